This is an optimization exercise on Yosys and OpenROAD, whose aim is small area and a short achievable clock period, not a production implementation.
RTL that was checked went through simulation tests only; none was proved equivalent to the original.
The runs stand in the order in which they began. Some may have run side by side, so a run need not build on the results above it, and the first need not be the original design.
Not every run is shown, and edits may drop behaviour that the tests do not exercise.
No functional check of the RTL was part of runs 4 to 8.

[flow/config.mk]
export PLATFORM = sky130hd
export DESIGN_NAME = logo_key
export DESIGN_NICKNAME = logo_key
export VERILOG_FILES = /design/flow/design.v
export SDC_FILE = /design/flow/constraint.sdc
export NUM_CORES = 4
export LEC_CHECK = 0
export CAP_MARGIN = 20
export CORE_MARGIN = 2
export CORE_UTILIZATION = 40
export SLEW_MARGIN = 20
[flow/constraint.sdc]
create_clock -name core_clock -period 8.0 [get_ports {Pclk_Rx}]
set_input_delay 1.6000 -clock core_clock [delete_from_list [all_inputs] [get_ports {Pclk_Rx}]]
set_output_delay 1.6000 -clock core_clock [all_outputs]
set_load 0.01 [all_outputs]
[flow/design.v]
package logo_key_pkg;
  typedef struct packed {
    logic [8-1:0] hi;    
    logic [8-1:0] lo;    
    logic [8-1:0] key;   
  } logo_pixel_t;
  typedef struct packed {
    logic [12-1:0] x;
    logic [11-1:0] y;
  } raster_pos_t;
  typedef struct packed {
    logic [12-1:0] x_start;
    logic [11-1:0] y_start;
    logic [12-1:0] x_end;
    logic [11-1:0] y_end;
  } window_t;
  typedef struct packed {
    logic [10-1:0] hi;
    logic [10-1:0] lo;
  } video_word_t;
  typedef struct packed {
    logic f;
    logic v;
    logic h;
  } hvf_t;
  typedef enum logic [4-1:0] {
    REG_MODE    = 4'd0,
    REG_X_START = 4'd1,
    REG_Y_START = 4'd2,
    REG_X_END   = 4'd3,
    REG_Y_END   = 4'd4
  } reg_addr_e;
  typedef enum logic [2:0] {
    FS_IDLE,
    FS_FILL_FIRST,    
    FS_FILL_SECOND,   
    FS_REFILL         
  } fetch_state_e;
endpackage
`timescale 1ns/1ps
module raster_counter (
  input  logic                      Pclk_Rx,
  input  logic                      reset_n,
  input  logo_key_pkg::hvf_t        rx_hvf,
  input  logo_key_pkg::window_t     window,
  output logo_key_pkg::raster_pos_t pos,
  output logic                      frame_start,
  output logic                      in_window
);
  logic [12-1:0] x_cnt;
  logic [11-1:0] y_cnt;
  logic               h_d;   
  logic               v_d;
  logic               x_hit;
  logic               y_hit;
  always_ff @(posedge Pclk_Rx or negedge reset_n)
  begin
    if (!reset_n)
    begin
      x_cnt <= '0;
      y_cnt <= '0;
      h_d   <= 1'b0;
      v_d   <= 1'b0;
    end
    else
    begin
      h_d <= rx_hvf.h;
      v_d <= rx_hvf.v;
      if (rx_hvf.h)
        x_cnt <= '0;
      else
        x_cnt <= x_cnt + 1'b1;
      if (rx_hvf.h && !h_d)   
      begin
        if (rx_hvf.v)
          y_cnt <= '0;   
        else
          y_cnt <= y_cnt + 1'b1;
      end
    end
  end
  assign pos.x = x_cnt;
  assign pos.y = y_cnt;
  assign frame_start = v_d && !rx_hvf.v;
  assign x_hit = (x_cnt >= window.x_start) && (x_cnt < window.x_end);
  assign y_hit = (y_cnt >= window.y_start) && (y_cnt < window.y_end);
  assign in_window = !rx_hvf.h && !rx_hvf.v && x_hit && y_hit;
endmodule
`timescale 1ns/1ps
module key_regs (
  input  logic                    Pclk_Rx,
  input  logic                    reset_n,
  input  logic                    reg_wr,
  input  logic [4-1:0] reg_addr,
  input  logic [16-1:0]    reg_data,
  input  logic                    frame_start,
  output logo_key_pkg::window_t   window,
  output logic                    key_enable
);
  logo_key_pkg::window_t win_pend;   
  logic    en_pend;
  always_ff @(posedge Pclk_Rx or negedge reset_n)
  begin
    if (!reset_n)
    begin
      win_pend <= '0;
      en_pend  <= 1'b0;
    end
    else if (reg_wr)
    begin
      case (reg_addr)
        logo_key_pkg::REG_MODE:    en_pend          <= reg_data[0];
        logo_key_pkg::REG_X_START: win_pend.x_start <= reg_data[12-1:0];
        logo_key_pkg::REG_Y_START: win_pend.y_start <= reg_data[11-1:0];
        logo_key_pkg::REG_X_END:   win_pend.x_end   <= reg_data[12-1:0];
        logo_key_pkg::REG_Y_END:   win_pend.y_end   <= reg_data[11-1:0];
        default: ;   
      endcase
    end
  end
  always_ff @(posedge Pclk_Rx or negedge reset_n)
  begin
    if (!reset_n)
    begin
      window     <= '0;   
      key_enable <= 1'b0;
    end
    else if (frame_start)
    begin
      window     <= win_pend;
      key_enable <= en_pend;
    end
  end
endmodule
`timescale 1ns/1ps
module logo_fetch_fsm (
  input  logic Pclk_Rx,
  input  logic reset_n,
  input  logic frame_start,
  input  logic refill_need,
  input  logic mem_valid,
  output logic fetch_req,
  output logic fetch_restart
);
  logo_key_pkg::fetch_state_e state;
  logic [5:0]   word_cnt;     
  logic         pending;      
  logic         burst_done;
  assign burst_done = mem_valid && (word_cnt == 6'(48 - 1));
  always_ff @(posedge Pclk_Rx or negedge reset_n)
  begin
    if (!reset_n)
    begin
      state         <= logo_key_pkg::FS_IDLE;
      word_cnt      <= '0;
      pending       <= 1'b0;
      fetch_req     <= 1'b0;
      fetch_restart <= 1'b0;
    end
    else
    begin
      fetch_req     <= 1'b0;   
      fetch_restart <= 1'b0;
      if (frame_start)
      begin
        state         <= logo_key_pkg::FS_FILL_FIRST;
        word_cnt      <= '0;
        pending       <= 1'b0;
        fetch_req     <= 1'b1;
        fetch_restart <= 1'b1;
      end
      else
      begin
        if (mem_valid)
          word_cnt <= burst_done ? '0 : word_cnt + 1'b1;
        case (state)
          logo_key_pkg::FS_IDLE:
            if (refill_need)
            begin
              fetch_req <= 1'b1;
              state     <= logo_key_pkg::FS_REFILL;
            end
          logo_key_pkg::FS_FILL_FIRST:
          begin
            if (refill_need)
              pending <= 1'b1;
            if (burst_done)
            begin
              fetch_req <= 1'b1;   
              state     <= logo_key_pkg::FS_FILL_SECOND;
            end
          end
          default:  
            if (burst_done)
            begin
              if (pending || refill_need)
              begin
                fetch_req <= 1'b1;
                pending   <= 1'b0;
                state     <= logo_key_pkg::FS_REFILL;
              end
              else
                state <= logo_key_pkg::FS_IDLE;
            end
            else if (refill_need)
              pending <= 1'b1;
        endcase
      end
    end
  end
endmodule
`timescale 1ns/1ps
module logo_buffer (
  input  logic                      Pclk_Rx,
  input  logic                      reset_n,
  input  logic                      frame_start,
  input  logic                      in_window,
  input  logic                      mem_valid,
  input  logo_key_pkg::logo_pixel_t mem_pixel,
  output logo_key_pkg::logo_pixel_t logo_pixel,
  output logic                      refill_need
);
  localparam int PTR_W = $clog2(96);
  localparam logic [PTR_W-1:0] LAST = PTR_W'(96 - 1);
  localparam logic [PTR_W-1:0] HALF_LAST = PTR_W'(48 - 1);
  logic [3*8-1:0] ring [0:96-1];
  logic [PTR_W-1:0] wr_ptr;
  logic [PTR_W-1:0] rd_ptr;
  always_ff @(posedge Pclk_Rx)
  begin
    if (mem_valid)
      ring[wr_ptr] <= mem_pixel;
  end
  assign logo_pixel = ring[rd_ptr];   
  always_ff @(posedge Pclk_Rx or negedge reset_n)
  begin
    if (!reset_n)
    begin
      wr_ptr      <= '0;
      rd_ptr      <= '0;
      refill_need <= 1'b0;
    end
    else if (frame_start)
    begin
      wr_ptr      <= '0;
      rd_ptr      <= '0;
      refill_need <= 1'b0;
    end
    else
    begin
      if (mem_valid)
        wr_ptr <= (wr_ptr == LAST) ? '0 : wr_ptr + 1'b1;
      if (in_window)
        rd_ptr <= (rd_ptr == LAST) ? '0 : rd_ptr + 1'b1;
      refill_need <= in_window && (rd_ptr == HALF_LAST || rd_ptr == LAST);
    end
  end
endmodule
`timescale 1ns/1ps
module video_keyer (
  input  logic                      Pclk_Rx,
  input  logic                      reset_n,
  input  logo_key_pkg::video_word_t rx_data,
  input  logo_key_pkg::hvf_t        rx_hvf,
  input  logo_key_pkg::logo_pixel_t logo_pixel,
  input  logic                      key_on,
  output logo_key_pkg::video_word_t tx_data,
  output logo_key_pkg::hvf_t        tx_hvf
);
  logo_key_pkg::video_word_t s1_video;
  logo_key_pkg::logo_pixel_t s1_logo;
  logic        s1_key_on;
  logo_key_pkg::hvf_t        s1_hvf;
  function automatic logic [8-1:0] blend8(input logic [7:0] fg,
                                                   input logic [7:0] bg,
                                                   input logic [7:0] key);
    logic [16:0] fg_term;
    logic [16:0] bg_term;
    logic [16:0] acc;
    fg_term = {9'd0, fg} * {9'd0, key};
    bg_term = {9'd0, bg} * (17'd256 - {9'd0, key});
    acc = fg_term + bg_term;
    blend8 = acc[15:8];
  endfunction
  always_ff @(posedge Pclk_Rx or negedge reset_n)
  begin
    if (!reset_n)
    begin
      s1_video  <= '0;
      s1_key_on <= 1'b0;
      s1_hvf    <= '0;
      tx_data   <= '0;
      tx_hvf    <= '0;
    end
    else
    begin
      s1_video  <= rx_data;
      s1_key_on <= key_on;
      s1_hvf    <= rx_hvf;
      if (s1_key_on)
      begin
        tx_data.hi <= {blend8(s1_logo.hi, s1_video.hi[9:2], s1_logo.key), 2'b11};
        tx_data.lo <= {blend8(s1_logo.lo, s1_video.lo[9:2], s1_logo.key), 2'b11};
      end
      else
        tx_data <= s1_video;
      tx_hvf <= s1_hvf;
    end
  end
  always_ff @(posedge Pclk_Rx)
  begin
    s1_logo <= logo_pixel;
  end
endmodule
`timescale 1ns/1ps
module logo_key (
  input  logic                      Pclk_Rx,
  input  logic                      reset_n,
  input  logic [2*10-1:0] rx_data,     
  input  logic [2:0]                rx_hvf,      
  input  logic                      reg_wr,
  input  logic [4-1:0] reg_addr,
  input  logic [16-1:0]      reg_data,
  input  logic                      mem_valid,
  input  logic [3*8-1:0]   mem_pixel,   
  output logic [2*10-1:0] tx_data,     
  output logic [2:0]                tx_hvf,      
  output logic                      fetch_req,
  output logic                      fetch_restart
);
  logo_key_pkg::video_word_t rx_word;
  logo_key_pkg::hvf_t        rx_sync;
  logo_key_pkg::logo_pixel_t mem_word;
  logo_key_pkg::video_word_t tx_word;
  logo_key_pkg::hvf_t        tx_sync;
  assign rx_word  = rx_data;
  assign rx_sync  = rx_hvf;
  assign mem_word = mem_pixel;
  assign tx_data  = tx_word;
  assign tx_hvf   = tx_sync;
  logo_key_pkg::window_t     window;
  logo_key_pkg::logo_pixel_t logo_pixel;
  logic        frame_start;
  logic        in_window;
  logic        key_enable;
  logic        key_on;
  logic        refill_need;
  raster_counter u_raster_counter (
    .Pclk_Rx     (Pclk_Rx),
    .reset_n     (reset_n),
    .rx_hvf      (rx_sync),
    .window      (window),
    .pos         (),
    .frame_start (frame_start),
    .in_window   (in_window)
  );
  key_regs u_key_regs (
    .Pclk_Rx     (Pclk_Rx),
    .reset_n     (reset_n),
    .reg_wr      (reg_wr),
    .reg_addr    (reg_addr),
    .reg_data    (reg_data),
    .frame_start (frame_start),
    .window      (window),
    .key_enable  (key_enable)
  );
  logo_fetch_fsm u_logo_fetch_fsm (
    .Pclk_Rx       (Pclk_Rx),
    .reset_n       (reset_n),
    .frame_start   (frame_start),
    .refill_need   (refill_need),
    .mem_valid     (mem_valid),
    .fetch_req     (fetch_req),
    .fetch_restart (fetch_restart)
  );
  logo_buffer u_logo_buffer (
    .Pclk_Rx     (Pclk_Rx),
    .reset_n     (reset_n),
    .frame_start (frame_start),
    .in_window   (in_window),
    .mem_valid   (mem_valid),
    .mem_pixel   (mem_word),
    .logo_pixel  (logo_pixel),
    .refill_need (refill_need)
  );
  assign key_on = in_window && key_enable;
  video_keyer u_video_keyer (
    .Pclk_Rx    (Pclk_Rx),
    .reset_n    (reset_n),
    .rx_data    (rx_word),
    .rx_hvf     (rx_sync),
    .logo_pixel (logo_pixel),
    .key_on     (key_on),
    .tx_data    (tx_word),
    .tx_hvf     (tx_sync)
  );
endmodule
[flow/run.sh]
#!/bin/bash
# synth_recipe.tcl (not shown) runs the flow's synth.tcl, then flattens the netlist and writes it again
# the make line also repeats each setting of config.mk as NAME=value (left out here)
make -C /OpenROAD-flow-scripts/flow DESIGN_CONFIG=/design/flow/config.mk WORK_HOME=/design/flow/orfs CLKGATE_MAP_FILE= SYNTH_SCRIPT=/design/flow/synth_recipe.tcl finish
==> run summary, run 1 <==
* Routed WL at 254,000 um
* Worst min path class: reg -> reg
* TritonRoute pass-1 iters at 7
* M1 WL at 106,000 um
* Final setup fails at 0
* Unrepaired setup endpoints after global routing: false
* Top post-synthesis cells by area: edfxtp_1 66%, mux4_2 16%, dfrtp_1 4.5%
* Hold_buf cts at 0
* Vias in the first global route at 52,100
* Yosys warning count at 5
* Syn_nets at 5,668
* Final hold violation count at 0
* Met2 routed WL at 125,000 um
* Die area at 267,000 um^2
* Standard-cell rows at 188
* Worst Hold End: u_video_keyer.tx_hvf[2]
* Clk slew on worst S/H paths at 0.07 ns
* DPL Wire Length at 140,000 um
* Initial antenna violation count at 24
* Type of destination of the critical path: flop
* CP Class: reg -> reg
* Fin. max-slew vios at 0
* Min Clock Period, post-route at 7.19 ns
* Max-cap violation count at 0
* Synth top area share at 65.8%
* Initial core utilization at 40.1%
* R2R setup slack at 0.81 ns
* Routability congestion estimate from global placement at 0.787
* DIE WIDTH at 517 um
* Fmax at 0.139 GHz
* Clock latency at the later pin of the worst-skew pair at 0.97 ns
* Nets at 5,920
* Global-route wire length before repair at 366,000 um
* Crit Path Max Fanout at 7
* Vias at 50,400
* Clock skew at 0.109 ns
* Top layer in use: met5
* Post-synth EDFFs at 2,304
* Ys flop type: edfxtp_1
* Count leader, synth: edfxtp_1
* Distinct cells, synth at 55
* Status: no timing/DRC/antenna violations
* Resized cells post-CTS at 0
* Core Footprint at 262,000 um^2
* Postcts setup bufs at 0
* Fin Setup TNS at 0 ns
* CTS tree: built
* Synth Instances at 5,224
* CTS H-Tree Depth at 5
* Yosys reg bits at 2,518
* Total grt overflow at 0
* Startpoint types: flop
* CTS max path bufs at 4
* Worst EP required at 8.79 ns
* First DRT Iteration DRCs at 5,125
* Root buffer cell: clkbuf_16
* Asr flop ratio synth at 7.55%
* Worst slew margin at 24.0%
* CTS buffer count at 285
* Reg2Reg Capture Point: u_video_keyer.tx_data[9]
* Io pins at 96
* Met3 WL at 17,300 um
* Post-synth top cells: 2,304 x edfxtp_1, 744 x mux4_2, 330 x inv_1, 284 x nand2_1, 200 x fa_1
* Seq. cell area at 74,400 um^2
* Fillers at 22,000
* RR Startpoint: u_video_keyer.s1_logo[0]
* DRC viols at 0
* Mean Syn Cell Area at 20.1 um^2
* Sink Count at 2,518
* Least-Margin Pin Slew at 1.14 ns
* IO buf count at 91
* Critical path arrival at 7.98 ns
* Die Y at 517 um
* Wire length per cell at 27.6 um
* Worst Setup SP: u_video_keyer.s1_logo[0]
* Layout area overhead at 14.4%
* Hold path depth at 0
* Hold Path Origin: u_video_keyer.s1_hvf[2]
* Synthesized cell area at 105,000 um^2
* Largest net degree at the start of global routing at 140
* Final period utilization at 89.9%
* FF-to-FF path depth at 26
* Synth area leader: edfxtp_1
* Number of routed nets with antenna violations at 0
* Share of layout cells above drive strength 1 at 25.4%
* Via density at 5.47
* Gr usage total at 19.1%
* Footprint of the multi-input gates at 29,100 um^2
* Sequential area share after synthesis at 70.8%
## cells by family after synthesis
kind of cell,share of synthesized area [%]
compound gates,0.973
xor+xnor,0.450
fa+ha+maj,5.86
buf+inv,2.18
flops,70.8
mux,16.6
simple gates,3.16
## layout make-up
cell class / instances / area share, %
Sequential cell: 2518 / 61.9
Clock buffer: 349 / 6.21
Inverter: 332 / 1.04
Timing Repair Buffer: 215 / 1.91
Clock inverter: 143 / 1.09
Tap cell: 3515 / 3.66
Multi-Input combinational cell: 2124 / 24.2
Antenna cell: 7 / 0.0146
## through the flow
stage               cell area, um^2  cells  setup slack [ns]  utilization [%]  hold slack [ns]
floorplan                    105000   5224              1.21                -            0.331
global placement             111000   8680             0.817             42.3            0.336
detailed placement           111000   8682             0.792             42.4            0.346
global route                 120000   9197             0.404             45.9            0.368
CTS                          120000   9174             0.752             45.7            0.354
finish                       120000   9203             0.810             45.9            0.349
## placed cells by master (no fill, tap or decap), types with 31 or more instances in the layout
| cell | count |
|---|---|
| nand2_1 | 284 |
| clkinv_1 | 58 |
| inv_1 | 330 |
| nor2_4 | 79 |
| buf_4 | 111 |
| clkinv_2 | 37 |
| clkbuf_16 | 286 |
| ha_1 | 173 |
| clkdlybuf4s50_1 | 66 |
| mux2_2 | 60 |
| fa_1 | 200 |
| edfxtp_1 | 2304 |
| dfrtp_1 | 185 |
| xnor2_1 | 31 |
| nor2_1 | 81 |
| and2_1 | 145 |
| o21ai_0 | 68 |
| mux4_2 | 744 |
| clkbuf_1 | 55 |
## sequential cells by signal (all words and copies together) (netlist names), 2 cells and up
signal / flops
u_logo_buffer.rd_ptr: 7
u_video_keyer.s1_hvf: 3
u_key_regs.window: 46
u_logo_fetch_fsm.state: 2
u_raster_counter.y_cnt: 11
u_video_keyer.tx_data: 20
u_key_regs.win_pend: 46
u_logo_buffer.ring: 2304
u_logo_buffer.wr_ptr: 7
u_logo_fetch_fsm.word_cnt: 6
u_video_keyer.tx_hvf: 3
u_video_keyer.s1_video: 20
u_raster_counter.x_cnt: 12
u_video_keyer.s1_logo: 24
## metal layers
| layer | vias up | GRT usage, % |
|---|---|---|
| met4 | 4 | 5.19 |
| met5 | - | 0 |
| met3 | 334 | 3.38 |
| met1 | 27200 | 26.5 |
| met2 | 1659 | 31.2 |
| li1 | 21100 | - |
## worst max-delay path by stage
stage                               end  slack (ns)  cells after the start
2_1_floorplan  u_video_keyer.tx_data[9]        1.21                     26
3_3_place_gp   u_video_keyer.tx_data[9]        0.82                     26
3_5_place_dp   u_video_keyer.tx_data[9]        0.79                     26
4_1_cts        u_video_keyer.tx_data[9]        0.75                     26
5_1_grt        u_video_keyer.tx_data[9]        0.40                     26
6_report       u_video_keyer.tx_data[9]        0.81                     26
## critical path, stage by stage, from the launching register on
cell and delay [ns]:
dfxtp_1 0.31, inv_1 0.07, ha_1 0.18, nand2_1 0.08, or3_1 0.36, xor2_1 0.23
buf_4 0.20, nand2_1 0.07, fa_1 0.48, fa_1 0.51, inv_1 0.05, fa_1 0.57
fa_1 0.45, fa_1 0.49, inv_1 0.05, fa_1 0.48, inv_1 0.04, ha_1 0.19
nor3_1 0.20, o211ai_1 0.16, a31oi_1 0.31, o21bai_1 0.22, a2111o_1 0.50, and3_1 0.16
a311oi_1 0.33, mux2i_1 0.24, a22oi_1 0.11
Power of run 1 is not shown: the default activity estimate is doubtful for this run.
==> run 2, diff against run 1 <==
--- a/flow/design.v
+++ b/flow/design.v
@@ -40,11 +40,11 @@
 `timescale 1ns/1ps
 module raster_counter (
-  input  logic                      Pclk_Rx,
-  input  logic                      reset_n,
-  input  logo_key_pkg::hvf_t        rx_hvf,
-  input  logo_key_pkg::window_t     window,
-  output logo_key_pkg::raster_pos_t pos,
-  output logic                      frame_start,
-  output logic                      in_window
+  input  logic                  Pclk_Rx,
+  input  logic                  reset_n,
+  input  logo_key_pkg::hvf_t    rx_hvf,
+  input  logo_key_pkg::window_t window,     
+  input  logo_key_pkg::window_t win_pend,   
+  output logic                  frame_start,
+  output logic                  in_window
 );
   logic [12-1:0] x_cnt;
@@ -52,6 +52,41 @@
   logic               h_d;   
   logic               v_d;
-  logic               x_hit;
-  logic               y_hit;
+  logic               x_hit;   
+  logic               y_hit;   
+  logic [12-1:0] x_inc;
+  logic [11-1:0] y_inc;
+  logic               h_rise;
+  logic               xz_w, xz_p, xi_w, xi_p;
+  logic               yz_w, yz_p, yi_w, yi_p, yc_p;
+  logic               x_hit_nx, y_hit_nx;
+  assign x_inc = x_cnt + 1'b1;
+  assign y_inc = y_cnt + 1'b1;
+  assign xz_w = (window.x_start == '0) && (window.x_end != '0);
+  assign xz_p = (win_pend.x_start == '0) && (win_pend.x_end != '0);
+  assign xi_w = (x_inc >= window.x_start) && (x_inc < window.x_end);
+  assign xi_p = (x_inc >= win_pend.x_start) && (x_inc < win_pend.x_end);
+  assign yz_w = (window.y_start == '0) && (window.y_end != '0);
+  assign yz_p = (win_pend.y_start == '0) && (win_pend.y_end != '0);
+  assign yi_w = (y_inc >= window.y_start) && (y_inc < window.y_end);
+  assign yi_p = (y_inc >= win_pend.y_start) && (y_inc < win_pend.y_end);
+  assign yc_p = (y_cnt >= win_pend.y_start) && (y_cnt < win_pend.y_end);
+  assign frame_start = v_d && !rx_hvf.v;
+  assign h_rise      = rx_hvf.h && !h_d;
+  always_comb
+  begin
+    if (rx_hvf.h)
+      x_hit_nx = frame_start ? xz_p : xz_w;
+    else
+      x_hit_nx = frame_start ? xi_p : xi_w;
+    if (h_rise)
+    begin
+      if (rx_hvf.v)
+        y_hit_nx = frame_start ? yz_p : yz_w;
+      else
+        y_hit_nx = frame_start ? yi_p : yi_w;
+    end
+    else
+      y_hit_nx = frame_start ? yc_p : y_hit;
+  end
   always_ff @(posedge Pclk_Rx or negedge reset_n)
   begin
@@ -62,42 +97,41 @@
       h_d   <= 1'b0;
       v_d   <= 1'b0;
+      x_hit <= 1'b0;
+      y_hit <= 1'b0;
     end
     else
     begin
-      h_d <= rx_hvf.h;
-      v_d <= rx_hvf.v;
+      h_d   <= rx_hvf.h;
+      v_d   <= rx_hvf.v;
+      x_hit <= x_hit_nx;
+      y_hit <= y_hit_nx;
       if (rx_hvf.h)
         x_cnt <= '0;
       else
-        x_cnt <= x_cnt + 1'b1;
-      if (rx_hvf.h && !h_d)   
+        x_cnt <= x_inc;
+      if (h_rise)   
       begin
         if (rx_hvf.v)
           y_cnt <= '0;   
         else
-          y_cnt <= y_cnt + 1'b1;
+          y_cnt <= y_inc;
       end
     end
   end
-  assign pos.x = x_cnt;
-  assign pos.y = y_cnt;
-  assign frame_start = v_d && !rx_hvf.v;
-  assign x_hit = (x_cnt >= window.x_start) && (x_cnt < window.x_end);
-  assign y_hit = (y_cnt >= window.y_start) && (y_cnt < window.y_end);
   assign in_window = !rx_hvf.h && !rx_hvf.v && x_hit && y_hit;
 endmodule
 `timescale 1ns/1ps
 module key_regs (
-  input  logic                    Pclk_Rx,
-  input  logic                    reset_n,
-  input  logic                    reg_wr,
+  input  logic                      Pclk_Rx,
+  input  logic                      reset_n,
+  input  logic                      reg_wr,
   input  logic [4-1:0] reg_addr,
-  input  logic [16-1:0]    reg_data,
-  input  logic                    frame_start,
-  output logo_key_pkg::window_t   window,
-  output logic                    key_enable
+  input  logic [16-1:0]      reg_data,
+  input  logic                      frame_start,
+  output logo_key_pkg::window_t     win_pend,     
+  output logo_key_pkg::window_t     window,       
+  output logic                      key_enable
 );
-  logo_key_pkg::window_t win_pend;   
-  logic    en_pend;
+  logic en_pend;
   always_ff @(posedge Pclk_Rx or negedge reset_n)
   begin
@@ -212,19 +246,23 @@
 `timescale 1ns/1ps
 module logo_buffer (
-  input  logic                      Pclk_Rx,
-  input  logic                      reset_n,
-  input  logic                      frame_start,
-  input  logic                      in_window,
-  input  logic                      mem_valid,
-  input  logo_key_pkg::logo_pixel_t mem_pixel,
-  output logo_key_pkg::logo_pixel_t logo_pixel,
-  output logic                      refill_need
+  input  logic        Pclk_Rx,
+  input  logic        reset_n,
+  input  logic        frame_start,
+  input  logic        in_window,
+  input  logic        mem_valid,
+  input  logic [23:0] mem_pixel,
+  output logic [23:0] logo_pixel,    
+  output logic        refill_need
 );
   localparam int PTR_W = $clog2(96);
   localparam logic [PTR_W-1:0] LAST = PTR_W'(96 - 1);
   localparam logic [PTR_W-1:0] HALF_LAST = PTR_W'(48 - 1);
-  logic [3*8-1:0] ring [0:96-1];
+  logic [23:0] ring [0:96-1];
   logic [PTR_W-1:0] wr_ptr;
   logic [PTR_W-1:0] rd_ptr;
+  logic [PTR_W-1:0] rd_nxt;    
+  logic [23:0] nxt_word;       
+  logic [96-1:0] nxt_sel;
+  logic wr_at_rd, wr_at_nxt, wr_at_0;
   always_ff @(posedge Pclk_Rx)
   begin
@@ -232,5 +270,25 @@
       ring[wr_ptr] <= mem_pixel;
   end
-  assign logo_pixel = ring[rd_ptr];   
+  always_comb
+  begin
+    nxt_word = '0;
+    for (int i = 0; i < 96; i++)
+    begin
+      nxt_sel[i] = (rd_nxt == PTR_W'(i));
+      nxt_word = nxt_word | (ring[i] & {24{nxt_sel[i]}});
+    end
+  end
+  assign wr_at_rd  = mem_valid && (wr_ptr == rd_ptr);
+  assign wr_at_nxt = mem_valid && (wr_ptr == rd_nxt);
+  assign wr_at_0   = mem_valid && (wr_ptr == '0);
+  always_ff @(posedge Pclk_Rx)
+  begin
+    if (frame_start)
+      logo_pixel <= wr_at_0 ? mem_pixel : ring[0];
+    else if (in_window)
+      logo_pixel <= wr_at_nxt ? mem_pixel : nxt_word;
+    else if (wr_at_rd)
+      logo_pixel <= mem_pixel;
+  end
   always_ff @(posedge Pclk_Rx or negedge reset_n)
   begin
@@ -239,4 +297,5 @@
       wr_ptr      <= '0;
       rd_ptr      <= '0;
+      rd_nxt      <= PTR_W'(1);
       refill_need <= 1'b0;
     end
@@ -245,4 +304,5 @@
       wr_ptr      <= '0;
       rd_ptr      <= '0;
+      rd_nxt      <= PTR_W'(1);
       refill_need <= 1'b0;
     end
@@ -252,5 +312,8 @@
         wr_ptr <= (wr_ptr == LAST) ? '0 : wr_ptr + 1'b1;
       if (in_window)
-        rd_ptr <= (rd_ptr == LAST) ? '0 : rd_ptr + 1'b1;
+      begin
+        rd_ptr <= rd_nxt;
+        rd_nxt <= (rd_nxt == LAST) ? '0 : rd_nxt + 1'b1;
+      end
       refill_need <= in_window && (rd_ptr == HALF_LAST || rd_ptr == LAST);
     end
@@ -258,29 +321,318 @@
 endmodule
 `timescale 1ns/1ps
+module blend_csa (
+  input  logic [7:0]  fg,
+  input  logic [7:0]  bg,
+  input  logic [7:0]  key,
+  output logic [15:0] s,
+  output logic [15:0] c
+);
+  wire [7:0] m0 = key[0] ? fg : bg;
+  wire [7:0] m1 = key[1] ? fg : bg;
+  wire [7:0] m2 = key[2] ? fg : bg;
+  wire [7:0] m3 = key[3] ? fg : bg;
+  wire [7:0] m4 = key[4] ? fg : bg;
+  wire [7:0] m5 = key[5] ? fg : bg;
+  wire [7:0] m6 = key[6] ? fg : bg;
+  wire [7:0] m7 = key[7] ? fg : bg;
+  wire ts0 = m0[5] ^ m1[4];
+  wire tc0 = m0[5] & m1[4];
+  wire ts1 = m0[6] ^ m1[5] ^ m2[4];
+  wire tc1 = (m0[6] & m1[5]) | (m0[6] & m2[4]) | (m1[5] & m2[4]);
+  wire ts2 = m3[3] ^ m4[2];
+  wire tc2 = m3[3] & m4[2];
+  wire ts3 = m0[7] ^ m1[6] ^ m2[5];
+  wire tc3 = (m0[7] & m1[6]) | (m0[7] & m2[5]) | (m1[6] & m2[5]);
+  wire ts4 = m3[4] ^ m4[3] ^ m5[2];
+  wire tc4 = (m3[4] & m4[3]) | (m3[4] & m5[2]) | (m4[3] & m5[2]);
+  wire ts5 = m6[1] ^ m7[0];
+  wire tc5 = m6[1] & m7[0];
+  wire ts6 = m1[7] ^ m2[6] ^ m3[5];
+  wire tc6 = (m1[7] & m2[6]) | (m1[7] & m3[5]) | (m2[6] & m3[5]);
+  wire ts7 = m4[4] ^ m5[3] ^ m6[2];
+  wire tc7 = (m4[4] & m5[3]) | (m4[4] & m6[2]) | (m5[3] & m6[2]);
+  wire ts8 = m2[7] ^ m3[6] ^ m4[5];
+  wire tc8 = (m2[7] & m3[6]) | (m2[7] & m4[5]) | (m3[6] & m4[5]);
+  wire ts9 = m0[3] ^ m1[2];
+  wire tc9 = m0[3] & m1[2];
+  wire ts10 = m0[4] ^ m1[3] ^ m2[2];
+  wire tc10 = (m0[4] & m1[3]) | (m0[4] & m2[2]) | (m1[3] & m2[2]);
+  wire ts11 = m3[1] ^ m4[0];
+  wire tc11 = m3[1] & m4[0];
+  wire ts12 = m2[3] ^ m3[2] ^ m4[1];
+  wire tc12 = (m2[3] & m3[2]) | (m2[3] & m4[1]) | (m3[2] & m4[1]);
+  wire ts13 = m5[0] ^ bg[5] ^ ts0;
+  wire tc13 = (m5[0] & bg[5]) | (m5[0] & ts0) | (bg[5] & ts0);
+  wire ts14 = m5[1] ^ m6[0] ^ bg[6];
+  wire tc14 = (m5[1] & m6[0]) | (m5[1] & bg[6]) | (m6[0] & bg[6]);
+  wire ts15 = ts1 ^ ts2 ^ tc0;
+  wire tc15 = (ts1 & ts2) | (ts1 & tc0) | (ts2 & tc0);
+  wire ts16 = bg[7] ^ ts3 ^ ts4;
+  wire tc16 = (bg[7] & ts3) | (bg[7] & ts4) | (ts3 & ts4);
+  wire ts17 = ts5 ^ tc1 ^ tc2;
+  wire tc17 = (ts5 & tc1) | (ts5 & tc2) | (tc1 & tc2);
+  wire ts18 = m7[1] ^ ts6 ^ ts7;
+  wire tc18 = (m7[1] & ts6) | (m7[1] & ts7) | (ts6 & ts7);
+  wire ts19 = tc3 ^ tc4 ^ tc5;
+  wire tc19 = (tc3 & tc4) | (tc3 & tc5) | (tc4 & tc5);
+  wire ts20 = m5[4] ^ m6[3] ^ m7[2];
+  wire tc20 = (m5[4] & m6[3]) | (m5[4] & m7[2]) | (m6[3] & m7[2]);
+  wire ts21 = ts8 ^ tc6 ^ tc7;
+  wire tc21 = (ts8 & tc6) | (ts8 & tc7) | (tc6 & tc7);
+  wire ts22 = m3[7] ^ m4[6] ^ m5[5];
+  wire tc22 = (m3[7] & m4[6]) | (m3[7] & m5[5]) | (m4[6] & m5[5]);
+  wire ts23 = m6[4] ^ m7[3] ^ tc8;
+  wire tc23 = (m6[4] & m7[3]) | (m6[4] & tc8) | (m7[3] & tc8);
+  wire ts24 = m4[7] ^ m5[6] ^ m6[5];
+  wire tc24 = (m4[7] & m5[6]) | (m4[7] & m6[5]) | (m5[6] & m6[5]);
+  wire ts25 = m0[2] ^ m1[1];
+  wire tc25 = m0[2] & m1[1];
+  wire ts26 = m2[1] ^ m3[0] ^ bg[3];
+  wire tc26 = (m2[1] & m3[0]) | (m2[1] & bg[3]) | (m3[0] & bg[3]);
+  wire ts27 = bg[4] ^ ts10 ^ ts11;
+  wire tc27 = (bg[4] & ts10) | (bg[4] & ts11) | (ts10 & ts11);
+  wire ts28 = ts12 ^ ts13 ^ tc10;
+  wire tc28 = (ts12 & ts13) | (ts12 & tc10) | (ts13 & tc10);
+  wire ts29 = ts14 ^ ts15 ^ tc12;
+  wire tc29 = (ts14 & ts15) | (ts14 & tc12) | (ts15 & tc12);
+  wire ts30 = ts16 ^ ts17 ^ tc14;
+  wire tc30 = (ts16 & ts17) | (ts16 & tc14) | (ts17 & tc14);
+  wire ts31 = ts18 ^ ts19 ^ tc16;
+  wire tc31 = (ts18 & ts19) | (ts18 & tc16) | (ts19 & tc16);
+  wire ts32 = ts20 ^ ts21 ^ tc18;
+  wire tc32 = (ts20 & ts21) | (ts20 & tc18) | (ts21 & tc18);
+  wire ts33 = ts22 ^ ts23 ^ tc20;
+  wire tc33 = (ts22 & ts23) | (ts22 & tc20) | (ts23 & tc20);
+  wire ts34 = m7[4] ^ ts24 ^ tc22;
+  wire tc34 = (m7[4] & ts24) | (m7[4] & tc22) | (ts24 & tc22);
+  wire ts35 = m5[7] ^ m6[6] ^ m7[5];
+  wire tc35 = (m5[7] & m6[6]) | (m5[7] & m7[5]) | (m6[6] & m7[5]);
+  wire ts36 = m0[1] ^ m1[0];
+  wire tc36 = m0[1] & m1[0];
+  wire ts37 = m2[0] ^ bg[2] ^ ts25;
+  wire tc37 = (m2[0] & bg[2]) | (m2[0] & ts25) | (bg[2] & ts25);
+  wire ts38 = ts9 ^ ts26 ^ tc25;
+  wire tc38 = (ts9 & ts26) | (ts9 & tc25) | (ts26 & tc25);
+  wire ts39 = tc9 ^ ts27 ^ tc26;
+  wire tc39 = (tc9 & ts27) | (tc9 & tc26) | (ts27 & tc26);
+  wire ts40 = tc11 ^ ts28 ^ tc27;
+  wire tc40 = (tc11 & ts28) | (tc11 & tc27) | (ts28 & tc27);
+  wire ts41 = tc13 ^ ts29 ^ tc28;
+  wire tc41 = (tc13 & ts29) | (tc13 & tc28) | (ts29 & tc28);
+  wire ts42 = tc15 ^ ts30 ^ tc29;
+  wire tc42 = (tc15 & ts30) | (tc15 & tc29) | (ts30 & tc29);
+  wire ts43 = tc17 ^ ts31 ^ tc30;
+  wire tc43 = (tc17 & ts31) | (tc17 & tc30) | (ts31 & tc30);
+  wire ts44 = tc19 ^ ts32 ^ tc31;
+  wire tc44 = (tc19 & ts32) | (tc19 & tc31) | (ts32 & tc31);
+  wire ts45 = tc21 ^ ts33 ^ tc32;
+  wire tc45 = (tc21 & ts33) | (tc21 & tc32) | (ts33 & tc32);
+  wire ts46 = tc23 ^ ts34 ^ tc33;
+  wire tc46 = (tc23 & ts34) | (tc23 & tc33) | (ts34 & tc33);
+  wire ts47 = tc24 ^ ts35 ^ tc34;
+  wire tc47 = (tc24 & ts35) | (tc24 & tc34) | (ts35 & tc34);
+  wire ts48 = m6[7] ^ m7[6] ^ tc35;
+  wire tc48 = (m6[7] & m7[6]) | (m6[7] & tc35) | (m7[6] & tc35);
+  assign s[0] = m0[0];
+  assign c[0] = bg[0];
+  assign s[1] = bg[1];
+  assign c[1] = ts36;
+  assign s[2] = ts37;
+  assign c[2] = tc36;
+  assign s[3] = ts38;
+  assign c[3] = tc37;
+  assign s[4] = ts39;
+  assign c[4] = tc38;
+  assign s[5] = ts40;
+  assign c[5] = tc39;
+  assign s[6] = ts41;
+  assign c[6] = tc40;
+  assign s[7] = ts42;
+  assign c[7] = tc41;
+  assign s[8] = ts43;
+  assign c[8] = tc42;
+  assign s[9] = ts44;
+  assign c[9] = tc43;
+  assign s[10] = ts45;
+  assign c[10] = tc44;
+  assign s[11] = ts46;
+  assign c[11] = tc45;
+  assign s[12] = ts47;
+  assign c[12] = tc46;
+  assign s[13] = ts48;
+  assign c[13] = tc47;
+  assign s[14] = m7[7];
+  assign c[14] = tc48;
+  assign s[15] = 1'b0;
+  assign c[15] = 1'b0;
+endmodule
+module blend_add (
+  input  logic [15:0] s,
+  input  logic [15:0] c,
+  output logic [7:0]  q
+);
+  wire [15:0] g0 = s & c;
+  wire [15:0] p0 = s ^ c;
+  wire [15:0] g1, p1;
+  assign g1[0] = g0[0];
+  assign p1[0] = p0[0];
+  assign g1[1] = g0[1] | (p0[1] & g0[0]);
+  assign p1[1] = p0[1] & p0[0];
+  assign g1[2] = g0[2] | (p0[2] & g0[1]);
+  assign p1[2] = p0[2] & p0[1];
+  assign g1[3] = g0[3] | (p0[3] & g0[2]);
+  assign p1[3] = p0[3] & p0[2];
+  assign g1[4] = g0[4] | (p0[4] & g0[3]);
+  assign p1[4] = p0[4] & p0[3];
+  assign g1[5] = g0[5] | (p0[5] & g0[4]);
+  assign p1[5] = p0[5] & p0[4];
+  assign g1[6] = g0[6] | (p0[6] & g0[5]);
+  assign p1[6] = p0[6] & p0[5];
+  assign g1[7] = g0[7] | (p0[7] & g0[6]);
+  assign p1[7] = p0[7] & p0[6];
+  assign g1[8] = g0[8] | (p0[8] & g0[7]);
+  assign p1[8] = p0[8] & p0[7];
+  assign g1[9] = g0[9] | (p0[9] & g0[8]);
+  assign p1[9] = p0[9] & p0[8];
+  assign g1[10] = g0[10] | (p0[10] & g0[9]);
+  assign p1[10] = p0[10] & p0[9];
+  assign g1[11] = g0[11] | (p0[11] & g0[10]);
+  assign p1[11] = p0[11] & p0[10];
+  assign g1[12] = g0[12] | (p0[12] & g0[11]);
+  assign p1[12] = p0[12] & p0[11];
+  assign g1[13] = g0[13] | (p0[13] & g0[12]);
+  assign p1[13] = p0[13] & p0[12];
+  assign g1[14] = g0[14] | (p0[14] & g0[13]);
+  assign p1[14] = p0[14] & p0[13];
+  assign g1[15] = g0[15] | (p0[15] & g0[14]);
+  assign p1[15] = p0[15] & p0[14];
+  wire [15:0] g2, p2;
+  assign g2[0] = g1[0];
+  assign p2[0] = p1[0];
+  assign g2[1] = g1[1];
+  assign p2[1] = p1[1];
+  assign g2[2] = g1[2] | (p1[2] & g1[0]);
+  assign p2[2] = p1[2] & p1[0];
+  assign g2[3] = g1[3] | (p1[3] & g1[1]);
+  assign p2[3] = p1[3] & p1[1];
+  assign g2[4] = g1[4] | (p1[4] & g1[2]);
+  assign p2[4] = p1[4] & p1[2];
+  assign g2[5] = g1[5] | (p1[5] & g1[3]);
+  assign p2[5] = p1[5] & p1[3];
+  assign g2[6] = g1[6] | (p1[6] & g1[4]);
+  assign p2[6] = p1[6] & p1[4];
+  assign g2[7] = g1[7] | (p1[7] & g1[5]);
+  assign p2[7] = p1[7] & p1[5];
+  assign g2[8] = g1[8] | (p1[8] & g1[6]);
+  assign p2[8] = p1[8] & p1[6];
+  assign g2[9] = g1[9] | (p1[9] & g1[7]);
+  assign p2[9] = p1[9] & p1[7];
+  assign g2[10] = g1[10] | (p1[10] & g1[8]);
+  assign p2[10] = p1[10] & p1[8];
+  assign g2[11] = g1[11] | (p1[11] & g1[9]);
+  assign p2[11] = p1[11] & p1[9];
+  assign g2[12] = g1[12] | (p1[12] & g1[10]);
+  assign p2[12] = p1[12] & p1[10];
+  assign g2[13] = g1[13] | (p1[13] & g1[11]);
+  assign p2[13] = p1[13] & p1[11];
+  assign g2[14] = g1[14] | (p1[14] & g1[12]);
+  assign p2[14] = p1[14] & p1[12];
+  assign g2[15] = g1[15] | (p1[15] & g1[13]);
+  assign p2[15] = p1[15] & p1[13];
+  wire [15:0] g3, p3;
+  assign g3[0] = g2[0];
+  assign p3[0] = p2[0];
+  assign g3[1] = g2[1];
+  assign p3[1] = p2[1];
+  assign g3[2] = g2[2];
+  assign p3[2] = p2[2];
+  assign g3[3] = g2[3];
+  assign p3[3] = p2[3];
+  assign g3[4] = g2[4] | (p2[4] & g2[0]);
+  assign p3[4] = p2[4] & p2[0];
+  assign g3[5] = g2[5] | (p2[5] & g2[1]);
+  assign p3[5] = p2[5] & p2[1];
+  assign g3[6] = g2[6] | (p2[6] & g2[2]);
+  assign p3[6] = p2[6] & p2[2];
+  assign g3[7] = g2[7] | (p2[7] & g2[3]);
+  assign p3[7] = p2[7] & p2[3];
+  assign g3[8] = g2[8] | (p2[8] & g2[4]);
+  assign p3[8] = p2[8] & p2[4];
+  assign g3[9] = g2[9] | (p2[9] & g2[5]);
+  assign p3[9] = p2[9] & p2[5];
+  assign g3[10] = g2[10] | (p2[10] & g2[6]);
+  assign p3[10] = p2[10] & p2[6];
+  assign g3[11] = g2[11] | (p2[11] & g2[7]);
+  assign p3[11] = p2[11] & p2[7];
+  assign g3[12] = g2[12] | (p2[12] & g2[8]);
+  assign p3[12] = p2[12] & p2[8];
+  assign g3[13] = g2[13] | (p2[13] & g2[9]);
+  assign p3[13] = p2[13] & p2[9];
+  assign g3[14] = g2[14] | (p2[14] & g2[10]);
+  assign p3[14] = p2[14] & p2[10];
+  assign g3[15] = g2[15] | (p2[15] & g2[11]);
+  assign p3[15] = p2[15] & p2[11];
+  wire [15:0] g4, p4;
+  assign g4[0] = g3[0];
+  assign p4[0] = p3[0];
+  assign g4[1] = g3[1];
+  assign p4[1] = p3[1];
+  assign g4[2] = g3[2];
+  assign p4[2] = p3[2];
+  assign g4[3] = g3[3];
+  assign p4[3] = p3[3];
+  assign g4[4] = g3[4];
+  assign p4[4] = p3[4];
+  assign g4[5] = g3[5];
+  assign p4[5] = p3[5];
+  assign g4[6] = g3[6];
+  assign p4[6] = p3[6];
+  assign g4[7] = g3[7];
+  assign p4[7] = p3[7];
+  assign g4[8] = g3[8] | (p3[8] & g3[0]);
+  assign p4[8] = p3[8] & p3[0];
+  assign g4[9] = g3[9] | (p3[9] & g3[1]);
+  assign p4[9] = p3[9] & p3[1];
+  assign g4[10] = g3[10] | (p3[10] & g3[2]);
+  assign p4[10] = p3[10] & p3[2];
+  assign g4[11] = g3[11] | (p3[11] & g3[3]);
+  assign p4[11] = p3[11] & p3[3];
+  assign g4[12] = g3[12] | (p3[12] & g3[4]);
+  assign p4[12] = p3[12] & p3[4];
+  assign g4[13] = g3[13] | (p3[13] & g3[5]);
+  assign p4[13] = p3[13] & p3[5];
+  assign g4[14] = g3[14] | (p3[14] & g3[6]);
+  assign p4[14] = p3[14] & p3[6];
+  assign g4[15] = g3[15] | (p3[15] & g3[7]);
+  assign p4[15] = p3[15] & p3[7];
+  assign q[0] = p0[8] ^ g4[7];
+  assign q[1] = p0[9] ^ g4[8];
+  assign q[2] = p0[10] ^ g4[9];
+  assign q[3] = p0[11] ^ g4[10];
+  assign q[4] = p0[12] ^ g4[11];
+  assign q[5] = p0[13] ^ g4[12];
+  assign q[6] = p0[14] ^ g4[13];
+  assign q[7] = p0[15] ^ g4[14];
+endmodule
 module video_keyer (
-  input  logic                      Pclk_Rx,
-  input  logic                      reset_n,
-  input  logo_key_pkg::video_word_t rx_data,
-  input  logo_key_pkg::hvf_t        rx_hvf,
-  input  logo_key_pkg::logo_pixel_t logo_pixel,
-  input  logic                      key_on,
-  output logo_key_pkg::video_word_t tx_data,
-  output logo_key_pkg::hvf_t        tx_hvf
+  input  logic        Pclk_Rx,
+  input  logic        reset_n,
+  input  logic [19:0] rx_data,      
+  input  logic [2:0]  rx_hvf,
+  input  logic [23:0] logo_pixel,   
+  input  logic        key_on,
+  output logic [19:0] tx_data,
+  output logic [2:0]  tx_hvf
 );
-  logo_key_pkg::video_word_t s1_video;
-  logo_key_pkg::logo_pixel_t s1_logo;
+  logic [19:0] s1_video;
   logic        s1_key_on;
-  logo_key_pkg::hvf_t        s1_hvf;
-  function automatic logic [8-1:0] blend8(input logic [7:0] fg,
-                                                   input logic [7:0] bg,
-                                                   input logic [7:0] key);
-    logic [16:0] fg_term;
-    logic [16:0] bg_term;
-    logic [16:0] acc;
-    fg_term = {9'd0, fg} * {9'd0, key};
-    bg_term = {9'd0, bg} * (17'd256 - {9'd0, key});
-    acc = fg_term + bg_term;
-    blend8 = acc[15:8];
-  endfunction
+  logic [2:0]  s1_hvf;
+  logic [15:0] s1_s_hi, s1_c_hi, s1_s_lo, s1_c_lo;
+  logic [15:0] s_hi, c_hi, s_lo, c_lo;
+  logic [7:0]  q_hi, q_lo;
+  blend_csa u_csa_hi (.fg(logo_pixel[23:16]), .bg(rx_data[19:12]), .key(logo_pixel[7:0]),
+                      .s(s_hi), .c(c_hi));
+  blend_csa u_csa_lo (.fg(logo_pixel[15:8]),  .bg(rx_data[9:2]),   .key(logo_pixel[7:0]),
+                      .s(s_lo), .c(c_lo));
   always_ff @(posedge Pclk_Rx or negedge reset_n)
   begin
@@ -290,6 +642,4 @@
       s1_key_on <= 1'b0;
       s1_hvf    <= '0;
-      tx_data   <= '0;
-      tx_hvf    <= '0;
     end
     else
@@ -298,9 +648,26 @@
       s1_key_on <= key_on;
       s1_hvf    <= rx_hvf;
+    end
+  end
+  always_ff @(posedge Pclk_Rx)
+  begin
+    s1_s_hi <= s_hi;
+    s1_c_hi <= c_hi;
+    s1_s_lo <= s_lo;
+    s1_c_lo <= c_lo;
+  end
+  blend_add u_add_hi (.s(s1_s_hi), .c(s1_c_hi), .q(q_hi));
+  blend_add u_add_lo (.s(s1_s_lo), .c(s1_c_lo), .q(q_lo));
+  always_ff @(posedge Pclk_Rx or negedge reset_n)
+  begin
+    if (!reset_n)
+    begin
+      tx_data <= '0;
+      tx_hvf  <= '0;
+    end
+    else
+    begin
       if (s1_key_on)
-      begin
-        tx_data.hi <= {blend8(s1_logo.hi, s1_video.hi[9:2], s1_logo.key), 2'b11};
-        tx_data.lo <= {blend8(s1_logo.lo, s1_video.lo[9:2], s1_logo.key), 2'b11};
-      end
+        tx_data <= {q_hi, 2'b11, q_lo, 2'b11};
       else
         tx_data <= s1_video;
@@ -308,8 +675,4 @@
     end
   end
-  always_ff @(posedge Pclk_Rx)
-  begin
-    s1_logo <= logo_pixel;
-  end
 endmodule
 `timescale 1ns/1ps
@@ -329,21 +692,13 @@
   output logic                      fetch_restart
 );
-  logo_key_pkg::video_word_t rx_word;
-  logo_key_pkg::hvf_t        rx_sync;
-  logo_key_pkg::logo_pixel_t mem_word;
-  logo_key_pkg::video_word_t tx_word;
-  logo_key_pkg::hvf_t        tx_sync;
-  assign rx_word  = rx_data;
-  assign rx_sync  = rx_hvf;
-  assign mem_word = mem_pixel;
-  assign tx_data  = tx_word;
-  assign tx_hvf   = tx_sync;
-  logo_key_pkg::window_t     window;
-  logo_key_pkg::logo_pixel_t logo_pixel;
+  logo_key_pkg::hvf_t    rx_sync;
+  logo_key_pkg::window_t window;
+  logo_key_pkg::window_t win_pend;
+  logic [23:0] logo_pixel;
   logic        frame_start;
   logic        in_window;
   logic        key_enable;
-  logic        key_on;
   logic        refill_need;
+  assign rx_sync = rx_hvf;
   raster_counter u_raster_counter (
     .Pclk_Rx     (Pclk_Rx),
@@ -351,5 +706,5 @@
     .rx_hvf      (rx_sync),
     .window      (window),
-    .pos         (),
+    .win_pend    (win_pend),
     .frame_start (frame_start),
     .in_window   (in_window)
@@ -362,4 +717,5 @@
     .reg_data    (reg_data),
     .frame_start (frame_start),
+    .win_pend    (win_pend),
     .window      (window),
     .key_enable  (key_enable)
@@ -380,18 +736,17 @@
     .in_window   (in_window),
     .mem_valid   (mem_valid),
-    .mem_pixel   (mem_word),
+    .mem_pixel   (mem_pixel),
     .logo_pixel  (logo_pixel),
     .refill_need (refill_need)
   );
-  assign key_on = in_window && key_enable;
   video_keyer u_video_keyer (
     .Pclk_Rx    (Pclk_Rx),
     .reset_n    (reset_n),
-    .rx_data    (rx_word),
-    .rx_hvf     (rx_sync),
+    .rx_data    (rx_data),
+    .rx_hvf     (rx_hvf),
     .logo_pixel (logo_pixel),
-    .key_on     (key_on),
-    .tx_data    (tx_word),
-    .tx_hvf     (tx_sync)
+    .key_on     (in_window && key_enable),
+    .tx_data    (tx_data),
+    .tx_hvf     (tx_hvf)
   );
 endmodule
==> run summary, run 2 <==
* Max FFs per register at 2,304 (unchanged)
* Type of destination of the critical path: flop (unchanged)
* Clock latency at the later pin of the worst-skew pair at 0.92 ns (was 0.97 ns)
* Commonest non-fill, non-tap cell in the layout: edfxtp_1 (unchanged)
* CP peak stage delay at 1.08 ns (was 0.57 ns)
* Hold slack at 0.363 ns (was 0.349 ns)
* Fin. max-slew vios at 0 (unchanged)
* Largest registers: u_logo_buffer.ring (2304), u_key_regs.win_pend (46), u_key_regs.window (46) (unchanged)
* Worst Setup SP: u_logo_buffer.rd_nxt[6] (was u_video_keyer.s1_logo[0])
* Final setup fails at 0 (unchanged)
* Count leader, synth: edfxtp_1 (unchanged)
* Worst Hold End: u_video_keyer.tx_hvf[2] (unchanged)
* Synth Instances at 6,194 (was 5,224)
* Vias at 65,600 (was 50,400)
* Io pins at 96 (unchanged)
* Synth area leader: edfxtp_1 (unchanged)
* DPL Wire Length at 221,000 um (was 140,000 um)
* Hold path depth at 0 (unchanged)
* Status: no timing/DRC/antenna violations (unchanged)
* Routability congestion estimate from global placement at 0.882 (was 0.787)
* R2R setup slack at 2.55 ns (was 0.81 ns)
* Reg2Reg Capture Point: u_logo_buffer.logo_pixel[5] (was u_video_keyer.tx_data[9])
* DRC viols at 0 (unchanged)
* Gr usage total at 29.7% (was 19.1%)
* Post-synth top cells: 2,328 x edfxtp_1, 980 x a22oi_1, 322 x nand2_1, 261 x clkbuf_1, 198 x dfrtp_1 (was 2,304 x edfxtp_1, 744 x mux4_2, 330 x inv_1, 284 x nand2_1, 200 x fa_1)
* Final period utilization at 68.1% (was 89.9%)
* CTS H-Tree Depth at 4 (was 5)
* Total grt overflow at 0 (unchanged)
* RR Startpoint: u_logo_buffer.rd_nxt[6] (was u_video_keyer.s1_logo[0])
* CP max-delay cell: dfrtp_1 (was fa_1)
* Top reg by flops: u_logo_buffer.ring (unchanged)
* TritonRoute pass-1 iters at 9 (was 7)
* Critical path arrival at 6.03 ns (was 7.98 ns)
* Distinct cells, synth at 78 (was 55)
* Hold Path Origin: u_video_keyer.s1_hvf[2] (unchanged)
* Crit Path Max Fanout at 28 (was 7)
* Max-cap violation count at 0 (unchanged)
* Sequential area share after synthesis at 75.4% (was 70.8%)
* Syn_nets at 6,509 (was 5,668)
* Core Footprint at 251,000 um^2 (was 262,000 um^2)
* Synth top area share at 69.3% (was 65.8%)
* Hold_buf cts at 0 (unchanged)
* Number of routed nets with antenna violations at 0 (unchanged)
* Worst path cell trace: nor4bb_2 > buf_4 > and2_1 > buf_4 > a22oi_1 > nand2_1 > or4_1 > nor4_2 > a21oi_1
* Root buffer cell: clkbuf_16 (unchanged)
* Nets at 6,776 (was 5,920)
* Yosys warning count at 5 (unchanged)
* Startpoint types: flop (unchanged)
* Unrepaired setup endpoints after global routing: false (unchanged)
* DIE WIDTH at 506 um (was 517 um)
* First DRT Iteration DRCs at 13,200 (was 5,125)
* Final Non-Filler Cells at 10,000 (was 9,203)
* Via density at 6.54 (was 5.47)
* Sink Count at 2,587 (was 2,518)
* Worst min path class: reg -> reg (unchanged)
* Fin Setup TNS at 0 ns (unchanged)
* CTS max path bufs at 3 (was 4)
* Clk slew on worst S/H paths at 0.07 ns (about the same)
* Most used cell, CP: buf_4 (was fa_1)
* Top post-synthesis cells by area: edfxtp_1 69%, a22oi_1 7.3%, dfrtp_1 4.9% (was edfxtp_1 66%, mux4_2 16%, dfrtp_1 4.5%)
* Layout area overhead at 14.7% (was 14.4%)
* FF-to-FF path depth at 9 (was 26)
* Initial antenna violation count at 23 (was 24)
* Asr flop ratio synth at 7.69% (was 7.55%)
* Initial core utilization at 40.2% (was 40.1%)
* Fmax at 0.183 GHz (was 0.139 GHz)
* Vias in the first global route at 60,900 (was 52,100)
* Min Clock Period, post-route at 5.45 ns (was 7.19 ns)
* CP Class: reg -> reg (unchanged)
* DP Cell Count at 9,567 (was 8,682)
* Postcts setup bufs at 0 (unchanged)
* Global-route wire length before repair at 522,000 um (was 366,000 um)
* Synthesized cell area at 101,000 um^2 (was 105,000 um^2)
* Final hold violation count at 0 (unchanged)
* CTS buffer count at 238 (was 285)
* Resized cells post-CTS at 0 (unchanged)
* CTS tree: built (unchanged)
* Standard-cell rows at 184 (was 188)
* Wire length per cell at 38.8 um (was 27.6 um)
* Final core area utilization at 46.1% (was 45.9%)
* Share of layout cells above drive strength 1 at 14.0% (was 25.4%)
* Worst slew margin at 12.6% (was 24.0%)
* Yosys reg bits at 2,587 (was 2,518)
* Worst EP required at 8.58 ns (was 8.79 ns)
* Post-synth EDFFs at 2,328 (was 2,304)
* Largest net degree at the start of global routing at 123 (was 140)
* Most frequent cells in the layout: 2,328 x edfxtp_1, 980 x a22oi_1, 321 x nand2_1 (was 2,304 x edfxtp_1, 744 x mux4_2, 330 x inv_1)
* IO buf count at 91 (unchanged)
* Least-Margin Pin Slew at 1.30 ns (was 1.14 ns)
* Die area at 256,000 um^2 (was 267,000 um^2)
* Ys flop type: edfxtp_1 (unchanged)
* Routed WL at 390,000 um (was 254,000 um)
* Die Y at 506 um (was 517 um)
* Mean Syn Cell Area at 16.3 um^2 (was 20.1 um^2)
* Clock skew at 0.0698 ns (was 0.109 ns)
-- run 2: worst max-delay path by stage --
| stage | cells after the start | to | slack (ns) |
|---|---|---|---|
| floorplan | 4 | u_logo_buffer.ring[49][0] | 3.53 |
| global placement | 5 | u_logo_buffer.ring[60][2] | 2.53 |
| detailed placement | 5 | u_logo_buffer.ring[60][3] | 2.42 |
| CTS | 7 | u_logo_buffer.logo_pixel[10] | 3.13 |
| global route | 9 | u_logo_buffer.logo_pixel[5] | 2.63 |
| finish | 9 | u_logo_buffer.logo_pixel[5] | 2.55 |
-- run 2: kinds of logic after synthesis --
| kind of cell | Yosys count | synth area share, % |
|---|---|---|
| adder cells (fa/ha/maj) | 244 | 3.65 |
| AND/OR/NAND/NOR | 1207 | 6.25 |
| AO/OA/AOI/OAI | 1402 | 10.3 |
| buffers and inverters | 528 | 2.09 |
| XOR/XNOR | 48 | 0.417 |
| flip-flops | 2587 | 75.4 |
| multiplexers | 178 | 1.89 |
-- run 2: layout make-up --
type                    instances  area (um^2)
clock inverters               153         1770
flip-flops and latches       2587        76100
inverters                     183          688
fillers                     21300       136000
repair buffers                372         2980
clock buffers                 295         6260
well taps                    3348         4190
multi-input cells            3079        23600
diodes                         16         40.0
-- run 2: worst max-delay path: cells and delay by family (launching register included) --
kind,cells,cell delay [ns]
AND/OR/NAND/NOR,5,2.09
AO/OA/AOI/OAI,2,1.25
flip-flops,1,1.08
buffers and inverters,2,0.65
-- run 2: metrics by stage --
stage	setup WS, ns	instance area (um^2)
3_3_place_gp	2.53	108000
3_5_place_dp	2.42	108000
2_1_floorplan	3.53	101000
6_report	2.55	116000
4_1_cts	3.13	116000
5_1_grt	2.63	116000
-- run 2: per-layer routing --
layer,wire (um),track usage (%),vias up,part of all wire (%)
met1,139000,39.3,33500,36
met2,173000,45.2,5749,44
li1,-,-,25300,-
met3,56500,8.85,1050,15
met4,20800,13.2,10,5.3
met5,100,0,-,0.026
Power of run 2 is not shown: the default activity estimate is doubtful for this run.
==> run 3, diff against run 2 <==
--- a/flow/config.mk
+++ b/flow/config.mk
@@ -9,3 +9,4 @@
 export CORE_MARGIN = 2
 export CORE_UTILIZATION = 40
+export SETUP_SLACK_MARGIN = 4.8
 export SLEW_MARGIN = 20
==> run summary, run 3 <==
* Clock latency at the later pin of the worst-skew pair at 0.93 ns (was 0.92 ns)
* Min Clock Period, post-route at 3.69 ns (was 5.45 ns)
* Crit Path Max Fanout at 17 (was 28)
* Standard-cell rows at 184 (unchanged)
* CTS tree: built (unchanged)
* Via density at 6.62 (was 6.54)
* Routability congestion estimate from global placement at 0.887 (was 0.882)
* Share of layout cells above drive strength 1 at 22.6% (was 14.0%)
* IO buf count at 91 (unchanged)
* Die area at 256,000 um^2 (unchanged)
* Synth Instances at 6,194 (unchanged)
* Top layer in use: met5 (unchanged)
* DIE WIDTH at 506 um (unchanged)
* DRC viols at 0 (unchanged)
* WP buf/inv at 2 (unchanged)
* Unrepaired setup endpoints after global routing: true (was false)
* Ys flop type: edfxtp_1 (unchanged)
* Worst path cell trace: inv_4 > ha_4 > and4bb_4 > and2_4 > buf_8 > a22oi_2 > nand4_1 > nor4_2 > nand4_1 > o21a_1 (was nor4bb_2 > buf_4 > and2_1 > buf_4 > a22oi_1 > nand2_1 > or4_1 > nor4_2 > a21oi_1)
* CTS buffer count at 237 (was 238)
* Yosys reg bits at 2,587 (unchanged)
* Post-synth top cells: 2,328 x edfxtp_1, 980 x a22oi_1, 322 x nand2_1, 261 x clkbuf_1, 198 x dfrtp_1 (unchanged)
* CP max-delay cell: dfstp_2 (was dfrtp_1)
* Final period utilization at 46.1% (was 68.1%)
* Routed WL at 413,000 um (was 390,000 um)
* Worst EP required at 8.64 ns (was 8.58 ns)
* CP peak stage delay at 0.62 ns (was 1.08 ns)
* Count leader, synth: edfxtp_1 (unchanged)
* Io pins at 96 (unchanged)
* Fillers at 20,700 (was 21,300)
* Type of destination of the critical path: flop (unchanged)
* Largest net degree at the start of global routing at 98 (was 123)
* Footprint of the multi-input gates at 25,800 um^2 (was 23,600 um^2)
* CP Class: reg -> reg (unchanged)
* Asr flop ratio synth at 7.69% (unchanged)
* Global-route wire length before repair at 544,000 um (was 522,000 um)
* Seq. cell area at 76,100 um^2 (about the same)
* Max-cap violation count at 0 (unchanged)
* Clk slew on worst S/H paths at 0.06 ns (was 0.07 ns)
* Top reg by flops: u_logo_buffer.ring (unchanged)
* DPL Wire Length at 225,000 um (was 221,000 um)
* Distinct cells, synth at 78 (unchanged)
* CP top delay family: simple AND/OR/NAND/NOR gates (unchanged)
* Yosys warning count at 5 (unchanged)
* Synth top area share at 69.3% (unchanged)
* Layout area overhead at 21.0% (was 14.7%)
* Sink Count at 2,587 (unchanged)
* Worst slew margin at 19.8% (was 12.6%)
* Syn_nets at 6,509 (unchanged)
* Wire length per cell at 40.1 um (was 38.8 um)
* Largest registers: u_logo_buffer.ring (2304), u_key_regs.win_pend (46), u_key_regs.window (46) (unchanged)
* Met3 WL at 64,300 um (was 56,500 um)
* Critical path arrival at 4.33 ns (was 6.03 ns)
* Vias at 68,300 (was 65,600)
* TritonRoute pass-1 iters at 9 (unchanged)
* Met2 routed WL at 180,000 um (was 173,000 um)
* Vias in the first global route at 62,900 (was 60,900)
* Number of routed nets with antenna violations at 0 (unchanged)
* Most used cell, CP: nand4_1 (was buf_4)
* Clock skew at 0.0960 ns (was 0.0698 ns)
* Fmax at 0.271 GHz (was 0.183 GHz)
* Core Footprint at 251,000 um^2 (unchanged)
* Nets at 7,045 (was 6,776)
* Top post-synthesis cells by area: edfxtp_1 69%, a22oi_1 7.3%, dfrtp_1 4.9% (unchanged)
* Die Y at 506 um (unchanged)
* Post-synth EDFFs at 2,328 (unchanged)
* Startpoint types: flop (unchanged)
* Commonest non-fill, non-tap cell in the layout: edfxtp_1 (unchanged)
* Synth area leader: edfxtp_1 (unchanged)
* Max FFs per register at 2,304 (unchanged)
* Initial core utilization at 40.2% (unchanged)
* Total grt overflow at 0 (unchanged)
* Final setup fails at 0 (unchanged)
* Status: no timing/DRC/antenna violations (unchanged)
* Mean Syn Cell Area at 16.3 um^2 (unchanged)
* Root buffer cell: clkbuf_16 (unchanged)
* Initial antenna violation count at 31 (was 23)
* Gr usage total at 31.1% (was 29.7%)
* Fin. max-slew vios at 0 (unchanged)
* Least-Margin Pin Slew at 1.20 ns (was 1.30 ns)
* Synthesized cell area at 101,000 um^2 (unchanged)
* M1 WL at 140,000 um (was 139,000 um)
* Worst min path class: reg -> reg (unchanged)
* Sequential area share after synthesis at 75.4% (unchanged)
* Fin Setup TNS at 0 ns (unchanged)
* CTS H-Tree Depth at 4 (unchanged)
* First DRT Iteration DRCs at 12,700 (was 13,200)
* Most frequent cells in the layout: 2,328 x edfxtp_1, 908 x a22oi_1, 371 x buf_4 (was 2,328 x edfxtp_1, 980 x a22oi_1, 321 x nand2_1)
* Final hold violation count at 0 (unchanged)
* CTS max path bufs at 3 (unchanged)
-- run 3: cell types whose count changed in the layout (fill, tap and decap cells not counted), sizes merged, moves of 4 or more --
cell,delta
bufinv,+10
dlygate4sd2,+23
bufbuf,+5
clkbuf,-4
buf,+274
clkinvlp,+8
clkdlybuf4s50,-42
-- run 3: area by class of cell --
class	instances	area share, %
diodes	19	0.0389
clock buffers	284	5.08
clock inverters	167	1.72
inverters	183	0.575
multi-input cells	3079	21.2
flip-flops and latches	2587	62.3
well taps	3348	3.43
repair buffers	642	5.67
-- run 3: logic make-up (layout without fill, tap and decap cells) --
group | after synthesis | count (layout) | synth area share (%)
flip-flops | 2587 | 2587 | 75.4
other | 0 | 19 | 0
adder cells (fa/ha/maj) | 244 | 244 | 3.65
buffers and inverters | 528 | 1276 | 2.09
AND/OR/NAND/NOR | 1207 | 1207 | 6.25
AO/OA/AOI/OAI | 1402 | 1402 | 10.3
multiplexers | 178 | 178 | 1.89
XOR/XNOR | 48 | 48 | 0.417
-- run 3: repair_timing --
action                      CTS  global route
hold buffers                  0             0
cloned                        9             6
gates resized for setup     667           228
pin swaps                   173           121
setup endpoints to repair  2436           351
setup buffers               189            68
-- run 3: final timing paths --
check                                             start  depth (start not counted)                              to  slack [ns]
worst max-delay path            u_logo_buffer.rd_nxt[0]                         10    u_logo_buffer.logo_pixel[16]        4.31
worst min-delay path            u_video_keyer.s1_hvf[2]                          0         u_video_keyer.tx_hvf[2]        0.36
worst max register to register  u_logo_buffer.rd_nxt[0]                         10    u_logo_buffer.logo_pixel[16]        4.31
worst min register to register  u_video_keyer.s1_hvf[2]                          0         u_video_keyer.tx_hvf[2]        0.36
max in group asynchronous                       reset_n                          2       u_raster_counter.y_cnt[4]        5.92
min in group asynchronous                       reset_n                          1  u_logo_fetch_fsm.fetch_restart        0.70
-- run 3: worst register-to-register path, cell delays in order (launching register included) --
cell	delay (ns)
dfstp_2	0.62
inv_4	0.07
ha_4	0.21
and4bb_4	0.28
and2_4	0.23
buf_8	0.22
a22oi_2	0.26
nand4_1	0.31
nor4_2	0.34
nand4_1	0.55
o21a_1	0.38
-- run 3: per-layer routing --
layer  vias to the layer above  global-route usage (%)
met1                     34700                    39.2
met3                      1408                    11.1
met5                         -                   0.167
met2                      6292                    46.5
li1                      25900                       -
met4                        24                    17.7
-- run 3: per-stage QoR --
stage                     util [%]  worst slack (ns)  area [um^2]  cells  hold WS, ns
final                         48.6              4.31       122000  10300        0.358
after detailed placement      42.9              2.54       108000   9567        0.349
after floorplan                  -              4.02       102000   6194        0.331
after global routing          48.6              4.39       122000  10300        0.363
after global placement        42.9              2.54       108000   9565        0.342
after CTS                     47.9              4.41       120000  10200        0.362
Power of run 3 is not shown: the default activity estimate is doubtful for this run.
==> run 4, diff against run 3 <==
--- a/flow/design.v
+++ b/flow/design.v
@@ -258,10 +258,13 @@
   localparam logic [PTR_W-1:0] LAST = PTR_W'(96 - 1);
   localparam logic [PTR_W-1:0] HALF_LAST = PTR_W'(48 - 1);
+  localparam int NL = 8;                    
+  localparam int NG = 96 / NL;
   logic [23:0] ring [0:96-1];
   logic [PTR_W-1:0] wr_ptr;
   logic [PTR_W-1:0] rd_ptr;
   logic [PTR_W-1:0] rd_nxt;    
+  logic [NG-1:0]    nxt_grp;   
+  logic [NL-1:0]    nxt_lane;  
   logic [23:0] nxt_word;       
-  logic [96-1:0] nxt_sel;
   logic wr_at_rd, wr_at_nxt, wr_at_0;
   always_ff @(posedge Pclk_Rx)
@@ -274,8 +277,5 @@
     nxt_word = '0;
     for (int i = 0; i < 96; i++)
-    begin
-      nxt_sel[i] = (rd_nxt == PTR_W'(i));
-      nxt_word = nxt_word | (ring[i] & {24{nxt_sel[i]}});
-    end
+      nxt_word = nxt_word | (ring[i] & {24{nxt_grp[i / NL] & nxt_lane[i % NL]}});
   end
   assign wr_at_rd  = mem_valid && (wr_ptr == rd_ptr);
@@ -298,4 +298,6 @@
       rd_ptr      <= '0;
       rd_nxt      <= PTR_W'(1);
+      nxt_grp     <= NG'(1);
+      nxt_lane    <= NL'(2);
       refill_need <= 1'b0;
     end
@@ -305,4 +307,6 @@
       rd_ptr      <= '0;
       rd_nxt      <= PTR_W'(1);
+      nxt_grp     <= NG'(1);
+      nxt_lane    <= NL'(2);
       refill_need <= 1'b0;
     end
@@ -313,6 +317,9 @@
       if (in_window)
       begin
-        rd_ptr <= rd_nxt;
-        rd_nxt <= (rd_nxt == LAST) ? '0 : rd_nxt + 1'b1;
+        rd_ptr   <= rd_nxt;
+        rd_nxt   <= (rd_nxt == LAST) ? '0 : rd_nxt + 1'b1;
+        nxt_lane <= {nxt_lane[NL-2:0], nxt_lane[NL-1]};
+        if (nxt_lane[NL-1])
+          nxt_grp <= {nxt_grp[NG-2:0], nxt_grp[NG-1]};
       end
       refill_need <= in_window && (rd_ptr == HALF_LAST || rd_ptr == LAST);
==> run summary, run 4 <==
* DRC viols at 0 (unchanged)
* CP top delay family: simple AND/OR/NAND/NOR gates (unchanged)
* Asr flop ratio synth at 8.40% (was 7.69%)
* Top post-synthesis cells by area: edfxtp_1 68%, dfrtp_1 5.2%, a22oi_1 5.0% (was edfxtp_1 69%, a22oi_1 7.3%, dfrtp_1 4.9%)
* CP Class: reg -> reg (unchanged)
* CTS tree: built (unchanged)
* Crit path depth at 8 (was 10)
* Final hold violation count at 0 (unchanged)
* Type of destination of the critical path: flop (unchanged)
* Initial antenna violation count at 44 (was 31)
* Max-cap violation count at 0 (unchanged)
* Fmax at 0.292 GHz (was 0.271 GHz)
* Synth top area share at 67.8% (was 69.3%)
* Total grt overflow at 0 (unchanged)
* Syn_nets at 6,786 (was 6,509)
* CTS H-Tree Depth at 5 (was 4)
* Initial core utilization at 40.2% (about the same)
* Synthesized cell area at 103,000 um^2 (was 101,000 um^2)
* Ys flop type: edfxtp_1 (unchanged)
* Max FFs per register at 2,304 (unchanged)
* CP peak stage delay at 0.60 ns (was 0.62 ns)
* Global-route wire length before repair at 587,000 um (was 544,000 um)
* Wire length per cell at 42.4 um (was 40.1 um)
* Sequential area share after synthesis at 74.3% (was 75.4%)
* Status: no timing/DRC/antenna violations (unchanged)
* Yosys warning count at 5 (unchanged)
* Final period utilization at 42.8% (was 46.1%)
* Sink Count at 2,607 (was 2,587)
* FF-to-FF path depth at 8 (was 10)
* Routability congestion estimate from global placement at 0.932 (was 0.887)
* Top reg by flops: u_logo_buffer.ring (unchanged)
* Largest net degree at the start of global routing at 110 (was 98)
* Number of routed nets with antenna violations at 0 (unchanged)
* TritonRoute pass-1 iters at 9 (unchanged)
* DPL Wire Length at 242,000 um (was 225,000 um)
* Distinct cells, synth at 83 (was 78)
* Yosys reg bits at 2,607 (was 2,587)
* Routed WL at 447,000 um (was 413,000 um)
* Core Footprint at 256,000 um^2 (was 251,000 um^2)
* Vias in the first global route at 66,500 (was 62,900)
* Post-synth EDFFs at 2,328 (unchanged)
* Worst slew margin at 21.3% (was 19.8%)
* Synth area leader: edfxtp_1 (unchanged)
* Startpoint types: flop (unchanged)
* Crit Path Max Fanout at 50 (was 17)
* Commonest non-fill, non-tap cell in the layout: edfxtp_1 (unchanged)
* Die area at 262,000 um^2 (was 256,000 um^2)
* Worst min path class: reg -> reg (unchanged)
* Least-Margin Pin Slew at 1.18 ns (was 1.20 ns)
* First DRT Iteration DRCs at 16,600 (was 12,700)
* Synth Instances at 6,474 (was 6,194)
* Fin. max-slew vios at 0 (unchanged)
* Worst EP required at 8.61 ns (was 8.64 ns)
* Io pins at 96 (unchanged)
* Nets at 7,223 (was 7,045)
* Min Clock Period, post-route at 3.43 ns (was 3.69 ns)
* Clk slew on worst S/H paths at 0.06 ns (about the same)
* Hold path depth at 0 (unchanged)
* Root buffer cell: clkbuf_16 (unchanged)
* Clock latency at the later pin of the worst-skew pair at 0.97 ns (was 0.93 ns)
* Clock skew at 0.0714 ns (was 0.0960 ns)
* Largest registers: u_logo_buffer.ring (2304), u_key_regs.win_pend (46), u_key_regs.window (46) (unchanged)
* Worst path cell trace: buf_4 > inv_2 > buf_12 > o22ai_1 > nor2_2 > nand4_1 > nand4bb_1 > o211a_1 (was inv_4 > ha_4 > and4bb_4 > and2_4 > buf_8 > a22oi_2 > nand4_1 > nor4_2 > nand4_1 > o21a_1)
* Fin Setup TNS at 0 ns (unchanged)
* Share of layout cells above drive strength 1 at 18.3% (was 22.6%)
* CTS buffer count at 282 (was 237)
* WP buf/inv at 3 (was 2)
* DIE WIDTH at 512 um (was 506 um)
* Post-synth top cells: 2,328 x edfxtp_1, 684 x a22oi_1, 230 x nor2_1, 223 x nand2_1, 216 x dfrtp_1 (was 2,328 x edfxtp_1, 980 x a22oi_1, 322 x nand2_1, 261 x clkbuf_1, 198 x dfrtp_1)
* IO buf count at 91 (unchanged)
* Die Y at 512 um (was 506 um)
* CTS max path bufs at 4 (was 3)
* Layout area overhead at 17.9% (was 21.0%)
* Most frequent cells in the layout: 2,328 x edfxtp_1, 683 x a22oi_1, 339 x buf_4 (was 2,328 x edfxtp_1, 908 x a22oi_1, 371 x buf_4)
* Unrepaired setup endpoints after global routing: true (unchanged)
* Fillers at 21,600 (was 20,700)
* Standard-cell rows at 186 (was 184)
* CP max-delay cell: dfrtp_4 (was dfstp_2)
* Via density at 7.04 (was 6.62)
* Count leader, synth: edfxtp_1 (unchanged)
* Final setup fails at 0 (unchanged)
* Gr usage total at 32.9% (was 31.1%)
* Critical path arrival at 4.03 ns (was 4.33 ns)
* Mean Syn Cell Area at 15.9 um^2 (was 16.3 um^2)
* Footprint of the multi-input gates at 25,400 um^2 (was 25,800 um^2)
* Vias at 74,100 (was 68,300)
* Seq. cell area at 76,700 um^2 (was 76,100 um^2)
-- run 4: final cells by class --
| class | count | share of cell area (%) |
|---|---|---|
| Timing Repair Buffer | 586 | 4.88 |
| Multi-Input combinational cell | 3236 | 20.9 |
| Inverter | 198 | 0.638 |
| Clock buffer | 337 | 6.12 |
| Sequential cell | 2607 | 63.1 |
| Tap cell | 3384 | 3.48 |
| Clock inverter | 134 | 0.817 |
| Antenna cell | 41 | 0.0844 |
-- run 4: repair_timing --
| action | in CTS | in global routing |
|---|---|---|
| cloned | 2 | 0 |
| endpoints found under the setup margin | 1903 | 528 |
| setup buffers | 172 | 41 |
| pin swaps | 83 | 29 |
| hold buffers | 0 | 0 |
| gates resized for setup | 335 | 92 |
-- run 4: logic make-up (layout without fill, tap and decap cells) --
logic type,count (synthesis),in the layout,share of synthesized area [%]
buffers and inverters,631,1255,2.52
other,0,41,0
adders and majority gates,241,241,3.54
muxes,172,172,1.79
DFF,2607,2607,74.3
xor gates and xnor gates,45,45,0.382
and+or+nand+nor,1062,1062,5.21
AOI/OAI and AO/OA,1716,1716,12.2
-- run 4: metal layers --
layer / GRT usage [%] / share of wire, % / vias to the layer above
li1: - / - / 27100
met1: 41.6 / 34 / 37200
met2: 45.9 / 41 / 7769
met3: 15.0 / 18 / 1947
met4: 20.1 / 7.8 / 42
met5: 0.694 / 0.18 / -
-- run 4: worst paths after layout --
kind | from | end | slack [ns]
worst max-delay path | u_logo_buffer.nxt_lane[7] | u_logo_buffer.logo_pixel[21] | 4.57
worst min-delay path | u_video_keyer.s1_hvf[2] | u_video_keyer.tx_hvf[2] | 0.36
worst max register to register | u_logo_buffer.nxt_lane[7] | u_logo_buffer.logo_pixel[21] | 4.57
worst min register to register | u_video_keyer.s1_hvf[2] | u_video_keyer.tx_hvf[2] | 0.36
max in group asynchronous | reset_n | u_logo_buffer.nxt_lane[2] | 5.60
min in group asynchronous | reset_n | u_raster_counter.y_cnt[2] | 0.70
-- run 4: through the flow --
step / worst slack [ns] / util [%] / instances / instance area [um^2] / hold slack, ns
after global routing: 4.66 / 47.4 / 10500 / 121000 / 0.378
final: 4.57 / 47.4 / 10500 / 122000 / 0.364
after global placement: 2.50 / 42.7 / 9789 / 109000 / 0.344
after floorplan: 4.02 / - / 6474 / 104000 / 0.331
after CTS: 4.71 / 47.1 / 10400 / 121000 / 0.366
after detailed placement: 2.56 / 42.8 / 9796 / 110000 / 0.340
Power of run 4 is not shown: the default activity estimate is doubtful for this run.
==> run 5, diff against run 4 <==
--- a/flow/design.v
+++ b/flow/design.v
@@ -332,6 +332,5 @@
   input  logic [7:0]  bg,
   input  logic [7:0]  key,
-  output logic [15:0] s,
-  output logic [15:0] c
+  output logic [47:0] r   
 );
   wire [7:0] m0 = key[0] ? fg : bg;
@@ -415,68 +414,122 @@
   wire ts35 = m5[7] ^ m6[6] ^ m7[5];
   wire tc35 = (m5[7] & m6[6]) | (m5[7] & m7[5]) | (m6[6] & m7[5]);
-  wire ts36 = m0[1] ^ m1[0];
-  wire tc36 = m0[1] & m1[0];
-  wire ts37 = m2[0] ^ bg[2] ^ ts25;
-  wire tc37 = (m2[0] & bg[2]) | (m2[0] & ts25) | (bg[2] & ts25);
-  wire ts38 = ts9 ^ ts26 ^ tc25;
-  wire tc38 = (ts9 & ts26) | (ts9 & tc25) | (ts26 & tc25);
-  wire ts39 = tc9 ^ ts27 ^ tc26;
-  wire tc39 = (tc9 & ts27) | (tc9 & tc26) | (ts27 & tc26);
-  wire ts40 = tc11 ^ ts28 ^ tc27;
-  wire tc40 = (tc11 & ts28) | (tc11 & tc27) | (ts28 & tc27);
-  wire ts41 = tc13 ^ ts29 ^ tc28;
-  wire tc41 = (tc13 & ts29) | (tc13 & tc28) | (ts29 & tc28);
-  wire ts42 = tc15 ^ ts30 ^ tc29;
-  wire tc42 = (tc15 & ts30) | (tc15 & tc29) | (ts30 & tc29);
-  wire ts43 = tc17 ^ ts31 ^ tc30;
-  wire tc43 = (tc17 & ts31) | (tc17 & tc30) | (ts31 & tc30);
-  wire ts44 = tc19 ^ ts32 ^ tc31;
-  wire tc44 = (tc19 & ts32) | (tc19 & tc31) | (ts32 & tc31);
-  wire ts45 = tc21 ^ ts33 ^ tc32;
-  wire tc45 = (tc21 & ts33) | (tc21 & tc32) | (ts33 & tc32);
-  wire ts46 = tc23 ^ ts34 ^ tc33;
-  wire tc46 = (tc23 & ts34) | (tc23 & tc33) | (ts34 & tc33);
-  wire ts47 = tc24 ^ ts35 ^ tc34;
-  wire tc47 = (tc24 & ts35) | (tc24 & tc34) | (ts35 & tc34);
-  wire ts48 = m6[7] ^ m7[6] ^ tc35;
-  wire tc48 = (m6[7] & m7[6]) | (m6[7] & tc35) | (m7[6] & tc35);
-  assign s[0] = m0[0];
-  assign c[0] = bg[0];
-  assign s[1] = bg[1];
-  assign c[1] = ts36;
-  assign s[2] = ts37;
-  assign c[2] = tc36;
-  assign s[3] = ts38;
-  assign c[3] = tc37;
-  assign s[4] = ts39;
-  assign c[4] = tc38;
-  assign s[5] = ts40;
-  assign c[5] = tc39;
-  assign s[6] = ts41;
-  assign c[6] = tc40;
-  assign s[7] = ts42;
-  assign c[7] = tc41;
-  assign s[8] = ts43;
-  assign c[8] = tc42;
-  assign s[9] = ts44;
-  assign c[9] = tc43;
-  assign s[10] = ts45;
-  assign c[10] = tc44;
-  assign s[11] = ts46;
-  assign c[11] = tc45;
-  assign s[12] = ts47;
-  assign c[12] = tc46;
-  assign s[13] = ts48;
-  assign c[13] = tc47;
-  assign s[14] = m7[7];
-  assign c[14] = tc48;
-  assign s[15] = 1'b0;
-  assign c[15] = 1'b0;
+  assign r[0] = m0[0];
+  assign r[16] = bg[0];
+  assign r[32] = 1'b0;
+  assign r[1] = m0[1];
+  assign r[17] = m1[0];
+  assign r[33] = bg[1];
+  assign r[2] = m2[0];
+  assign r[18] = bg[2];
+  assign r[34] = ts25;
+  assign r[3] = ts9;
+  assign r[19] = ts26;
+  assign r[35] = tc25;
+  assign r[4] = tc9;
+  assign r[20] = ts27;
+  assign r[36] = tc26;
+  assign r[5] = tc11;
+  assign r[21] = ts28;
+  assign r[37] = tc27;
+  assign r[6] = tc13;
+  assign r[22] = ts29;
+  assign r[38] = tc28;
+  assign r[7] = tc15;
+  assign r[23] = ts30;
+  assign r[39] = tc29;
+  assign r[8] = tc17;
+  assign r[24] = ts31;
+  assign r[40] = tc30;
+  assign r[9] = tc19;
+  assign r[25] = ts32;
+  assign r[41] = tc31;
+  assign r[10] = tc21;
+  assign r[26] = ts33;
+  assign r[42] = tc32;
+  assign r[11] = tc23;
+  assign r[27] = ts34;
+  assign r[43] = tc33;
+  assign r[12] = tc24;
+  assign r[28] = ts35;
+  assign r[44] = tc34;
+  assign r[13] = m6[7];
+  assign r[29] = m7[6];
+  assign r[45] = tc35;
+  assign r[14] = m7[7];
+  assign r[30] = 1'b0;
+  assign r[46] = 1'b0;
+  assign r[15] = 1'b0;
+  assign r[31] = 1'b0;
+  assign r[47] = 1'b0;
 endmodule
 module blend_add (
-  input  logic [15:0] s,
-  input  logic [15:0] c,
+  input  logic [47:0] r,
   output logic [7:0]  q
 );
+  wire us0 = r[0] ^ r[16];
+  wire uc0 = r[0] & r[16];
+  wire us1 = r[1] ^ r[17] ^ r[33];
+  wire uc1 = (r[1] & r[17]) | (r[1] & r[33]) | (r[17] & r[33]);
+  wire us2 = r[2] ^ r[18] ^ r[34];
+  wire uc2 = (r[2] & r[18]) | (r[2] & r[34]) | (r[18] & r[34]);
+  wire us3 = r[3] ^ r[19] ^ r[35];
+  wire uc3 = (r[3] & r[19]) | (r[3] & r[35]) | (r[19] & r[35]);
+  wire us4 = r[4] ^ r[20] ^ r[36];
+  wire uc4 = (r[4] & r[20]) | (r[4] & r[36]) | (r[20] & r[36]);
+  wire us5 = r[5] ^ r[21] ^ r[37];
+  wire uc5 = (r[5] & r[21]) | (r[5] & r[37]) | (r[21] & r[37]);
+  wire us6 = r[6] ^ r[22] ^ r[38];
+  wire uc6 = (r[6] & r[22]) | (r[6] & r[38]) | (r[22] & r[38]);
+  wire us7 = r[7] ^ r[23] ^ r[39];
+  wire uc7 = (r[7] & r[23]) | (r[7] & r[39]) | (r[23] & r[39]);
+  wire us8 = r[8] ^ r[24] ^ r[40];
+  wire uc8 = (r[8] & r[24]) | (r[8] & r[40]) | (r[24] & r[40]);
+  wire us9 = r[9] ^ r[25] ^ r[41];
+  wire uc9 = (r[9] & r[25]) | (r[9] & r[41]) | (r[25] & r[41]);
+  wire us10 = r[10] ^ r[26] ^ r[42];
+  wire uc10 = (r[10] & r[26]) | (r[10] & r[42]) | (r[26] & r[42]);
+  wire us11 = r[11] ^ r[27] ^ r[43];
+  wire uc11 = (r[11] & r[27]) | (r[11] & r[43]) | (r[27] & r[43]);
+  wire us12 = r[12] ^ r[28] ^ r[44];
+  wire uc12 = (r[12] & r[28]) | (r[12] & r[44]) | (r[28] & r[44]);
+  wire us13 = r[13] ^ r[29] ^ r[45];
+  wire uc13 = (r[13] & r[29]) | (r[13] & r[45]) | (r[29] & r[45]);
+  wire us14 = r[14] ^ r[30] ^ r[46];
+  wire uc14 = (r[14] & r[30]) | (r[14] & r[46]) | (r[30] & r[46]);
+  wire us15 = r[15] ^ r[31] ^ r[47];
+  wire uc15 = (r[15] & r[31]) | (r[15] & r[47]) | (r[31] & r[47]);
+  wire [15:0] s, c;
+  assign s[0] = r[32];
+  assign c[0] = us0;
+  assign s[1] = us1;
+  assign c[1] = uc0;
+  assign s[2] = us2;
+  assign c[2] = uc1;
+  assign s[3] = us3;
+  assign c[3] = uc2;
+  assign s[4] = us4;
+  assign c[4] = uc3;
+  assign s[5] = us5;
+  assign c[5] = uc4;
+  assign s[6] = us6;
+  assign c[6] = uc5;
+  assign s[7] = us7;
+  assign c[7] = uc6;
+  assign s[8] = us8;
+  assign c[8] = uc7;
+  assign s[9] = us9;
+  assign c[9] = uc8;
+  assign s[10] = us10;
+  assign c[10] = uc9;
+  assign s[11] = us11;
+  assign c[11] = uc10;
+  assign s[12] = us12;
+  assign c[12] = uc11;
+  assign s[13] = us13;
+  assign c[13] = uc12;
+  assign s[14] = us14;
+  assign c[14] = uc13;
+  assign s[15] = us15;
+  assign c[15] = uc14;
   wire [15:0] g0 = s & c;
   wire [15:0] p0 = s ^ c;
@@ -635,11 +688,11 @@
   logic        s1_key_on;
   logic [2:0]  s1_hvf;
-  logic [15:0] s1_s_hi, s1_c_hi, s1_s_lo, s1_c_lo;
-  logic [15:0] s_hi, c_hi, s_lo, c_lo;
+  logic [47:0] s1_r_hi, s1_r_lo;
+  logic [47:0] r_hi, r_lo;
   logic [7:0]  q_hi, q_lo;
   blend_csa u_csa_hi (.fg(logo_pixel[23:16]), .bg(rx_data[19:12]), .key(logo_pixel[7:0]),
-                      .s(s_hi), .c(c_hi));
+                      .r(r_hi));
   blend_csa u_csa_lo (.fg(logo_pixel[15:8]),  .bg(rx_data[9:2]),   .key(logo_pixel[7:0]),
-                      .s(s_lo), .c(c_lo));
+                      .r(r_lo));
   always_ff @(posedge Pclk_Rx or negedge reset_n)
   begin
@@ -659,11 +712,9 @@
   always_ff @(posedge Pclk_Rx)
   begin
-    s1_s_hi <= s_hi;
-    s1_c_hi <= c_hi;
-    s1_s_lo <= s_lo;
-    s1_c_lo <= c_lo;
+    s1_r_hi <= r_hi;
+    s1_r_lo <= r_lo;
   end
-  blend_add u_add_hi (.s(s1_s_hi), .c(s1_c_hi), .q(q_hi));
-  blend_add u_add_lo (.s(s1_s_lo), .c(s1_c_lo), .q(q_lo));
+  blend_add u_add_hi (.r(s1_r_hi), .q(q_hi));
+  blend_add u_add_lo (.r(s1_r_lo), .q(q_lo));
   always_ff @(posedge Pclk_Rx or negedge reset_n)
   begin
==> run summary, run 5 <==
* Status: no timing/DRC/antenna violations (unchanged)
* Top post-synthesis cells by area: edfxtp_1 68%, dfrtp_1 5.2%, a22oi_1 4.4% (was edfxtp_1 68%, dfrtp_1 5.2%, a22oi_1 5.0%)
* Largest net degree at the start of global routing at 118 (was 110)
* Mux share of post-synthesis cell area at 1.59% (was 1.79%)
* Root buffer cell: clkbuf_16 (unchanged)
* Least-Margin Pin Slew at 1.17 ns (was 1.18 ns)
* Synth area leader: edfxtp_1 (unchanged)
* Clock skew at 0.103 ns (was 0.0714 ns)
* WP buf/inv at 1 (was 3)
* Hold Path Origin: u_video_keyer.s1_hvf[2] (unchanged)
* Critical path arrival at 4.11 ns (was 4.03 ns)
* CTS buffer count at 288 (was 282)
* Global-route wire length before repair at 616,000 um (was 587,000 um)
* Yosys warning count at 5 (unchanged)
* CTS max path bufs at 4 (unchanged)
* Final setup fails at 0 (unchanged)
* RR Startpoint: u_logo_buffer.nxt_grp[8] (was u_logo_buffer.nxt_lane[7])
* Worst EP required at 8.63 ns (was 8.61 ns)
* Mean Syn Cell Area at 16.1 um^2 (was 15.9 um^2)
* Post-synth EDFFs at 2,328 (unchanged)
* XOR/XNOR Fraction of Synth Area at 0.417% (was 0.382%)
* Share of layout cells above drive strength 1 at 18.8% (was 18.3%)
* Largest family of logic cells by synthesized area: compound AO/OA/AOI/OAI gates (unchanged)
* Sink Count at 2,631 (was 2,607)
* Worst Setup Slack, final at 4.52 ns (was 4.57 ns)
* Worst path cell trace: buf_4 > and2_4 > a221oi_1 > nand4_1 > nor4_4 > nor3_2 (was buf_4 > inv_2 > buf_12 > o22ai_1 > nor2_2 > nand4_1 > nand4bb_1 > o211a_1)
* Number of routed nets with antenna violations at 0 (unchanged)
* Unrepaired setup endpoints after global routing: true (unchanged)
* Worst min path class: reg -> reg (unchanged)
* Initial antenna violation count at 49 (was 44)
* Core Footprint at 256,000 um^2 (unchanged)
* Via density at 7.25 (was 7.04)
* Commonest non-fill, non-tap cell in the layout: edfxtp_1 (unchanged)
* Count leader, synth: edfxtp_1 (unchanged)
* Placed inst area at 110,000 um^2 (about the same)
* Total grt overflow at 0 (unchanged)
* Final period utilization at 43.5% (was 42.8%)
* Synthesized cell area at 103,000 um^2 (about the same)
* Top reg by flops: u_logo_buffer.ring (unchanged)
* IO buf count at 91 (unchanged)
* Layout area overhead at 18.9% (was 17.9%)
* Nets at 7,150 (was 7,223)
* Standard-cell rows at 186 (unchanged)
* Wire length per cell at 45.6 um (was 42.4 um)
* CP Class: reg -> reg (unchanged)
* Fin. max-slew vios at 0 (unchanged)
* Yosys reg bits at 2,631 (was 2,607)
* Largest registers: u_logo_buffer.ring (2304), u_key_regs.win_pend (46), u_key_regs.window (46) (unchanged)
* Compound-gate portion of the synthesized area at 12.0% (was 12.2%)
* Final hold violation count at 0 (unchanged)
* Simple-Gate Fraction of Synth Area at 5.37% (was 5.21%)
* Clk slew on worst S/H paths at 0.06 ns (about the same)
* Syn_nets at 6,687 (was 6,786)
* Clock latency at the later pin of the worst-skew pair at 1.00 ns (was 0.97 ns)
* Fin Setup TNS at 0 ns (unchanged)
* Die area at 261,000 um^2 (was 262,000 um^2)
* Fmax at 0.288 GHz (was 0.292 GHz)
* Fin area at 122,000 um^2 (about the same)
* Synth Instances at 6,377 (was 6,474)
* Distinct cells, synth at 82 (was 83)
* Min Clock Period, post-route at 3.48 ns (was 3.43 ns)
* Routability congestion estimate from global placement at 0.944 (was 0.932)
* R2R setup slack at 4.52 ns (was 4.57 ns)
* Ys flop type: edfxtp_1 (unchanged)
* Pre-CTS setup slack at 2.85 ns (was 2.56 ns)
* Type of destination of the critical path: flop (unchanged)
* Asr flop ratio synth at 8.32% (was 8.40%)
* Synth top area share at 67.9% (was 67.8%)
* First DRT Iteration DRCs at 17,800 (was 16,600)
* CTS tree: built (unchanged)
* Die Y at 511 um (was 512 um)
* Io pins at 96 (unchanged)
* Post-synth top cells: 2,328 x edfxtp_1, 604 x a22oi_1, 239 x nand2_1, 216 x dfrtp_1, 214 x nor2_1 (was 2,328 x edfxtp_1, 684 x a22oi_1, 230 x nor2_1, 223 x nand2_1, 216 x dfrtp_1)
* DPL Wire Length at 262,000 um (was 242,000 um)
* Vias at 75,900 (was 74,100)
* Hold slack at 0.350 ns (was 0.364 ns)
* Sequential area share after synthesis at 74.9% (was 74.3%)
* Worst slew margin at 22.0% (was 21.3%)
* Post-synthesis adder-cell area fraction at 3.53% (was 3.54%)
* Max-cap violation count at 0 (unchanged)
* Worst Setup SP: u_logo_buffer.nxt_grp[8] (was u_logo_buffer.nxt_lane[7])
* Initial core utilization at 40.1% (was 40.2%)
* Routed WL at 477,000 um (was 447,000 um)
* Max FFs per register at 2,304 (unchanged)
* Gr usage total at 35.0% (was 32.9%)
* DRC viols at 0 (unchanged)
* CP max-delay cell: nor4_4 (was dfrtp_4)
* Most frequent cells in the layout: 2,328 x edfxtp_1, 598 x a22oi_1, 321 x buf_4 (was 2,328 x edfxtp_1, 683 x a22oi_1, 339 x buf_4)
* Startpoint types: flop (unchanged)
* CTS H-Tree Depth at 5 (unchanged)
* Crit Path Max Fanout at 17 (was 50)
* DIE WIDTH at 511 um (was 512 um)
* CP peak stage delay at 0.67 ns (was 0.60 ns)
* Vias in the first global route at 67,300 (was 66,500)
* CP top delay family: simple AND/OR/NAND/NOR gates (unchanged)
* TritonRoute pass-1 iters at 16 (was 9)
## run 5: cell count changes after synthesis, moves of 38 or more
cell and delta:
a22oi_1 -80, a22o_1 +69, a32oi_1 -68, buf_2 -53, a222oi_1 +48, a221oi_1 +42
clkbuf_1 +42, o22ai_1 -38
## run 5: worst paths after layout
path                                               end  cells past startpoint
hold reg to reg                u_video_keyer.tx_hvf[2]                      0
setup reg to reg           u_logo_buffer.logo_pixel[8]                      6
min in group asynchronous    u_raster_counter.y_cnt[8]                      1
hold / removal                 u_video_keyer.tx_hvf[2]                      0
setup / recovery           u_logo_buffer.logo_pixel[8]                      6
max in group asynchronous    u_video_keyer.s1_video[3]                      2
## run 5: logic make-up after synthesis
| kind of cell | Yosys count |
|---|---|
| xor gates and xnor gates | 49 |
| AOI/OAI and AO/OA | 1650 |
| adders and majority gates | 239 |
| muxes | 150 |
| buffers and inverters | 572 |
| and+or+nand+nor | 1086 |
| DFF | 2631 |
## run 5: metrics by stage
| stage | util, % | std cells |
|---|---|---|
| floorplan | - | 6377 |
| global placement | 42.7 | 9735 |
| detailed placement | 42.7 | 9737 |
| CTS | 47.3 | 10400 |
| global route | 47.7 | 10400 |
| finish | 47.7 | 10500 |
## run 5: layout make-up
cell class | count | area, um^2
diodes | 52 | 130
clock buffers | 378 | 7730
clock inverters | 113 | 991
fillers | 21600 | 134000
inverters | 160 | 654
multi-input cells | 3174 | 25500
flip-flops and latches | 2631 | 77100
well taps | 3384 | 4230
repair buffers | 585 | 6090
## run 5: routing by layer
layer  vias to the layer above  track usage (%)  share of wire [%]
met3                      2489             18.3                 19
met4                        46             25.6                9.6
li1                      26800                -                  -
met2                      9106             47.1                 39
met1                     37500             42.4                 32
met5                         -             1.68               0.29
## run 5: what timing repair did
action	4_1_cts	5_1_grt
cloned	5	5
resized for setup	349	139
endpoints found under the setup margin	1925	331
setup buffers	147	37
pin swaps	79	46
hold buffers	0	0
Power of run 5 is not shown: the default activity estimate is doubtful for this run.
==> run 6, diff against run 5 <==
--- a/flow/design.v
+++ b/flow/design.v
@@ -57,6 +57,6 @@
   logic [11-1:0] y_inc;
   logic               h_rise;
-  logic               xz_w, xz_p, xi_w, xi_p;
-  logic               yz_w, yz_p, yi_w, yi_p, yc_p;
+  logic               xz_w, xz_p, xi_w;
+  logic               yz_w, yi_w, yc_p;
   logic               x_hit_nx, y_hit_nx;
   assign x_inc = x_cnt + 1'b1;
@@ -65,9 +65,6 @@
   assign xz_p = (win_pend.x_start == '0) && (win_pend.x_end != '0);
   assign xi_w = (x_inc >= window.x_start) && (x_inc < window.x_end);
-  assign xi_p = (x_inc >= win_pend.x_start) && (x_inc < win_pend.x_end);
   assign yz_w = (window.y_start == '0) && (window.y_end != '0);
-  assign yz_p = (win_pend.y_start == '0) && (win_pend.y_end != '0);
   assign yi_w = (y_inc >= window.y_start) && (y_inc < window.y_end);
-  assign yi_p = (y_inc >= win_pend.y_start) && (y_inc < win_pend.y_end);
   assign yc_p = (y_cnt >= win_pend.y_start) && (y_cnt < win_pend.y_end);
   assign frame_start = v_d && !rx_hvf.v;
@@ -78,11 +75,11 @@
       x_hit_nx = frame_start ? xz_p : xz_w;
     else
-      x_hit_nx = frame_start ? xi_p : xi_w;
+      x_hit_nx = xi_w;
     if (h_rise)
     begin
       if (rx_hvf.v)
-        y_hit_nx = frame_start ? yz_p : yz_w;
+        y_hit_nx = yz_w;
       else
-        y_hit_nx = frame_start ? yi_p : yi_w;
+        y_hit_nx = yi_w;
     end
     else
@@ -266,10 +263,54 @@
   logic [NG-1:0]    nxt_grp;   
   logic [NL-1:0]    nxt_lane;  
+  logic [96-1:0] nxt_sel;   
+  logic [NG-1:0]    grp_nx;
+  logic [NL-1:0]    lane_nx;
   logic [23:0] nxt_word;       
   logic wr_at_rd, wr_at_nxt, wr_at_0;
+  logic             wq_valid;   
+  logic [PTR_W-1:0] wq_ptr;
+  logic [23:0]      wq_word;
+  logic [23:0]      nxt_read, zero_read;
+  logic [23:0]      rd_word;    
+  logic             use_wq;     
+  always_ff @(posedge Pclk_Rx or negedge reset_n)
+  begin
+    if (!reset_n)
+      wq_valid <= 1'b0;
+    else
+      wq_valid <= mem_valid;
+  end
+  always_ff @(posedge Pclk_Rx)
+  begin
+    wq_ptr  <= wr_ptr;
+    wq_word <= mem_pixel;
+  end
+  always_ff @(posedge Pclk_Rx)
+  begin
+    if (wq_valid)
+      ring[wq_ptr] <= wq_word;
+  end
+  always_comb
+  begin
+    if (frame_start)
+    begin
+      grp_nx  = NG'(1);
+      lane_nx = NL'(2);
+    end
+    else if (in_window)
+    begin
+      lane_nx = {nxt_lane[NL-2:0], nxt_lane[NL-1]};
+      grp_nx  = nxt_lane[NL-1] ? {nxt_grp[NG-2:0], nxt_grp[NG-1]} : nxt_grp;
+    end
+    else
+    begin
+      lane_nx = nxt_lane;
+      grp_nx  = nxt_grp;
+    end
+  end
   always_ff @(posedge Pclk_Rx)
   begin
-    if (mem_valid)
-      ring[wr_ptr] <= mem_pixel;
+    for (int i = 0; i < 96; i++)
+      nxt_sel[i] <= grp_nx[i / NL] & lane_nx[i % NL];
   end
   always_comb
@@ -277,17 +318,31 @@
     nxt_word = '0;
     for (int i = 0; i < 96; i++)
-      nxt_word = nxt_word | (ring[i] & {24{nxt_grp[i / NL] & nxt_lane[i % NL]}});
+      nxt_word = nxt_word | (ring[i] & {24{nxt_sel[i]}});
   end
+  assign nxt_read  = (wq_valid && wq_ptr == rd_nxt) ? wq_word : nxt_word;
+  assign zero_read = (wq_valid && wq_ptr == '0)     ? wq_word : ring[0];
   assign wr_at_rd  = mem_valid && (wr_ptr == rd_ptr);
   assign wr_at_nxt = mem_valid && (wr_ptr == rd_nxt);
   assign wr_at_0   = mem_valid && (wr_ptr == '0);
+  assign logo_pixel = use_wq ? wq_word : rd_word;
   always_ff @(posedge Pclk_Rx)
   begin
     if (frame_start)
-      logo_pixel <= wr_at_0 ? mem_pixel : ring[0];
+      rd_word <= zero_read;
     else if (in_window)
-      logo_pixel <= wr_at_nxt ? mem_pixel : nxt_word;
-    else if (wr_at_rd)
-      logo_pixel <= mem_pixel;
+      rd_word <= nxt_read;
+    else
+      rd_word <= logo_pixel;
+  end
+  always_ff @(posedge Pclk_Rx or negedge reset_n)
+  begin
+    if (!reset_n)
+      use_wq <= 1'b0;
+    else if (frame_start)
+      use_wq <= wr_at_0;
+    else if (in_window)
+      use_wq <= wr_at_nxt;
+    else
+      use_wq <= wr_at_rd;
   end
   always_ff @(posedge Pclk_Rx or negedge reset_n)
@@ -317,10 +372,9 @@
       if (in_window)
       begin
-        rd_ptr   <= rd_nxt;
-        rd_nxt   <= (rd_nxt == LAST) ? '0 : rd_nxt + 1'b1;
-        nxt_lane <= {nxt_lane[NL-2:0], nxt_lane[NL-1]};
-        if (nxt_lane[NL-1])
-          nxt_grp <= {nxt_grp[NG-2:0], nxt_grp[NG-1]};
+        rd_ptr <= rd_nxt;
+        rd_nxt <= (rd_nxt == LAST) ? '0 : rd_nxt + 1'b1;
       end
+      nxt_lane <= lane_nx;
+      nxt_grp  <= grp_nx;
       refill_need <= in_window && (rd_ptr == HALF_LAST || rd_ptr == LAST);
     end
--- a/flow/config.mk
+++ b/flow/config.mk
@@ -9,4 +9,4 @@
 export CORE_MARGIN = 2
 export CORE_UTILIZATION = 40
-export SETUP_SLACK_MARGIN = 4.8
+export SETUP_SLACK_MARGIN = 4.9
 export SLEW_MARGIN = 20
==> run summary, run 6 <==
* IO buf count at 91 (unchanged)
* Asr flop ratio synth at 8.01% (was 8.32%)
* Top post-synthesis cells by area: edfxtp_1 67%, a22oi_1 6.3%, dfrtp_1 5.3% (was edfxtp_1 68%, dfrtp_1 5.2%, a22oi_1 4.4%)
* Final core area utilization at 47.8% (was 47.7%)
* Routed WL at 472,000 um (was 477,000 um)
* Final hold violation count at 0 (unchanged)
* Root buffer cell: clkbuf_16 (unchanged)
* CP Class: reg -> reg (unchanged)
* Clk slew on worst S/H paths at 0.07 ns (was 0.06 ns)
* Most frequent cells in the layout: 2,304 x edfxtp_1, 846 x a22oi_1, 360 x buf_4 (was 2,328 x edfxtp_1, 598 x a22oi_1, 321 x buf_4)
* Simple-Gate Fraction of Synth Area at 5.30% (was 5.37%)
* CTS tree: built (unchanged)
* Max-cap violation count at 0 (unchanged)
* RR Startpoint: u_logo_buffer.nxt_sel[49] (was u_logo_buffer.nxt_grp[8])
* Routability congestion estimate from global placement at 0.998 (was 0.944)
* Mean Syn Cell Area at 16.5 um^2 (was 16.1 um^2)
* DIE WIDTH at 511 um (about the same)
* XOR/XNOR Fraction of Synth Area at 0.358% (was 0.417%)
* Crit Path Max Fanout at 20 (was 17)
* R2R setup slack at 4.55 ns (was 4.52 ns)
* Largest family of logic cells by synthesized area: compound AO/OA/AOI/OAI gates (unchanged)
* Core Footprint at 256,000 um^2 (about the same)
* Placed inst area at 110,000 um^2 (about the same)
* Die area at 261,000 um^2 (about the same)
* Gr usage total at 34.9% (was 35.0%)
* Min Clock Period, post-route at 3.45 ns (was 3.48 ns)
* Worst EP required at 8.83 ns (was 8.63 ns)
* Worst slew margin at 20.6% (was 22.0%)
* Largest registers: u_logo_buffer.ring (2304), u_logo_buffer.nxt_sel (96) (was u_logo_buffer.ring (2304), u_key_regs.win_pend (46), u_key_regs.window (46))
* Post-synth EDFFs at 2,304 (was 2,328)
* Fmax at 0.290 GHz (was 0.288 GHz)
* CTS buffer count at 300 (was 288)
* Max FFs per register at 2,304 (unchanged)
* Synth Instances at 6,231 (was 6,377)
* Largest net degree at the start of global routing at 110 (was 118)
* Share of layout cells above drive strength 1 at 19.0% (was 18.8%)
* Yosys reg bits at 2,760 (was 2,631)
* Post-synth top cells: 2,304 x edfxtp_1, 863 x a22oi_1, 355 x nor2_1, 235 x dfxtp_1, 234 x nand4_1 (was 2,328 x edfxtp_1, 604 x a22oi_1, 239 x nand2_1, 216 x dfrtp_1, 214 x nor2_1)
* Global-route wire length before repair at 606,000 um (was 616,000 um)
* Synth top area share at 67.4% (was 67.9%)
* Standard-cell rows at 186 (unchanged)
* Via density at 7.06 (was 7.25)
* Number of routed nets with antenna violations at 0 (unchanged)
* Final setup fails at 0 (unchanged)
* DRC viols at 0 (unchanged)
* Clock latency at the later pin of the worst-skew pair at 0.98 ns (was 1.00 ns)
* Critical path arrival at 4.28 ns (was 4.11 ns)
* TritonRoute pass-1 iters at 10 (was 16)
* CP peak stage delay at 0.72 ns (was 0.67 ns)
* Layout area overhead at 19.2% (was 18.9%)
* Distinct cells, synth at 64 (was 82)
* Compound-gate portion of the synthesized area at 11.3% (was 12.0%)
* FF-to-FF path depth at 7 (was 6)
* Mux share of post-synthesis cell area at 0.858% (was 1.59%)
* Io pins at 96 (unchanged)
* Startpoint types: flop (unchanged)
* Fin area at 122,000 um^2 (about the same)
* Fin Setup TNS at 0 ns (unchanged)
* Nets at 7,076 (was 7,150)
* Count leader, synth: edfxtp_1 (unchanged)
* Worst path cell trace: buf_8 > a22oi_1 > nand4_1 > or4_4 > nor4_4 > a31oi_1 > a311o_1 (was buf_4 > and2_4 > a221oi_1 > nand4_1 > nor4_4 > nor3_2)
* Fin. max-slew vios at 0 (unchanged)
* Vias in the first global route at 65,300 (was 67,300)
* Ys flop type: edfxtp_1 (unchanged)
* DPL Wire Length at 265,000 um (was 262,000 um)
* CTS H-Tree Depth at 5 (unchanged)
* Wire length per cell at 45.2 um (was 45.6 um)
* Die Y at 511 um (about the same)
* Total grt overflow at 0 (unchanged)
* Syn_nets at 6,497 (was 6,687)
* Worst Hold End: u_video_keyer.tx_hvf[2] (unchanged)
* Clock skew at 0.0904 ns (was 0.103 ns)
* Initial antenna violation count at 45 (was 49)
* Top reg by flops: u_logo_buffer.ring (unchanged)
* Sink Count at 2,760 (was 2,631)
* Initial core utilization at 40.1% (about the same)
* Synthesized cell area at 103,000 um^2 (about the same)
* Reg2Reg Capture Point: u_logo_buffer.rd_word[3] (was u_logo_buffer.logo_pixel[8])
* Type of destination of the critical path: flop (unchanged)
* Unrepaired setup endpoints after global routing: true (unchanged)
* First DRT Iteration DRCs at 16,400 (was 17,800)
* Yosys warning count at 5 (unchanged)
* Hold Path Origin: u_video_keyer.s1_hvf[2] (unchanged)
* Synth area leader: edfxtp_1 (unchanged)
* Worst min path class: reg -> reg (unchanged)
* CTS max path bufs at 4 (unchanged)
* Final period utilization at 43.1% (was 43.5%)
* Hold path depth at 0 (unchanged)
* Least-Margin Pin Slew at 1.19 ns (was 1.17 ns)
* Status: no timing/DRC/antenna violations (unchanged)
* Post-synthesis adder-cell area fraction at 3.00% (was 3.53%)
* Sequential area share after synthesis at 77.3% (was 74.9%)
* Vias at 73,800 (was 75,900)
* Commonest non-fill, non-tap cell in the layout: edfxtp_1 (unchanged)
* CP max-delay cell: or4_4 (was nor4_4)
run 6: changes by cell type in the layout (fill, tap and decap cells not counted), sizes merged, moves of 53 or more:
cell,change
dfxtp,+151
nand4,+138
a221oi,+53
a22oi,+266
o22ai,-143
mux2,-55
nor2,+141
a32oi,-56
a222oi,-130
and2,-75
run 6: per-stage QoR:
| stage | hold slack, ns | setup WS [ns] | instances |
|---|---|---|---|
| 4_1_cts | 0.364 | 4.53 | 10300 |
| 3_5_place_dp | 0.342 | 3.46 | 9704 |
| 5_1_grt | 0.371 | 4.70 | 10400 |
| 3_3_place_gp | 0.344 | 3.47 | 9702 |
| 6_report | 0.362 | 4.55 | 10500 |
| 2_1_floorplan | 0.331 | 4.50 | 6231 |
run 6: worst max-delay path, delay by kind of cell, from the launching register on:
family | cells | cell delay [ns]
buffers and inverters | 1 | 0.34
AND/OR/NAND/NOR | 3 | 1.66
flip-flops | 1 | 0.52
AO/OA/AOI/OAI | 3 | 0.73
run 6: timing repair:
action | CTS | global route
setup endpoints to repair | 1037 | 408
setup buffers | 88 | 85
pin swaps | 78 | 51
hold buffers | 0 | 0
gates resized for setup | 263 | 224
cloned | 12 | 3
run 6: how the worst max path moves through the flow:
stage | start | to | slack, ns | cells after the start
after floorplan | rx_data[9] | u_video_keyer.s1_r_lo[23] | 4.50 | 8
after global placement | rx_hvf[1] | u_logo_buffer.wr_ptr[3] | 3.47 | 9
after global routing | u_logo_buffer.nxt_sel[49] | u_logo_buffer.rd_word[3] | 4.70 | 7
final | u_logo_buffer.nxt_sel[49] | u_logo_buffer.rd_word[3] | 4.55 | 7
after CTS | u_logo_buffer.nxt_sel[59] | u_logo_buffer.rd_word[3] | 4.53 | 7
after detailed placement | rx_hvf[1] | u_logo_buffer.nxt_sel[4] | 3.46 | 8
run 6: metal layers:
layer	vias up	wire length (um)	track usage, %
li1	26200	-	-
met1	36800	151000	42.7
met2	8522	188000	48.0
met3	2186	90400	17.5
met4	32	41500	23.4
met5	-	1150	0.986
run 6: logic make-up (layout without fill, tap and decap cells):
logic type / count (synthesis) / after routing
flip-flops: 2760 / 2760
AO/OA/AOI/OAI: 1585 / 1585
AND/OR/NAND/NOR: 1118 / 1119
buffers and inverters: 449 / 1231
adder cells (fa/ha/maj): 195 / 195
multiplexers: 82 / 91
XOR/XNOR: 42 / 42
other: 0 / 45
run 6: area by class of cell:
type	instances	area (um^2)
Fill cell	21500	134000
Sequential cell	2760	79700
Multi-Input combinational cell	3032	23000
Clock buffer	387	8100
Timing Repair Buffer	586	5640
Tap cell	3384	4230
Clock inverter	128	1210
Inverter	130	514
Antenna cell	45	113
Power of run 6 is not shown: the default activity estimate is doubtful for this run.
==> run 7, diff against run 6 <==
--- a/flow/config.mk
+++ b/flow/config.mk
@@ -8,5 +8,5 @@
 export CAP_MARGIN = 20
 export CORE_MARGIN = 2
-export CORE_UTILIZATION = 40
+export CORE_UTILIZATION = 55
 export SETUP_SLACK_MARGIN = 4.9
 export SLEW_MARGIN = 20
==> run summary, run 7 <==
* Fin. max-slew vios at 0 (unchanged)
* Sequential area share after synthesis at 77.3% (unchanged)
* GRT busiest layer: met2 (unchanged)
* Least-Margin Pin Slew at 1.12 ns (was 1.19 ns)
* Hold_buf cts at 0 (unchanged)
* Post-synth top cells: 2,304 x edfxtp_1, 863 x a22oi_1, 355 x nor2_1, 235 x dfxtp_1, 234 x nand4_1 (unchanged)
* Final period utilization at 42.9% (was 43.1%)
* Type of destination of the critical path: flop (unchanged)
* Initial antenna violation count at 38 (was 45)
* Yosys warning count at 5 (unchanged)
* Number of routed nets with antenna violations at 0 (unchanged)
* CP peak stage delay at 0.94 ns (was 0.72 ns)
* Total grt overflow at 0 (unchanged)
* Worst Hold End: u_video_keyer.tx_hvf[2] (unchanged)
* Synth top area share at 67.4% (unchanged)
* FF-to-FF path depth at 7 (unchanged)
* Max FFs per register at 2,304 (unchanged)
* Root buffer cell: clkbuf_16 (unchanged)
* Final setup fails at 0 (unchanged)
* Mean Syn Cell Area at 16.5 um^2 (unchanged)
* Startpoint types: flop (unchanged)
* Synthesized cell area at 103,000 um^2 (unchanged)
* Distinct cells, synth at 64 (unchanged)
* Clock latency at the later pin of the worst-skew pair at 0.98 ns (about the same)
* Fin Setup TNS at 0 ns (unchanged)
* Routability congestion estimate from global placement at 0.983 (was 0.998)
* Routed WL at 468,000 um (was 472,000 um)
* Largest net degree at the start of global routing at 138 (was 110)
* Fmax at 0.292 GHz (was 0.290 GHz)
* CP max-delay cell: nor4_4 (was or4_4)
* Commonest non-fill, non-tap cell in the layout: edfxtp_1 (unchanged)
* Top reg by flops: u_logo_buffer.ring (unchanged)
* Worst path cell trace: buf_4 > a22oi_2 > nand4_1 > or4_4 > nor4_4 > a31oi_1 > or3_1 (was buf_8 > a22oi_1 > nand4_1 > or4_4 > nor4_4 > a31oi_1 > a311o_1)
* Wire length per cell at 49.1 um (was 45.2 um)
* Synth Instances at 6,231 (unchanged)
* IO buf count at 91 (unchanged)
* Worst EP required at 8.81 ns (was 8.83 ns)
* Global-route wire length before repair at 599,000 um (was 606,000 um)
* Min Clock Period, post-route at 3.43 ns (was 3.45 ns)
* DRC viols at 0 (unchanged)
* Met1 Use GR at 60.6% (was 42.7%)
* Via density at 7.72 (was 7.06)
* Io pins at 96 (unchanged)
* Clock skew at 0.0745 ns (was 0.0904 ns)
* Die area at 190,000 um^2 (was 261,000 um^2)
* Reg2Reg Capture Point: u_logo_buffer.rd_word[13] (was u_logo_buffer.rd_word[3])
* Synth area leader: edfxtp_1 (unchanged)
* Hold path depth at 0 (unchanged)
* Asr flop ratio synth at 8.01% (unchanged)
* CTS max path bufs at 4 (unchanged)
* Nets at 7,080 (was 7,076)
* Status: no timing/DRC/antenna violations (unchanged)
* Post-synth EDFFs at 2,304 (unchanged)
* Worst min path class: reg -> reg (unchanged)
* Crit Path Max Fanout at 24 (was 20)
* First DRT Iteration DRCs at 17,600 (was 16,400)
* CP Class: reg -> reg (unchanged)
* Critical path arrival at 4.24 ns (was 4.28 ns)
* Sink Count at 2,760 (unchanged)
* RR Startpoint: u_logo_buffer.nxt_sel[1] (was u_logo_buffer.nxt_sel[49])
* Max-cap violation count at 0 (unchanged)
* CP top delay family: simple AND/OR/NAND/NOR gates (unchanged)
* R2R setup slack at 4.57 ns (was 4.55 ns)
* CTS buffer count at 292 (was 300)
* Unrepaired setup endpoints after global routing: true (unchanged)
* CTS H-Tree Depth at 5 (unchanged)
* Vias at 73,500 (was 73,800)
* TritonRoute pass-1 iters at 7 (was 10)
* Vias in the first global route at 64,400 (was 65,300)
* DIE WIDTH at 436 um (was 511 um)
* Ys flop type: edfxtp_1 (unchanged)
* Largest registers: u_logo_buffer.ring (2304), u_logo_buffer.nxt_sel (96) (unchanged)
* Final hold violation count at 0 (unchanged)
* Gr usage total at 48.0% (was 34.9%)
* Initial core utilization at 55.4% (was 40.1%)
* Yosys reg bits at 2,760 (unchanged)
* Most frequent cells in the layout: 2,304 x edfxtp_1, 833 x a22oi_1, 366 x buf_4 (was 2,304 x edfxtp_1, 846 x a22oi_1, 360 x buf_4)
* M2 GR Usage at 63.9% (was 48.0%)
* Standard-cell rows at 158 (was 186)
* Syn_nets at 6,497 (unchanged)
* Die Y at 436 um (was 511 um)
* Hold Path Origin: u_video_keyer.s1_hvf[2] (unchanged)
* Share of layout cells above drive strength 1 at 19.1% (was 19.0%)
* CTS tree: built (unchanged)
* DPL Wire Length at 262,000 um (was 265,000 um)
* Count leader, synth: edfxtp_1 (unchanged)
* WP buf/inv at 1 (unchanged)
* Clk slew on worst S/H paths at 0.06 ns (was 0.07 ns)
* Layout area overhead at 17.7% (was 19.2%)
* Worst slew margin at 25.5% (was 20.6%)
* Core Footprint at 185,000 um^2 (was 256,000 um^2)
* GR Layer Usage met3 at 23.3% (was 17.5%)
* Top post-synthesis cells by area: edfxtp_1 67%, a22oi_1 6.3%, dfrtp_1 5.3% (unchanged)
run 7: layout make-up:
class / instances / area, um^2
Clock inverter: 109 / 835
Antenna cell: 31 / 77.6
Fill cell: 13100 / 64600
Multi-Input combinational cell: 3032 / 23000
Tap cell: 2480 / 3100
Timing Repair Buffer: 598 / 5730
Inverter: 130 / 505
Sequential cell: 2760 / 79700
Clock buffer: 383 / 7890
run 7: per-layer routing:
layer  up-vias  routed length [um]
li1      26200                   -
met1     36200              147000
met2      8671              184000
met3      2328               90400
met4        44               46000
met5         -                 626
run 7: logic make-up (layout without fill, tap and decap cells):
logic type               Yosys count  in the layout  share of synthesized area, %
flip-flops                      2760           2760                          77.3
XOR/XNOR                          42             42                         0.358
multiplexers                      82             92                         0.858
buffers and inverters            449           1220                          1.89
other                              0             31                             0
AND/OR/NAND/NOR                 1118           1118                          5.30
AO/OA/AOI/OAI                   1585           1585                          11.3
adder cells (fa/ha/maj)          195            195                          3.00
run 7: per-stage QoR:
stage	worst slack, ns	instances	hold WS, ns	util (%)	cell area, um^2
finish	4.57	9523	0.350	65.2	121000
detailed placement	2.96	8798	0.339	58.7	109000
floorplan	4.50	6231	0.331	-	103000
global placement	3.04	8797	0.340	58.7	109000
global route	4.75	9495	0.356	65.1	121000
CTS	4.86	9354	0.353	64.0	119000
run 7: worst max path at each step:
stage                                    from                         end  cells after the start
floorplan                          rx_data[9]   u_video_keyer.s1_r_lo[23]                      8
finish               u_logo_buffer.nxt_sel[1]   u_logo_buffer.rd_word[13]                      7
CTS                    u_logo_buffer.wq_valid  u_logo_buffer.ring[10][15]                      4
global route        u_logo_buffer.nxt_sel[68]   u_logo_buffer.rd_word[13]                      8
detailed placement                  rx_hvf[0]    u_logo_buffer.nxt_sel[7]                      7
global placement                    rx_hvf[0]    u_logo_buffer.nxt_sel[4]                      7
run 7: timing repair:
action | CTS | global route
pin swaps | 51 | 66
gates resized for setup | 269 | 234
setup endpoints to repair | 889 | 362
setup buffers | 61 | 127
cloned | 3 | 9
run 7: worst reg2reg max path, cell delays in order, from the launching register on:
cell and delay [ns]:
dfxtp_2 0.32, buf_4 0.31, a22oi_2 0.39, nand4_1 0.12, or4_4 0.57, nor4_4 0.94, a31oi_1 0.28, or3_1 0.37
Power of run 7 is not shown: the default activity estimate is doubtful for this run.
==> run 8, diff against run 7 <==
--- a/flow/design.v
+++ b/flow/design.v
@@ -255,39 +255,62 @@
   localparam logic [PTR_W-1:0] LAST = PTR_W'(96 - 1);
   localparam logic [PTR_W-1:0] HALF_LAST = PTR_W'(48 - 1);
+  localparam int DEPTH = 96;
   localparam int NL = 8;                    
-  localparam int NG = 96 / NL;
-  logic [23:0] ring [0:96-1];
+  localparam int NG = DEPTH / NL;
+  logic [23:0] ring [0:DEPTH-1];
   logic [PTR_W-1:0] wr_ptr;
   logic [PTR_W-1:0] rd_ptr;
-  logic [PTR_W-1:0] rd_nxt;    
-  logic [NG-1:0]    nxt_grp;   
-  logic [NL-1:0]    nxt_lane;  
-  logic [96-1:0] nxt_sel;   
+  logic [PTR_W-1:0] rd_nxt;      
+  logic [PTR_W-1:0] rd_nxt_inc;  
+  logic [NG-1:0]    nxt_grp;     
+  logic [NL-1:0]    nxt_lane;    
   logic [NG-1:0]    grp_nx;
   logic [NL-1:0]    lane_nx;
-  logic [23:0] nxt_word;       
-  logic wr_at_rd, wr_at_nxt, wr_at_0;
-  logic             wq_valid;   
+  logic [NG-1:0]    wr_grp;      
+  logic [NL-1:0]    wr_lane;
+  logic             wq_valid;    
   logic [PTR_W-1:0] wq_ptr;
   logic [23:0]      wq_word;
-  logic [23:0]      nxt_read, zero_read;
-  logic [23:0]      rd_word;    
-  logic             use_wq;     
+  logic [NG-1:0]    wq_grp;      
+  logic [NL-1:0]    wq_lane;
+  logic [DEPTH-1:0] nxt_sel;     
+  logic             nxt_wq;      
+  logic             nxt_wq_nx;
+  logic [23:0]      tree_lo, tree_hi;
+  logic [23:0]      rd_lo, rd_hi, zero_read;
+  logic             use_wq, use_lo, use_hi;
+  logic             use_wq_nx, use_hi_nx;
+  logic             wr_at_rd, wr_at_nxt, wr_at_0;
+  always_comb
+  begin
+    for (int g = 0; g < NG; g++)
+      wr_grp[g] = (wr_ptr[PTR_W-1:3] == 4'(g));
+    for (int l = 0; l < NL; l++)
+      wr_lane[l] = (wr_ptr[2:0] == 3'(l));
+  end
   always_ff @(posedge Pclk_Rx or negedge reset_n)
   begin
     if (!reset_n)
+    begin
       wq_valid <= 1'b0;
+      wq_grp   <= '0;
+    end
     else
+    begin
       wq_valid <= mem_valid;
+      wq_grp   <= wr_grp & {NG{mem_valid}};
+    end
   end
   always_ff @(posedge Pclk_Rx)
   begin
     wq_ptr  <= wr_ptr;
+    wq_lane <= wr_lane;
     wq_word <= mem_pixel;
   end
   always_ff @(posedge Pclk_Rx)
   begin
-    if (wq_valid)
-      ring[wq_ptr] <= wq_word;
+    for (int i = 0; i < DEPTH; i++)
+      if (wq_grp[i / NL] && wq_lane[i % NL])
+        ring[i] <= wq_word;
   end
   always_comb
@@ -297,4 +320,5 @@
       grp_nx  = NG'(1);
       lane_nx = NL'(2);
+      nxt_wq_nx = mem_valid && (wr_ptr == PTR_W'(1));
     end
     else if (in_window)
@@ -302,4 +326,5 @@
       lane_nx = {nxt_lane[NL-2:0], nxt_lane[NL-1]};
       grp_nx  = nxt_lane[NL-1] ? {nxt_grp[NG-2:0], nxt_grp[NG-1]} : nxt_grp;
+      nxt_wq_nx = mem_valid && (wr_ptr == rd_nxt_inc);
     end
     else
@@ -307,43 +332,72 @@
       lane_nx = nxt_lane;
       grp_nx  = nxt_grp;
+      nxt_wq_nx = mem_valid && (wr_ptr == rd_nxt);
     end
   end
   always_ff @(posedge Pclk_Rx)
   begin
-    for (int i = 0; i < 96; i++)
-      nxt_sel[i] <= grp_nx[i / NL] & lane_nx[i % NL];
+    for (int i = 0; i < DEPTH; i++)
+      nxt_sel[i] <= grp_nx[i / NL] && lane_nx[i % NL]
+                    && !(mem_valid && wr_grp[i / NL] && wr_lane[i % NL]);
+    nxt_wq <= nxt_wq_nx;
   end
   always_comb
   begin
-    nxt_word = '0;
-    for (int i = 0; i < 96; i++)
-      nxt_word = nxt_word | (ring[i] & {24{nxt_sel[i]}});
+    tree_lo = nxt_wq ? wq_word : '0;
+    tree_hi = '0;
+    for (int i = 0; i < DEPTH / 2; i++)
+      tree_lo = tree_lo | (ring[i] & {24{nxt_sel[i]}});
+    for (int i = DEPTH / 2; i < DEPTH; i++)
+      tree_hi = tree_hi | (ring[i] & {24{nxt_sel[i]}});
   end
-  assign nxt_read  = (wq_valid && wq_ptr == rd_nxt) ? wq_word : nxt_word;
-  assign zero_read = (wq_valid && wq_ptr == '0)     ? wq_word : ring[0];
+  assign zero_read = (wq_valid && wq_ptr == '0) ? wq_word : ring[0];
+  assign logo_pixel = ({24{use_wq}} & wq_word) | ({24{use_lo}} & rd_lo) | ({24{use_hi}} & rd_hi);
   assign wr_at_rd  = mem_valid && (wr_ptr == rd_ptr);
   assign wr_at_nxt = mem_valid && (wr_ptr == rd_nxt);
   assign wr_at_0   = mem_valid && (wr_ptr == '0);
-  assign logo_pixel = use_wq ? wq_word : rd_word;
+  always_comb
+  begin
+    if (frame_start)
+    begin
+      use_wq_nx = wr_at_0;
+      use_hi_nx = 1'b0;
+    end
+    else if (in_window)
+    begin
+      use_wq_nx = wr_at_nxt;
+      use_hi_nx = !wr_at_nxt && !nxt_wq && (|nxt_grp[NG-1:NG/2]);
+    end
+    else
+    begin
+      use_wq_nx = wr_at_rd;
+      use_hi_nx = 1'b0;
+    end
+  end
   always_ff @(posedge Pclk_Rx)
   begin
     if (frame_start)
-      rd_word <= zero_read;
+      rd_lo <= zero_read;
     else if (in_window)
-      rd_word <= nxt_read;
+      rd_lo <= tree_lo;
     else
-      rd_word <= logo_pixel;
+      rd_lo <= logo_pixel;
+    rd_hi <= tree_hi;
   end
   always_ff @(posedge Pclk_Rx or negedge reset_n)
   begin
     if (!reset_n)
+    begin
       use_wq <= 1'b0;
-    else if (frame_start)
-      use_wq <= wr_at_0;
-    else if (in_window)
-      use_wq <= wr_at_nxt;
+      use_lo <= 1'b1;
+      use_hi <= 1'b0;
+    end
     else
-      use_wq <= wr_at_rd;
+    begin
+      use_wq <= use_wq_nx;
+      use_lo <= !use_wq_nx && !use_hi_nx;
+      use_hi <= use_hi_nx;
+    end
   end
+  assign rd_nxt_inc = (rd_nxt == LAST) ? '0 : rd_nxt + 1'b1;
   always_ff @(posedge Pclk_Rx or negedge reset_n)
   begin
@@ -373,5 +427,5 @@
       begin
         rd_ptr <= rd_nxt;
-        rd_nxt <= (rd_nxt == LAST) ? '0 : rd_nxt + 1'b1;
+        rd_nxt <= rd_nxt_inc;
       end
       nxt_lane <= lane_nx;
--- a/flow/config.mk
+++ b/flow/config.mk
@@ -8,5 +8,5 @@
 export CAP_MARGIN = 20
 export CORE_MARGIN = 2
-export CORE_UTILIZATION = 55
+export CORE_UTILIZATION = 40
 export SETUP_SLACK_MARGIN = 4.9
 export SLEW_MARGIN = 20
==> run summary, run 8 <==
* Status: no timing/DRC/antenna violations (unchanged)
* Wire length per cell at 38.7 um (was 49.1 um)
* Number of routed nets with antenna violations at 0 (unchanged)
* Asr flop ratio synth at 8.37% (was 8.01%)
* Hold Path Origin: u_video_keyer.s1_hvf[2] (unchanged)
* Final period utilization at 44.6% (was 42.9%)
* TritonRoute pass-1 iters at 9 (was 7)
* Layout area overhead at 17.0% (was 17.7%)
* Via density at 6.66 (was 7.72)
* Fmax at 0.280 GHz (was 0.292 GHz)
* Initial core utilization at 40.2% (was 55.4%)
* IO buf count at 91 (unchanged)
* Synth area leader: edfxtp_1 (unchanged)
* Most frequent cells in the layout: 2,304 x edfxtp_1, 477 x a22o_1, 475 x a221oi_1 (was 2,304 x edfxtp_1, 833 x a22oi_1, 366 x buf_4)
* DRC viols at 0 (unchanged)
* Distinct cells, synth at 78 (was 64)
* CP Class: reg -> reg (unchanged)
* Hold_buf cts at 0 (unchanged)
* Largest registers: u_logo_buffer.ring (2304), u_logo_buffer.nxt_sel (96) (unchanged)
* CTS H-Tree Depth at 5 (unchanged)
* FF-to-FF path depth at 10 (was 7)
* Post-synth top cells: 2,304 x edfxtp_1, 477 x a22o_1, 475 x a221oi_1, 268 x dfxtp_1, 245 x clkbuf_1 (was 2,304 x edfxtp_1, 863 x a22oi_1, 355 x nor2_1, 235 x dfxtp_1, 234 x nand4_1)
* DPL Wire Length at 199,000 um (was 262,000 um)
* Yosys reg bits at 2,807 (was 2,760)
* Fillers at 21,700 (was 13,100)
* Syn_nets at 6,274 (was 6,497)
* Fin. max-slew vios at 0 (unchanged)
* CP max-delay cell: fa_2 (was nor4_4)
* Max FFs per register at 2,304 (unchanged)
* Clk slew on worst S/H paths at 0.06 ns (about the same)
* Global-route wire length before repair at 522,000 um (was 599,000 um)
* Unrepaired setup endpoints after global routing: true (unchanged)
* Final hold violation count at 0 (unchanged)
* Clock latency at the later pin of the worst-skew pair at 0.97 ns (was 0.98 ns)
* Worst Hold End: u_video_keyer.tx_hvf[2] (unchanged)
* Post-synth EDFFs at 2,304 (unchanged)
* Worst slew margin at 17.1% (was 25.5%)
* Count leader, synth: edfxtp_1 (unchanged)
* Synthesized cell area at 104,000 um^2 (was 103,000 um^2)
* Core Footprint at 260,000 um^2 (was 185,000 um^2)
* Hold path depth at 0 (unchanged)
* Synth top area share at 66.2% (was 67.4%)
* CTS buffer count at 308 (was 292)
* Top post-synthesis cells by area: edfxtp_1 66%, dfrtp_1 5.5%, dfxtp_1 5.1% (was edfxtp_1 67%, a22oi_1 6.3%, dfrtp_1 5.3%)
* Commonest non-fill, non-tap cell in the layout: edfxtp_1 (unchanged)
* Standard-cell rows at 187 (was 158)
* Footprint of the multi-input gates at 23,000 um^2 (about the same)
* CTS max path bufs at 4 (unchanged)
* CP peak stage delay at 0.54 ns (was 0.94 ns)
* Startpoint types: flop (unchanged)
* Sequential area share after synthesis at 77.0% (was 77.3%)
* Fin area at 122,000 um^2 (was 121,000 um^2)
* R2R setup slack at 4.43 ns (was 4.57 ns)
* Worst path cell trace: buf_12 > buf_16 > a222oi_1 > bufbuf_16 > buf_12 > buf_12 > a21oi_4 > fa_2 > fa_1 > fa_2 (was buf_4 > a22oi_2 > nand4_1 > or4_4 > nor4_4 > a31oi_1 > or3_1)
* Seq. cell area at 80,500 um^2 (was 79,700 um^2)
* Worst min path class: reg -> reg (unchanged)
* RR Startpoint: u_logo_buffer.use_wq (was u_logo_buffer.nxt_sel[1])
* Fin Setup TNS at 0 ns (unchanged)
* Gr usage total at 28.6% (was 48.0%)
* Root buffer cell: clkbuf_16 (unchanged)
* Vias in the first global route at 62,500 (was 64,400)
* Total grt overflow at 0 (unchanged)
* Final setup fails at 0 (unchanged)
* Die Y at 515 um (was 436 um)
* First DRT Iteration DRCs at 12,600 (was 17,600)
* CTS tree: built (unchanged)
* DIE WIDTH at 515 um (was 436 um)
* Hold slack at 0.356 ns (was 0.350 ns)
* Routed WL at 390,000 um (was 468,000 um)
* Worst EP required at 8.86 ns (was 8.81 ns)
* Top reg by flops: u_logo_buffer.ring (unchanged)
* Placed inst area at 111,000 um^2 (was 109,000 um^2)
* Most used cell, CP: buf_12
* Least-Margin Pin Slew at 1.24 ns (was 1.12 ns)
* Min Clock Period, post-route at 3.57 ns (was 3.43 ns)
* Routability congestion estimate from global placement at 0.854 (was 0.983)
* Type of destination of the critical path: flop (unchanged)
* Die area at 265,000 um^2 (was 190,000 um^2)
* Largest net degree at the start of global routing at 194 (was 138)
* Mean Syn Cell Area at 17.4 um^2 (was 16.5 um^2)
* Crit Path Max Fanout at 7 (was 24)
* Reg2Reg Capture Point: u_video_keyer.s1_r_hi[22] (was u_logo_buffer.rd_word[13])
* Sink Count at 2,807 (was 2,760)
* Initial antenna violation count at 22 (was 38)
* Ys flop type: edfxtp_1 (unchanged)
* Yosys warning count at 6 (was 5)
* Io pins at 96 (unchanged)
* Critical path arrival at 4.43 ns (was 4.24 ns)
* Synth Instances at 6,004 (was 6,231)
* Max-cap violation count at 0 (unchanged)
* Vias at 67,100 (was 73,500)
* Nets at 6,713 (was 7,080)
* Share of layout cells above drive strength 1 at 18.0% (was 19.1%)
* Clock skew at 0.0898 ns (was 0.0745 ns)
## run 8: cell count changes in the layout (fill, tap and decap cells not counted), moves of 100 or more
cell	before	now
a22o_1	150	477
nor2_1	247	102
a211oi_1	7	107
dfxtp_1	117	234
nor2_4	103	3
a221oi_1	145	475
a22oi_1	833	208
a21oi_1	161	52
## run 8: cell families after synthesis
group | Yosys count | synth area share (%)
buffers and inverters | 441 | 1.66
xor gates and xnor gates | 48 | 0.403
muxes | 178 | 1.87
AOI/OAI and AO/OA | 1561 | 12.1
adders and majority gates | 199 | 3.00
and+or+nand+nor | 770 | 3.95
DFF | 2807 | 77.0
## run 8: worst max-delay path by stage
stage / start / to / slack, ns / cells after the start
after floorplan: rx_data[16] / u_video_keyer.s1_r_hi[22] / 4.65 / 4
after global placement: rx_hvf[1] / u_logo_buffer.nxt_sel[76] / 2.72 / 8
after detailed placement: rx_hvf[0] / u_logo_buffer.rd_lo[3] / 2.76 / 7
after CTS: u_logo_buffer.use_wq / u_video_keyer.s1_r_lo[25] / 4.58 / 11
after global routing: u_logo_buffer.use_wq / u_video_keyer.s1_r_hi[23] / 4.38 / 10
final: u_logo_buffer.use_wq / u_video_keyer.s1_r_hi[22] / 4.43 / 10
## run 8: repair_timing
item | CTS | global route
gates resized for setup | 233 | 48
gates cloned | 8 | 2
pin swaps | 35 | 24
setup buffers | 58 | 20
endpoints found under the setup margin | 275 | 63
## run 8: per-layer routing
layer / track usage (%) / wire (um) / share of wire (%)
met1: 38.0 / 139000 / 36
met2: 42.8 / 169000 / 43
met3: 8.91 / 59400 / 15
met4: 13.5 / 22200 / 5.7
met5: 0 / 100 / 0.026
## run 8: layout make-up
cell class,instances,share of cell area [%]
antenna,10,0.0205
clock buffer,414,6.98
clock inverter,123,1.02
inverter,141,0.546
multi-input combinational,2757,18.8
sequential,2807,65.9
tap,3402,3.48
timing repair buffer,428,3.22
## run 8: through the flow
stage	worst slack [ns]	instances	util (%)
after global routing	4.38	10100	47.0
after global placement	2.72	9445	42.6
final	4.43	10100	47.0
after CTS	4.58	10000	46.9
after detailed placement	2.76	9446	42.7
after floorplan	4.65	6004	-
## run 8: critical path: cells and delay by family, from the launching register on
kind	cells	cell delay, ns
adder cells (fa/ha/maj)	3	1.52
buffers and inverters	5	0.99
AO/OA/AOI/OAI	2	0.54
flip-flops	1	0.43
Power of run 8 is not shown: the default activity estimate is doubtful for this run.
==> run 9, diff against run 8 <==
--- a/flow/design.v
+++ b/flow/design.v
@@ -255,149 +255,37 @@
   localparam logic [PTR_W-1:0] LAST = PTR_W'(96 - 1);
   localparam logic [PTR_W-1:0] HALF_LAST = PTR_W'(48 - 1);
-  localparam int DEPTH = 96;
   localparam int NL = 8;                    
-  localparam int NG = DEPTH / NL;
-  logic [23:0] ring [0:DEPTH-1];
+  localparam int NG = 96 / NL;
+  logic [23:0] ring [0:96-1];
   logic [PTR_W-1:0] wr_ptr;
   logic [PTR_W-1:0] rd_ptr;
-  logic [PTR_W-1:0] rd_nxt;      
-  logic [PTR_W-1:0] rd_nxt_inc;  
-  logic [NG-1:0]    nxt_grp;     
-  logic [NL-1:0]    nxt_lane;    
-  logic [NG-1:0]    grp_nx;
-  logic [NL-1:0]    lane_nx;
-  logic [NG-1:0]    wr_grp;      
-  logic [NL-1:0]    wr_lane;
-  logic             wq_valid;    
-  logic [PTR_W-1:0] wq_ptr;
-  logic [23:0]      wq_word;
-  logic [NG-1:0]    wq_grp;      
-  logic [NL-1:0]    wq_lane;
-  logic [DEPTH-1:0] nxt_sel;     
-  logic             nxt_wq;      
-  logic             nxt_wq_nx;
-  logic [23:0]      tree_lo, tree_hi;
-  logic [23:0]      rd_lo, rd_hi, zero_read;
-  logic             use_wq, use_lo, use_hi;
-  logic             use_wq_nx, use_hi_nx;
-  logic             wr_at_rd, wr_at_nxt, wr_at_0;
-  always_comb
-  begin
-    for (int g = 0; g < NG; g++)
-      wr_grp[g] = (wr_ptr[PTR_W-1:3] == 4'(g));
-    for (int l = 0; l < NL; l++)
-      wr_lane[l] = (wr_ptr[2:0] == 3'(l));
-  end
-  always_ff @(posedge Pclk_Rx or negedge reset_n)
-  begin
-    if (!reset_n)
-    begin
-      wq_valid <= 1'b0;
-      wq_grp   <= '0;
-    end
-    else
-    begin
-      wq_valid <= mem_valid;
-      wq_grp   <= wr_grp & {NG{mem_valid}};
-    end
-  end
-  always_ff @(posedge Pclk_Rx)
-  begin
-    wq_ptr  <= wr_ptr;
-    wq_lane <= wr_lane;
-    wq_word <= mem_pixel;
-  end
-  always_ff @(posedge Pclk_Rx)
-  begin
-    for (int i = 0; i < DEPTH; i++)
-      if (wq_grp[i / NL] && wq_lane[i % NL])
-        ring[i] <= wq_word;
-  end
-  always_comb
-  begin
-    if (frame_start)
-    begin
-      grp_nx  = NG'(1);
-      lane_nx = NL'(2);
-      nxt_wq_nx = mem_valid && (wr_ptr == PTR_W'(1));
-    end
-    else if (in_window)
-    begin
-      lane_nx = {nxt_lane[NL-2:0], nxt_lane[NL-1]};
-      grp_nx  = nxt_lane[NL-1] ? {nxt_grp[NG-2:0], nxt_grp[NG-1]} : nxt_grp;
-      nxt_wq_nx = mem_valid && (wr_ptr == rd_nxt_inc);
-    end
-    else
-    begin
-      lane_nx = nxt_lane;
-      grp_nx  = nxt_grp;
-      nxt_wq_nx = mem_valid && (wr_ptr == rd_nxt);
-    end
-  end
+  logic [PTR_W-1:0] rd_nxt;    
+  logic [NG-1:0]    nxt_grp;   
+  logic [NL-1:0]    nxt_lane;  
+  logic [23:0] nxt_word;       
+  logic wr_at_rd, wr_at_nxt, wr_at_0;
   always_ff @(posedge Pclk_Rx)
   begin
-    for (int i = 0; i < DEPTH; i++)
-      nxt_sel[i] <= grp_nx[i / NL] && lane_nx[i % NL]
-                    && !(mem_valid && wr_grp[i / NL] && wr_lane[i % NL]);
-    nxt_wq <= nxt_wq_nx;
+    if (mem_valid)
+      ring[wr_ptr] <= mem_pixel;
   end
   always_comb
   begin
-    tree_lo = nxt_wq ? wq_word : '0;
-    tree_hi = '0;
-    for (int i = 0; i < DEPTH / 2; i++)
-      tree_lo = tree_lo | (ring[i] & {24{nxt_sel[i]}});
-    for (int i = DEPTH / 2; i < DEPTH; i++)
-      tree_hi = tree_hi | (ring[i] & {24{nxt_sel[i]}});
+    nxt_word = '0;
+    for (int i = 0; i < 96; i++)
+      nxt_word = nxt_word | (ring[i] & {24{nxt_grp[i / NL] & nxt_lane[i % NL]}});
   end
-  assign zero_read = (wq_valid && wq_ptr == '0) ? wq_word : ring[0];
-  assign logo_pixel = ({24{use_wq}} & wq_word) | ({24{use_lo}} & rd_lo) | ({24{use_hi}} & rd_hi);
   assign wr_at_rd  = mem_valid && (wr_ptr == rd_ptr);
   assign wr_at_nxt = mem_valid && (wr_ptr == rd_nxt);
   assign wr_at_0   = mem_valid && (wr_ptr == '0);
-  always_comb
-  begin
-    if (frame_start)
-    begin
-      use_wq_nx = wr_at_0;
-      use_hi_nx = 1'b0;
-    end
-    else if (in_window)
-    begin
-      use_wq_nx = wr_at_nxt;
-      use_hi_nx = !wr_at_nxt && !nxt_wq && (|nxt_grp[NG-1:NG/2]);
-    end
-    else
-    begin
-      use_wq_nx = wr_at_rd;
-      use_hi_nx = 1'b0;
-    end
-  end
   always_ff @(posedge Pclk_Rx)
   begin
     if (frame_start)
-      rd_lo <= zero_read;
+      logo_pixel <= wr_at_0 ? mem_pixel : ring[0];
     else if (in_window)
-      rd_lo <= tree_lo;
-    else
-      rd_lo <= logo_pixel;
-    rd_hi <= tree_hi;
-  end
-  always_ff @(posedge Pclk_Rx or negedge reset_n)
-  begin
-    if (!reset_n)
-    begin
-      use_wq <= 1'b0;
-      use_lo <= 1'b1;
-      use_hi <= 1'b0;
-    end
-    else
-    begin
-      use_wq <= use_wq_nx;
-      use_lo <= !use_wq_nx && !use_hi_nx;
-      use_hi <= use_hi_nx;
-    end
+      logo_pixel <= wr_at_nxt ? mem_pixel : nxt_word;
+    else if (wr_at_rd)
+      logo_pixel <= mem_pixel;
   end
-  assign rd_nxt_inc = (rd_nxt == LAST) ? '0 : rd_nxt + 1'b1;
   always_ff @(posedge Pclk_Rx or negedge reset_n)
   begin
@@ -426,9 +314,10 @@
       if (in_window)
       begin
-        rd_ptr <= rd_nxt;
-        rd_nxt <= rd_nxt_inc;
+        rd_ptr   <= rd_nxt;
+        rd_nxt   <= (rd_nxt == LAST) ? '0 : rd_nxt + 1'b1;
+        nxt_lane <= {nxt_lane[NL-2:0], nxt_lane[NL-1]};
+        if (nxt_lane[NL-1])
+          nxt_grp <= {nxt_grp[NG-2:0], nxt_grp[NG-1]};
       end
-      nxt_lane <= lane_nx;
-      nxt_grp  <= grp_nx;
       refill_need <= in_window && (rd_ptr == HALF_LAST || rd_ptr == LAST);
     end
--- a/flow/config.mk
+++ b/flow/config.mk
@@ -9,4 +9,6 @@
 export CORE_MARGIN = 2
 export CORE_UTILIZATION = 40
-export SETUP_SLACK_MARGIN = 4.9
+export CTS_BUF_LIST = sky130_fd_sc_hd__clkbuf_4 sky130_fd_sc_hd__clkbuf_8
+export CTS_CLUSTER_SIZE = 30
+export SETUP_SLACK_MARGIN = 4.8
 export SLEW_MARGIN = 20
==> run summary, run 9 <==
* Status: no timing/DRC/antenna violations (unchanged)
* CTS H-Tree Depth at 5 (unchanged)
* Worst min path class: reg -> reg (unchanged)
* Type of destination of the critical path: flop (unchanged)
* Clk slew on worst S/H paths at 0.07 ns (was 0.06 ns)
* Synthesized cell area at 102,000 um^2 (was 104,000 um^2)
* Fillers at 21,600 (was 21,700)
* Fin. max-slew vios at 0 (unchanged)
* Worst path cell trace: buf_8 > a22oi_1 > o22ai_1 > nor4_2 > or4b_4 > nor4_2 > nor3_1 (was buf_12 > buf_16 > a222oi_1 > bufbuf_16 > buf_12 > buf_12 > a21oi_4 > fa_2 > fa_1 > fa_2)
* Final Non-Filler Cells at 10,600 (was 10,100)
* Routability congestion estimate from global placement at 0.932 (was 0.854)
* CP Class: reg -> reg (unchanged)
* Pre-CTS setup slack at 2.53 ns (was 2.76 ns)
* Worst Setup Slack, final at 4.61 ns (was 4.43 ns)
* Largest net degree at the start of global routing at 98 (was 194)
* CTS buffer count at 430 (was 308)
* Hold_buf cts at 0 (unchanged)
* Count leader, synth: edfxtp_1 (unchanged)
* R2R setup slack at 4.61 ns (was 4.43 ns)
* Vias at 73,900 (was 67,100)
* Top reg by flops: u_logo_buffer.ring (unchanged)
* Share of layout cells above drive strength 1 at 21.1% (was 18.0%)
* Fmax at 0.295 GHz (was 0.280 GHz)
* Sequential area share after synthesis at 75.4% (was 77.0%)
* Worst EP required at 8.85 ns (was 8.86 ns)
* Most used cell, CP: nor4_2 (was buf_12)
* CTS tree: built (unchanged)
* Via density at 7.01 (was 6.66)
* CTS max path bufs at 4 (unchanged)
* Clock latency at the later pin of the worst-skew pair at 1.21 ns (was 0.97 ns)
* Standard-cell rows at 185 (was 187)
* Sink Count at 2,631 (was 2,807)
* Final hold violation count at 0 (unchanged)
* CP max-delay cell: dfrtp_4 (was fa_2)
* Wire length per cell at 43.0 um (was 38.7 um)
* Final setup fails at 0 (unchanged)
* Max FFs per register at 2,304 (unchanged)
* Fin Setup TNS at 0 ns (unchanged)
* Global-route wire length before repair at 595,000 um (was 522,000 um)
* Least-Margin Pin Slew at 1.17 ns (was 1.24 ns)
* Critical path arrival at 4.24 ns (was 4.43 ns)
* Yosys reg bits at 2,631 (was 2,807)
* DRC viols at 0 (unchanged)
* Synth top area share at 68.4% (was 66.2%)
* CP peak stage delay at 0.63 ns (was 0.54 ns)
* Post-synth EDFFs at 2,328 (was 2,304)
* DP Cell Count at 9,613 (was 9,446)
* Asr flop ratio synth at 8.32% (was 8.37%)
* Number of routed nets with antenna violations at 0 (unchanged)
* Most frequent cells in the layout: 2,328 x edfxtp_1, 675 x a22oi_1, 450 x clkbuf_8 (was 2,304 x edfxtp_1, 477 x a22o_1, 475 x a221oi_1)
* Gr usage total at 34.0% (was 28.6%)
* Final period utilization at 42.4% (was 44.6%)
* Syn_nets at 6,583 (was 6,274)
* Unrepaired setup endpoints after global routing: true (unchanged)
* Mean Syn Cell Area at 16.2 um^2 (was 17.4 um^2)
* Core Footprint at 254,000 um^2 (was 260,000 um^2)
* Commonest non-fill, non-tap cell in the layout: edfxtp_1 (unchanged)
* Io pins at 96 (unchanged)
* Initial antenna violation count at 31 (was 22)
* Clock skew at 0.185 ns (was 0.0898 ns)
* IO buf count at 91 (unchanged)
* First DRT Iteration DRCs at 16,300 (was 12,600)
* Post-synth top cells: 2,328 x edfxtp_1, 676 x a22oi_1, 229 x clkbuf_1, 216 x dfrtp_1, 214 x nand2_1 (was 2,304 x edfxtp_1, 477 x a22o_1, 475 x a221oi_1, 268 x dfxtp_1, 245 x clkbuf_1)
* Distinct cells, synth at 78 (unchanged)
* Largest registers: u_logo_buffer.ring (2304), u_key_regs.win_pend (46), u_key_regs.window (46) (was u_logo_buffer.ring (2304), u_logo_buffer.nxt_sel (96))
* Die Y at 509 um (was 515 um)
* TritonRoute pass-1 iters at 11 (was 9)
* Worst slew margin at 22.3% (was 17.1%)
* Yosys warning count at 5 (was 6)
* DIE WIDTH at 509 um (was 515 um)
* Nets at 7,113 (was 6,713)
* Die area at 260,000 um^2 (was 265,000 um^2)
* Crit Path Max Fanout at 35 (was 7)
* Min Clock Period, post-route at 3.39 ns (was 3.57 ns)
* DPL Wire Length at 244,000 um (was 199,000 um)
* Total grt overflow at 0 (unchanged)
* Top post-synthesis cells by area: edfxtp_1 68%, dfrtp_1 5.3%, a22oi_1 5.0% (was edfxtp_1 66%, dfrtp_1 5.5%, dfxtp_1 5.1%)
* Initial core utilization at 40.2% (about the same)
* Routed WL at 453,000 um (was 390,000 um)
* Layout area overhead at 16.9% (was 17.0%)
* Startpoint types: flop (unchanged)
* Max-cap violation count at 0 (unchanged)
* Synth area leader: edfxtp_1 (unchanged)
* Ys flop type: edfxtp_1 (unchanged)
* Synth Instances at 6,317 (was 6,004)
* Vias in the first global route at 67,900 (was 62,500)
* Root buffer cell: clkbuf_8 (was clkbuf_16)
## run 9: cell types whose count changed in the layout (fill, tap and decap cells not counted), sizes merged, moves of 184 or more
cell	delta
o22ai	+188
a22o	-404
clkbuf	+194
a221oi	-437
dfxtp	-184
a22oi	+450
## run 9: layout make-up
class,instances,area [um^2],area share (%)
Sequential cell,2631,77100,64.6
Multi-Input combinational cell,3110,24000,20.1
Clock buffer,606,7360,6.16
Timing Repair Buffer,531,5320,4.45
Tap cell,3366,4210,3.53
Clock inverter,129,741,0.620
Inverter,143,619,0.518
Antenna cell,34,85.1,0.0712
## run 9: cell families after synthesis
logic type                 Yosys count  share of synthesized area, %
AOI/OAI and AO/OA                 1672                          12.0
DFF                               2631                          75.4
and+or+nand+nor                   1021                          5.05
buffers and inverters              577                          2.23
adders and majority gates          195                          3.02
muxes                              171                          1.84
xor gates and xnor gates            50                         0.428
## run 9: timing repair
item,CTS,global route
gates resized for setup,240,64
cloned,5,1
endpoints found under the setup margin,1915,326
pin swaps,64,16
setup buffers,134,24
## run 9: per-layer routing
metal	GRT usage [%]	vias up	routed length (um)
met5	0.804	-	502
met4	24.7	26	41700
met3	16.4	2153	84500
met2	46.7	8567	181000
met1	41.4	36400	145000
li1	-	26800	-
## run 9: worst paths after layout
| path | start | to | cells after the start |
|---|---|---|---|
| worst max-delay path | u_logo_buffer.nxt_grp[6] | u_logo_buffer.logo_pixel[10] | 7 |
| worst min-delay path | u_video_keyer.s1_hvf[2] | u_video_keyer.tx_hvf[2] | 0 |
| worst max register to register | u_logo_buffer.nxt_grp[6] | u_logo_buffer.logo_pixel[10] | 7 |
| worst min register to register | u_video_keyer.s1_hvf[2] | u_video_keyer.tx_hvf[2] | 0 |
| max in group asynchronous | reset_n | u_logo_buffer.rd_nxt[0] | 3 |
| min in group asynchronous | reset_n | u_key_regs.win_pend[45] | 1 |
## run 9: metrics by stage
| stage | hold WS (ns) | util [%] | cell area, um^2 |
|---|---|---|---|
| 3_3_place_gp | 0.334 | 42.7 | 109000 |
| 6_report | 0.349 | 47.0 | 119000 |
| 2_1_floorplan | 0.331 | - | 103000 |
| 4_1_cts | 0.351 | 46.7 | 119000 |
| 3_5_place_dp | 0.348 | 42.8 | 109000 |
| 5_1_grt | 0.365 | 47.0 | 119000 |
## run 9: critical path: cells and delay by family, from the launching register on
family                 cells  cell delay [ns]
DFF                        1             0.63
AOI/OAI and AO/OA          2             0.46
and+or+nand+nor            4             1.62
buffers and inverters      1             0.27
Power of run 9 is not shown: the default activity estimate is doubtful for this run.
==> run 10, diff against run 9 <==
--- a/flow/design.v
+++ b/flow/design.v
@@ -255,37 +255,137 @@
   localparam logic [PTR_W-1:0] LAST = PTR_W'(96 - 1);
   localparam logic [PTR_W-1:0] HALF_LAST = PTR_W'(48 - 1);
+  localparam int DEPTH = 96;
   localparam int NL = 8;                    
-  localparam int NG = 96 / NL;
-  logic [23:0] ring [0:96-1];
+  localparam int NG = DEPTH / NL;
+  logic [23:0] ring [0:DEPTH-1];
   logic [PTR_W-1:0] wr_ptr;
   logic [PTR_W-1:0] rd_ptr;
-  logic [PTR_W-1:0] rd_nxt;    
-  logic [NG-1:0]    nxt_grp;   
-  logic [NL-1:0]    nxt_lane;  
-  logic [23:0] nxt_word;       
-  logic wr_at_rd, wr_at_nxt, wr_at_0;
+  logic [PTR_W-1:0] rd_nxt;      
+  logic [PTR_W-1:0] rd_nxt_inc;  
+  logic [NG-1:0]    nxt_grp;     
+  logic [NL-1:0]    nxt_lane;    
+  logic [NG-1:0]    grp_nx;
+  logic [NL-1:0]    lane_nx;
+  logic [NG-1:0]    wr_grp;      
+  logic [NL-1:0]    wr_lane;
+  logic             wq_valid;    
+  logic [PTR_W-1:0] wq_ptr;
+  logic [23:0]      wq_word;
+  logic [NG-1:0]    wq_grp;      
+  logic [NL-1:0]    wq_lane;
+  logic [DEPTH-1:0] nxt_sel;     
+  logic             nxt_wq;      
+  logic             nxt_wq_nx;
+  logic [23:0]      tree_lo, tree_hi;
+  logic [23:0]      rd_lo, rd_hi, rd_wq, zero_read;
+  logic             use_wq_nx, use_hi_nx, use_lo_nx;
+  logic             wr_at_rd, wr_at_nxt, wr_at_0;
+  always_comb
+  begin
+    for (int g = 0; g < NG; g++)
+      wr_grp[g] = (wr_ptr[PTR_W-1:3] == 4'(g));
+    for (int l = 0; l < NL; l++)
+      wr_lane[l] = (wr_ptr[2:0] == 3'(l));
+  end
+  always_ff @(posedge Pclk_Rx or negedge reset_n)
+  begin
+    if (!reset_n)
+    begin
+      wq_valid <= 1'b0;
+      wq_grp   <= '0;
+    end
+    else
+    begin
+      wq_valid <= mem_valid;
+      wq_grp   <= wr_grp & {NG{mem_valid}};
+    end
+  end
   always_ff @(posedge Pclk_Rx)
   begin
-    if (mem_valid)
-      ring[wr_ptr] <= mem_pixel;
+    wq_ptr  <= wr_ptr;
+    wq_lane <= wr_lane;
+    wq_word <= mem_pixel;
+  end
+  always_ff @(posedge Pclk_Rx)
+  begin
+    for (int i = 0; i < DEPTH; i++)
+      if (wq_grp[i / NL] && wq_lane[i % NL])
+        ring[i] <= wq_word;
   end
   always_comb
   begin
-    nxt_word = '0;
-    for (int i = 0; i < 96; i++)
-      nxt_word = nxt_word | (ring[i] & {24{nxt_grp[i / NL] & nxt_lane[i % NL]}});
+    if (frame_start)
+    begin
+      grp_nx  = NG'(1);
+      lane_nx = NL'(2);
+      nxt_wq_nx = mem_valid && (wr_ptr == PTR_W'(1));
+    end
+    else if (in_window)
+    begin
+      lane_nx = {nxt_lane[NL-2:0], nxt_lane[NL-1]};
+      grp_nx  = nxt_lane[NL-1] ? {nxt_grp[NG-2:0], nxt_grp[NG-1]} : nxt_grp;
+      nxt_wq_nx = mem_valid && (wr_ptr == rd_nxt_inc);
+    end
+    else
+    begin
+      lane_nx = nxt_lane;
+      grp_nx  = nxt_grp;
+      nxt_wq_nx = mem_valid && (wr_ptr == rd_nxt);
+    end
+  end
+  always_ff @(posedge Pclk_Rx)
+  begin
+    for (int i = 0; i < DEPTH; i++)
+      nxt_sel[i] <= grp_nx[i / NL] && lane_nx[i % NL]
+                    && !(mem_valid && wr_grp[i / NL] && wr_lane[i % NL]);
+    nxt_wq <= nxt_wq_nx;
   end
+  always_comb
+  begin
+    tree_lo = nxt_wq ? wq_word : '0;
+    tree_hi = '0;
+    for (int i = 0; i < DEPTH / 2; i++)
+      tree_lo = tree_lo | (ring[i] & {24{nxt_sel[i]}});
+    for (int i = DEPTH / 2; i < DEPTH; i++)
+      tree_hi = tree_hi | (ring[i] & {24{nxt_sel[i]}});
+  end
+  assign zero_read = (wq_valid && wq_ptr == '0) ? wq_word : ring[0];
+  assign logo_pixel = rd_lo | rd_hi | rd_wq;
   assign wr_at_rd  = mem_valid && (wr_ptr == rd_ptr);
   assign wr_at_nxt = mem_valid && (wr_ptr == rd_nxt);
   assign wr_at_0   = mem_valid && (wr_ptr == '0);
-  always_ff @(posedge Pclk_Rx)
+  always_comb
   begin
     if (frame_start)
-      logo_pixel <= wr_at_0 ? mem_pixel : ring[0];
+    begin
+      use_wq_nx = wr_at_0;
+      use_hi_nx = 1'b0;
+    end
     else if (in_window)
-      logo_pixel <= wr_at_nxt ? mem_pixel : nxt_word;
-    else if (wr_at_rd)
-      logo_pixel <= mem_pixel;
+    begin
+      use_wq_nx = wr_at_nxt;
+      use_hi_nx = !wr_at_nxt && !nxt_wq && (|nxt_grp[NG-1:NG/2]);
+    end
+    else
+    begin
+      use_wq_nx = wr_at_rd;
+      use_hi_nx = 1'b0;
+    end
+  end
+  assign use_lo_nx = !use_wq_nx && !use_hi_nx;
+  always_ff @(posedge Pclk_Rx)
+  begin
+    if (!use_lo_nx)
+      rd_lo <= '0;
+    else if (frame_start)
+      rd_lo <= zero_read;
+    else if (in_window)
+      rd_lo <= tree_lo;
+    else
+      rd_lo <= logo_pixel;
+    rd_hi <= use_hi_nx ? tree_hi : '0;
+    rd_wq <= use_wq_nx ? mem_pixel : '0;
   end
+  assign rd_nxt_inc = (rd_nxt == LAST) ? '0 : rd_nxt + 1'b1;
   always_ff @(posedge Pclk_Rx or negedge reset_n)
   begin
@@ -314,10 +414,9 @@
       if (in_window)
       begin
-        rd_ptr   <= rd_nxt;
-        rd_nxt   <= (rd_nxt == LAST) ? '0 : rd_nxt + 1'b1;
-        nxt_lane <= {nxt_lane[NL-2:0], nxt_lane[NL-1]};
-        if (nxt_lane[NL-1])
-          nxt_grp <= {nxt_grp[NG-2:0], nxt_grp[NG-1]};
+        rd_ptr <= rd_nxt;
+        rd_nxt <= rd_nxt_inc;
       end
+      nxt_lane <= lane_nx;
+      nxt_grp  <= grp_nx;
       refill_need <= in_window && (rd_ptr == HALF_LAST || rd_ptr == LAST);
     end
--- a/flow/config.mk
+++ b/flow/config.mk
@@ -9,6 +9,4 @@
 export CORE_MARGIN = 2
 export CORE_UTILIZATION = 40
-export CTS_BUF_LIST = sky130_fd_sc_hd__clkbuf_4 sky130_fd_sc_hd__clkbuf_8
-export CTS_CLUSTER_SIZE = 30
-export SETUP_SLACK_MARGIN = 4.8
+export SETUP_SLACK_MARGIN = 4.9
 export SLEW_MARGIN = 20
==> run summary, run 10 <==
* DPL Wire Length at 206,000 um (was 244,000 um)
* Clock latency at the later pin of the worst-skew pair at 0.96 ns (was 1.21 ns)
* Initial core utilization at 40.1% (was 40.2%)
* Min Clock Period, post-route at 3.09 ns (was 3.39 ns)
* Sink Count at 2,828 (was 2,631)
* Fin Setup TNS at 0 ns (unchanged)
* Type of destination of the critical path: flop (unchanged)
* Crit Path Max Fanout at 9 (was 35)
* Layout area overhead at 14.9% (was 16.9%)
* Met3 WL at 55,800 um (was 84,500 um)
* Max FFs per register at 2,304 (unchanged)
* Critical path arrival at 3.91 ns (was 4.24 ns)
* Mux share of post-synthesis cell area at 0.772% (was 1.84%)
* CTS buffer count at 291 (was 430)
* Share of layout cells above drive strength 1 at 15.1% (was 21.1%)
* Synth top area share at 65.9% (was 68.4%)
* Yosys warning count at 6 (was 5)
* Clk slew on worst S/H paths at 0.06 ns (was 0.07 ns)
* Number of routed nets with antenna violations at 0 (unchanged)
* Top layer in use: met5 (unchanged)
* CTS H-Tree Depth at 5 (unchanged)
* Final hold violation count at 0 (unchanged)
* First DRT Iteration DRCs at 12,600 (was 16,300)
* Via density at 6.56 (was 7.01)
* Worst min path class: reg -> reg (unchanged)
* Clock skew at 0.0637 ns (was 0.185 ns)
* Sequential area share after synthesis at 77.0% (was 75.4%)
* Met2 routed WL at 173,000 um (was 181,000 um)
* Count leader, synth: edfxtp_1 (unchanged)
* Vias in the first global route at 62,700 (was 67,900)
* Nets at 6,805 (was 7,113)
* Standard-cell rows at 188 (was 185)
* Largest family of logic cells by synthesized area: compound AO/OA/AOI/OAI gates (unchanged)
* CP Class: reg -> reg (unchanged)
* Global-route wire length before repair at 524,000 um (was 595,000 um)
* XOR/XNOR Fraction of Synth Area at 0.359% (was 0.428%)
* Initial antenna violation count at 9 (was 31)
* Worst EP required at 8.82 ns (was 8.85 ns)
* Post-synth top cells: 2,304 x edfxtp_1, 521 x a22o_1, 510 x a221oi_1, 302 x clkbuf_1, 292 x dfxtp_1 (was 2,328 x edfxtp_1, 676 x a22oi_1, 229 x clkbuf_1, 216 x dfrtp_1, 214 x nand2_1)
* Final core area utilization at 46.1% (was 47.0%)
* Commonest non-fill, non-tap cell in the layout: edfxtp_1 (unchanged)
* CTS max path bufs at 4 (unchanged)
* Routed WL at 391,000 um (was 453,000 um)
* Root buffer cell: clkbuf_16 (was clkbuf_8)
* Distinct cells, synth at 70 (was 78)
* Synth area leader: edfxtp_1 (unchanged)
* DIE WIDTH at 516 um (was 509 um)
* Post-synthesis adder-cell area fraction at 2.99% (was 3.02%)
* Least-Margin Pin Slew at 1.26 ns (was 1.17 ns)
* Final setup fails at 0 (unchanged)
* M1 WL at 139,000 um (was 145,000 um)
* Total grt overflow at 0 (unchanged)
* Synth Instances at 6,190 (was 6,317)
* Mean Syn Cell Area at 17.0 um^2 (was 16.2 um^2)
* Top post-synthesis cells by area: edfxtp_1 66%, dfxtp_1 5.6%, dfrtp_1 5.5% (was edfxtp_1 68%, dfrtp_1 5.3%, a22oi_1 5.0%)
* Die area at 267,000 um^2 (was 260,000 um^2)
* Largest net degree at the start of global routing at 187 (was 98)
* Synthesized cell area at 105,000 um^2 (was 102,000 um^2)
* DRC viols at 0 (unchanged)
* Most frequent cells in the layout: 2,304 x edfxtp_1, 521 x a22o_1, 509 x a221oi_1 (was 2,328 x edfxtp_1, 675 x a22oi_1, 450 x clkbuf_8)
* Asr flop ratio synth at 8.20% (was 8.32%)
* Final period utilization at 38.6% (was 42.4%)
* Max-cap violation count at 0 (unchanged)
* Hold_buf cts at 0 (unchanged)
* Yosys reg bits at 2,828 (was 2,631)
* Startpoint types: flop (unchanged)
* Wire length per cell at 38.1 um (was 43.0 um)
* Unrepaired setup endpoints after global routing: true (unchanged)
* Compound-gate portion of the synthesized area at 12.4% (was 12.0%)
* Status: no timing/DRC/antenna violations (unchanged)
* Syn_nets at 6,460 (was 6,583)
* Post-synth EDFFs at 2,304 (was 2,328)
* Fmax at 0.324 GHz (was 0.295 GHz)
* Io pins at 96 (unchanged)
* Die Y at 516 um (was 509 um)
* IO buf count at 91 (unchanged)
* Core Footprint at 262,000 um^2 (was 254,000 um^2)
* Vias at 67,400 (was 73,900)
* TritonRoute pass-1 iters at 9 (was 11)
* Simple-Gate Fraction of Synth Area at 4.70% (was 5.05%)
* Gr usage total at 28.6% (was 34.0%)
* Ys flop type: edfxtp_1 (unchanged)
* Worst slew margin at 15.9% (was 22.3%)
* Largest registers: u_logo_buffer.ring (2304), u_logo_buffer.nxt_sel (96) (was u_logo_buffer.ring (2304), u_key_regs.win_pend (46), u_key_regs.window (46))
* CTS tree: built (unchanged)
* Fin. max-slew vios at 0 (unchanged)
* Top reg by flops: u_logo_buffer.ring (unchanged)
* Routability congestion estimate from global placement at 0.890 (was 0.932)
run 10: stage by stage:
step / area (um^2) / setup slack, ns / std cells / hold WS, ns
6_report: 121000 / 4.91 / 10300 / 0.346
5_1_grt: 121000 / 4.86 / 10300 / 0.357
4_1_cts: 120000 / 4.89 / 10200 / 0.348
3_5_place_dp: 111000 / 2.89 / 9735 / 0.336
3_3_place_gp: 111000 / 2.89 / 9734 / 0.344
2_1_floorplan: 105000 / 4.52 / 6190 / 0.331
run 10: critical path, stage by stage (launching register included):
cell     delay (ns)
dfxtp_1        0.33
nor3_4         0.85
nand2_1        0.10
o21ai_0        0.15
fa_1           0.49
fa_1           0.52
inv_1          0.05
fa_1           0.42
run 10: final cells by class:
class / count / area [um^2]
Antenna cell: 10 / 25.0
Inverter: 147 / 578
Clock inverter: 101 / 652
Tap cell: 3515 / 4400
Fill cell: 22300 / 141000
Multi-Input combinational cell: 2891 / 22800
Clock buffer: 397 / 8060
Timing Repair Buffer: 376 / 3090
Sequential cell: 2828 / 81000
run 10: routing by layer:
layer | global-route usage (%) | up-vias
met1 | 37.8 | 34600
met3 | 7.33 | 1124
li1 | - | 25900
met4 | 14.7 | 4
met5 | 0 | -
met2 | 43.7 | 5760
run 10: worst paths after layout:
| path | startpoint | endpoint | slack (ns) | cells after the start |
|---|---|---|---|---|
| worst max register to register | u_logo_buffer.rd_lo[19] | u_video_keyer.s1_r_hi[23] | 4.91 | 7 |
| worst min-delay path | u_video_keyer.s1_hvf[2] | u_video_keyer.tx_hvf[2] | 0.35 | 0 |
| max in group asynchronous | reset_n | u_raster_counter.y_cnt[1] | 6.07 | 3 |
| worst min register to register | u_video_keyer.s1_hvf[2] | u_video_keyer.tx_hvf[2] | 0.35 | 0 |
| worst max-delay path | u_logo_buffer.rd_lo[19] | u_video_keyer.s1_r_hi[23] | 4.91 | 7 |
| min in group asynchronous | reset_n | u_logo_fetch_fsm.word_cnt[2] | 0.56 | 1 |
run 10: timing repair:
action	CTS	global route
cloned	2	1
pin swaps	3	4
gates resized for setup	158	49
setup endpoints to repair	279	111
setup buffers	8	10
run 10: kinds of logic after synthesis:
| kind of cell | after synthesis |
|---|---|
| AO/OA/AOI/OAI | 1631 |
| buffers and inverters | 473 |
| XOR/XNOR | 43 |
| flip-flops | 2828 |
| AND/OR/NAND/NOR | 943 |
| adder cells (fa/ha/maj) | 199 |
| multiplexers | 73 |
Power of run 10 is not shown: the default activity estimate is doubtful for this run.
==> run 11, diff against run 10 <==
--- a/flow/design.v
+++ b/flow/design.v
@@ -278,6 +278,7 @@
   logic             nxt_wq_nx;
   logic [23:0]      tree_lo, tree_hi;
-  logic [23:0]      rd_lo, rd_hi, rd_wq, zero_read;
-  logic             use_wq_nx, use_hi_nx, use_lo_nx;
+  logic [23:0]      rd_lo, rd_hi, zero_read;
+  logic             use_wq, use_lo, use_hi;
+  logic             use_wq_nx, use_hi_nx;
   logic             wr_at_rd, wr_at_nxt, wr_at_0;
   always_comb
@@ -351,5 +352,5 @@
   end
   assign zero_read = (wq_valid && wq_ptr == '0) ? wq_word : ring[0];
-  assign logo_pixel = rd_lo | rd_hi | rd_wq;
+  assign logo_pixel = ({24{use_wq}} & wq_word) | ({24{use_lo}} & rd_lo) | ({24{use_hi}} & rd_hi);
   assign wr_at_rd  = mem_valid && (wr_ptr == rd_ptr);
   assign wr_at_nxt = mem_valid && (wr_ptr == rd_nxt);
@@ -373,10 +374,7 @@
     end
   end
-  assign use_lo_nx = !use_wq_nx && !use_hi_nx;
   always_ff @(posedge Pclk_Rx)
   begin
-    if (!use_lo_nx)
-      rd_lo <= '0;
-    else if (frame_start)
+    if (frame_start)
       rd_lo <= zero_read;
     else if (in_window)
@@ -384,6 +382,20 @@
     else
       rd_lo <= logo_pixel;
-    rd_hi <= use_hi_nx ? tree_hi : '0;
-    rd_wq <= use_wq_nx ? mem_pixel : '0;
+    rd_hi <= tree_hi;
+  end
+  always_ff @(posedge Pclk_Rx or negedge reset_n)
+  begin
+    if (!reset_n)
+    begin
+      use_wq <= 1'b0;
+      use_lo <= 1'b1;
+      use_hi <= 1'b0;
+    end
+    else
+    begin
+      use_wq <= use_wq_nx;
+      use_lo <= !use_wq_nx && !use_hi_nx;
+      use_hi <= use_hi_nx;
+    end
   end
   assign rd_nxt_inc = (rd_nxt == LAST) ? '0 : rd_nxt + 1'b1;
@@ -428,5 +440,5 @@
   input  logic [7:0]  bg,
   input  logic [7:0]  key,
-  output logic [47:0] r   
+  output logic [63:0] r   
 );
   wire [7:0] m0 = key[0] ? fg : bg;
@@ -488,77 +500,71 @@
   wire ts24 = m4[7] ^ m5[6] ^ m6[5];
   wire tc24 = (m4[7] & m5[6]) | (m4[7] & m6[5]) | (m5[6] & m6[5]);
-  wire ts25 = m0[2] ^ m1[1];
-  wire tc25 = m0[2] & m1[1];
-  wire ts26 = m2[1] ^ m3[0] ^ bg[3];
-  wire tc26 = (m2[1] & m3[0]) | (m2[1] & bg[3]) | (m3[0] & bg[3]);
-  wire ts27 = bg[4] ^ ts10 ^ ts11;
-  wire tc27 = (bg[4] & ts10) | (bg[4] & ts11) | (ts10 & ts11);
-  wire ts28 = ts12 ^ ts13 ^ tc10;
-  wire tc28 = (ts12 & ts13) | (ts12 & tc10) | (ts13 & tc10);
-  wire ts29 = ts14 ^ ts15 ^ tc12;
-  wire tc29 = (ts14 & ts15) | (ts14 & tc12) | (ts15 & tc12);
-  wire ts30 = ts16 ^ ts17 ^ tc14;
-  wire tc30 = (ts16 & ts17) | (ts16 & tc14) | (ts17 & tc14);
-  wire ts31 = ts18 ^ ts19 ^ tc16;
-  wire tc31 = (ts18 & ts19) | (ts18 & tc16) | (ts19 & tc16);
-  wire ts32 = ts20 ^ ts21 ^ tc18;
-  wire tc32 = (ts20 & ts21) | (ts20 & tc18) | (ts21 & tc18);
-  wire ts33 = ts22 ^ ts23 ^ tc20;
-  wire tc33 = (ts22 & ts23) | (ts22 & tc20) | (ts23 & tc20);
-  wire ts34 = m7[4] ^ ts24 ^ tc22;
-  wire tc34 = (m7[4] & ts24) | (m7[4] & tc22) | (ts24 & tc22);
-  wire ts35 = m5[7] ^ m6[6] ^ m7[5];
-  wire tc35 = (m5[7] & m6[6]) | (m5[7] & m7[5]) | (m6[6] & m7[5]);
   assign r[0] = m0[0];
   assign r[16] = bg[0];
   assign r[32] = 1'b0;
+  assign r[48] = 1'b0;
   assign r[1] = m0[1];
   assign r[17] = m1[0];
   assign r[33] = bg[1];
-  assign r[2] = m2[0];
-  assign r[18] = bg[2];
-  assign r[34] = ts25;
-  assign r[3] = ts9;
-  assign r[19] = ts26;
-  assign r[35] = tc25;
-  assign r[4] = tc9;
-  assign r[20] = ts27;
-  assign r[36] = tc26;
-  assign r[5] = tc11;
-  assign r[21] = ts28;
-  assign r[37] = tc27;
-  assign r[6] = tc13;
-  assign r[22] = ts29;
-  assign r[38] = tc28;
-  assign r[7] = tc15;
-  assign r[23] = ts30;
-  assign r[39] = tc29;
-  assign r[8] = tc17;
-  assign r[24] = ts31;
-  assign r[40] = tc30;
-  assign r[9] = tc19;
-  assign r[25] = ts32;
-  assign r[41] = tc31;
-  assign r[10] = tc21;
-  assign r[26] = ts33;
-  assign r[42] = tc32;
-  assign r[11] = tc23;
-  assign r[27] = ts34;
-  assign r[43] = tc33;
-  assign r[12] = tc24;
-  assign r[28] = ts35;
-  assign r[44] = tc34;
+  assign r[49] = 1'b0;
+  assign r[2] = m0[2];
+  assign r[18] = m1[1];
+  assign r[34] = m2[0];
+  assign r[50] = bg[2];
+  assign r[3] = m2[1];
+  assign r[19] = m3[0];
+  assign r[35] = bg[3];
+  assign r[51] = ts9;
+  assign r[4] = bg[4];
+  assign r[20] = ts10;
+  assign r[36] = ts11;
+  assign r[52] = tc9;
+  assign r[5] = ts12;
+  assign r[21] = ts13;
+  assign r[37] = tc10;
+  assign r[53] = tc11;
+  assign r[6] = ts14;
+  assign r[22] = ts15;
+  assign r[38] = tc12;
+  assign r[54] = tc13;
+  assign r[7] = ts16;
+  assign r[23] = ts17;
+  assign r[39] = tc14;
+  assign r[55] = tc15;
+  assign r[8] = ts18;
+  assign r[24] = ts19;
+  assign r[40] = tc16;
+  assign r[56] = tc17;
+  assign r[9] = ts20;
+  assign r[25] = ts21;
+  assign r[41] = tc18;
+  assign r[57] = tc19;
+  assign r[10] = ts22;
+  assign r[26] = ts23;
+  assign r[42] = tc20;
+  assign r[58] = tc21;
+  assign r[11] = m7[4];
+  assign r[27] = ts24;
+  assign r[43] = tc22;
+  assign r[59] = tc23;
+  assign r[12] = m5[7];
+  assign r[28] = m6[6];
+  assign r[44] = m7[5];
+  assign r[60] = tc24;
   assign r[13] = m6[7];
   assign r[29] = m7[6];
-  assign r[45] = tc35;
+  assign r[45] = 1'b0;
+  assign r[61] = 1'b0;
   assign r[14] = m7[7];
   assign r[30] = 1'b0;
   assign r[46] = 1'b0;
+  assign r[62] = 1'b0;
   assign r[15] = 1'b0;
   assign r[31] = 1'b0;
   assign r[47] = 1'b0;
+  assign r[63] = 1'b0;
 endmodule
 module blend_add (
-  input  logic [47:0] r,
+  input  logic [63:0] r,
   output logic [7:0]  q
 );
@@ -595,37 +601,69 @@
   wire us15 = r[15] ^ r[31] ^ r[47];
   wire uc15 = (r[15] & r[31]) | (r[15] & r[47]) | (r[31] & r[47]);
+  wire us16 = r[32] ^ r[48];
+  wire uc16 = r[32] & r[48];
+  wire us17 = r[49] ^ us1 ^ uc0;
+  wire uc17 = (r[49] & us1) | (r[49] & uc0) | (us1 & uc0);
+  wire us18 = r[50] ^ us2 ^ uc1;
+  wire uc18 = (r[50] & us2) | (r[50] & uc1) | (us2 & uc1);
+  wire us19 = r[51] ^ us3 ^ uc2;
+  wire uc19 = (r[51] & us3) | (r[51] & uc2) | (us3 & uc2);
+  wire us20 = r[52] ^ us4 ^ uc3;
+  wire uc20 = (r[52] & us4) | (r[52] & uc3) | (us4 & uc3);
+  wire us21 = r[53] ^ us5 ^ uc4;
+  wire uc21 = (r[53] & us5) | (r[53] & uc4) | (us5 & uc4);
+  wire us22 = r[54] ^ us6 ^ uc5;
+  wire uc22 = (r[54] & us6) | (r[54] & uc5) | (us6 & uc5);
+  wire us23 = r[55] ^ us7 ^ uc6;
+  wire uc23 = (r[55] & us7) | (r[55] & uc6) | (us7 & uc6);
+  wire us24 = r[56] ^ us8 ^ uc7;
+  wire uc24 = (r[56] & us8) | (r[56] & uc7) | (us8 & uc7);
+  wire us25 = r[57] ^ us9 ^ uc8;
+  wire uc25 = (r[57] & us9) | (r[57] & uc8) | (us9 & uc8);
+  wire us26 = r[58] ^ us10 ^ uc9;
+  wire uc26 = (r[58] & us10) | (r[58] & uc9) | (us10 & uc9);
+  wire us27 = r[59] ^ us11 ^ uc10;
+  wire uc27 = (r[59] & us11) | (r[59] & uc10) | (us11 & uc10);
+  wire us28 = r[60] ^ us12 ^ uc11;
+  wire uc28 = (r[60] & us12) | (r[60] & uc11) | (us12 & uc11);
+  wire us29 = r[61] ^ us13 ^ uc12;
+  wire uc29 = (r[61] & us13) | (r[61] & uc12) | (us13 & uc12);
+  wire us30 = r[62] ^ us14 ^ uc13;
+  wire uc30 = (r[62] & us14) | (r[62] & uc13) | (us14 & uc13);
+  wire us31 = r[63] ^ us15 ^ uc14;
+  wire uc31 = (r[63] & us15) | (r[63] & uc14) | (us15 & uc14);
   wire [15:0] s, c;
-  assign s[0] = r[32];
-  assign c[0] = us0;
-  assign s[1] = us1;
-  assign c[1] = uc0;
-  assign s[2] = us2;
-  assign c[2] = uc1;
-  assign s[3] = us3;
-  assign c[3] = uc2;
-  assign s[4] = us4;
-  assign c[4] = uc3;
-  assign s[5] = us5;
-  assign c[5] = uc4;
-  assign s[6] = us6;
-  assign c[6] = uc5;
-  assign s[7] = us7;
-  assign c[7] = uc6;
-  assign s[8] = us8;
-  assign c[8] = uc7;
-  assign s[9] = us9;
-  assign c[9] = uc8;
-  assign s[10] = us10;
-  assign c[10] = uc9;
-  assign s[11] = us11;
-  assign c[11] = uc10;
-  assign s[12] = us12;
-  assign c[12] = uc11;
-  assign s[13] = us13;
-  assign c[13] = uc12;
-  assign s[14] = us14;
-  assign c[14] = uc13;
-  assign s[15] = us15;
-  assign c[15] = uc14;
+  assign s[0] = us0;
+  assign c[0] = us16;
+  assign s[1] = us17;
+  assign c[1] = uc16;
+  assign s[2] = us18;
+  assign c[2] = uc17;
+  assign s[3] = us19;
+  assign c[3] = uc18;
+  assign s[4] = us20;
+  assign c[4] = uc19;
+  assign s[5] = us21;
+  assign c[5] = uc20;
+  assign s[6] = us22;
+  assign c[6] = uc21;
+  assign s[7] = us23;
+  assign c[7] = uc22;
+  assign s[8] = us24;
+  assign c[8] = uc23;
+  assign s[9] = us25;
+  assign c[9] = uc24;
+  assign s[10] = us26;
+  assign c[10] = uc25;
+  assign s[11] = us27;
+  assign c[11] = uc26;
+  assign s[12] = us28;
+  assign c[12] = uc27;
+  assign s[13] = us29;
+  assign c[13] = uc28;
+  assign s[14] = us30;
+  assign c[14] = uc29;
+  assign s[15] = us31;
+  assign c[15] = uc30;
   wire [15:0] g0 = s & c;
   wire [15:0] p0 = s ^ c;
@@ -784,6 +822,6 @@
   logic        s1_key_on;
   logic [2:0]  s1_hvf;
-  logic [47:0] s1_r_hi, s1_r_lo;
-  logic [47:0] r_hi, r_lo;
+  logic [63:0] s1_r_hi, s1_r_lo;
+  logic [63:0] r_hi, r_lo;
   logic [7:0]  q_hi, q_lo;
   blend_csa u_csa_hi (.fg(logo_pixel[23:16]), .bg(rx_data[19:12]), .key(logo_pixel[7:0]),
==> run summary, run 11 <==
* First DRT Iteration DRCs at 12,200 (was 12,600)
* Gr usage total at 28.3% (was 28.6%)
* Worst min path class: reg -> reg (unchanged)
* Synth top area share at 65.9% (about the same)
* CP Class: reg -> reg (unchanged)
* FF-to-FF path depth at 6 (was 7)
* Fin. max-slew vios at 0 (unchanged)
* CTS tree: built (unchanged)
* Final core area utilization at 46.1% (about the same)
* TritonRoute pass-1 iters at 8 (was 9)
* Fmax at 0.317 GHz (was 0.324 GHz)
* Distinct cells, synth at 82 (was 70)
* IO buf count at 91 (unchanged)
* CTS buffer count at 286 (was 291)
* Asr flop ratio synth at 8.31% (was 8.20%)
* Startpoint types: flop (unchanged)
* Min Clock Period, post-route at 3.15 ns (was 3.09 ns)
* Number of routed nets with antenna violations at 0 (unchanged)
* Worst Setup Slack, final at 4.85 ns (was 4.91 ns)
* Worst EP required at 8.70 ns (was 8.82 ns)
* Worst path cell trace: buf_12 > a22oi_2 > nand2_4 > mux2_4 > fa_1 > fa_1 (was nor3_4 > nand2_1 > o21ai_0 > fa_1 > fa_1 > inv_1 > fa_1)
* Most frequent cells in the layout: 2,304 x edfxtp_1, 480 x a22o_1, 477 x a221oi_1 (was 2,304 x edfxtp_1, 521 x a22o_1, 509 x a221oi_1)
* Final period utilization at 39.4% (was 38.6%)
* Die Y at 516 um (about the same)
* CP max-delay cell: a22oi_2 (was nor3_4)
* Largest net degree at the start of global routing at 103 (was 187)
* Max-cap violation count at 0 (unchanged)
* Syn_nets at 6,263 (was 6,460)
* Least-Margin Pin Slew at 1.25 ns (was 1.26 ns)
* Post-synth EDFFs at 2,304 (unchanged)
* Total grt overflow at 0 (unchanged)
* Yosys reg bits at 2,827 (was 2,828)
* Core Footprint at 262,000 um^2 (about the same)
* Standard-cell rows at 188 (unchanged)
* Post-synth top cells: 2,304 x edfxtp_1, 480 x a22o_1, 477 x a221oi_1, 288 x dfxtp_1, 234 x clkbuf_1 (was 2,304 x edfxtp_1, 521 x a22o_1, 510 x a221oi_1, 302 x clkbuf_1, 292 x dfxtp_1)
* Io pins at 96 (unchanged)
* Yosys warning count at 6 (unchanged)
* Clock skew at 0.0665 ns (was 0.0637 ns)
* Type of destination of the critical path: flop (unchanged)
* DRC viols at 0 (unchanged)
* DIE WIDTH at 516 um (about the same)
* Layout area overhead at 15.1% (was 14.9%)
* Crit Path Max Fanout at 12 (was 9)
* CTS H-Tree Depth at 5 (unchanged)
* Ys flop type: edfxtp_1 (unchanged)
* Initial antenna violation count at 14 (was 9)
* Critical path arrival at 3.85 ns (was 3.91 ns)
* Synth area leader: edfxtp_1 (unchanged)
* Hold Path Origin: u_video_keyer.s1_hvf[2] (unchanged)
* Sequential area share after synthesis at 77.0% (about the same)
* Initial core utilization at 40.1% (about the same)
* Vias in the first global route at 62,700 (about the same)
* Nets at 6,617 (was 6,805)
* Reg2Reg Capture Point: u_video_keyer.s1_r_hi[22] (was u_video_keyer.s1_r_hi[23])
* Pre-CTS setup slack at 2.61 ns (was 2.89 ns)
* CTS max path bufs at 4 (unchanged)
* Routed WL at 388,000 um (was 391,000 um)
* Worst Hold End: u_video_keyer.tx_hvf[2] (unchanged)
* Count leader, synth: edfxtp_1 (unchanged)
* Die area at 267,000 um^2 (about the same)
* Synth Instances at 5,991 (was 6,190)
* Vias at 66,500 (was 67,400)
* Global-route wire length before repair at 519,000 um (was 524,000 um)
* Unrepaired setup endpoints after global routing: true (unchanged)
* DPL Wire Length at 198,000 um (was 206,000 um)
* Via density at 6.60 (was 6.56)
* Routability congestion estimate from global placement at 0.849 (was 0.890)
* Share of layout cells above drive strength 1 at 15.9% (was 15.1%)
* Largest registers: u_logo_buffer.ring (2304), u_logo_buffer.nxt_sel (96) (unchanged)
* Clk slew on worst S/H paths at 0.06 ns (about the same)
* Fin Setup TNS at 0 ns (unchanged)
* R2R setup slack at 4.85 ns (was 4.91 ns)
* Hold path depth at 0 (unchanged)
* Top post-synthesis cells by area: edfxtp_1 66%, dfrtp_1 5.5%, dfxtp_1 5.5% (was edfxtp_1 66%, dfxtp_1 5.6%, dfrtp_1 5.5%)
* Commonest non-fill, non-tap cell in the layout: edfxtp_1 (unchanged)
* Final hold violation count at 0 (unchanged)
* Status: no timing/DRC/antenna violations (unchanged)
* Final setup fails at 0 (unchanged)
* Sink Count at 2,827 (was 2,828)
* Top reg by flops: u_logo_buffer.ring (unchanged)
* CP peak stage delay at 0.73 ns (was 0.85 ns)
* Most used cell, CP: fa_1 (unchanged)
* Wire length per cell at 38.4 um (was 38.1 um)
* Max FFs per register at 2,304 (unchanged)
* Worst slew margin at 16.9% (was 15.9%)
* Root buffer cell: clkbuf_16 (unchanged)
* Mean Syn Cell Area at 17.5 um^2 (was 17.0 um^2)
* RR Startpoint: u_logo_buffer.use_wq (was u_logo_buffer.rd_lo[19])
* Synthesized cell area at 105,000 um^2 (about the same)
* Clock latency at the later pin of the worst-skew pair at 0.88 ns (was 0.96 ns)
run 11: cell types whose count changed in the layout (fill, tap and decap cells not counted), moves of 37 or more:
cell	before	now
mux2i_1	9	46
nor2_1	160	73
nand2_1	205	146
a21oi_1	119	33
a22oi_1	122	203
mux2_2	64	154
a22o_1	521	480
run 11: worst max-delay path by stage:
stage,slack [ns],cells after the start,start,endpoint
floorplan,4.96,6,u_logo_buffer.wq_word[7],u_video_keyer.s1_r_lo[23]
global placement,2.60,8,rx_hvf[1],u_logo_buffer.rd_lo[8]
detailed placement,2.61,8,rx_hvf[1],u_logo_buffer.rd_lo[20]
CTS,4.89,10,u_video_keyer.s1_r_hi[5],u_video_keyer.tx_data[18]
global route,4.79,10,u_video_keyer.s1_r_hi[4],u_video_keyer.tx_data[19]
finish,4.85,6,u_logo_buffer.use_wq,u_video_keyer.s1_r_hi[22]
run 11: cell type report:
cell class	instances	area (um^2)
timing repair buffer	374	3170
sequential	2827	80900
fill	22100	141000
tap	3515	4400
clock inverter	131	1150
clock buffer	370	7810
inverter	114	440
multi-input combinational	2742	22800
antenna	12	30.0
run 11: stage by stage:
stage          hold WS (ns)  instances  cell area [um^2]
2_1_floorplan         0.331       5991            105000
3_3_place_gp          0.332       9538            111000
3_5_place_dp          0.343       9544            111000
4_1_cts               0.357      10100            120000
5_1_grt               0.372      10100            121000
6_report              0.354      10100            121000
run 11: cells by family after synthesis:
group | synth area share, %
flops | 77.0
buf+inv | 1.61
xor+xnor | 0.434
mux | 2.14
simple gates | 3.84
compound gates | 12.0
fa+ha+maj | 3.01
run 11: per-layer routing:
metal / global-route usage, % / vias to the layer above / part of all wire, %
met5: 0 / - / 0.019
met4: 10.9 / 10 / 4.7
met3: 8.03 / 993 / 15
met2: 42.8 / 5673 / 44
met1: 38.6 / 34500 / 36
li1: - / 25400 / -
run 11: worst max-delay path: cells and delay by family (launching register included):
family / cells / cell delay (ns)
flip-flops: 1 / 0.54
adder cells (fa/ha/maj): 2 / 0.96
buffers and inverters: 1 / 0.19
AO/OA/AOI/OAI: 1 / 0.73
AND/OR/NAND/NOR: 1 / 0.22
multiplexers: 1 / 0.34
run 11: timing repair:
action,4_1_cts,5_1_grt
endpoints found under the setup margin,297,89
resized for setup,115,34
setup buffers,14,13
pin swaps,9,12
hold buffers,0,0
gates cloned,1,0
hold endpoints to repair,0,0
Power of run 11 is not shown: the default activity estimate is doubtful for this run.
==> run 12, diff against run 11 <==
==> flow/design.v: back to that of run 10 <==
--- a/flow/config.mk
+++ b/flow/config.mk
@@ -9,4 +9,4 @@
 export CORE_MARGIN = 2
 export CORE_UTILIZATION = 40
-export SETUP_SLACK_MARGIN = 4.9
+export SETUP_SLACK_MARGIN = 5
 export SLEW_MARGIN = 20
==> run summary, run 12 <==
* Type of destination of the critical path: primary output (was flop)
* Ys flop type: edfxtp_1 (unchanged)
* Synthesized cell area at 105,000 um^2 (about the same)
* Syn_nets at 6,460 (was 6,263)
* Worst slew margin at 17.6% (was 16.9%)
* Crit Path Max Fanout at 1 (was 12)
* Initial antenna violation count at 17 (was 14)
* CP max-delay cell: dfrtp_1 (was a22oi_2)
* Share of layout cells above drive strength 1 at 15.2% (was 15.9%)
* WP buf/inv at 1 (unchanged)
* Max-cap violation count at 0 (unchanged)
* CTS buffer count at 287 (was 286)
* CTS tree: built (unchanged)
* Hold path depth at 0 (unchanged)
* Startpoint types: flop (unchanged)
* Reg2Reg Capture Point: u_video_keyer.s1_r_hi[25] (was u_video_keyer.s1_r_hi[22])
* FF-to-FF path depth at 9 (was 6)
* Hold_buf cts at 0 (unchanged)
* Fin Setup TNS at 0 ns (unchanged)
* Commonest non-fill, non-tap cell in the layout: edfxtp_1 (unchanged)
* Die Y at 516 um (about the same)
* Worst min path class: reg -> reg (unchanged)
* Least-Margin Pin Slew at 1.24 ns (was 1.25 ns)
* Yosys reg bits at 2,828 (was 2,827)
* IO buf count at 91 (unchanged)
* DP Cell Count at 9,728 (was 9,544)
* Routed WL at 388,000 um (about the same)
* Standard-cell rows at 188 (unchanged)
* GRT busiest layer: met2 (unchanged)
* Post-synth top cells: 2,304 x edfxtp_1, 521 x a22o_1, 510 x a221oi_1, 302 x clkbuf_1, 292 x dfxtp_1 (was 2,304 x edfxtp_1, 480 x a22o_1, 477 x a221oi_1, 288 x dfxtp_1, 234 x clkbuf_1)
* RR Startpoint: u_logo_buffer.rd_lo[2] (was u_logo_buffer.use_wq)
* Synth top area share at 65.9% (about the same)
* Nets at 6,804 (was 6,617)
* Hold slack at 0.357 ns (was 0.354 ns)
* CTS max path bufs at 4 (unchanged)
* Initial core utilization at 40.1% (about the same)
* Vias in the first global route at 62,200 (was 62,700)
* Mean Syn Cell Area at 17.0 um^2 (was 17.5 um^2)
* Final period utilization at 38.1% (was 39.4%)
* CP Class: reg -> out (was reg -> reg)
* M2 GR Usage at 43.5% (was 42.8%)
* Final Non-Filler Cells at 10,300 (was 10,100)
* Synth area leader: edfxtp_1 (unchanged)
* Gr usage total at 28.4% (was 28.3%)
* Wire length per cell at 37.8 um (was 38.4 um)
* Top post-synthesis cells by area: edfxtp_1 66%, dfxtp_1 5.6%, dfrtp_1 5.5% (was edfxtp_1 66%, dfrtp_1 5.5%, dfxtp_1 5.5%)
* R2R setup slack at 5.04 ns (was 4.85 ns)
* Status: no timing/DRC/antenna violations (unchanged)
* Largest registers: u_logo_buffer.ring (2304), u_logo_buffer.nxt_sel (96) (unchanged)
* Sequential area share after synthesis at 77.0% (about the same)
* Distinct cells, synth at 70 (was 82)
* Die area at 267,000 um^2 (about the same)
* Final hold violation count at 0 (unchanged)
* Routability congestion estimate from global placement at 0.882 (was 0.849)
* Critical path arrival at 1.45 ns (was 3.85 ns)
* TritonRoute pass-1 iters at 8 (unchanged)
* Clk slew on worst S/H paths at 0.06 ns (about the same)
* Unrepaired setup endpoints after global routing: true (unchanged)
* Largest net degree at the start of global routing at 190 (was 103)
* Io pins at 96 (unchanged)
* First DRT Iteration DRCs at 11,800 (was 12,200)
* Root buffer cell: clkbuf_16 (unchanged)
* Top reg by flops: u_logo_buffer.ring (unchanged)
* Clock latency at the later pin of the worst-skew pair at 0.96 ns (was 0.88 ns)
* Worst Hold End: u_video_keyer.tx_hvf[0] (was u_video_keyer.tx_hvf[2])
* Vias at 67,000 (was 66,500)
* Synth Instances at 6,190 (was 5,991)
* Sink Count at 2,828 (was 2,827)
* DRC viols at 0 (unchanged)
* Worst EP required at 6.40 ns (was 8.70 ns)
* Clock skew at 0.0582 ns (was 0.0665 ns)
* Core Footprint at 262,000 um^2 (about the same)
* GR Layer Usage met3 at 7.84% (was 8.03%)
* Fin. max-slew vios at 0 (unchanged)
* CP peak stage delay at 0.38 ns (was 0.73 ns)
* Yosys warning count at 6 (unchanged)
* Asr flop ratio synth at 8.20% (was 8.31%)
* Most frequent cells in the layout: 2,304 x edfxtp_1, 521 x a22o_1, 509 x a221oi_1 (was 2,304 x edfxtp_1, 480 x a22o_1, 477 x a221oi_1)
* Worst path cell trace: buf_6 (was buf_12 > a22oi_2 > nand2_4 > mux2_4 > fa_1 > fa_1)
* CP top delay family: flip-flops (was adder cells)
* Fmax at 0.328 GHz (was 0.317 GHz)
* DPL Wire Length at 202,000 um (was 198,000 um)
* DIE WIDTH at 516 um (about the same)
* Met1 Use GR at 37.3% (was 38.6%)
* Total grt overflow at 0 (unchanged)
* Via density at 6.53 (was 6.60)
* Max FFs per register at 2,304 (unchanged)
* Global-route wire length before repair at 519,000 um (about the same)
* Post-synth EDFFs at 2,304 (unchanged)
* Min Clock Period, post-route at 3.05 ns (was 3.15 ns)
* Number of routed nets with antenna violations at 0 (unchanged)
* Count leader, synth: edfxtp_1 (unchanged)
* Hold Path Origin: u_video_keyer.s1_hvf[0] (was u_video_keyer.s1_hvf[2])
* Final setup fails at 0 (unchanged)
* CTS H-Tree Depth at 5 (unchanged)
* Layout area overhead at 15.2% (was 15.1%)
-- run 12: final cells by class --
class,instances,area [um^2]
clock buffers,388,7920
inverters,147,568
fillers,22300,141000
diodes,7,17.5
repair buffers,379,3240
flip-flops and latches,2828,81000
well taps,3515,4400
multi-input cells,2890,22900
clock inverters,111,843
repair inverters,1,8.76
-- run 12: stage by stage --
step                      area (um^2)  utilization [%]  setup slack [ns]
after floorplan                105000                -              4.52
after global placement         111000             42.6              2.50
after detailed placement       111000             42.6              2.44
after CTS                      121000             46.1              4.89
after global routing           121000             46.2              4.91
final                          121000             46.2              4.95
-- run 12: how the worst max path moves through the flow --
stage | startpoint | endpoint | slack [ns] | depth (start not counted)
floorplan | rx_data[8] | u_video_keyer.s1_r_lo[25] | 4.52 | 8
global route | u_video_keyer.tx_data[13] | tx_data[13] | 4.91 | 1
global placement | rx_hvf[1] | u_logo_buffer.nxt_sel[95] | 2.50 | 8
CTS | u_video_keyer.tx_data[4] | tx_data[4] | 4.89 | 1
detailed placement | rx_hvf[1] | u_logo_buffer.nxt_sel[95] | 2.44 | 8
finish | u_video_keyer.tx_data[13] | tx_data[13] | 4.95 | 1
-- run 12: per-layer routing --
layer	vias to the layer above	share of wire, %
met2	5488	44
met4	10	5.7
met1	34500	36
met3	1121	14
met5	-	0.016
li1	25900	-
-- run 12: cells by family (layout without fill, tap and decap cells) --
family / after synthesis / in the layout / share of synthesized area (%)
other cells: 0 / 7 / 0
mux: 73 / 73 / 0.772
flops: 2828 / 2828 / 77.0
buf+inv: 473 / 1026 / 1.75
simple gates: 943 / 944 / 4.70
compound gates: 1631 / 1631 / 12.4
fa+ha+maj: 199 / 199 / 2.99
xor+xnor: 43 / 43 / 0.359
-- run 12: repair_timing --
action / 4_1_cts / 5_1_grt
cloned: 4 / 0
setup buffers: 18 / 8
resized for setup: 194 / 57
pin swaps: 5 / 9
endpoints found under the setup margin: 330 / 134
-- run 12: worst reg2reg max path, stage by stage (launching register included) --
cell and delay, ns:
dfxtp_1 0.38, or3_4 0.46, buf_8 0.20, nor2_4 0.19, a21oi_2 0.05, fa_1 0.53
inv_1 0.05, fa_1 0.49, inv_1 0.05, fa_1 0.43
Power of run 12 is not shown: the default activity estimate is doubtful for this run.
==> run 13, diff against run 12 <==
--- a/flow/config.mk
+++ b/flow/config.mk
@@ -9,4 +9,6 @@
 export CORE_MARGIN = 2
 export CORE_UTILIZATION = 40
-export SETUP_SLACK_MARGIN = 5
+export CTS_CLUSTER_DIAMETER = 80
+export CTS_CLUSTER_SIZE = 22
+export SETUP_SLACK_MARGIN = 4.9
 export SLEW_MARGIN = 20
==> run summary, run 13 <==
* Status: no timing/DRC/antenna violations (unchanged)
* Startpoint types: flop (unchanged)
* Count leader, synth: edfxtp_1 (unchanged)
* Post-synth top cells: 2,304 x edfxtp_1, 521 x a22o_1, 510 x a221oi_1, 302 x clkbuf_1, 292 x dfxtp_1 (unchanged)
* Final setup fails at 0 (unchanged)
* IO buf count at 91 (unchanged)
* Synth top area share at 65.9% (unchanged)
* Fmax at 0.324 GHz (was 0.328 GHz)
* Core Footprint at 262,000 um^2 (unchanged)
* Most frequent cells in the layout: 2,304 x edfxtp_1, 521 x a22o_1, 510 x a221oi_1 (was 2,304 x edfxtp_1, 521 x a22o_1, 509 x a221oi_1)
* Commonest non-fill, non-tap cell in the layout: edfxtp_1 (unchanged)
* Clock skew at 0.0352 ns (was 0.0582 ns)
* Largest family of logic cells by synthesized area: compound AO/OA/AOI/OAI gates (unchanged)
* Via density at 6.64 (was 6.53)
* Clock latency at the later pin of the worst-skew pair at 0.86 ns (was 0.96 ns)
* Reg2Reg Capture Point: u_logo_buffer.rd_hi[14] (was u_video_keyer.s1_r_hi[25])
* CTS buffer count at 149 (was 287)
* Root buffer cell: clkbuf_16 (unchanged)
* Worst Hold End: u_video_keyer.tx_hvf[2] (was u_video_keyer.tx_hvf[0])
* Standard-cell rows at 188 (unchanged)
* Worst EP required at 8.69 ns (was 6.40 ns)
* Final Non-Filler Cells at 10,000 (was 10,300)
* Total grt overflow at 0 (unchanged)
* Final period utilization at 38.6% (was 38.1%)
* Wire length per cell at 38.7 um (was 37.8 um)
* Global-route wire length before repair at 519,000 um (about the same)
* Worst slew margin at 14.3% (was 17.6%)
* Mux share of post-synthesis cell area at 0.772% (unchanged)
* Vias at 66,500 (was 67,000)
* TritonRoute pass-1 iters at 6 (was 8)
* CTS H-Tree Depth at 4 (was 5)
* Pre-CTS setup slack at 2.89 ns (was 2.44 ns)
* Compound-gate portion of the synthesized area at 12.4% (unchanged)
* Share of layout cells above drive strength 1 at 12.5% (was 15.2%)
* CTS max path bufs at 3 (was 4)
* Critical path arrival at 3.78 ns (was 1.45 ns)
* Clk slew on worst S/H paths at 0.09 ns (was 0.06 ns)
* XOR/XNOR Fraction of Synth Area at 0.359% (unchanged)
* Worst Setup Slack, final at 4.92 ns (was 4.95 ns)
* Number of routed nets with antenna violations at 0 (unchanged)
* Io pins at 96 (unchanged)
* Sink Count at 2,828 (unchanged)
* DP Cell Count at 9,735 (was 9,728)
* Initial antenna violation count at 17 (unchanged)
* Post-synthesis adder-cell area fraction at 2.99% (unchanged)
* Fin. max-slew vios at 0 (unchanged)
* Nets at 6,667 (was 6,804)
* Distinct cells, synth at 70 (unchanged)
* FF-to-FF path depth at 6 (was 9)
* Die Y at 516 um (unchanged)
* DIE WIDTH at 516 um (unchanged)
* Routed WL at 388,000 um (about the same)
* Simple-Gate Fraction of Synth Area at 4.70% (unchanged)
* DRC viols at 0 (unchanged)
* R2R setup slack at 4.92 ns (was 5.04 ns)
* Max-cap violation count at 0 (unchanged)
* Final core area utilization at 44.6% (was 46.2%)
* Largest registers: u_logo_buffer.ring (2304), u_logo_buffer.nxt_sel (96) (unchanged)
* Final hold violation count at 0 (unchanged)
* Least-Margin Pin Slew at 1.28 ns (was 1.24 ns)
* Max FFs per register at 2,304 (unchanged)
* Routability congestion estimate from global placement at 0.890 (was 0.882)
* Initial core utilization at 40.1% (unchanged)
* Synthesized cell area at 105,000 um^2 (unchanged)
* Min Clock Period, post-route at 3.08 ns (was 3.05 ns)
* Yosys warning count at 6 (unchanged)
* Die area at 267,000 um^2 (unchanged)
* Top reg by flops: u_logo_buffer.ring (unchanged)
* DPL Wire Length at 206,000 um (was 202,000 um)
* Crit Path Max Fanout at 15 (was 1)
* Synth Instances at 6,190 (unchanged)
* First DRT Iteration DRCs at 12,500 (was 11,800)
* Hold path depth at 0 (unchanged)
* Synth area leader: edfxtp_1 (unchanged)
* Asr flop ratio synth at 8.20% (unchanged)
* Vias in the first global route at 61,100 (was 62,200)
* Syn_nets at 6,460 (unchanged)
* Layout area overhead at 11.0% (was 15.2%)
* RR Startpoint: u_logo_buffer.nxt_sel[85] (was u_logo_buffer.rd_lo[2])
* Mean Syn Cell Area at 17.0 um^2 (unchanged)
* Hold Path Origin: u_video_keyer.s1_hvf[2] (was u_video_keyer.s1_hvf[0])
* Largest net degree at the start of global routing at 187 (was 190)
* Unrepaired setup endpoints after global routing: true (unchanged)
* Worst min path class: reg -> reg (unchanged)
* Ys flop type: edfxtp_1 (unchanged)
* Post-synth EDFFs at 2,304 (unchanged)
* Gr usage total at 28.4% (about the same)
* CP Class: reg -> reg (was reg -> out)
* Hold_buf cts at 0 (unchanged)
* Type of destination of the critical path: flop (was primary output)
* CTS tree: built (unchanged)
* Fin Setup TNS at 0 ns (unchanged)
* Top post-synthesis cells by area: edfxtp_1 66%, dfxtp_1 5.6%, dfrtp_1 5.5% (unchanged)
* Yosys reg bits at 2,828 (unchanged)
* Sequential area share after synthesis at 77.0% (unchanged)
==> run 13: cell families (layout without fill, tap and decap cells) <==
kind of cell               Yosys count  in the layout
AOI/OAI and AO/OA                 1631           1631
DFF                               2828           2828
adders and majority gates          199            199
muxes                               73             73
other                                0              5
and+or+nand+nor                    943            945
buffers and inverters              473            778
xor gates and xnor gates            43             43
==> run 13: worst max-delay path by stage <==
stage | from | to | slack, ns | cells after the start
5_1_grt | u_raster_counter.y_cnt[1] | u_raster_counter.y_hit | 4.79 | 12
4_1_cts | rx_data[8] | u_video_keyer.s1_r_lo[24] | 4.89 | 6
3_3_place_gp | mem_valid | u_logo_buffer.rd_lo[1] | 2.89 | 9
3_5_place_dp | rx_hvf[1] | u_logo_buffer.rd_lo[16] | 2.89 | 8
6_report | u_logo_buffer.nxt_sel[85] | u_logo_buffer.rd_hi[14] | 4.92 | 6
2_1_floorplan | rx_data[8] | u_video_keyer.s1_r_lo[25] | 4.52 | 8
==> run 13: final cells by class <==
type	instances	area [um^2]
Fill cell	22600	145000
Sequential cell	2828	81000
Multi-Input combinational cell	2891	22900
Tap cell	3515	4400
Clock buffer	231	4220
Timing Repair Buffer	380	3230
Inverter	147	578
Clock inverter	20	238
Antenna cell	5	12.5
==> run 13: metrics by stage <==
step                cell area (um^2)  hold WS [ns]
CTS                           116000         0.356
global route                  117000         0.365
finish                        117000         0.354
detailed placement            111000         0.336
global placement              111000         0.344
floorplan                     105000         0.331
==> run 13: timing repair <==
item | in CTS | in global routing
gates resized for setup | 127 | 65
cloned | 3 | 1
pin swaps | 3 | 6
endpoints found under the hold margin | 0 | 0
setup buffers | 9 | 12
setup endpoints to repair | 283 | 136
==> run 13: critical path, stage by stage (launching register included) <==
cell and delay, ns:
dfxtp_2 0.61, buf_4 0.36, a22o_1 0.22, a221oi_1 0.44, nand4_1 0.17, nor3_1 1.04, nor2_1 0.06
==> run 13: metal layers <==
metal,GRT usage [%],part of all wire [%],vias up
li1,-,-,25400
met1,37.6,36,34400
met2,43.7,44,5593
met3,7.07,14,1065
met4,13.6,5.8,14
met5,0,0.026,-
Power of run 13 is not shown: the default activity estimate is doubtful for this run.
==> run 14, diff against run 13 <==
--- a/flow/config.mk
+++ b/flow/config.mk
@@ -8,7 +8,7 @@
 export CAP_MARGIN = 20
 export CORE_MARGIN = 2
-export CORE_UTILIZATION = 40
+export CORE_UTILIZATION = 50
 export CTS_CLUSTER_DIAMETER = 80
 export CTS_CLUSTER_SIZE = 22
-export SETUP_SLACK_MARGIN = 4.9
+export SETUP_SLACK_MARGIN = 5
 export SLEW_MARGIN = 20
==> run summary, run 14 <==
* Status: no timing/DRC/antenna violations (unchanged)
* Number of routed nets with antenna violations at 0 (unchanged)
* Unrepaired setup endpoints after global routing: true (unchanged)
* Sink Count at 2,828 (unchanged)
* Fin area at 115,000 um^2 (was 117,000 um^2)
* Clock latency at the later pin of the worst-skew pair at 0.86 ns (about the same)
* Compound-gate portion of the synthesized area at 12.4% (unchanged)
* RR Startpoint: u_logo_buffer.nxt_sel[54] (was u_logo_buffer.nxt_sel[85])
* Fmax at 0.332 GHz (was 0.324 GHz)
* Die area at 214,000 um^2 (was 267,000 um^2)
* Fin Setup TNS at 0 ns (unchanged)
* Synth top area share at 65.9% (unchanged)
* Die Y at 462 um (was 516 um)
* Layout area overhead at 10.0% (was 11.0%)
* First DRT Iteration DRCs at 13,300 (was 12,500)
* Vias at 66,300 (was 66,500)
* Sequential area share after synthesis at 77.0% (unchanged)
* Fin. max-slew vios at 0 (unchanged)
* Min Clock Period, post-route at 3.01 ns (was 3.08 ns)
* CP Class: reg -> reg (unchanged)
* Global-route wire length before repair at 515,000 um (was 519,000 um)
* Crit Path Max Fanout at 19 (was 15)
* IO buf count at 91 (unchanged)
* Gr usage total at 35.7% (was 28.4%)
* Vias in the first global route at 60,700 (was 61,100)
* Mean Syn Cell Area at 17.0 um^2 (unchanged)
* DRC viols at 0 (unchanged)
* Via density at 7.14 (was 6.64)
* Max-cap violation count at 0 (unchanged)
* Nets at 6,668 (was 6,667)
* Yosys warning count at 6 (unchanged)
* Standard-cell rows at 168 (was 188)
* TritonRoute pass-1 iters at 8 (was 6)
* Largest net degree at the start of global routing at 186 (was 187)
* Final hold violation count at 0 (unchanged)
* Top post-synthesis cells by area: edfxtp_1 66%, dfxtp_1 5.6%, dfrtp_1 5.5% (unchanged)
* XOR/XNOR Fraction of Synth Area at 0.359% (unchanged)
* R2R setup slack at 4.99 ns (was 4.92 ns)
* Most frequent cells in the layout: 2,304 x edfxtp_1, 521 x a22o_1, 510 x a221oi_1 (unchanged)
* Worst Setup Slack, final at 4.99 ns (was 4.92 ns)
* Largest family of logic cells by synthesized area: compound AO/OA/AOI/OAI gates (unchanged)
* Mux share of post-synthesis cell area at 0.772% (unchanged)
* Core Footprint at 209,000 um^2 (was 262,000 um^2)
* Wire length per cell at 41.5 um (was 38.7 um)
* Final setup fails at 0 (unchanged)
* Commonest non-fill, non-tap cell in the layout: edfxtp_1 (unchanged)
* Clk slew on worst S/H paths at 0.10 ns (was 0.09 ns)
* DIE WIDTH at 462 um (was 516 um)
* Simple-Gate Fraction of Synth Area at 4.70% (unchanged)
* Placed inst area at 110,000 um^2 (was 111,000 um^2)
* Share of layout cells above drive strength 1 at 12.5% (about the same)
* Top reg by flops: u_logo_buffer.ring (unchanged)
* Worst slew margin at 15.8% (was 14.3%)
* Post-synth top cells: 2,304 x edfxtp_1, 521 x a22o_1, 510 x a221oi_1, 302 x clkbuf_1, 292 x dfxtp_1 (unchanged)
* Initial antenna violation count at 16 (was 17)
* Hold path depth at 0 (unchanged)
* Distinct cells, synth at 70 (unchanged)
* Least-Margin Pin Slew at 1.25 ns (was 1.28 ns)
* Initial core utilization at 50.2% (was 40.1%)
* Final core area utilization at 55.2% (was 44.6%)
* Routed WL at 386,000 um (was 388,000 um)
* Critical path arrival at 3.76 ns (was 3.78 ns)
* Syn_nets at 6,460 (unchanged)
* Post-synth EDFFs at 2,304 (unchanged)
* CTS tree: built (unchanged)
* Synthesized cell area at 105,000 um^2 (unchanged)
* CTS H-Tree Depth at 4 (unchanged)
* Synth area leader: edfxtp_1 (unchanged)
* FF-to-FF path depth at 6 (unchanged)
* Routability congestion estimate from global placement at 0.852 (was 0.890)
* Root buffer cell: clkbuf_16 (unchanged)
* Largest registers: u_logo_buffer.ring (2304), u_logo_buffer.nxt_sel (96) (unchanged)
* Reg2Reg Capture Point: u_logo_buffer.rd_hi[0] (was u_logo_buffer.rd_hi[14])
* Post-synthesis adder-cell area fraction at 2.99% (unchanged)
* Total grt overflow at 0 (unchanged)
* Asr flop ratio synth at 8.20% (unchanged)
* Hold Path Origin: u_video_keyer.s1_hvf[2] (unchanged)
* Max FFs per register at 2,304 (unchanged)
* Worst EP required at 8.75 ns (was 8.69 ns)
* Hold_buf cts at 0 (unchanged)
* Io pins at 96 (unchanged)
* Worst Hold End: u_video_keyer.tx_hvf[2] (unchanged)
* DPL Wire Length at 202,000 um (was 206,000 um)
* Startpoint types: flop (unchanged)
* Clock skew at 0.0387 ns (was 0.0352 ns)
* Ys flop type: edfxtp_1 (unchanged)
* Worst min path class: reg -> reg (unchanged)
* Synth Instances at 6,190 (unchanged)
* Count leader, synth: edfxtp_1 (unchanged)
* Yosys reg bits at 2,828 (unchanged)
* Type of destination of the critical path: flop (unchanged)
* CTS buffer count at 150 (was 149)
* CTS max path bufs at 3 (unchanged)
* Pre-CTS setup slack at 2.67 ns (was 2.89 ns)
* Final period utilization at 37.7% (was 38.6%)
-- run 14: changes by cell type in the layout (fill, tap and decap cells not counted), moves of 7 or more --
cell             previous run  this run
buf_2                       5        30
clkbuf_1                   73        54
clkbuf_2                   15         1
clkdlybuf4s15_1            13         0
dfxtp_1                   237       244
-- run 14: critical path, stage by stage, from the launching register on --
cell and delay (ns):
dfxtp_1 0.49, buf_4 0.42, a22o_1 0.31, a221oi_1 0.26
nand4_1 0.56, nor4_4 0.75, nor2_1 0.08
-- run 14: repair_timing --
action	in CTS	in global routing
gates resized for setup	190	52
setup buffers	16	4
pin swaps	4	6
endpoints found under the setup margin	282	138
cloned	5	0
-- run 14: final cells by class --
type / instances / area, um^2
Fill cell: 16400 / 93700
Multi-Input combinational cell: 2892 / 22800
Clock buffer: 214 / 4200
Timing Repair Buffer: 379 / 3160
Clock inverter: 19 / 267
Antenna cell: 6 / 15.0
Inverter: 147 / 559
Sequential cell: 2828 / 81000
Tap cell: 2805 / 3510
-- run 14: cell families (layout without fill, tap and decap cells) --
group	after synthesis	in the layout
AO/OA/AOI/OAI	1631	1632
XOR/XNOR	43	43
adder cells (fa/ha/maj)	199	199
buffers and inverters	473	759
flip-flops	2828	2828
multiplexers	73	73
other	0	6
AND/OR/NAND/NOR	943	945
-- run 14: per-layer routing --
layer  wire length [um]  GRT usage (%)
met5                 94              0
met4              19900           15.1
met3              59400           10.5
met2             167000           52.6
met1             139000           49.6
-- run 14: worst max-delay path by stage --
stage | startpoint | end | slack [ns]
CTS | u_video_keyer.tx_data[12] | tx_data[12] | 4.97
finish | u_logo_buffer.nxt_sel[54] | u_logo_buffer.rd_hi[0] | 4.99
detailed placement | rx_hvf[0] | u_logo_buffer.rd_lo[7] | 2.67
global route | u_raster_counter.x_cnt[0] | u_raster_counter.x_hit | 4.80
floorplan | rx_data[8] | u_video_keyer.s1_r_lo[25] | 4.52
global placement | rx_hvf[0] | u_logo_buffer.rd_lo[7] | 2.65
-- run 14: metrics by stage --
step | hold slack (ns) | std cells
final | 0.353 | 9290
after global routing | 0.358 | 9285
after CTS | 0.356 | 9277
after detailed placement | 0.348 | 9023
after global placement | 0.343 | 9022
after floorplan | 0.331 | 6190
Power of run 14 is not shown: the default activity estimate is doubtful for this run.
==> run 15, diff against run 14 <==
--- a/flow/config.mk
+++ b/flow/config.mk
@@ -8,5 +8,5 @@
 export CAP_MARGIN = 20
 export CORE_MARGIN = 2
-export CORE_UTILIZATION = 50
+export CORE_UTILIZATION = 40
 export CTS_CLUSTER_DIAMETER = 80
 export CTS_CLUSTER_SIZE = 22
==> run summary, run 15 <==
* Standard-cell rows at 188 (was 168)
* Clock latency at the later pin of the worst-skew pair at 0.86 ns (about the same)
* Die Y at 516 um (was 462 um)
* Synth area leader: edfxtp_1 (unchanged)
* Worst EP required at 6.40 ns (was 8.75 ns)
* Final setup fails at 0 (unchanged)
* Most frequent cells in the layout: 2,304 x edfxtp_1, 521 x a22o_1, 509 x a221oi_1 (was 2,304 x edfxtp_1, 521 x a22o_1, 510 x a221oi_1)
* CP max-delay cell: dfrtp_1 (was nor4_4)
* WP buf/inv at 1 (unchanged)
* CP peak stage delay at 0.38 ns (was 0.75 ns)
* Io pins at 96 (unchanged)
* CTS tree: built (unchanged)
* Global-route wire length before repair at 515,000 um (about the same)
* Syn_nets at 6,460 (unchanged)
* Total grt overflow at 0 (unchanged)
* Number of routed nets with antenna violations at 0 (unchanged)
* DRC viols at 0 (unchanged)
* Wire length per cell at 38.6 um (was 41.5 um)
* CTS H-Tree Depth at 4 (unchanged)
* Least-Margin Pin Slew at 1.33 ns (was 1.25 ns)
* CP top delay family: flip-flops (was simple AND/OR/NAND/NOR gates)
* Max-cap violation count at 0 (unchanged)
* Vias at 66,000 (was 66,300)
* Largest registers: u_logo_buffer.ring (2304), u_logo_buffer.nxt_sel (96) (unchanged)
* CP Class: reg -> out (was reg -> reg)
* Die area at 267,000 um^2 (was 214,000 um^2)
* Count leader, synth: edfxtp_1 (unchanged)
* Share of layout cells above drive strength 1 at 12.5% (about the same)
* Yosys reg bits at 2,828 (unchanged)
* Worst path cell trace: buf_2 (was buf_4 > a22o_1 > a221oi_1 > nand4_1 > nor4_4 > nor2_1)
* Post-synth EDFFs at 2,304 (unchanged)
* Sequential area share after synthesis at 77.0% (unchanged)
* CTS max path bufs at 3 (unchanged)
* XOR/XNOR Fraction of Synth Area at 0.359% (unchanged)
* Status: no timing/DRC/antenna violations (unchanged)
* Worst slew margin at 10.3% (was 15.8%)
* Largest family of logic cells by synthesized area: compound AO/OA/AOI/OAI gates (unchanged)
* Layout area overhead at 10.7% (was 10.0%)
* Fin. max-slew vios at 0 (unchanged)
* Worst min path class: reg -> reg (unchanged)
* Mux share of post-synthesis cell area at 0.772% (unchanged)
* Initial antenna violation count at 14 (was 16)
* Clk slew on worst S/H paths at 0.09 ns (was 0.10 ns)
* Post-synthesis adder-cell area fraction at 2.99% (unchanged)
* Mean Syn Cell Area at 17.0 um^2 (unchanged)
* First DRT Iteration DRCs at 12,400 (was 13,300)
* IO buf count at 91 (unchanged)
* DIE WIDTH at 516 um (was 462 um)
* Root buffer cell: clkbuf_16 (unchanged)
* Fillers at 22,700 (was 16,400)
* Gr usage total at 28.1% (was 35.7%)
* Core Footprint at 262,000 um^2 (was 209,000 um^2)
* Routability congestion estimate from global placement at 0.882 (was 0.852)
* Largest net degree at the start of global routing at 190 (was 186)
* Top reg by flops: u_logo_buffer.ring (unchanged)
* Critical path arrival at 1.38 ns (was 3.76 ns)
* Min Clock Period, post-route at 2.98 ns (was 3.01 ns)
* Top post-synthesis cells by area: edfxtp_1 66%, dfxtp_1 5.6%, dfrtp_1 5.5% (unchanged)
* Clock skew at 0.0409 ns (was 0.0387 ns)
* Final hold violation count at 0 (unchanged)
* Sink Count at 2,828 (unchanged)
* Vias in the first global route at 60,600 (was 60,700)
* Final period utilization at 37.2% (was 37.7%)
* Fmax at 0.336 GHz (was 0.332 GHz)
* Compound-gate portion of the synthesized area at 12.4% (unchanged)
* Unrepaired setup endpoints after global routing: true (unchanged)
* Initial core utilization at 40.1% (was 50.2%)
* Simple-Gate Fraction of Synth Area at 4.70% (unchanged)
* Max FFs per register at 2,304 (unchanged)
* Commonest non-fill, non-tap cell in the layout: edfxtp_1 (unchanged)
* Routed WL at 385,000 um (was 386,000 um)
* TritonRoute pass-1 iters at 8 (unchanged)
* Startpoint types: flop (unchanged)
* Synthesized cell area at 105,000 um^2 (unchanged)
* Fin Setup TNS at 0 ns (unchanged)
* Synth Instances at 6,190 (unchanged)
* Yosys warning count at 6 (unchanged)
* Via density at 6.61 (was 7.14)
* Hold slack at 0.375 ns (was 0.353 ns)
* Nets at 6,660 (was 6,668)
* CTS buffer count at 147 (was 150)
* Crit Path Max Fanout at 1 (was 19)
* DPL Wire Length at 202,000 um (about the same)
* Distinct cells, synth at 70 (unchanged)
* Type of destination of the critical path: primary output (was flop)
* Ys flop type: edfxtp_1 (unchanged)
* Synth top area share at 65.9% (unchanged)
* Asr flop ratio synth at 8.20% (unchanged)
* Post-synth top cells: 2,304 x edfxtp_1, 521 x a22o_1, 510 x a221oi_1, 302 x clkbuf_1, 292 x dfxtp_1 (unchanged)
[run 15: cell counts after synthesis]
Identical to the previous run, type by type.
[run 15: layout make-up]
cell class	instances	area (um^2)	share of cell area (%)
sequential	2828	81000	69.7
multi-input combinational	2890	22900	19.7
tap	3515	4400	3.78
clock buffer	213	4050	3.49
timing repair buffer	375	3180	2.74
inverter	147	568	0.489
clock inverter	9	119	0.102
antenna	6	15.0	0.0129
timing repair inverter	1	8.76	0.00754
[run 15: final timing paths]
check,from,to,slack [ns],cells after the start
max in group asynchronous,reset_n,u_raster_counter.y_cnt[1],5.97,3
min in group asynchronous,reset_n,u_video_keyer.tx_data[2],0.60,1
worst min-delay path,u_video_keyer.s1_hvf[2],u_video_keyer.tx_hvf[2],0.37,0
worst max-delay path,u_video_keyer.tx_data[4],tx_data[4],5.02,1
worst max register to register,u_logo_buffer.rd_lo[2],u_video_keyer.s1_r_hi[25],5.03,9
worst min register to register,u_video_keyer.s1_hvf[2],u_video_keyer.tx_hvf[2],0.37,0
[run 15: logic make-up (layout without fill, tap and decap cells)]
kind of cell	count (synthesis)	in the layout
XOR/XNOR	43	43
adder cells (fa/ha/maj)	199	199
AO/OA/AOI/OAI	1631	1631
buffers and inverters	473	745
multiplexers	73	73
AND/OR/NAND/NOR	943	944
other	0	6
flip-flops	2828	2828
[run 15: timing repair]
| action | in CTS | in global routing |
|---|---|---|
| endpoints found under the hold margin | 0 | 0 |
| setup buffers | 18 | 3 |
| pin swaps | 6 | 5 |
| gates resized for setup | 218 | 45 |
| gates cloned | 5 | 0 |
| setup endpoints to repair | 334 | 54 |
| hold buffers | 0 | 0 |
[run 15: stage by stage]
stage / setup WS, ns / area, um^2 / cells / utilization (%)
after floorplan: 4.52 / 105000 / 6190 / -
after global placement: 2.50 / 111000 / 9728 / 42.6
after detailed placement: 2.44 / 111000 / 9728 / 42.6
after CTS: 4.98 / 116000 / 9973 / 44.4
after global routing: 4.86 / 116000 / 9981 / 44.4
final: 5.02 / 116000 / 9984 / 44.4
[run 15: layer usage]
metal	GRT usage [%]	part of all wire (%)	vias to the layer above
li1	-	-	25400
met1	37.6	36	34100
met3	6.99	14	982
met5	0	0.020	-
met4	12.1	5.2	12
met2	43.8	45	5450
Power of run 15 is not shown: the default activity estimate is doubtful for this run.
==> run 16, diff against run 15 <==
--- a/flow/config.mk
+++ b/flow/config.mk
@@ -6,4 +6,5 @@
 export NUM_CORES = 4
 export LEC_CHECK = 0
+export ABC_AREA = 1
 export CAP_MARGIN = 20
 export CORE_MARGIN = 2
==> run summary, run 16 <==
* Max-cap violation count at 0 (unchanged)
* Initial core utilization at 40.3% (was 40.1%)
* RR Startpoint: u_logo_buffer.nxt_sel[88] (was u_logo_buffer.rd_lo[2])
* Fin Setup TNS at 0 ns (unchanged)
* Unrepaired setup endpoints after global routing: true (unchanged)
* Nets at 9,188 (was 6,660)
* Clock skew at 0.0405 ns (was 0.0409 ns)
* Hold path depth at 0 (unchanged)
* Largest family of logic cells by synthesized area: simple AND/OR/NAND/NOR gates (was compound AO/OA/AOI/OAI gates)
* Worst Setup Slack, final at 4.95 ns (was 5.02 ns)
* IO buf count at 91 (unchanged)
* Layout area overhead at 9.93% (was 10.7%)
* Startpoint types: flop (unchanged)
* Yosys warning count at 6 (unchanged)
* Synthesized cell area at 109,000 um^2 (was 105,000 um^2)
* Most frequent cells in the layout: 2,934 x nand2_1, 2,304 x edfxtp_1, 531 x nor2_1 (was 2,304 x edfxtp_1, 521 x a22o_1, 509 x a221oi_1)
* Mux share of post-synthesis cell area at 0.0183% (was 0.772%)
* Largest net degree at the start of global routing at 191 (was 190)
* Fin. max-slew vios at 0 (unchanged)
* Vias in the first global route at 67,600 (was 60,600)
* CTS H-Tree Depth at 4 (unchanged)
* Share of layout cells above drive strength 1 at 7.08% (was 12.5%)
* Routability congestion estimate from global placement at 0.904 (was 0.882)
* Worst Setup SP: u_logo_buffer.nxt_sel[88] (was u_video_keyer.tx_data[4])
* DP Cell Count at 12,300 (was 9,728)
* Distinct cells, synth at 54 (was 70)
* TritonRoute pass-1 iters at 8 (unchanged)
* Worst path cell trace: buf_4 > buf_4 > a221oi_1 > nand2_1 > nor2_1 > nand2_1 > nor2_1 > nor2_1 (was buf_2)
* Io pins at 96 (unchanged)
* WP buf/inv at 2 (was 1)
* Worst min path class: reg -> reg (unchanged)
* DIE WIDTH at 526 um (was 516 um)
* Commonest non-fill, non-tap cell in the layout: nand2_1 (was edfxtp_1)
* Initial antenna violation count at 17 (was 14)
* Standard-cell rows at 191 (was 188)
* Synth Instances at 8,739 (was 6,190)
* DRC viols at 0 (unchanged)
* Global-route wire length before repair at 536,000 um (was 515,000 um)
* Number of routed nets with antenna violations at 0 (unchanged)
* Vias at 74,200 (was 66,000)
* Reg2Reg Capture Point: u_logo_buffer.rd_hi[9] (was u_video_keyer.s1_r_hi[25])
* Final Non-Filler Cells at 12,600 (was 9,984)
* R2R setup slack at 4.95 ns (was 5.03 ns)
* Wire length per cell at 31.4 um (was 38.6 um)
* Worst EP required at 8.73 ns (was 6.40 ns)
* Post-synth top cells: 2,941 x nand2_1, 2,304 x edfxtp_1, 538 x nor2_1, 450 x inv_1, 346 x nand4_1 (was 2,304 x edfxtp_1, 521 x a22o_1, 510 x a221oi_1, 302 x clkbuf_1, 292 x dfxtp_1)
* FF-to-FF path depth at 8 (was 9)
* Final setup fails at 0 (unchanged)
* Final period utilization at 38.2% (was 37.2%)
* Worst slew margin at 19.8% (was 10.3%)
* Most used cell, CP: nor2_1
* CP peak stage delay at 0.72 ns (was 0.38 ns)
* Asr flop ratio synth at 8.20% (unchanged)
* Hold_buf cts at 0 (unchanged)
* Simple-Gate Fraction of Synth Area at 15.6% (was 4.70%)
* CTS max path bufs at 3 (unchanged)
* Post-synth EDFFs at 2,304 (unchanged)
* Sequential area share after synthesis at 74.0% (was 77.0%)
* Count leader, synth: nand2_1 (was edfxtp_1)
* Die area at 277,000 um^2 (was 267,000 um^2)
* Total grt overflow at 0 (unchanged)
* Syn_nets at 9,009 (was 6,460)
* Mean Syn Cell Area at 12.5 um^2 (was 17.0 um^2)
* Sink Count at 2,828 (unchanged)
* Worst Hold End: u_video_keyer.tx_hvf[2] (unchanged)
* Via density at 5.91 (was 6.61)
* Status: no timing/DRC/antenna violations (unchanged)
* CP top delay family: simple AND/OR/NAND/NOR gates (was flip-flops)
* Post-synthesis adder-cell area fraction at 2.87% (was 2.99%)
* Critical path arrival at 3.78 ns (was 1.38 ns)
* XOR/XNOR Fraction of Synth Area at 0.217% (was 0.359%)
* Ys flop type: edfxtp_1 (unchanged)
* Clock latency at the later pin of the worst-skew pair at 0.88 ns (was 0.86 ns)
* Top reg by flops: u_logo_buffer.ring (unchanged)
* Yosys reg bits at 2,828 (unchanged)
* CP max-delay cell: nor2_1 (was dfrtp_1)
* Synth area leader: edfxtp_1 (unchanged)
* CP Class: reg -> reg (was reg -> out)
* Min Clock Period, post-route at 3.05 ns (was 2.98 ns)
* Compound-gate portion of the synthesized area at 4.47% (was 12.4%)
* CTS buffer count at 149 (was 147)
* Pre-CTS setup slack at 2.90 ns (was 2.44 ns)
* Max FFs per register at 2,304 (unchanged)
* Synth top area share at 63.4% (was 65.9%)
* Top post-synthesis cells by area: edfxtp_1 63%, nand2_1 10%, dfxtp_1 5.4% (was edfxtp_1 66%, dfxtp_1 5.6%, dfrtp_1 5.5%)
* Final hold violation count at 0 (unchanged)
* Root buffer cell: clkbuf_16 (unchanged)
* Fmax at 0.327 GHz (was 0.336 GHz)
* Clk slew on worst S/H paths at 0.09 ns (about the same)
* Core Footprint at 271,000 um^2 (was 262,000 um^2)
* Gr usage total at 27.8% (was 28.1%)
* First DRT Iteration DRCs at 12,400 (about the same)
* CTS tree: built (unchanged)
* Routed WL at 394,000 um (was 385,000 um)
* Largest registers: u_logo_buffer.ring (2304), u_logo_buffer.nxt_sel (96) (unchanged)
* Type of destination of the critical path: flop (was primary output)
* Crit Path Max Fanout at 18 (was 1)
* Die Y at 526 um (was 516 um)
* Least-Margin Pin Slew at 1.20 ns (was 1.33 ns)
* DPL Wire Length at 219,000 um (was 202,000 um)
* Hold Path Origin: u_video_keyer.s1_hvf[2] (unchanged)
-- run 16: cell count changes in the layout (fill, tap and decap cells not counted), sizes merged, moves of 39 or more --
cell,delta
o21ai,+139
a21oi,-39
and2,-121
inv,+323
a22oi,-117
a22o,-427
nand3,+129
nand2,+2734
nor2,+378
nand4,+187
a221oi,-389
mux2,-64
-- run 16: cell type report --
cell class                      count  area (um^2)
Tap cell                         3570         4470
Clock buffer                      199         4020
Fill cell                       24200       151000
Multi-Input combinational cell   5128        25700
Timing Repair Buffer              343         2790
Inverter                          468         1810
Antenna cell                        8         20.0
Sequential cell                  2828        80900
Clock inverter                     18          258
-- run 16: kinds of logic after synthesis --
kind of cell | Yosys count
muxes | 2
DFF | 2828
buffers and inverters | 786
adders and majority gates | 199
xor gates and xnor gates | 27
and+or+nand+nor | 4160
AOI/OAI and AO/OA | 737
-- run 16: worst max-delay path by stage --
stage / end / slack [ns] / cells past startpoint
floorplan: u_video_keyer.s1_r_lo[25] / 4.57 / 8
global placement: u_logo_buffer.nxt_sel[31] / 2.96 / 8
detailed placement: u_logo_buffer.rd_lo[23] / 2.90 / 9
CTS: tx_data[5] / 4.94 / 1
global route: tx_data[10] / 4.96 / 1
finish: u_logo_buffer.rd_hi[9] / 4.95 / 8
-- run 16: routing by layer --
| layer | vias to the layer above | track usage [%] | part of all wire, % |
|---|---|---|---|
| met3 | 1028 | 7.38 | 14 |
| met2 | 5367 | 42.4 | 44 |
| met1 | 37100 | 37.2 | 37 |
| met5 | - | 0.589 | 0.071 |
| met4 | 10 | 12.3 | 5.4 |
| li1 | 30700 | - | - |
-- run 16: stage by stage --
| step | instance area [um^2] | utilization (%) | hold slack [ns] |
|---|---|---|---|
| final | 120000 | 44.3 | 0.370 |
| after global routing | 120000 | 44.2 | 0.383 |
| after CTS | 120000 | 44.2 | 0.370 |
| after detailed placement | 115000 | 42.6 | 0.340 |
| after global placement | 115000 | 42.6 | 0.344 |
| after floorplan | 109000 | - | 0.331 |
-- run 16: repair_timing --
| action | CTS | global route |
|---|---|---|
| setup buffers | 3 | 4 |
| pin swaps | 3 | 3 |
| gates cloned | 3 | 1 |
| gates resized for setup | 181 | 43 |
| setup endpoints to repair | 275 | 141 |
Power of run 16 is not shown: the default activity estimate is doubtful for this run.
==> run 17, diff against run 16 <==
--- a/flow/config.mk
+++ b/flow/config.mk
@@ -6,10 +6,9 @@
 export NUM_CORES = 4
 export LEC_CHECK = 0
-export ABC_AREA = 1
 export CAP_MARGIN = 20
 export CORE_MARGIN = 2
 export CORE_UTILIZATION = 40
-export CTS_CLUSTER_DIAMETER = 80
-export CTS_CLUSTER_SIZE = 22
+export CTS_CLUSTER_DIAMETER = 90
+export CTS_CLUSTER_SIZE = 26
 export SETUP_SLACK_MARGIN = 5
 export SLEW_MARGIN = 20
==> run summary, run 17 <==
* Worst min path class: reg -> reg (unchanged)
* Nets at 6,638 (was 9,188)
* CTS buffer count at 121 (was 149)
* CTS H-Tree Depth at 3 (was 4)
* Least-Margin Pin Slew at 1.21 ns (was 1.20 ns)
* Commonest non-fill, non-tap cell in the layout: edfxtp_1 (was nand2_1)
* Final period utilization at 37.0% (was 38.2%)
* Yosys reg bits at 2,828 (unchanged)
* IO buf count at 91 (unchanged)
* Count leader, synth: edfxtp_1 (was nand2_1)
* Asr flop ratio synth at 8.20% (unchanged)
* Share of layout cells above drive strength 1 at 12.2% (was 7.08%)
* Gr usage total at 28.0% (was 27.8%)
* Synth Instances at 6,190 (was 8,739)
* Unrepaired setup endpoints after global routing: false (was true)
* Distinct cells, synth at 70 (was 54)
* Number of routed nets with antenna violations at 0 (unchanged)
* Root buffer cell: clkbuf_16 (unchanged)
* Largest registers: u_logo_buffer.ring (2304), u_logo_buffer.nxt_sel (96) (unchanged)
* DRC viols at 0 (unchanged)
* Core Footprint at 262,000 um^2 (was 271,000 um^2)
* DPL Wire Length at 202,000 um (was 219,000 um)
* Sink Count at 2,828 (unchanged)
* Sequential area share after synthesis at 77.0% (was 74.0%)
* Worst EP required at 8.71 ns (was 8.73 ns)
* Placed inst area at 111,000 um^2 (was 115,000 um^2)
* Crit Path Max Fanout at 26 (was 18)
* Final core area utilization at 44.2% (was 44.3%)
* Io pins at 96 (unchanged)
* Pre-CTS setup slack at 2.44 ns (was 2.90 ns)
* First DRT Iteration DRCs at 12,500 (was 12,400)
* Standard-cell rows at 188 (was 191)
* Most frequent cells in the layout: 2,304 x edfxtp_1, 521 x a22o_1, 509 x a221oi_1 (was 2,934 x nand2_1, 2,304 x edfxtp_1, 531 x nor2_1)
* Synthesized cell area at 105,000 um^2 (was 109,000 um^2)
* Top post-synthesis cells by area: edfxtp_1 66%, dfxtp_1 5.6%, dfrtp_1 5.5% (was edfxtp_1 63%, nand2_1 10%, dfxtp_1 5.4%)
* Worst Setup Slack, final at 5.04 ns (was 4.95 ns)
* Initial antenna violation count at 16 (was 17)
* Fin. max-slew vios at 0 (unchanged)
* Post-synth EDFFs at 2,304 (unchanged)
* Syn_nets at 6,460 (was 9,009)
* Clock skew at 0.0514 ns (was 0.0405 ns)
* Layout area overhead at 10.2% (was 9.93%)
* Die area at 267,000 um^2 (was 277,000 um^2)
* Fmax at 0.338 GHz (was 0.327 GHz)
* Via density at 6.59 (was 5.91)
* Global-route wire length before repair at 513,000 um (was 536,000 um)
* Yosys warning count at 6 (unchanged)
* Max-cap violation count at 0 (unchanged)
* Startpoint types: input port (was flop)
* Fin area at 116,000 um^2 (was 120,000 um^2)
* Critical path arrival at 3.67 ns (was 3.78 ns)
* Wire length per cell at 38.4 um (was 31.4 um)
* TritonRoute pass-1 iters at 6 (was 8)
* Die Y at 516 um (was 526 um)
* Top reg by flops: u_logo_buffer.ring (unchanged)
* Worst slew margin at 19.3% (was 19.8%)
* Min Clock Period, post-route at 2.96 ns (was 3.05 ns)
* Vias at 65,900 (was 74,200)
* Max FFs per register at 2,304 (unchanged)
* DIE WIDTH at 516 um (was 526 um)
* Clock latency at the later pin of the worst-skew pair at 0.85 ns (was 0.88 ns)
* Post-synth top cells: 2,304 x edfxtp_1, 521 x a22o_1, 510 x a221oi_1, 302 x clkbuf_1, 292 x dfxtp_1 (was 2,941 x nand2_1, 2,304 x edfxtp_1, 538 x nor2_1, 450 x inv_1, 346 x nand4_1)
* Total grt overflow at 0 (unchanged)
* Status: no timing/DRC/antenna violations (unchanged)
* Type of destination of the critical path: flop (unchanged)
* CTS max path bufs at 3 (unchanged)
* Ys flop type: edfxtp_1 (unchanged)
* Largest net degree at the start of global routing at 190 (was 191)
* Initial core utilization at 40.1% (was 40.3%)
* Synth area leader: edfxtp_1 (unchanged)
* Routability congestion estimate from global placement at 0.882 (was 0.904)
* Mean Syn Cell Area at 17.0 um^2 (was 12.5 um^2)
* Vias in the first global route at 60,400 (was 67,600)
* CP Class: in -> reg (was reg -> reg)
* Hold_buf cts at 0 (unchanged)
* CTS tree: built (unchanged)
* Clk slew on worst S/H paths at 0.10 ns (was 0.09 ns)
* Final hold violation count at 0 (unchanged)
* Fin Setup TNS at 0 ns (unchanged)
* Final setup fails at 0 (unchanged)
* Routed WL at 384,000 um (was 394,000 um)
* Synth top area share at 65.9% (was 63.4%)
[run 17: cell types whose count changed in the layout (fill, tap and decap cells not counted), sizes merged, moves of 29 or more]
cell,before,now
a22oi,6,123
a22o,94,521
o21ai,273,134
a21oi,82,121
buf,285,320
nand2,2945,211
nor2,544,166
and2,7,128
a221oi,121,510
nand3,192,63
inv,474,152
mux2,0,64
nor4,21,50
nand4,347,160
[run 17: cell type report]
class / count / area [um^2]
clock buffer: 218 / 3480
clock inverter: 10 / 131
inverter: 147 / 568
timing repair inverter: 1 / 8.76
sequential: 2828 / 81000
timing repair buffer: 379 / 3190
fill: 22700 / 146000
multi-input combinational: 2890 / 22900
antenna: 10 / 25.0
tap: 3515 / 4400
[run 17: what timing repair did]
action	in CTS	in global routing
resized for setup	220	58
gates cloned	4	1
setup buffers	19	6
setup endpoints to repair	334	83
pin swaps	7	6
[run 17: final timing paths]
| kind | start | end | slack [ns] | cells after the start |
|---|---|---|---|---|
| min reg2reg | u_video_keyer.s1_hvf[2] | u_video_keyer.tx_hvf[2] | 0.37 | 0 |
| max in group asynchronous | reset_n | u_raster_counter.y_cnt[0] | 5.98 | 3 |
| min in group asynchronous | reset_n | u_video_keyer.s1_video[2] | 0.62 | 1 |
| max reg2reg | u_logo_buffer.rd_lo[2] | u_video_keyer.s1_r_hi[25] | 5.06 | 9 |
| max | rx_hvf[1] | u_logo_buffer.rd_lo[9] | 5.04 | 9 |
| min | u_video_keyer.s1_hvf[2] | u_video_keyer.tx_hvf[2] | 0.37 | 0 |
[run 17: routing by layer]
layer	up-vias	share of wire [%]	GRT usage [%]
li1	25400	-	-
met1	34200	36	37.6
met2	5390	45	43.3
met3	911	14	6.60
met4	8	5.3	12.4
met5	-	0.012	0
[run 17: per-stage QoR]
stage,hold WS (ns),cells
global placement,0.343,9728
CTS,0.377,9979
finish,0.372,9998
detailed placement,0.340,9728
floorplan,0.331,6190
global route,0.383,9994
[run 17: kinds of logic after synthesis]
family                   count (synthesis)  synth area share, %
AO/OA/AOI/OAI                         1631                 12.4
multiplexers                            73                0.772
XOR/XNOR                                43                0.359
adder cells (fa/ha/maj)                199                 2.99
buffers and inverters                  473                 1.75
flip-flops                            2828                 77.0
AND/OR/NAND/NOR                        943                 4.70
[run 17: worst max-delay path: stages]
cell	delay (ns)
clkdlybuf4s15_2	0.32
nor2_2	0.20
and3_4	0.28
nand2b_2	0.22
a2111o_1	0.36
buf_6	0.23
nand2b_4	0.15
buf_4	0.20
nor3_2	0.06
Power of run 17 is not shown: the default activity estimate is doubtful for this run.
==> run 18, diff against run 17 <==
--- a/flow/config.mk
+++ b/flow/config.mk
@@ -6,9 +6,9 @@
 export NUM_CORES = 4
 export LEC_CHECK = 0
-export CAP_MARGIN = 20
+export CAP_MARGIN = 0
 export CORE_MARGIN = 2
 export CORE_UTILIZATION = 40
-export CTS_CLUSTER_DIAMETER = 90
-export CTS_CLUSTER_SIZE = 26
+export CTS_CLUSTER_DIAMETER = 80
+export CTS_CLUSTER_SIZE = 22
 export SETUP_SLACK_MARGIN = 5
-export SLEW_MARGIN = 20
+export SLEW_MARGIN = 0
==> run summary, run 18 <==
* Status: no timing/DRC/antenna violations (unchanged)
* Core Footprint at 262,000 um^2 (unchanged)
* Hold path depth at 0 (unchanged)
* Ys flop type: edfxtp_1 (unchanged)
* Crit Path Max Fanout at 1 (was 26)
* Worst slew margin at 14.8% (was 19.3%)
* Least-Margin Pin Slew at 1.28 ns (was 1.21 ns)
* Vias in the first global route at 60,500 (was 60,400)
* CP peak stage delay at 0.38 ns (was 0.36 ns)
* Die area at 267,000 um^2 (unchanged)
* Global-route wire length before repair at 515,000 um (was 513,000 um)
* Post-synth EDFFs at 2,304 (unchanged)
* Die Y at 516 um (unchanged)
* Routability congestion estimate from global placement at 0.882 (unchanged)
* Crit path depth at 1 (was 9)
* Max-cap violation count at 0 (unchanged)
* Syn_nets at 6,460 (unchanged)
* Type of destination of the critical path: primary output (was flop)
* Commonest non-fill, non-tap cell in the layout: edfxtp_1 (unchanged)
* Final hold violation count at 0 (unchanged)
* Most frequent cells in the layout: 2,304 x edfxtp_1, 521 x a22o_1, 509 x a221oi_1 (unchanged)
* Final period utilization at 37.2% (was 37.0%)
* Mean Syn Cell Area at 17.0 um^2 (unchanged)
* Distinct cells, synth at 70 (unchanged)
* TritonRoute pass-1 iters at 6 (unchanged)
* Synthesized cell area at 105,000 um^2 (unchanged)
* DPL Wire Length at 202,000 um (about the same)
* Clock skew at 0.0379 ns (was 0.0514 ns)
* Yosys reg bits at 2,828 (unchanged)
* Synth area leader: edfxtp_1 (unchanged)
* Asr flop ratio synth at 8.20% (unchanged)
* Post-synth top cells: 2,304 x edfxtp_1, 521 x a22o_1, 510 x a221oi_1, 302 x clkbuf_1, 292 x dfxtp_1 (unchanged)
* Critical path arrival at 1.37 ns (was 3.67 ns)
* Number of routed nets with antenna violations at 0 (unchanged)
* Top post-synthesis cells by area: edfxtp_1 66%, dfxtp_1 5.6%, dfrtp_1 5.5% (unchanged)
* Clock latency at the later pin of the worst-skew pair at 0.86 ns (was 0.85 ns)
* Total grt overflow at 0 (unchanged)
* Fin. max-slew vios at 0 (unchanged)
* Fillers at 22,700 (about the same)
* Largest registers: u_logo_buffer.ring (2304), u_logo_buffer.nxt_sel (96) (unchanged)
* Initial core utilization at 40.1% (unchanged)
* DIE WIDTH at 516 um (unchanged)
* Largest net degree at the start of global routing at 190 (unchanged)
* Worst EP required at 6.40 ns (was 8.71 ns)
* Count leader, synth: edfxtp_1 (unchanged)
* Synth top area share at 65.9% (unchanged)
* Hold slack at 0.374 ns (was 0.372 ns)
* Hold_buf cts at 0 (unchanged)
* Top reg by flops: u_logo_buffer.ring (unchanged)
* WP buf/inv at 1 (was 3)
* CTS tree: built (unchanged)
* CTS H-Tree Depth at 4 (was 3)
* Routed WL at 385,000 um (was 384,000 um)
* Standard-cell rows at 188 (unchanged)
* CTS max path bufs at 3 (unchanged)
* Unrepaired setup endpoints after global routing: true (was false)
* Fmax at 0.336 GHz (was 0.338 GHz)
* Max FFs per register at 2,304 (unchanged)
* Worst min path class: reg -> reg (unchanged)
* Wire length per cell at 38.5 um (was 38.4 um)
* First DRT Iteration DRCs at 12,700 (was 12,500)
* Gr usage total at 28.1% (was 28.0%)
* FF-to-FF path depth at 5 (was 9)
* Sequential area share after synthesis at 77.0% (unchanged)
* Synth Instances at 6,190 (unchanged)
* Via density at 6.62 (was 6.59)
* Vias at 66,100 (was 65,900)
* Share of layout cells above drive strength 1 at 12.4% (was 12.2%)
* Fin Setup TNS at 0 ns (unchanged)
* CP top delay family: flip-flops (was simple AND/OR/NAND/NOR gates)
* CP max-delay cell: dfrtp_1 (was a2111o_1)
* Initial antenna violation count at 15 (was 16)
* Io pins at 96 (unchanged)
* Yosys warning count at 6 (unchanged)
* Sink Count at 2,828 (unchanged)
* Startpoint types: flop (was input port)
* IO buf count at 91 (unchanged)
* Final setup fails at 0 (unchanged)
* Layout area overhead at 10.7% (was 10.2%)
* DRC viols at 0 (unchanged)
* CTS buffer count at 147 (was 121)
* CP Class: reg -> out (was in -> reg)
* Clk slew on worst S/H paths at 0.09 ns (was 0.10 ns)
* Min Clock Period, post-route at 2.97 ns (was 2.96 ns)
* Root buffer cell: clkbuf_16 (unchanged)
* Nets at 6,657 (was 6,638)
* Worst path cell trace: buf_2 (was clkdlybuf4s15_2 > nor2_2 > and3_4 > nand2b_2 > a2111o_1 > buf_6 > nand2b_4 > buf_4 > nor3_2)
-- run 18: cell count changes in the layout (fill, tap and decap cells not counted), sizes merged, moves of 2 or more --
| cell | delta |
|---|---|
| dlygate4sd2 | -2 |
| buf | -9 |
| clkinv | -3 |
| clkdlybuf4s15 | +4 |
| clkbuf | -4 |
| clkdlybuf4s18 | -2 |
| bufinv | +2 |
-- run 18: logic make-up after synthesis --
family	share of synthesized area (%)
AO/OA/AOI/OAI	12.4
AND/OR/NAND/NOR	4.70
XOR/XNOR	0.359
adder cells (fa/ha/maj)	2.99
flip-flops	77.0
multiplexers	0.772
buffers and inverters	1.75
-- run 18: what timing repair did --
item / CTS / global route
resized for setup: 218 / 43
gates cloned: 5 / 0
hold endpoints to repair: 0 / 0
pin swaps: 6 / 4
setup buffers: 18 / 2
setup endpoints to repair: 334 / 45
-- run 18: area by class of cell --
type	instances	area, um^2	area share [%]
multi-input combinational	2890	22900	19.7
clock inverter	9	119	0.102
tap	3515	4400	3.79
timing repair buffer	372	3120	2.69
sequential	2828	81000	69.7
timing repair inverter	1	8.76	0.00754
clock buffer	214	4060	3.49
antenna	11	27.5	0.0237
inverter	147	568	0.489
-- run 18: layer usage --
metal,track usage [%],routed length (um),up-vias
li1,-,-,25400
met1,37.6,138000,34100
met2,43.7,172000,5551
met3,7.03,54600,990
met4,12.1,20200,10
met5,0,274,-
-- run 18: worst paths after layout --
check | startpoint | to | slack, ns
max | u_video_keyer.tx_data[4] | tx_data[4] | 5.03
min | u_video_keyer.s1_hvf[2] | u_video_keyer.tx_hvf[2] | 0.37
max reg2reg | u_logo_buffer.rd_hi[20] | u_video_keyer.s1_r_hi[22] | 5.04
min reg2reg | u_video_keyer.s1_hvf[2] | u_video_keyer.tx_hvf[2] | 0.37
max in group asynchronous | reset_n | u_raster_counter.y_cnt[1] | 5.84
min in group asynchronous | reset_n | u_video_keyer.tx_data[2] | 0.61
-- run 18: through the flow --
stage	area, um^2	std cells	util, %	worst slack, ns
detailed placement	111000	9728	42.6	2.44
finish	116000	9987	44.4	5.03
CTS	116000	9974	44.4	4.98
global placement	111000	9728	42.6	2.50
global route	116000	9980	44.4	4.98
floorplan	105000	6190	-	4.52
Power of run 18 is not shown: the default activity estimate is doubtful for this run.

[what the ideal ports hide]
How much do the figures lean on ideal ports? The routed layouts below were timed once more, with nothing changed but the port constraints. Step 1 (the two cells are an assumption about what drives the block):
set clk [get_ports {Pclk_Rx}]
set_driving_cell -lib_cell sky130_fd_sc_hd__clkbuf_16 $clk
set_driving_cell -lib_cell sky130_fd_sc_hd__buf_2 [delete_from_list [all_inputs] $clk]
Step 2 also shifts input and output timing later by t, the mid clock arrival at the registers, as if the neighbouring blocks saw the same clock. Three values: ideal, step 1, step 2; two values: the first two.
| run | shift t [ns] | setup slack, ns | worst data-port slew with drivers (ns) |
|---|---|---|---|
| run 1 | 1.002 | 0.810 / 0.810 / 0.810 | 0.09 |
| run 2 | 0.979 | 2.548 / 2.548 / 2.306 | 0.22 |
| run 3 | 0.976 | 4.313 / 4.313 / 3.706 | 0.13 |
| run 4 | 1.020 | 4.573 / 4.573 / 3.710 | 0.10 |
| run 5 | 1.038 | 4.522 / 4.522 / 3.649 | 0.22 |
| run 6 | 1.039 | 4.552 / 4.552 / 3.922 | 0.32 |
| run 7 | 1.032 | 4.571 / 4.571 / 3.904 | 0.09 |
| run 8 | 1.031 | 4.430 / 4.430 / 3.640 | 0.12 |
| run 9 | 1.208 | 4.608 / 4.608 / 3.462 | 0.13 |
| run 10 | 1.034 | 4.913 / 4.849 / 3.968 | 0.30 |
| run 11 | 0.944 | 4.850 / 4.850 / 3.979 | 0.12 |
| run 12 | 1.036 | 4.952 / 4.851 / 4.063 | 0.27 |
| run 13 | 0.936 | 4.915 / 4.858 / 4.050 | 0.30 |
| run 14 | 0.934 | 4.986 / 4.945 / 4.126 | 0.27 |
| run 15 | 0.937 | 5.022 / 4.921 / 4.174 | 0.28 |
| run 16 | 0.958 | 4.947 / 4.910 / 4.133 | 0.09 |
| run 17 | 0.921 | 5.038 / 4.948 / 4.190 | 0.28 |
| run 18 | 0.935 | 5.027 / 4.925 / 4.184 | 0.25 |
After both steps setup and hold are still met in every run listed. For run 9, which loses most, drivers alone change the setup slack by 0.000 ns; drivers and shift together by -1.146 ns.
